This is an optimization exercise on Yosys and OpenROAD, whose aim is small area, a short achievable clock period and few clock cycles per item, not a production implementation. Where RTL was checked, it was by simulation tests only, not by an equivalence proof against the original. Runs are listed by start time; runs that overlapped did not see each other's results, and the first one shown may already differ from the original design. Some runs may be left out. An edit can pass the tests and still lose a function that they never use. For runs 3 to 5, 8, 14 and 15, only the layout was checked, not whether the RTL still works.

File: run.sh
#!/bin/bash
# synth_recipe.tcl (not shown) runs the flow's synth.tcl, then flattens the netlist and writes it again
# the make line also repeats each setting of config.mk as NAME=value (left out here)
make -C /OpenROAD-flow-scripts/flow DESIGN_CONFIG=/design/flow/config.mk WORK_HOME=/design/flow/orfs CLKGATE_MAP_FILE= SYNTH_SCRIPT=/design/flow/synth_recipe.tcl finish
File: config.mk
export PLATFORM = sky130hd
export DESIGN_NAME = rms_sound_level_meter
export DESIGN_NICKNAME = rms_sound_level_meter
export VERILOG_FILES = /design/flow/design.v
export SDC_FILE = /design/flow/constraint.sdc
export NUM_CORES = 4
export LEC_CHECK = 0
export CAP_MARGIN = 20
export CORE_MARGIN = 2
export CORE_UTILIZATION = 40
export SLEW_MARGIN = 20
File: constraint.sdc
create_clock -name core_clock -period 13.0 [get_ports {clock}]
set_input_delay 2.6000 -clock core_clock [delete_from_list [all_inputs] [get_ports {clock}]]
set_output_delay 2.6000 -clock core_clock [all_outputs]
set_load 0.01 [all_outputs]
File: design.v
`timescale 1ns / 1ps
`default_nettype none
module rms_sound_level_meter #(
   parameter int MAX_BLOCK = 1024
) (
   input  logic                 clock,
   input  logic                 reset,
   input  logic                 req_valid,
   output logic                 req_stall,
   input  logic signed [31:0]   audio_word,
   input  logic                 block_end,
   output logic                 rsp_valid,
   input  logic                 rsp_stall,
   output logic signed [15:0]   level_db,
   output logic                 report_out,
   output logic                 silent,
   input  logic                 csr_we,
   input  logic [1:0]           csr_index,
   input  logic [14:0]          csr_wdata
);
   localparam int SUM_W     = 57;           
   localparam int MAG_W     = 24;           
   localparam int SQ_W      = 47;           
   localparam int M_W       = 31;           
   localparam int FRAC_W    = 16;           
   localparam int EXP_W     = 6;            
   localparam int LOG_W     = EXP_W + FRAC_W;
   localparam int D_W       = 24;           
   localparam int MUL_W     = 34;           
   localparam int PROD_W    = 48;           
   localparam int CFG_W     = 15;
   localparam int LEVEL_W   = 16;
   localparam int CSR_IDX_W = 2;
   localparam int COARSE    = 8;            
   localparam int NORM_TOP  = SUM_W - 1;
   localparam int KDB_W     = 18;
   localparam logic [CSR_IDX_W-1:0] CSR_REPORT_THRESHOLD  = 2'd0;
   localparam logic [CSR_IDX_W-1:0] CSR_FULL_SCALE_OFFSET = 2'd1;
   localparam logic [CFG_W-1:0] THRESHOLD_RESET = 15'd256;
   localparam logic [CFG_W-1:0] OFFSET_RESET    = 15'd30720;
   localparam logic [KDB_W-1:0] DB_PER_OCTAVE_Q16 = 18'd197283;
   localparam logic signed [D_W-1:0] REF_LOG2_Q16 = 24'sd3014656;
   localparam logic signed [PROD_W-1:0] ROUND_HALF = 48'sd8388608;
   localparam logic [3:0] ST_IDLE   = 4'd0;
   localparam logic [3:0] ST_SQUARE = 4'd1;
   localparam logic [3:0] ST_ACCUM  = 4'd2;
   localparam logic [3:0] ST_CHECK  = 4'd3;
   localparam logic [3:0] ST_NORM   = 4'd4;
   localparam logic [3:0] ST_LOG    = 4'd5;
   localparam logic [3:0] ST_SCALE  = 4'd6;
   localparam logic [3:0] ST_ROUND  = 4'd7;
   localparam logic [3:0] ST_DECIDE = 4'd8;
   localparam int CNT_W = $clog2(MAX_BLOCK + 1);
   localparam logic [CNT_W-1:0] CNT_MAX = CNT_W'(MAX_BLOCK);
   localparam logic [3:0] LAST_ROUND = 4'(FRAC_W - 1);
   logic [3:0]                 state_ff, state_in;
   logic [CFG_W-1:0]           thr_ff, thr_in;
   logic [CFG_W-1:0]           ofs_ff, ofs_in;
   logic [SUM_W-1:0]           sum_ff, sum_in;
   logic [CNT_W-1:0]           cnt_ff, cnt_in;
   logic signed [LEVEL_W-1:0]  last_ff, last_in;
   logic                       have_ff, have_in;
   logic                       rsp_valid_ff, rsp_valid_in;
   logic [MAG_W-1:0]           mag_ff, mag_in;
   logic                       end_ff, end_in;
   logic                       take_ff, take_in;
   logic [SQ_W-1:0]            sq_ff, sq_in;
   logic [SUM_W-1:0]           norm_ff, norm_in;
   logic [EXP_W-1:0]           shift_ff, shift_in;
   logic [M_W-1:0]             m_ff, m_in;
   logic [FRAC_W-1:0]          frac_ff, frac_in;
   logic [3:0]                 round_ff, round_in;
   logic                       phase_ff, phase_in;
   logic [LOG_W-1:0]           lsum_ff, lsum_in;
   logic signed [D_W-1:0]      d_ff, d_in;
   logic signed [PROD_W-1:0]   prod_ff, prod_in;
   logic signed [LEVEL_W-1:0]  level_ff, level_in;
   logic                       silent_ff, silent_in;
   logic signed [LEVEL_W-1:0]  rlevel_ff, rlevel_in;
   logic                       rreport_ff, rreport_in;
   logic                       rsilent_ff, rsilent_in;
   logic signed [MUL_W-1:0]    mul_a, mul_b;
   logic signed [2*MUL_W-1:0]  mul_p;
   logic                       accept;
   logic                       out_free;
   logic                       decide_fire;
   logic [MAG_W-1:0]           u24;
   logic                       frac_bit;
   logic [M_W-1:0]             m_next;
   logic [FRAC_W-1:0]          frac_next;
   logic [LOG_W-1:0]           log_cur;
   logic signed [PROD_W-1:0]   rnd;
   logic signed [24:0]         lv;
   logic signed [LEVEL_W:0]    diff;
   logic [LEVEL_W:0]           absd;
   logic                       report;
   assign accept   = req_valid && !req_stall;
   assign out_free = !rsp_valid_ff || !rsp_stall;
   assign mul_p    = mul_a * mul_b;
   always_comb begin
      state_in = state_ff;
      case (state_ff)
         ST_IDLE:   if (accept) state_in = ST_SQUARE;
         ST_SQUARE: state_in = ST_ACCUM;
         ST_ACCUM:  state_in = end_ff ? ST_CHECK : ST_IDLE;
         ST_CHECK:  state_in = (sum_ff == '0) ? ST_DECIDE : ST_NORM;
         ST_NORM:   if (norm_ff[NORM_TOP]) state_in = ST_LOG;
         ST_LOG: begin
            if (round_ff == LAST_ROUND) state_in = phase_ff ? ST_SCALE : ST_NORM;
         end
         ST_SCALE:  state_in = ST_ROUND;
         ST_ROUND:  state_in = ST_DECIDE;
         ST_DECIDE: if (out_free) state_in = ST_IDLE;
         default:   state_in = ST_IDLE;
      endcase
   end
   always_comb begin
      req_stall   = (state_ff != ST_IDLE);
      decide_fire = (state_ff == ST_DECIDE) && out_free;
      mul_a       = '0;
      mul_b       = '0;
      case (state_ff)
         ST_SQUARE: begin
            mul_a = {{(MUL_W-MAG_W){1'b0}}, mag_ff};
            mul_b = {{(MUL_W-MAG_W){1'b0}}, mag_ff};
         end
         ST_LOG: begin
            mul_a = {{(MUL_W-M_W){1'b0}}, m_ff};
            mul_b = {{(MUL_W-M_W){1'b0}}, m_ff};
         end
         ST_SCALE: begin
            mul_a = {{(MUL_W-D_W){d_ff[D_W-1]}}, d_ff};
            mul_b = {{(MUL_W-KDB_W){1'b0}}, DB_PER_OCTAVE_Q16};
         end
         default: begin
            mul_a = '0;
            mul_b = '0;
         end
      endcase
   end
   always_comb begin
      u24 = audio_word[31:8];
      frac_bit  = mul_p[2*M_W-1];
      m_next    = frac_bit ? mul_p[2*M_W-1:M_W] : mul_p[2*M_W-2:M_W-1];
      frac_next = {frac_ff[FRAC_W-2:0], frac_bit};
      log_cur   = {EXP_W'(NORM_TOP) - shift_ff, frac_next};
      rnd  = prod_ff + ROUND_HALF;
      lv   = $signed({rnd[PROD_W-1], rnd[PROD_W-1:24]}) + $signed({10'b0, ofs_ff});
      diff = $signed({level_ff[LEVEL_W-1], level_ff}) - $signed({last_ff[LEVEL_W-1], last_ff});
      absd = diff[LEVEL_W] ? (LEVEL_W+1)'(-diff) : (LEVEL_W+1)'(diff);
      report = !have_ff || (absd >= {2'b00, thr_ff});
      thr_in       = thr_ff;
      ofs_in       = ofs_ff;
      sum_in       = sum_ff;
      cnt_in       = cnt_ff;
      last_in      = last_ff;
      have_in      = have_ff;
      mag_in       = mag_ff;
      end_in       = end_ff;
      take_in      = take_ff;
      sq_in        = sq_ff;
      norm_in      = norm_ff;
      shift_in     = shift_ff;
      m_in         = m_ff;
      frac_in      = frac_ff;
      round_in     = round_ff;
      phase_in     = phase_ff;
      lsum_in      = lsum_ff;
      d_in         = d_ff;
      prod_in      = prod_ff;
      level_in     = level_ff;
      silent_in    = silent_ff;
      rlevel_in    = rlevel_ff;
      rreport_in   = rreport_ff;
      rsilent_in   = rsilent_ff;
      rsp_valid_in = rsp_valid_ff && rsp_stall;
      if (csr_we) begin
         case (csr_index)
            CSR_REPORT_THRESHOLD:  thr_in = csr_wdata;
            CSR_FULL_SCALE_OFFSET: ofs_in = csr_wdata;
            default: ;
         endcase
      end
      case (state_ff)
         ST_IDLE: begin
            if (accept) begin
               mag_in  = u24[MAG_W-1] ? (~u24 + 1'b1) : u24;
               end_in  = block_end;
               take_in = (cnt_ff < CNT_MAX);
            end
         end
         ST_SQUARE: sq_in = mul_p[SQ_W-1:0];
         ST_ACCUM: begin
            if (take_ff) begin
               sum_in = sum_ff + SUM_W'(sq_ff);
               cnt_in = cnt_ff + 1'b1;
            end
         end
         ST_CHECK: begin
            norm_in   = sum_ff;
            shift_in  = '0;
            phase_in  = 1'b0;
            silent_in = (sum_ff == '0);
            level_in  = '0;
         end
         ST_NORM: begin
            if (norm_ff[NORM_TOP]) begin
               m_in     = norm_ff[NORM_TOP -: M_W];
               frac_in  = '0;
               round_in = '0;
            end else if (norm_ff[NORM_TOP -: COARSE] == '0) begin
               norm_in  = norm_ff << COARSE;
               shift_in = shift_ff + EXP_W'(COARSE);
            end else begin
               norm_in  = norm_ff << 1;
               shift_in = shift_ff + 1'b1;
            end
         end
         ST_LOG: begin
            m_in     = m_next;
            frac_in  = frac_next;
            round_in = round_ff + 1'b1;
            if (round_ff == LAST_ROUND) begin
               if (!phase_ff) begin
                  lsum_in  = log_cur;
                  norm_in  = SUM_W'(cnt_ff);
                  shift_in = '0;
                  phase_in = 1'b1;
               end else begin
                  d_in = $signed({2'b00, lsum_ff}) - $signed({2'b00, log_cur})
                         - REF_LOG2_Q16;
               end
            end
         end
         ST_SCALE: prod_in = mul_p[PROD_W-1:0];
         ST_ROUND: begin
            if (lv > 25'sd32767)
               level_in = 16'sh7FFF;
            else if (lv < -25'sd32768)
               level_in = -16'sh8000;
            else
               level_in = lv[LEVEL_W-1:0];
         end
         ST_DECIDE: begin
            if (decide_fire) begin
               rlevel_in            = level_ff;
               rreport_in           = report;
               rsilent_in           = silent_ff;
               rsp_valid_in         = 1'b1;
               sum_in               = '0;
               cnt_in               = '0;
               if (report) begin
                  last_in = level_ff;
                  have_in = 1'b1;
               end
            end
         end
         default: ;
      endcase
   end
   always_ff @(posedge clock) begin
      if (reset) begin
         state_ff     <= ST_IDLE;
         thr_ff       <= THRESHOLD_RESET;
         ofs_ff       <= OFFSET_RESET;
         sum_ff       <= '0;
         cnt_ff       <= '0;
         last_ff      <= '0;
         have_ff      <= 1'b0;
         rsp_valid_ff <= 1'b0;
      end else begin
         state_ff     <= state_in;
         thr_ff       <= thr_in;
         ofs_ff       <= ofs_in;
         sum_ff       <= sum_in;
         cnt_ff       <= cnt_in;
         last_ff      <= last_in;
         have_ff      <= have_in;
         rsp_valid_ff <= rsp_valid_in;
      end
   end
   always_ff @(posedge clock) begin
      mag_ff      <= mag_in;
      end_ff      <= end_in;
      take_ff     <= take_in;
      sq_ff       <= sq_in;
      norm_ff     <= norm_in;
      shift_ff    <= shift_in;
      m_ff        <= m_in;
      frac_ff     <= frac_in;
      round_ff    <= round_in;
      phase_ff    <= phase_in;
      lsum_ff     <= lsum_in;
      d_ff        <= d_in;
      prod_ff     <= prod_in;
      level_ff    <= level_in;
      silent_ff   <= silent_in;
      rlevel_ff   <= rlevel_in;
      rreport_ff  <= rreport_in;
      rsilent_ff  <= rsilent_in;
   end
   assign rsp_valid  = rsp_valid_ff;
   assign level_db   = rlevel_ff;
   assign report_out = rreport_ff;
   assign silent     = rsilent_ff;
endmodule
`default_nettype wire
==> key figures, run 1 <==
Route
  • Overall via count from detail_route: 44000
  • Vias/cell: 5.41
  • Wirelength per Cell: 24.2 µm
  • Final WL: 197000 µm
  • Drt pass-1 iters: 6
  • DRC: 0
  • Post-DRT Antenna Nets: 0
  • Initial drt markers: 4035

STA
  • Final Hold Violating Endpoints: 0
  • RSZ-0062 raised after global routing: false
  • Maximum clock frequency: 80.1 MHz
  • Relative slew slack: 22.1%
  • Final setup fails: 0
  • Period minus WS final: 12480 ps
  • Setup TNS Final: 0 ps
  • Fin crit share: 96.0%
  • Clock skew: 64.6 ps
  • Slew Limit Fails: 0
  • Worst Max-Slew Pin Slew: 1170 ps

Worst hold path
  • Worst hold path type: flop to flop
  • Hold path depth: 0
  • Hold Path Origin: frac_ff[6]
  • Hold EP: lsum_ff[7]

Logic synthesis
  • Synth Register Bits: 413
  • Synth cell types: 97
  • Ys async rst share: 0%
  • Syn Area/Cell: 9.30 µm²
  • Seq/Total Area, Yosys: 19.6%
  • Ys flop type: edfxtp_1
  • Synth warnings: 1
  • Syn Inst Count: 6149
  • Post-synth EDFFs: 293
  • Post-Syn Area: 57200 µm²

Outcome
  • Outcome: finished clean

Die
  • Die extent in y: 382 µm
  • IO Count: 75
  • DIE AREA: 146000 µm²
  • Die span in x: 382 µm
  • Starting density of the core: 40.4%
  • FP Rows: 138
  • CORE AREA: 142000 µm²

Placement
  • Routability cong.: 0.980
  • Hpwl dp: 159000 µm
  • IO buf count: 66

Clocking
  • Root Buffer: clkbuf_16
  • CTS hold repair buffers: 0
  • H-tree Lvls: 2
  • Num CTS Buffers: 47
  • CTS clk-pin slew, worst paths: 70 ps
  • Bufs on Longest Clock Path: 3
  • CTS tree: built
  • # clock sinks: 413
  • Setup bufs post-CTS: 0
  • Post-CTS Resized: 0
  • Worst-Skew Late Latency: 660 ps

Worst setup path
  • Worst R2R End: d_ff[22]
  • CP max stage delay: 640 ps
  • Crit. End Element: flop
  • Critical-path top delay cell: nand2_1
  • Path type of the worst setup path: flop to flop
  • Crit start category: flop
  • Crit path top cell by count: fa_1
  • Crit path arrival time: 12890 ps
  • R2R depth: 42
  • CP max FO: 14
  • Reg2Reg Launch Point: state_ff[3]
  • WP data required: 13410 ps
  • Worst reg-to-reg setup slack: 520 ps

Global route
  • Global-route wire length before repair: 293000 µm
  • GRT overflow: 0
  • GRT Total Usage: 27.1%
  • Number of global-route vias before repair: 45900
  • Initial antenna violation count: 2
  • Largest net degree at the start of global routing: 71

Final layout
  • Share of cells above drive strength 1: 5.22%
  • Area delta synth->final: 9.03%
  • Nets: 7603
  • Fill cells: 13900

Job
  • Max_cap viols: 0
==> Yosys cell counts, drive strengths merged, types with 34 or more instances <==
cell type | instances | share of area [%]
a21o | 77 | 1.0
a21oi | 228 | 2.0
a22oi | 49 | 0.64
a31oi | 39 | 0.45
buf | 34 | 0.28
clkbuf | 231 | 1.5
dfxtp | 120 | 4.2
edfxtp | 293 | 15
fa | 1035 | 36
ha | 307 | 6.7
inv | 1199 | 7.9
mux2i | 78 | 1.4
nand2 | 740 | 4.9
nand2b | 59 | 0.65
nand3 | 58 | 0.51
nand4 | 38 | 0.45
nor2 | 642 | 4.2
nor3 | 50 | 0.46
o21ai | 204 | 1.8
xnor2 | 155 | 2.4
xor2 | 83 | 1.3
==> cell families (layout without fill, tap and decap cells) <==
logic type | count (synthesis) | in the layout | share of synthesized area (%)
xor+xnor | 239 | 239 | 3.71
buf+inv | 1474 | 1527 | 9.73
flops | 413 | 413 | 19.6
compound gates | 822 | 822 | 9.25
fa+ha+maj | 1342 | 1342 | 42.9
simple gates | 1779 | 1779 | 13.4
mux | 78 | 78 | 1.36
other cells | 2 | 48 | 0.0131
==> worst max path at each step <==
stage | startpoint | endpoint | slack, ps | cells past startpoint
after floorplan | state_ff[3] | d_ff[22] | 80 | 45
after global placement | state_ff[3] | d_ff[22] | 340 | 40
after detailed placement | state_ff[0] | d_ff[22] | 450 | 44
after CTS | state_ff[0] | d_ff[22] | 370 | 44
after global routing | state_ff[0] | d_ff[22] | 110 | 45
final | state_ff[3] | d_ff[22] | 520 | 42
==> layout make-up <==
cell class / count / area, µm² / share of cell area, %
timing repair buffer: 230 / 1890 / 3.03
clock inverter: 30 / 358 / 0.574
multi-input combinational: 4305 / 40700 / 65.2
antenna: 3 / 7.51 / 0.0120
clock buffer: 58 / 1330 / 2.13
inverter: 1209 / 4540 / 7.28
sequential: 413 / 11200 / 18.0
tap: 1890 / 2360 / 3.79
==> critical path, delay by kind of cell (launching register included) <==
| family | cells | cell delay [ps] |
|---|---|---|
| buffers and inverters | 9 | 1090 |
| XOR/XNOR | 1 | 180 |
| AO/OA/AOI/OAI | 12 | 3050 |
| AND/OR/NAND/NOR | 9 | 2430 |
| flip-flops | 1 | 520 |
| adder cells (fa/ha/maj) | 11 | 4930 |
==> routing by layer <==
metal	global-route usage (%)	share of wire, %	vias up
met5	0	0	-
met4	13.9	6.3	0
met3	5.44	8.8	432
met2	42.0	44	1879
met1	36.2	41	22300
li1	-	-	19400
==> per-stage QoR <==
stage / util, % / area (µm²) / worst slack [ps] / cells / hold WS (ps)
after floorplan: - / 57400 / 77.7 / 6192 / 400
after global placement: 42.8 / 60600 / 340 / 8047 / 430
after detailed placement: 42.8 / 60700 / 449 / 8047 / 443
after CTS: 44.0 / 62300 / 375 / 8135 / 452
after global routing: 44.0 / 62400 / 106 / 8135 / 460
final: 44.0 / 62400 / 517 / 8138 / 450
==> flip-flops by register name, summed over array words and instances, names as in the netlist, 22 cells and up <==
signal	cells
lsum_ff	22
norm_ff	57
m_ff	31
d_ff	24
sum_ff	57
sq_ff	47
prod_ff	25
mag_ff	24
==> cell usage in the layout, fill, tap and decap left out, drive strengths merged, types with 49 or more instances in the layout <==
master and instances:
nand3 58, a22oi 49, xnor2 155, a21o 77
inv 1203, nand2 740, edfxtp 293, mux2i 78
nor3 50, nor2 642, dfxtp 120, fa 1035
o21ai 204, a21oi 228, buf 165, xor2 83
clkbuf 58, nand2b 59, clkdlybuf4s50 65, ha 307
Testbench counts, summed over its fixed seeds: cycles 63,833, samples 19,106.
Power of run 1 is not shown: the default activity estimate is doubtful for this run.
==> run 2: too many edits to list; what changed since run 1 <==
design.v: 307 -> 1562 lines; modules unchanged: 0
  rms_sound_level_meter: edited, 304 -> 1559 lines, shown in part
==> module rms_sound_level_meter as of run 2, first 42 of 1559 lines <==
module rms_sound_level_meter #(
   parameter int MAX_BLOCK = 1024
) (
   input  logic                 clock,
   input  logic                 reset,
   input  logic                 req_valid,
   output logic                 req_stall,
   input  logic signed [31:0]   audio_word,
   input  logic                 block_end,
   output logic                 rsp_valid,
   input  logic                 rsp_stall,
   output logic signed [15:0]   level_db,
   output logic                 report_out,
   output logic                 silent,
   input  logic                 csr_we,
   input  logic [1:0]           csr_index,
   input  logic [14:0]          csr_wdata
);
   localparam logic [14:0] THRESHOLD_RESET = 15'd256;
   localparam logic [14:0] OFFSET_RESET    = 15'd30720;
   localparam logic signed [41:0] KDB      = 42'sd197283;    
   localparam logic [5:0]  B_START         = 6'd40;
   logic        st_q;
   logic [10:0] cnt_in_q;
   logic [22:0] x_q;
   logic        a_q;
   logic        v_s_q, e_s_q, tk_s_q;
   logic        accept, take, tk;
   assign req_stall = st_q;
   assign accept    = req_valid & ~st_q;
   assign take      = (cnt_in_q < 11'(MAX_BLOCK));
   assign tk        = accept & take;
   always_ff @(posedge clock) begin
      x_q <= tk ? (audio_word[30:8] ^ {23{audio_word[31]}}) : 23'd0;
      a_q <= tk & audio_word[31];
   end
   logic [46:0] sq_r1, sq_r2;
   wire sq_1 = (x_q[0] & x_q[15]) ^ (x_q[1] & x_q[14]);
   wire sq_2 = (x_q[0] & x_q[15]) & (x_q[1] & x_q[14]);
   wire sq_3 = (x_q[0] & x_q[16]) ^ (x_q[1] & x_q[15]);
   wire sq_4 = (x_q[0] & x_q[16]) & (x_q[1] & x_q[15]);
   wire sq_5 = (x_q[0] & x_q[17]) ^ (x_q[1] & x_q[16]) ^ (x_q[2] & x_q[15]);
==> run 2 against run 1 <==
Effect of this change:
- critical path depth decreased by 20
- flip-flop and latch count increased by 71
- routed wire length decreased by 36%
- synthesized cell count decreased by 12%
- cell count decreased by 14%
- first-iteration DRC count decreased by 38%
- die area decreased by 15%
- fmax increased by 98%
- sequential share of layout area increased by 2.4 points
==> key figures, run 2 <==
Outcome
  • Outcome: finished clean

STA
  • Slew Limit Fails: 0
  • Relative slew slack: 24.1%
  • Maximum clock frequency: 158 MHz
  • Final Hold Violating Endpoints: 0
  • Fin crit share: 48.5%
  • Worst Max-Slew Pin Slew: 1140 ps
  • RSZ-0062 raised after global routing: false
  • Setup TNS Final: 0 ps
  • Final setup fails: 0
  • Period minus WS final: 6310 ps
  • Clock skew: 39.2 ps

Route
  • Vias/cell: 5.23
  • Drt pass-1 iters: 5
  • Final WL: 126000 µm
  • Overall via count from detail_route: 36800
  • Wirelength per Cell: 17.9 µm
  • Post-DRT Antenna Nets: 0
  • Initial drt markers: 2514
  • DRC: 0

Global route
  • Largest net degree at the start of global routing: 68
  • GRT overflow: 0
  • GRT Total Usage: 20.2%
  • Initial antenna violation count: 1
  • Number of global-route vias before repair: 37200
  • Global-route wire length before repair: 204000 µm

Worst setup path
  • Crit. End Element: flop
  • Path type of the worst setup path: flop to flop
  • Worst reg-to-reg setup slack: 6690 ps
  • R2R depth: 22
  • Crit path arrival time: 6840 ps
  • Worst R2R End: acc_q[48]
  • Crit path from: b_q[0]
  • WP data required: 13530 ps
  • Reg2Reg Launch Point: b_q[0]
  • CP max FO: 26
  • Crit start category: flop

Logic synthesis
  • Synth warnings: 1
  • Largest family of logic cells by synthesized area: adder cells
  • Ys flop type: dfxtp_1
  • Largest cells by area after synthesis: fa_1, dfxtp_1, ha_1, edfxtp_1, inv_1
  • XOR/XNOR Fraction of Synth Area: 3.13%
  • Adder-Cell Fraction of Synth Area: 34.0%
  • Cell with the most instances after synthesis: inv_1
  • Post-synthesis mux area share: 3.38%
  • Seq/Total Area, Yosys: 22.1%
  • Cell taking the most area after synthesis: fa_1
  • Compound-gate portion of the synthesized area: 11.6%
  • Post-synth EDFFs: 109
  • Syn Inst Count: 5418
  • Area fraction of the dominant cell type after synthesis: 26.2%
  • Ys async rst share: 0%
  • Commonest cells post-synth: inv_1, fa_1, nand2_1, and2_1, dfxtp_1
  • Post-Syn Area: 48700 µm²
  • Synth cell types: 94
  • Syn Area/Cell: 8.99 µm²
  • Synth Register Bits: 484
  • Simple-gate area share of the yosys netlist: 17.4%

Clocking
  • # clock sinks: 484
  • Worst-Skew Late Latency: 680 ps
  • Post-CTS Resized: 0
  • Num CTS Buffers: 57
  • Setup bufs post-CTS: 0
  • CTS tree: built
  • CTS hold repair buffers: 0
  • H-tree Lvls: 2
  • Root Buffer: clkbuf_16
  • CTS clk-pin slew, worst paths: 60 ps
  • Bufs on Longest Clock Path: 3

Worst hold path
  • Hold Path Origin: r1_q
  • Worst hold path type: flop to flop
  • Hold path depth: 0
  • Hold EP: r2_q

Die
  • FP Rows: 128
  • Starting density of the core: 40.1%
  • IO Count: 75
  • Die span in x: 353 µm
  • DIE AREA: 125000 µm²
  • Die extent in y: 353 µm
  • CORE AREA: 121000 µm²

Final layout
  • N_diodes: 0
  • Largest registers: u1_q x59, acc_q x57, u2_q x57
  • Share of cells above drive strength 1: 4.41%
  • Top reg by flops: u1_q
  • Max reg flops: 59
  • Nets: 6362
  • Most frequent cells in the layout: inv_1, fa_1, nand2_1, and2_1, dfxtp_1
  • Area delta synth->final: 8.58%
  • Commonest non-fill, non-tap cell in the layout: inv_1

Placement
  • Routability cong.: 0.925
  • IO buf count: 66
  • Hpwl dp: 93100 µm

Job
  • Max_cap viols: 0
[run 2: changes by cell type after synthesis, sizes merged, moves of 35 or more]
cell / previous run / this run
and2: 32 / 433
dfxtp: 120 / 375
o21ai: 204 / 167
xnor2: 155 / 120
fa: 1035 / 638
nand2: 740 / 554
mux2i: 78 / 147
edfxtp: 293 / 109
inv: 1199 / 805
nor2: 642 / 371
[run 2: kinds of logic (layout without fill, tap and decap cells)]
| group | after synthesis | count (layout) |
|---|---|---|
| buffers and inverters | 1066 | 1062 |
| adder cells (fa/ha/maj) | 941 | 941 |
| AND/OR/NAND/NOR | 1731 | 1731 |
| XOR/XNOR | 174 | 174 |
| AO/OA/AOI/OAI | 862 | 862 |
| multiplexers | 160 | 160 |
| flip-flops | 484 | 484 |
[run 2: stage by stage]
stage / hold slack (ps) / worst slack [ps] / utilization, % / instances / cell area [µm²]
finish: 376 / 6690 / 43.6 / 7039 / 52900
global route: 385 / 6090 / 43.6 / 7039 / 52900
CTS: 378 / 6650 / 43.6 / 7039 / 52900
detailed placement: 370 / 6720 / 42.0 / 6932 / 51000
global placement: 365 / 6750 / 42.0 / 6932 / 51000
floorplan: 346 / 7120 / - / 5418 / 48700
[run 2: layout make-up]
type	count	area, µm²
Clock inverter	33	313
Tap cell	1625	2030
Multi-Input combinational cell	3868	33900
Clock buffer	74	1610
Fill cell	12100	68500
Timing Repair Buffer	145	1240
Inverter	810	3040
Sequential cell	484	10800
[run 2: critical path: stages, from the launching register on]
cell       delay (ps)
dfxtp_1           530
inv_1             140
ha_1              270
nand3_1            90
buf_4             290
clkinv_1          160
nor3_2            170
buf_4             290
and2_1            180
fa_1              460
ha_1              330
a211o_1           340
a2111oi_0         710
o211ai_1          230
a31oi_1           350
o211ai_1          200
nand3_1           160
a21oi_1           160
a211oi_1          400
nor2_1            110
a41oi_1           360
xor2_1            180
nor2_1             50
[run 2: routing by layer]
layer  wire [µm]  vias up  global-route usage, %
met1       58200    18300                   28.1
li1            -    17400                      -
met3        6400      198                   2.63
met5           0        -                      0
met2       58200      932                   33.2
met4        3170        0                   5.22
[run 2: worst max-delay path by stage]
stage	end	cells after the start
5_1_grt	acc_q[56]	22
2_1_floorplan	acc_q[48]	22
3_5_place_dp	acc_q[48]	22
4_1_cts	acc_q[48]	22
6_report	acc_q[48]	22
3_3_place_gp	acc_q[48]	22
Testbench counts for the RTL of run 2, summed over its fixed seeds: cycles 19,499, samples 19,106.
Power of run 2 is left out: the tool's default activity adds up to more than one toggle a clock period on the data nets, which glitch-free logic cannot reach.
==> run 3, diff against run 2 <==
--- a/design.v
+++ b/design.v
@@ -20,20 +20,48 @@
 );
    localparam logic [14:0] THRESHOLD_RESET = 15'd256;
    localparam logic [14:0] OFFSET_RESET    = 15'd30720;
-   localparam logic signed [41:0] KDB      = 42'sd197283;    
-   localparam logic [5:0]  B_START         = 6'd40;
+   localparam logic [41:0] KDB             = 42'd197283;     
+   localparam logic [41:0] KDB_NEG         = -42'd197283;
+   localparam logic [5:0]  B_START         = 6'd39;   
+   localparam logic [5:0]  B_LAST_E        = 6'd34;   
+   localparam logic [5:0]  B_LOAD_N        = 6'd35;   
+   localparam logic [5:0]  B_LAST_STEP     = 6'd2;    
    logic        st_q;
    logic [10:0] cnt_in_q;
    logic [22:0] x_q;
    logic        a_q;
-   logic        v_s_q, e_s_q, tk_s_q;
+   logic        e_s_q, tk_s_q;
+   logic [46:0] t1_q, t2_q;
+   logic        e_t_q, tk_t_q;
+   logic [56:0] acc_q;
+   logic [10:0] cnt_q;
+   logic        pend_q, cap_q, zero_q, r1_q;
+   logic [5:0]  b_q;
+   logic [29:0] mr_q;
+   logic [61:0] u1_q, u2_q;
+   logic        br_q;
+   logic [5:0]  ls_q, ln_q;
+   logic [9:0]  nm_q;
+   logic signed [41:0] p_q;
+   logic        h_en_q, h_first_q, h_e_q, h_s_q, h_n_q;
+   logic        ld_n_q, ld_r_q;
+   logic        sil_c_q;
+   logic        f1_q;
+   logic [14:0] thr_q, ofs_q;
+   logic signed [15:0] last_q;
+   logic        have_q;
+   logic        rsp_valid_q;
+   logic signed [15:0] level_q;
+   logic        report_q, silent_q;
    logic        accept, take, tk;
-   assign req_stall = st_q;
-   assign accept    = req_valid & ~st_q;
-   assign take      = (cnt_in_q < 11'(MAX_BLOCK));
-   assign tk        = accept & take;
+   logic [10:0] cnt_in_inc;
+   assign req_stall  = st_q;
+   assign accept     = req_valid & ~st_q;
+   assign take       = (cnt_in_q < 11'(MAX_BLOCK));
+   assign tk         = accept & take;
+   assign cnt_in_inc = cnt_in_q + {10'd0, take};
    always_ff @(posedge clock) begin
-      x_q <= tk ? (audio_word[30:8] ^ {23{audio_word[31]}}) : 23'd0;
+      x_q <= (audio_word[30:8] ^ {23{audio_word[31]}}) & {23{tk}};
       a_q <= tk & audio_word[31];
    end
    logic [46:0] sq_r1, sq_r2;
@@ -545,56 +573,34 @@
    wire sq_506 = (x_q[21] & x_q[22]) & x_q[22];
    assign sq_r1 = {1'b0, sq_506, sq_504, sq_502, sq_500, sq_498, sq_496, sq_494, sq_492, sq_490, sq_488, sq_486, sq_484, sq_482, sq_480, sq_478, sq_476, sq_474, sq_472, sq_470, sq_468, sq_466, sq_464, sq_462, sq_460, sq_458, sq_456, sq_454, sq_452, sq_450, sq_448, sq_446, sq_444, sq_442, sq_440, sq_438, sq_436, sq_434, sq_432, sq_430, sq_428, sq_426, sq_424, sq_422, sq_421, (a_q & x_q[0]), x_q[0]};
    assign sq_r2 = {1'b0, 1'b0, sq_505, sq_503, sq_501, sq_499, sq_497, sq_495, sq_493, sq_491, sq_489, sq_487, sq_485, sq_483, sq_481, sq_479, sq_477, sq_475, sq_473, sq_471, sq_469, sq_467, sq_465, sq_463, sq_461, sq_459, sq_457, sq_455, sq_453, sq_451, sq_449, sq_447, sq_445, sq_443, sq_441, sq_439, sq_437, sq_435, sq_433, sq_431, sq_429, sq_427, sq_425, sq_423, (a_q & x_q[1]), 1'b0, a_q};
-   logic [46:0] t1_q, t2_q;
-   logic        v_t_q, e_t_q, tk_t_q;
    always_ff @(posedge clock) begin
       t1_q <= sq_r1;
       t2_q <= sq_r2;
    end
-   logic [56:0] acc_q;
-   logic [10:0] cnt_q;
-   logic        pend_q;
-   logic        r1_q, r2_q;
-   logic [5:0]  b_q;
-   logic        capture, zero;
    logic [56:0] acc_g, csa_s, csa_c;
-   assign capture = pend_q & (b_q == 6'd0);
-   assign zero    = capture | r1_q | r2_q;
    always_comb begin
-      acc_g = zero ? 57'd0 : acc_q;
+      acc_g = acc_q & {57{~zero_q}};
       csa_s = acc_g ^ {10'd0, t1_q} ^ {10'd0, t2_q};
       csa_c = {(acc_g[55:0] & {9'd0, t1_q}) | (acc_g[55:0] & {9'd0, t2_q})
                | ({9'd0, t1_q} & {9'd0, t2_q}), 1'b0};
    end
    always_ff @(posedge clock) begin
       acc_q <= csa_s + csa_c;
-      r1_q  <= reset;
-      r2_q  <= r1_q;
    end
-   logic [5:0]  lz;
+   logic [5:0]  lzs;
    logic [56:0] sh;
-   logic [3:0]  en;
-   logic [6:0]  e_cap;
+   logic [3:0]  lzn;
+   logic [10:0] nsh;
    always_comb begin
-      lz = 6'd0;
+      lzs = 6'd0;
       for (int i = 0; i < 57; i++)
-         if (acc_q[i]) lz = 6'(56 - i);
-      en = 4'd0;
+         if (acc_q[i]) lzs = 6'(56 - i);
+      lzn = 4'd0;
       for (int i = 0; i < 11; i++)
-         if (cnt_q[i]) en = 4'(i);
-      sh    = acc_q << lz;
-      e_cap = 7'd10 - {1'b0, lz} - {3'd0, en};
+         if (cnt_q[i]) lzn = 4'(10 - i);
+      sh  = acc_q << lzs;
+      nsh = cnt_q << lzn;
    end
-   logic [10:0] n_q;
-   logic [3:0]  en_n;
-   logic [30:0] mn;
-   always_comb begin
-      en_n = 4'd0;
-      for (int i = 0; i < 11; i++)
-         if (n_q[i]) en_n = 4'(i);
-      mn = 31'(n_q) << (5'd30 - {1'b0, en_n});
-   end
-   logic [29:0] mr_q;
    logic [61:0] lg_r1, lg_r2;
    wire lg_1 = (mr_q[0] & mr_q[25]) ^ (mr_q[1] & mr_q[24]);
    wire lg_2 = (mr_q[0] & mr_q[25]) & (mr_q[1] & mr_q[24]);
@@ -1410,97 +1416,93 @@
    wire lg_812 = (mr_q[27] & (mr_q[28] & mr_q[29])) | (mr_q[27] & mr_q[29]) | ((mr_q[28] & mr_q[29]) & mr_q[29]);
    assign lg_r1 = {1'b0, mr_q[29], lg_812, lg_810, lg_808, lg_806, lg_804, lg_802, lg_800, lg_798, lg_796, lg_794, lg_792, lg_790, lg_788, lg_786, lg_784, lg_782, lg_780, lg_778, lg_776, lg_774, lg_772, lg_770, lg_768, lg_766, lg_764, lg_762, lg_760, lg_758, lg_756, lg_754, lg_752, lg_750, lg_748, lg_746, lg_744, lg_742, lg_740, lg_738, lg_736, lg_734, lg_732, lg_730, lg_728, lg_726, lg_724, lg_722, lg_720, lg_718, lg_716, lg_714, lg_712, lg_710, lg_708, lg_706, lg_704, lg_703, (mr_q[0] & mr_q[2]), (mr_q[0] & mr_q[1]), 1'b0, mr_q[0]};
    assign lg_r2 = {1'b0, 1'b1, mr_q[28], lg_811, lg_809, lg_807, lg_805, lg_803, lg_801, lg_799, lg_797, lg_795, lg_793, lg_791, lg_789, lg_787, lg_785, lg_783, lg_781, lg_779, lg_777, lg_775, lg_773, lg_771, lg_769, lg_767, lg_765, lg_763, lg_761, lg_759, lg_757, lg_755, lg_753, lg_751, lg_749, lg_747, lg_745, lg_743, lg_741, lg_739, lg_737, lg_735, lg_733, lg_731, lg_729, lg_727, lg_725, lg_723, lg_721, lg_719, lg_717, lg_715, lg_713, lg_711, lg_709, lg_707, lg_705, mr_q[2], 1'b0, mr_q[1], 1'b0, 1'b0};
-   logic [61:0] u1_q, u2_q;
-   logic [61:0] usum;
-   logic [31:0] q;
-   logic        fbit;
-   logic [29:0] m_next;
    always_ff @(posedge clock) begin
       u1_q <= lg_r1;
       u2_q <= lg_r2;
    end
+   logic [61:0] usum;
+   logic [31:0] q;
+   logic        fbit;
+   logic [29:0] m_next;
    always_comb begin
       usum   = u1_q + u2_q;
       q      = usum[61:30];
       fbit   = q[31];
       m_next = fbit ? q[30:1] : q[29:0];
    end
-   logic        br_q;
-   logic [6:0]  e_q;
-   logic signed [41:0] p_q;
-   logic        sil_c_q;
-   logic        f1_q;
-   logic [14:0] thr_q, ofs_q;
-   logic signed [15:0] last_q;
-   logic        have_q;
-   logic        rsp_valid_q;
-   logic signed [15:0] level_q;
-   logic        report_q, silent_q;
-   logic               h_dbl, h_add, h_sub, h_zero, h_en;
-   logic signed [41:0] h_base, h_op;
+   logic        op_add, op_sub;
+   logic [41:0] h_base, h_op;
    always_comb begin
-      h_en   = (b_q >= 6'd2);
-      h_zero = (b_q == B_START);
-      if (b_q >= 6'd34) begin
-         h_dbl = 1'b1;
-         h_add = e_q[6] & ~h_zero;
-         h_sub = e_q[6] & h_zero;
-      end else begin
-         h_dbl = b_q[0];
-         h_add = br_q & b_q[0];
-         h_sub = br_q & ~b_q[0];
-      end
-      h_base = h_zero ? 42'sd0 : (h_dbl ? (p_q <<< 1) : p_q);
-      h_op   = h_add ? KDB : (h_sub ? -KDB : 42'sd0);
+      op_add = h_e_q ? (ln_q[5] & ~ls_q[5]) : (h_s_q & br_q);
+      op_sub = h_e_q ? (ls_q[5] & ~ln_q[5]) : (h_n_q & br_q);
+      h_base = h_first_q ? 42'd0 : (h_n_q ? p_q : {p_q[40:0], 1'b0});
+      h_op   = op_add ? KDB : (op_sub ? KDB_NEG : 42'd0);
    end
-   logic signed [18:0] lv;
+   logic [18:0]        lv;
    logic signed [15:0] level_new;
    logic               f1_fire;
    assign f1_fire = (b_q == 6'd1) & ~rsp_valid_q;
    always_comb begin
-      lv = $signed(p_q[41:24]) + $signed({4'd0, ofs_q}) + $signed({18'd0, p_q[23]});
+      lv = {p_q[41], p_q[41:24]} + {4'd0, ofs_q} + {18'd0, p_q[23]};
       if (sil_c_q)
          level_new = 16'sd0;
-      else if (lv > 19'sd32767)
-         level_new = 16'sh7FFF;
-      else if (lv < -19'sd32768)
-         level_new = -16'sh8000;
-      else
+      else if (lv[18:15] == 4'b0000 || lv[18:15] == 4'b1111)
          level_new = lv[15:0];
+      else
+         level_new = {lv[18], {15{~lv[18]}}};
    end
-   logic signed [17:0] dpos, dneg;
-   logic               report;
+   logic [17:0] dpos, dneg;
+   logic        report;
    always_comb begin
-      dpos   = $signed({{2{level_q[15]}}, level_q}) - $signed({{2{last_q[15]}}, last_q})
-               - $signed({3'd0, thr_q});
-      dneg   = $signed({{2{last_q[15]}}, last_q}) - $signed({{2{level_q[15]}}, level_q})
-               - $signed({3'd0, thr_q});
+      dpos   = {{2{level_q[15]}}, level_q} - {{2{last_q[15]}}, last_q} - {3'd0, thr_q};
+      dneg   = {{2{last_q[15]}}, last_q} - {{2{level_q[15]}}, level_q} - {3'd0, thr_q};
       report = ~have_q | ~dpos[17] | ~dneg[17];
    end
-   logic [2:0] ahead;
-   logic       le_soon, st_d;
+   logic [5:0] b_next;
+   logic       pend_next, cap_next, capture;
+   assign capture = cap_q;
    always_comb begin
-      ahead   = {2'd0, accept & block_end} + {2'd0, e_s_q} + {2'd0, e_t_q & v_t_q}
-                + {2'd0, pend_q & ~capture};
+      pend_next = e_t_q | (pend_q & ~capture);
+      if (capture)
+         b_next = B_START;
+      else if (b_q >= 6'd2)
+         b_next = b_q - 6'd1;
+      else if (f1_fire)
+         b_next = 6'd0;
+      else
+         b_next = b_q;
+      cap_next = pend_next & (b_next == 6'd0);
+   end
+   logic in_end, int_p, int_one, int_two, le_soon, st_a, st_b, st_d;
+   always_comb begin
+      int_p   = pend_q & ~capture;
+      int_two = (e_s_q & e_t_q) | (e_s_q & int_p) | (e_t_q & int_p);
+      int_one = e_s_q | e_t_q | int_p;
       le_soon = ~capture & (b_q <= 6'd3) & ~rsp_valid_q;
-      st_d    = (ahead >= 3'd2) | ((ahead == 3'd1) & ~le_soon);
+      st_a    = int_one | ~le_soon;               
+      st_b    = int_two | (int_one & ~le_soon);   
+      in_end  = req_valid & block_end & ~st_q;
+      st_d    = in_end ? st_a : st_b;
    end
    always_ff @(posedge clock) begin
       br_q <= fbit;
       if (capture) begin
          mr_q    <= sh[55:26];
-         e_q     <= e_cap;
-         n_q     <= cnt_q;
+         ls_q    <= lzs;
+         ln_q    <= {2'd0, lzn};
+         nm_q    <= nsh[9:0];
          sil_c_q <= (acc_q == 57'd0);
       end else begin
-         if (b_q == 6'd35)
-            mr_q <= mn[29:0];
-         else if (b_q <= 6'd34)
+         if (ld_n_q)
+            mr_q <= {nm_q, 20'd0};
+         else if (ld_r_q)
             mr_q <= m_next;
-         if (b_q >= 6'd34)
-            e_q <= {e_q[5:0], 1'b0};
+         if (h_e_q) begin
+            ls_q <= {ls_q[4:0], 1'b0};
+            ln_q <= {ln_q[4:0], 1'b0};
+         end
       end
-      if (h_en)
+      if (h_en_q)
          p_q <= h_base + h_op;
       if (f1_fire) begin
          level_q  <= level_new;
@@ -1508,17 +1510,25 @@
       end
       if (f1_q)
          report_q <= report;
+      h_en_q    <= (b_next >= B_LAST_STEP);
+      h_first_q <= (b_next == B_START);
+      h_e_q     <= (b_next >= B_LAST_E);
+      h_s_q     <= (b_next < B_LAST_E) & b_next[0];
+      h_n_q     <= (b_next < B_LAST_E) & ~b_next[0];
+      ld_n_q    <= (b_next == B_LOAD_N);
+      ld_r_q    <= (b_next < B_LOAD_N);
+      r1_q      <= reset;
+      zero_q    <= reset | r1_q | cap_next;
       if (reset) begin
          st_q        <= 1'b0;
          cnt_in_q    <= 11'd0;
-         v_s_q       <= 1'b0;
-         tk_s_q      <= 1'b0;
          e_s_q       <= 1'b0;
-         v_t_q       <= 1'b0;
+         tk_s_q      <= 1'b0;
          e_t_q       <= 1'b0;
          tk_t_q      <= 1'b0;
          cnt_q       <= 11'd0;
          pend_q      <= 1'b0;
+         cap_q       <= 1'b0;
          b_q         <= 6'd0;
          f1_q        <= 1'b0;
          rsp_valid_q <= 1'b0;
@@ -1527,23 +1537,17 @@
          thr_q       <= THRESHOLD_RESET;
          ofs_q       <= OFFSET_RESET;
       end else begin
-         st_q  <= st_d;
+         st_q <= st_d;
          if (accept)
-            cnt_in_q <= block_end ? 11'd0 : (cnt_in_q + {10'd0, take});
-         v_s_q  <= accept;
-         tk_s_q <= tk;
+            cnt_in_q <= block_end ? 11'd0 : cnt_in_inc;
          e_s_q  <= accept & block_end;
-         v_t_q  <= v_s_q;
+         tk_s_q <= tk;
          e_t_q  <= e_s_q;
          tk_t_q <= tk_s_q;
          cnt_q  <= (capture ? 11'd0 : cnt_q) + {10'd0, tk_t_q};
-         pend_q <= (v_t_q & e_t_q) | (pend_q & ~capture);
-         if (capture)
-            b_q <= B_START;
-         else if (b_q >= 6'd2)
-            b_q <= b_q - 6'd1;
-         else if (f1_fire)
-            b_q <= 6'd0;
+         pend_q <= pend_next;
+         cap_q  <= cap_next;
+         b_q    <= b_next;
          f1_q        <= f1_fire;
          rsp_valid_q <= f1_q | (rsp_valid_q & rsp_stall);
          if (f1_q & report) begin
==> flow/run.sh (new file) <==
#!/bin/bash
# The standard layout (standard.sh: standard synthesis, then ORFS
# floorplan to finish), with ORFS's repair_timing asked to keep a larger
# setup margin so that it sizes and buffers the critical paths.
set -euo pipefail
MARGIN=$(cat flow/margin.txt)
bash standard.sh SETUP_SLACK_MARGIN=$MARGIN finish > make_finish.log 2>&1
==> flow/margin.txt (new file) <==
9.0
==> standard.sh (new file) <==
#!/bin/bash
# synth_recipe.tcl (not shown) runs the flow's synth.tcl, then flattens the netlist and writes it again
# the make line also repeats each setting of config.mk as NAME=value (left out here)
make -C /OpenROAD-flow-scripts/flow DESIGN_CONFIG=/design/flow/config.mk WORK_HOME=/design/flow/orfs CLKGATE_MAP_FILE= SYNTH_SCRIPT=/design/flow/synth_recipe.tcl "${@:-finish}"
removed: run.sh
==> run 3 against run 2 <==
Effect of this change:
- still clean on timing, DRC and antenna
- synthesized cell count shrank 1.7%
- final area grew 5.8%
- clock skew grew 4.6 ps
- count of clock-buffer cells in the layout grew 4
- synthesized area shrank 0.41%
- flip-flop and latch count grew 10
- global-route usage grew 0.97 points
- first-iteration DRC count grew 15%
- critical path depth shrank 7
- hold slack gained 62 ps
- non-clock buffer count grew 156
- worst setup slack gained 2200 ps
- critical path type unchanged
- critical endpoint is now acc_q[47]
==> key figures, run 3 <==
Outcome
  • Outcome: finished clean

Worst setup path
  • Worst reg-to-reg setup slack: 8850 ps
  • CP max stage delay: 460 ps
  • R2R depth: 15
  • Path type of the worst setup path: flop to flop
  • Crit path arrival time: 4710 ps
  • Crit start category: flop
  • Worst R2R End: acc_q[47]
  • Worst Setup EP: acc_q[47]
  • Crit path cell chain: inv_1 > nor2_1 > fa_1 > ha_2 > a21o_1 > a21oi_2 > nand2_1 > a2111oi_4 > o32a_1 > nor2_2 > nor3_2 > o21ai_2 > o41a_1 > buf_4 > xor2_1
  • Crit path from: acc_q[14]
  • WP data required: 13570 ps
  • Reg2Reg Launch Point: acc_q[14]
  • Critical-path top delay cell: o41a_1
  • Crit. End Element: flop
  • CP max FO: 7

Final layout
  • Post-route design area: 56000 µm²
  • Fill cells: 11600
  • Final Core Density: 46.6%
  • Largest registers: u1_q x59, acc_q x57, u2_q x57
  • Nets: 6395
  • Top reg by flops: u1_q
  • Max reg flops: 59
  • Most frequent cells in the layout: inv_1, fa_1, nand2_1, nor2_1, and2_1
  • Share of cells above drive strength 1: 11.9%
  • Area delta synth->final: 15.4%
  • Commonest non-fill, non-tap cell in the layout: inv_1

Logic synthesis
  • Synth cell types: 89
  • Commonest cells post-synth: inv_1, fa_1, nand2_1, nor2_1, and2_1
  • Post-synth EDFFs: 111
  • Syn Area/Cell: 9.11 µm²
  • Cell with the most instances after synthesis: inv_1
  • Seq/Total Area, Yosys: 22.7%
  • Synth warnings: 1
  • Synth Register Bits: 494
  • Cell taking the most area after synthesis: fa_1
  • Post-Syn Area: 48500 µm²
  • Ys async rst share: 0%
  • Syn Inst Count: 5328
  • Ys flop type: dfxtp_1
  • Area fraction of the dominant cell type after synthesis: 26.2%
  • Largest cells by area after synthesis: fa_1, dfxtp_1, ha_1, edfxtp_1, inv_1

Global route
  • Met2 Use GR: 34.2%
  • Largest net degree at the start of global routing: 71
  • Met3 Use GR: 3.15%
  • Initial antenna violation count: 0
  • GRT overflow: 0
  • Number of global-route vias before repair: 38200
  • GRT met1 Usage: 29.6%
  • GRT Total Usage: 21.2%
  • Global-route wire length before repair: 212000 µm
  • GRT busiest layer: met2

STA
  • Final Hold Violating Endpoints: 0
  • Clock skew: 43.8 ps
  • Period minus WS final: 4150 ps
  • Relative slew slack: 43.7%
  • Fin crit share: 31.9%
  • Final setup fails: 0
  • RSZ-0062 raised after global routing: true
  • Fin worst setup slack: 8850 ps
  • Slew Limit Fails: 0
  • Maximum clock frequency: 241 MHz
  • Setup TNS Final: 0 ps
  • Worst Max-Slew Pin Slew: 836 ps

Placement
  • Hpwl dp: 92200 µm
  • Routability cong.: 0.918
  • Area after DPL: 50800 µm²
  • IO buf count: 66
  • Dpl ws: 7810 ps

Clocking
  • # clock sinks: 494
  • H-tree Lvls: 2
  • CTS tree: built
  • CTS hold repair buffers: 0
  • Root Buffer: clkbuf_16
  • Worst-Skew Late Latency: 700 ps
  • Num CTS Buffers: 59
  • Bufs on Longest Clock Path: 3
  • CTS clk-pin slew, worst paths: 60 ps

Die
  • Starting density of the core: 40.4%
  • Die extent in y: 352 µm
  • IO Count: 75
  • FP Rows: 127
  • DIE AREA: 124000 µm²
  • Die span in x: 352 µm
  • CORE AREA: 120000 µm²

Worst hold path
  • Hold path depth: 2
  • Worst hold path type: flop to flop

Route
  • DRC: 0
  • Overall via count from detail_route: 37700
  • Initial drt markers: 2890
  • Post-DRT Antenna Nets: 0
  • Vias/cell: 5.32
  • Wirelength per Cell: 18.9 µm
  • Drt pass-1 iters: 6
  • Final WL: 134000 µm

Job
  • Max_cap viols: 0
-- run 3: what timing repair did --
action / 4_1_cts / 5_1_grt
resized for setup: 254 / 233
gates cloned: 6 / 11
endpoints found under the setup margin: 163 / 135
setup buffers: 79 / 56
pin swaps: 38 / 100
-- run 3: layer usage --
layer | vias up | part of all wire, %
met1 | 18900 | 44
met5 | - | 0
li1 | 17300 | -
met4 | 0 | 3.0
met2 | 1182 | 46
met3 | 260 | 6.8
-- run 3: critical path: cells and delay by family (launching register included) --
family,cells,cell delay [ps]
xor gates and xnor gates,1,140
adders and majority gates,2,780
DFF,1,450
and+or+nand+nor,4,540
AOI/OAI and AO/OA,6,1750
buffers and inverters,2,370
-- run 3: cell families (layout without fill, tap and decap cells) --
logic type	count (synthesis)	after routing	synth area share, %
compound gates	782	782	10.4
simple gates	1670	1670	16.9
buf+inv	1049	1188	8.34
fa+ha+maj	924	924	33.7
xor+xnor	186	186	3.36
mux	223	223	4.69
other cells	0	1	0
flops	494	494	22.7
-- run 3: area by class of cell --
type                    count  area [µm²]  share of cell area, %
clock buffers              78        1690                   3.02
repair buffers            301        3130                   5.60
well taps                1612        2020                   3.60
inverters                 775        2980                   5.32
diodes                      1        2.50                0.00447
multi-input cells        3785       34600                   61.8
flip-flops and latches    494       11100                   19.7
clock inverters            34         490                  0.876
-- run 3: worst min path at each step --
stage	startpoint	endpoint	slack (ps)
2_1_floorplan	mr_q[29]	u1_q[60]	380
3_3_place_gp	tk_s_q	tk_t_q	430
3_5_place_dp	tk_s_q	tk_t_q	430
4_1_cts	tk_s_q	tk_t_q	440
5_1_grt	tk_s_q	tk_t_q	460
6_report	r1_q	zero_q	440
-- run 3: metrics by stage --
step                hold slack [ps]  instances
CTS                             443       7011
global route                    460       7079
detailed placement              431       6814
global placement                425       6814
floorplan                       383       5328
finish                          437       7080
Power of run 3 is left out for the same reason.
==> run 4, diff against run 3 <==
--- a/design.v
+++ b/design.v
@@ -43,7 +43,7 @@
    logic [5:0]  ls_q, ln_q;
    logic [9:0]  nm_q;
    logic signed [41:0] p_q;
-   logic        h_en_q, h_first_q, h_e_q, h_s_q, h_n_q;
+   logic        h_first_q, h_dbl_q, h_e_q, h_s_q, h_n_q;
    logic        ld_n_q, ld_r_q;
    logic        sil_c_q;
    logic        f1_q;
@@ -1435,7 +1435,7 @@
    always_comb begin
       op_add = h_e_q ? (ln_q[5] & ~ls_q[5]) : (h_s_q & br_q);
       op_sub = h_e_q ? (ls_q[5] & ~ln_q[5]) : (h_n_q & br_q);
-      h_base = h_first_q ? 42'd0 : (h_n_q ? p_q : {p_q[40:0], 1'b0});
+      h_base = h_first_q ? 42'd0 : (h_dbl_q ? {p_q[40:0], 1'b0} : p_q);
       h_op   = op_add ? KDB : (op_sub ? KDB_NEG : 42'd0);
    end
    logic [18:0]        lv;
@@ -1502,19 +1502,18 @@
             ln_q <= {ln_q[4:0], 1'b0};
          end
       end
-      if (h_en_q)
-         p_q <= h_base + h_op;
+      p_q <= h_base + h_op;       
       if (f1_fire) begin
          level_q  <= level_new;
          silent_q <= sil_c_q;
       end
       if (f1_q)
          report_q <= report;
-      h_en_q    <= (b_next >= B_LAST_STEP);
       h_first_q <= (b_next == B_START);
       h_e_q     <= (b_next >= B_LAST_E);
-      h_s_q     <= (b_next < B_LAST_E) & b_next[0];
-      h_n_q     <= (b_next < B_LAST_E) & ~b_next[0];
+      h_s_q     <= (b_next < B_LAST_E) & (b_next >= B_LAST_STEP) & b_next[0];
+      h_n_q     <= (b_next < B_LAST_E) & (b_next >= B_LAST_STEP) & ~b_next[0];
+      h_dbl_q   <= (b_next >= B_LAST_E) | ((b_next >= B_LAST_STEP) & b_next[0]);
       ld_n_q    <= (b_next == B_LOAD_N);
       ld_r_q    <= (b_next < B_LOAD_N);
       r1_q      <= reset;
==> flow/run.sh (replaced) <==
#!/bin/bash
# The standard layout (standard.sh: standard synthesis, then ORFS
# floorplan to finish) with two changes to how it is optimized:
#  - ORFS's repair_timing keeps a larger setup margin (flow/margin.txt), so
#    it sizes and buffers the critical paths;
#  - the port buffers are a plain buffer cell instead of the delay cell the
#    resizer picks by default.
set -euo pipefail
MARGIN=$(cat flow/margin.txt)
bash standard.sh SETUP_SLACK_MARGIN=$MARGIN \
  "BUFFER_PORTS_ARGS=-buffer_cell sky130_fd_sc_hd__buf_4" finish > make_finish.log 2>&1
--- a/config.mk
+++ b/config.mk
@@ -8,4 +8,5 @@
 export CAP_MARGIN = 20
 export CORE_MARGIN = 2
 export CORE_UTILIZATION = 40
+export CTS_CLUSTER_SIZE = 30
 export SLEW_MARGIN = 20
==> run 4 against run 3 <==
Effect of this change:
- die area fell by 1.3%
- core utilization rose by 0.73 points
- largest cell class unchanged
- synthesized area fell by 1.4%
- hold slack improved by 17 ps
- via count fell by 2.5%
- global-route usage rose by 0.072 points
- worst setup slack got worse by 6.1 ps
- first-iteration DRC count fell by 17%
- clock skew fell by 2.7 ps
- routed wire length fell by 3.0%
- fmax fell by 0.15%
- highest routed layer unchanged
==> key figures, run 4 <==
Outcome
  • Outcome: finished clean

Global route
  • Number of global-route vias before repair: 37800
  • Global-route wire length before repair: 208000 µm
  • GRT overflow: 0
  • Largest net degree at the start of global routing: 79
  • Initial antenna violation count: 0
  • GRT Total Usage: 21.3%

Clocking
  • Num CTS Buffers: 59
  • H-tree Lvls: 2
  • # clock sinks: 494
  • Bufs on Longest Clock Path: 3
  • Worst-Skew Late Latency: 690 ps
  • CTS hold repair buffers: 0
  • Root Buffer: clkbuf_16
  • CTS tree: built
  • CTS clk-pin slew, worst paths: 60 ps

Logic synthesis
  • Commonest cells post-synth: inv_1, fa_1, nand2_1, dfxtp_1
  • Seq/Total Area, Yosys: 22.1%
  • Syn Inst Count: 5238
  • Cell with the most instances after synthesis: inv_1
  • Cell taking the most area after synthesis: fa_1
  • Synth cell types: 99
  • Largest cells by area after synthesis: fa_1, dfxtp_1, ha_1, inv_1, and2_1
  • Synth warnings: 1
  • Area fraction of the dominant cell type after synthesis: 26.6%
  • Post-synth EDFFs: 69
  • Post-Syn Area: 47900 µm²
  • Synth Register Bits: 494
  • Syn Area/Cell: 9.14 µm²
  • Ys flop type: dfxtp_1
  • Ys async rst share: 0%

Final layout
  • Max reg flops: 59
  • Nets: 6321
  • Commonest non-fill, non-tap cell in the layout: inv_1
  • Largest registers: u1_q x59, acc_q x57, u2_q x57
  • Share of cells above drive strength 1: 14.6%
  • Most frequent cells in the layout: inv_1, fa_1, nand2_1, dfxtp_1, and2_1
  • Top reg by flops: u1_q
  • N_diodes: 0
  • Area delta synth->final: 17.1%

Worst setup path
  • CP max FO: 8
  • WP data required: 13390 ps
  • Cell family with most CP delay: compound AO/OA/AOI/OAI gates
  • Crit start category: flop
  • Crit. End Element: flop
  • Crit path cell chain: or4_1 > or4_4 > nor4_4 > o211ai_2 > a31oi_4 > nor2_4 > buf_12 > buf_16 > mux2i_4 > a22o_1 > a221oi_2 > a222oi_1 > buf_4 > o311ai_2 > o2bb2ai_1
  • Path type of the worst setup path: flop to flop
  • Buf/Inv on CP: 3
  • Critical-path top delay cell: or4_1
  • Worst reg-to-reg setup slack: 8850 ps
  • CP max stage delay: 470 ps
  • Crit path arrival time: 4540 ps

STA
  • Fin crit share: 32.0%
  • Relative slew slack: 27.3%
  • Worst Max-Slew Pin Slew: 1090 ps
  • Final setup fails: 0
  • Maximum clock frequency: 241 MHz
  • Slew Limit Fails: 0
  • RSZ-0062 raised after global routing: true
  • Period minus WS final: 4150 ps
  • Setup TNS Final: 0 ps
  • Final Hold Violating Endpoints: 0
  • Clock skew: 41.1 ps

Placement
  • Hpwl dp: 89600 µm
  • Routability cong.: 0.934
  • IO buf count: 66

Route
  • Overall via count from detail_route: 36700
  • Initial drt markers: 2389
  • Vias/cell: 5.25
  • Post-DRT Antenna Nets: 0
  • Drt pass-1 iters: 5
  • DRC: 0
  • Final WL: 130000 µm
  • Wirelength per Cell: 18.6 µm

Worst hold path
  • Worst hold path type: flop to flop

Die
  • Die span in x: 350 µm
  • DIE AREA: 122000 µm²
  • Starting density of the core: 40.4%
  • CORE AREA: 118000 µm²
  • Die extent in y: 350 µm
  • IO Count: 75
  • FP Rows: 126

Job
  • Max_cap viols: 0
==> run 4: changes by cell type after synthesis, moves of 14 or more <==
cell	before	now
edfxtp_1	111	69
nor2_1	418	399
o21ai_0	145	126
a21oi_1	258	200
dfxtp_1	383	425
o22ai_1	5	19
nand2_1	463	440
==> run 4: final timing paths <==
path                                start  endpoint  depth (start not counted)
worst max-delay path            acc_q[49]   mr_q[9]                         15
worst min-delay path             thr_q[2]  thr_q[2]                          2
worst max register to register  acc_q[49]   mr_q[9]                         15
worst min register to register   thr_q[2]  thr_q[2]                          2
==> run 4: area by class of cell <==
| cell class | instances | area [µm²] |
|---|---|---|
| Clock buffer | 79 | 1730 |
| Clock inverter | 31 | 392 |
| Fill cell | 11100 | 62400 |
| Inverter | 780 | 3010 |
| Multi-Input combinational cell | 3706 | 35300 |
| Sequential cell | 494 | 10600 |
| Tap cell | 1600 | 2000 |
| Timing Repair Buffer | 301 | 2900 |
==> run 4: timing repair <==
action                                  CTS  global route
gates resized for setup                 257           278
pin swaps                                29            99
endpoints found under the setup margin  152           116
setup buffers                            83            62
cloned                                   11             4
==> run 4: kinds of logic after synthesis <==
logic type	Yosys count	synth area share (%)
buffers and inverters	1038	8.25
flip-flops	494	22.1
XOR/XNOR	196	3.59
adder cells (fa/ha/maj)	924	34.1
AO/OA/AOI/OAI	757	10.5
multiplexers	222	4.83
AND/OR/NAND/NOR	1607	16.5
==> run 4: layer usage <==
layer	up-vias	GRT usage, %	routed length (µm)
li1	17100	-	-
met1	18400	29.9	59000
met2	1024	34.1	59400
met3	219	2.99	8110
met4	0	6.01	3630
met5	-	0	0
==> run 4: worst min-delay path: stages, from the launching register on <==
cell and delay [ps]:
dfxtp_1 310, nand2_1 50, a21oi_1 50
==> run 4: stage by stage <==
step	setup slack, ps	hold slack (ps)	utilization [%]	cell area (µm²)	cells
finish	8850	454	47.3	56000	6991
floorplan	8950	383	-	47900	5238
CTS	8900	456	45.8	54200	6924
global route	8720	475	47.3	56000	6991
global placement	7750	444	42.2	50000	6720
detailed placement	7700	448	42.2	50000	6720
Power of run 4 is left out for the same reason.
==> run 5, diff against run 4 <==
==> flow/margin.txt (replaced) <==
9.4
==> run 5 against run 4 <==
Effect of this change:
- final area grew 4.3%
- critical path type unchanged
- synthesized cell count unchanged
- synthesized area did not move
- via count grew 1.8%
- highest routed layer unchanged
- core utilization is 2.0 points higher
- count of clock-buffer cells in the layout is 15 higher
==> key figures, run 5 <==
STA
  • Worst Max-Slew Pin Slew: 930 ps
  • Relative slew slack: 37.5%
  • Final Hold Violating Endpoints: 0
  • Period minus WS final: 4080 ps
  • Maximum clock frequency: 245 MHz
  • Setup TNS Final: 0 ps
  • Slew Limit Fails: 0
  • Fin crit share: 31.4%
  • Final setup fails: 0
  • RSZ-0062 raised after global routing: true
  • Clock skew: 52.7 ps

Route
  • DRC: 0
  • Wirelength per Cell: 18.3 µm
  • Drt pass-1 iters: 6
  • Vias/cell: 5.24
  • Initial drt markers: 2583
  • Overall via count from detail_route: 37400
  • Post-DRT Antenna Nets: 0
  • Final WL: 130000 µm

Die
  • Die extent in y: 350 µm
  • DIE AREA: 122000 µm²
  • IO Count: 75
  • Die span in x: 350 µm
  • CORE AREA: 118000 µm²
  • FP Rows: 126
  • Starting density of the core: 40.4%

Final layout
  • N_diodes: 0
  • Fin cells: 7134
  • Most frequent cells in the layout: inv_1, fa_1, nand2_1, dfxtp_1, nor2_1
  • Area delta synth->final: 22.0%
  • Share of cells above drive strength 1: 20.8%
  • Top reg by flops: u1_q
  • Area of the multi-input gates: 36000 µm²
  • Nets: 6462
  • Commonest non-fill, non-tap cell in the layout: inv_1
  • Reg area: 10600 µm²
  • Fill cells: 10900
  • Largest registers: u1_q x59, acc_q x57, u2_q x57
  • Max reg flops: 59

Logic synthesis
  • Synth warnings: 1
  • Post-synth EDFFs: 69
  • Syn Area/Cell: 9.14 µm²
  • Synth Register Bits: 494
  • Syn Inst Count: 5238
  • Commonest cells post-synth: inv_1, fa_1, nand2_1, dfxtp_1
  • Cell with the most instances after synthesis: inv_1
  • Area fraction of the dominant cell type after synthesis: 26.6%
  • Seq/Total Area, Yosys: 22.1%
  • Post-Syn Area: 47900 µm²
  • Cell taking the most area after synthesis: fa_1
  • Synth cell types: 99
  • Ys async rst share: 0%
  • Largest cells by area after synthesis: fa_1, dfxtp_1, ha_1, inv_1, and2_1
  • Ys flop type: dfxtp_1

Clocking
  • Worst-Skew Late Latency: 680 ps
  • H-tree Lvls: 2
  • CTS clk-pin slew, worst paths: 60 ps
  • CTS tree: built
  • Bufs on Longest Clock Path: 3
  • Num CTS Buffers: 61
  • Root Buffer: clkbuf_16
  • # clock sinks: 494

Worst setup path
  • CP max FO: 9
  • Crit. End Element: flop
  • WP data required: 13420 ps
  • Path type of the worst setup path: flop to flop
  • Crit path arrival time: 4500 ps
  • Crit start category: flop

Placement
  • Routability cong.: 0.909
  • Dpl cells: 6715
  • IO buf count: 66
  • Hpwl dp: 86800 µm

Global route
  • GRT busiest layer: met2
  • Initial antenna violation count: 0
  • GRT met1 Usage: 28.2%
  • Number of global-route vias before repair: 38800
  • GRT overflow: 0
  • GRT Total Usage: 21.3%
  • Met2 Use GR: 35.8%
  • Met3 Use GR: 3.31%
  • Global-route wire length before repair: 209000 µm
  • Largest net degree at the start of global routing: 72

Job
  • Max_cap viols: 0

Worst hold path
  • Worst hold path type: flop to flop

Outcome
  • Outcome: finished clean
[run 5: cell types whose count changed in the layout (fill, tap and decap cells not counted), sizes merged]
cell      delta
clkbuf      +14
o2bb2ai      +1
clkinvlp     -4
buf        +126
inv          +3
or2          +1
clkinv       -7
bufbuf      +12
bufinv       -3
[run 5: metrics by stage]
step | hold slack (ps) | util [%] | worst slack (ps) | area [µm²]
after detailed placement | 414 | 42.4 | 7790 | 50200
final | 419 | 49.3 | 8920 | 58400
after CTS | 421 | 47.9 | 8870 | 56700
after global placement | 424 | 42.4 | 7790 | 50200
after floorplan | 385 | - | 9100 | 48300
after global routing | 440 | 49.3 | 8790 | 58400
[run 5: final cells by class]
| cell class | count | area share (%) |
|---|---|---|
| inverters | 780 | 5.21 |
| clock inverters | 20 | 0.351 |
| well taps | 1600 | 3.43 |
| clock buffers | 94 | 3.19 |
| repair buffers | 438 | 8.04 |
| multi-input cells | 3708 | 61.6 |
| flip-flops and latches | 494 | 18.2 |
[run 5: layer usage]
metal / wire, µm / share of wire, %
met1: 57100 / 44
met2: 62200 / 48
met3: 7380 / 5.7
met4: 3750 / 2.9
met5: 0 / 0
[run 5: cell families after synthesis]
group | count (synthesis) | synth area share, %
xor gates and xnor gates | 196 | 3.59
muxes | 222 | 4.83
adders and majority gates | 924 | 34.1
buffers and inverters | 1038 | 8.25
and+or+nand+nor | 1607 | 16.5
DFF | 494 | 22.1
AOI/OAI and AO/OA | 757 | 10.5
[run 5: final timing paths]
kind	start	end	slack, ps	cells past startpoint
max reg2reg	acc_q[45]	mr_q[25]	8920	14
min	r1_q	zero_q	420	2
min reg2reg	r1_q	zero_q	420	2
max	acc_q[45]	mr_q[25]	8920	14
[run 5: what timing repair did]
action                                  in CTS  in global routing
hold buffers                                 0                  0
endpoints found under the setup margin     245                219
resized for setup                          532                294
gates cloned                                24                  4
setup buffers                              191                 86
pin swaps                                  202                181
[run 5: critical path, stage by stage, from the launching register on]
cell and delay [ps]:
dfxtp_4 350, or4_1 510, or4_4 450, nor4_4 230, o211ai_2 170, a31oi_4 270
nor2_4 130, buf_16 210, mux2i_4 260, a22o_1 230, a221oi_4 60, a222oi_1 380
buf_4 190, a21oi_1 60, or3_1 300
Power of run 5 is left out for the same reason.
==> run 6, diff against run 5 <==
--- a/design.v
+++ b/design.v
@@ -38,13 +38,14 @@
    logic        pend_q, cap_q, zero_q, r1_q;
    logic [5:0]  b_q;
    logic [29:0] mr_q;
+   logic [6:0]  mx_q;
    logic [61:0] u1_q, u2_q;
    logic        br_q;
    logic [5:0]  ls_q, ln_q;
    logic [9:0]  nm_q;
    logic signed [41:0] p_q;
    logic        h_first_q, h_dbl_q, h_e_q, h_s_q, h_n_q;
-   logic        ld_n_q, ld_r_q;
+   logic        ld_f_q, ld_n_q, ld_r_q;
    logic        sil_c_q;
    logic        f1_q;
    logic [14:0] thr_q, ofs_q;
@@ -588,7 +589,8 @@
       acc_q <= csa_s + csa_c;
    end
    logic [5:0]  lzs;
-   logic [56:0] sh;
+   logic [56:0] csh;
+   logic [36:0] fsh;
    logic [3:0]  lzn;
    logic [10:0] nsh;
    always_comb begin
@@ -598,7 +600,8 @@
       lzn = 4'd0;
       for (int i = 0; i < 11; i++)
          if (cnt_q[i]) lzn = 4'(10 - i);
-      sh  = acc_q << lzs;
+      csh = acc_q << {lzs[5:3], 3'd0};               
+      fsh = {mr_q, mx_q} << ls_q[2:0];               
       nsh = cnt_q << lzn;
    end
    logic [61:0] lg_r1, lg_r2;
@@ -1486,14 +1489,17 @@
    end
    always_ff @(posedge clock) begin
       br_q <= fbit;
+      mx_q <= csh[25:19];
       if (capture) begin
-         mr_q    <= sh[55:26];
+         mr_q    <= csh[55:26];
          ls_q    <= lzs;
          ln_q    <= {2'd0, lzn};
          nm_q    <= nsh[9:0];
          sil_c_q <= (acc_q == 57'd0);
       end else begin
-         if (ld_n_q)
+         if (ld_f_q)
+            mr_q <= fsh[36:7];
+         else if (ld_n_q)
             mr_q <= {nm_q, 20'd0};
          else if (ld_r_q)
             mr_q <= m_next;
@@ -1514,6 +1520,7 @@
       h_s_q     <= (b_next < B_LAST_E) & (b_next >= B_LAST_STEP) & b_next[0];
       h_n_q     <= (b_next < B_LAST_E) & (b_next >= B_LAST_STEP) & ~b_next[0];
       h_dbl_q   <= (b_next >= B_LAST_E) | ((b_next >= B_LAST_STEP) & b_next[0]);
+      ld_f_q    <= (b_next == B_START);
       ld_n_q    <= (b_next == B_LOAD_N);
       ld_r_q    <= (b_next < B_LOAD_N);
       r1_q      <= reset;
==> flow/run.sh (replaced) <==
#!/bin/bash
# The standard layout (standard.sh: ORFS synthesis with the standard flow's script,
# then floorplan to finish) with these changes to how it is optimized:
#  - Yosys's synth skips its early ABC pass (SYNTH_ARGS=-noabc), so the
#    full adders written in the RTL are extracted as they are, without
#    inverters between them; registers are the same as in the standard
#    synthesis;
#  - ORFS's repair_timing keeps a larger setup margin (flow/margin.txt), so
#    it sizes and buffers the critical paths;
#  - the port buffers are a plain buffer cell instead of the delay cell the
#    resizer picks by default.
# All output goes to make_finish.log here; ORFS's own logs are in orfs/logs.
set -euo pipefail
MARGIN=$(cat flow/margin.txt)
bash standard.sh SYNTH_ARGS=-noabc SETUP_SLACK_MARGIN=$MARGIN \
  "BUFFER_PORTS_ARGS=-buffer_cell sky130_fd_sc_hd__buf_4" finish > make_finish.log 2>&1
==> flow/margin.txt (replaced) <==
8.5
==> run 6 against run 5 <==
Effect of this change:
- still clean on timing, DRC and antenna
- global-route usage decreased by 0.90 points
- count of clock-buffer cells in the layout decreased by 17
- final area decreased by 14%
- first-iteration DRC count shrank 25%
- clock skew down 0.94 ps
- synthesized cell count down 12%
- routed wire length is 9.8% lower
- critical endpoint is now u2_q[35]
- largest cell class unchanged
==> key figures, run 6 <==
Outcome
  • Outcome: finished clean

Worst hold path
  • Worst hold path type: flop to flop
  • Hold path depth: 1

Die
  • CORE AREA: 114000 µm²
  • Starting density of the core: 40.3%
  • FP Rows: 124
  • Die extent in y: 343 µm
  • Die span in x: 343 µm
  • DIE AREA: 118000 µm²
  • IO Count: 75

Global route
  • GRT overflow: 0
  • GRT Total Usage: 20.4%
  • Number of global-route vias before repair: 34700
  • Global-route wire length before repair: 191000 µm
  • Initial antenna violation count: 5
  • Largest net degree at the start of global routing: 64

Final layout
  • N_diodes: 0
  • Nets: 5548
  • Largest registers: u1_q x59, acc_q x57, u2_q x57
  • Top reg by flops: u1_q
  • Fin cells: 6111
  • Area delta synth->final: 9.19%
  • Share of cells above drive strength 1: 6.89%
  • Max reg flops: 59
  • Post-route design area: 50300 µm²
  • Most frequent cells in the layout: and2_1, fa_1, dfxtp_1, nor2_1, ha_1
  • Commonest non-fill, non-tap cell in the layout: and2_1

Clocking
  • Worst-Skew Late Latency: 670 ps
  • H-tree Lvls: 2
  • CTS clk-pin slew, worst paths: 60 ps
  • CTS tree: built
  • Bufs on Longest Clock Path: 3
  • Num CTS Buffers: 58
  • Root Buffer: clkbuf_16
  • CTS hold repair buffers: 0
  • # clock sinks: 501

Worst setup path
  • Cell family with most CP delay: adder cells
  • CP Depth: 8
  • Crit path cell chain: buf_4 > and2_1 > fa_1 > fa_1 > fa_1 > fa_1 > fa_1 > fa_1
  • Crit path top cell by count: fa_1
  • CP max stage delay: 600 ps
  • Path type of the worst setup path: flop to flop
  • R2R depth: 8
  • Crit start category: flop
  • CP max FO: 24
  • Buf/Inv on CP: 1
  • Crit. End Element: flop
  • Crit path arrival time: 4780 ps
  • WP data required: 13500 ps
  • Critical-path top delay cell: edfxtp_1

Placement
  • Hpwl dp: 85000 µm
  • Routability cong.: 0.949
  • Dpl cells: 5992
  • Area after DPL: 48000 µm²
  • IO buf count: 66

Logic synthesis
  • Post-Syn Area: 46000 µm²
  • Syn Inst Count: 4609
  • Cell with the most instances after synthesis: and2_1
  • Commonest cells post-synth: and2_1, fa_1, dfxtp_1, nor2_1, ha_1
  • Ys flop type: dfxtp_1
  • Ys async rst share: 0%
  • Area fraction of the dominant cell type after synthesis: 28.9%
  • Largest cells by area after synthesis: fa_1, dfxtp_1, and2_1, ha_1, edfxtp_1
  • Cell taking the most area after synthesis: fa_1
  • Synth warnings: 1
  • Synth cell types: 83
  • Synth Register Bits: 501
  • Syn Area/Cell: 9.99 µm²
  • Seq/Total Area, Yosys: 23.3%
  • Post-synth EDFFs: 69

Route
  • Initial drt markers: 1945
  • Vias/cell: 5.41
  • DRC: 0
  • Drt pass-1 iters: 6
  • Final WL: 118000 µm
  • Wirelength per Cell: 19.3 µm
  • Post-DRT Antenna Nets: 0
  • Overall via count from detail_route: 33000

STA
  • Hold Slack: 442 ps
  • RSZ-0062 raised after global routing: false
  • Final setup fails: 0
  • Period minus WS final: 4280 ps
  • Setup TNS Final: 0 ps
  • Slew Limit Fails: 0
  • Relative slew slack: 30.5%
  • Fin crit share: 32.9%
  • Final Hold Violating Endpoints: 0
  • Clock skew: 51.8 ps
  • Worst Max-Slew Pin Slew: 1040 ps
  • Maximum clock frequency: 234 MHz

Job
  • Max_cap viols: 0
==> run 6: repair_timing <==
action                                  in CTS  in global routing
pin swaps                                    1                  4
setup buffers                                3                  5
hold endpoints to repair                     0                  0
resized for setup                           12                 12
endpoints found under the setup margin      21                 19
cloned                                       0                  2
==> run 6: cells by family (layout without fill, tap and decap cells) <==
group	after synthesis	in the layout	synth area share [%]
xor gates and xnor gates	167	167	3.18
muxes	145	145	3.29
and+or+nand+nor	1613	1613	18.7
adders and majority gates	943	943	36.5
AOI/OAI and AO/OA	807	807	11.5
DFF	501	501	23.3
buffers and inverters	433	423	3.58
==> run 6: final timing paths <==
kind,from,end,slack [ps]
min,tk_s_q,tk_t_q,440
max reg2reg,mr_q[6],u2_q[35],8720
max,mr_q[6],u2_q[35],8720
min reg2reg,tk_s_q,tk_t_q,440
==> run 6: layout make-up <==
cell class                 instances  area [µm²]
fill                           11000       63900
timing repair buffer             144        1140
sequential                       501       10700
inverter                         170         641
multi-input combinational       3675       33800
tap                             1512        1890
clock buffer                      77        1600
clock inverter                    32         469
==> run 6: stage by stage <==
stage                     worst slack [ps]  utilization, %
after floorplan                       8690               -
after global placement                7830            42.0
after detailed placement              7800            42.0
after CTS                             8500            43.9
after global routing                  8430            44.0
final                                 8720            44.0
==> run 6: layer usage <==
| layer | track usage [%] | wire, µm | vias up |
|---|---|---|---|
| li1 | - | - | 15400 |
| met1 | 27.4 | 52600 | 16600 |
| met2 | 34.1 | 55900 | 785 |
| met3 | 2.56 | 5400 | 209 |
| met4 | 6.25 | 3780 | 2 |
| met5 | 0 | 13 | - |
Testbench counts for the RTL of run 6, summed over its fixed seeds: cycles 19,485, samples 19,106.
Power of run 6 is left out for the same reason.
==> run 7, diff against run 6 <==
==> flow/margin.txt (replaced) <==
9.0
==> run 7 against run 6 <==
Effect of this change:
- still clean on timing, DRC and antenna
- worst setup slack better by 320 ps
- clock skew is 20 ps lower
- die area stayed put
- synthesized area stayed put
- global-route usage is 0.34 points lower
- flip-flop and latch count stayed put
- critical path type is now flop to primary output
- largest cell class unchanged
==> key figures, run 7 <==
Global route
  • Number of global-route vias before repair: 34600
  • Global-route wire length before repair: 189000 µm
  • GRT Total Usage: 20.0%
  • Initial antenna violation count: 3
  • Largest net degree at the start of global routing: 64
  • GRT overflow: 0

Route
  • Vias/cell: 5.39
  • Overall via count from detail_route: 33100
  • Initial drt markers: 1874
  • DRC: 0
  • Final WL: 117000 µm
  • Wirelength per Cell: 19.1 µm
  • Post-DRT Antenna Nets: 0
  • Drt pass-1 iters: 6

Worst setup path
  • Crit path arrival time: 1360 ps
  • Crit start category: flop
  • R2R depth: 8
  • CP Depth: 1
  • WP data required: 10400 ps
  • Cell family with most CP delay: flip-flops
  • Crit path cell chain: buf_4
  • CP max FO: 4
  • Critical-path top delay cell: edfxtp_1
  • Path type of the worst setup path: flop to primary output
  • Crit. End Element: primary output
  • CP max stage delay: 510 ps
  • Buf/Inv on CP: 1

Logic synthesis
  • Post-synth EDFFs: 69
  • Largest cells by area after synthesis: fa_1, dfxtp_1, and2_1, ha_1, edfxtp_1
  • Syn Inst Count: 4609
  • Ys flop type: dfxtp_1
  • Ys async rst share: 0%
  • Post-Syn Area: 46000 µm²
  • Commonest cells post-synth: and2_1, fa_1, dfxtp_1, nor2_1, ha_1
  • Area fraction of the dominant cell type after synthesis: 28.9%
  • Cell with the most instances after synthesis: and2_1
  • Synth Register Bits: 501
  • Synth cell types: 83
  • Seq/Total Area, Yosys: 23.3%
  • Cell taking the most area after synthesis: fa_1
  • Synth warnings: 1
  • Syn Area/Cell: 9.99 µm²

Final layout
  • Top reg by flops: u1_q
  • N_diodes: 0
  • Share of cells above drive strength 1: 8.86%
  • Final Core Density: 44.7%
  • Post-route design area: 51000 µm²
  • Nets: 5580
  • Largest registers: u1_q x59, acc_q x57, u2_q x57
  • Most frequent cells in the layout: and2_1, fa_1, dfxtp_1, nor2_1, ha_1
  • Commonest non-fill, non-tap cell in the layout: and2_1
  • Max reg flops: 59
  • Area delta synth->final: 10.8%
  • Fill cells: 10900

STA
  • Fin crit share: 30.5%
  • Maximum clock frequency: 253 MHz
  • RSZ-0062 raised after global routing: true
  • Relative slew slack: 26.5%
  • Slew Limit Fails: 0
  • Final Hold Violating Endpoints: 0
  • Setup TNS Final: 0 ps
  • Final setup fails: 0
  • Worst Max-Slew Pin Slew: 1100 ps
  • Period minus WS final: 3960 ps
  • Clock skew: 31.9 ps

Clocking
  • Worst-Skew Late Latency: 660 ps
  • CTS hold repair buffers: 0
  • CTS tree: built
  • Bufs on Longest Clock Path: 3
  • # clock sinks: 501
  • Num CTS Buffers: 57
  • H-tree Lvls: 2
  • CTS clk-pin slew, worst paths: 60 ps
  • Root Buffer: clkbuf_16

Placement
  • Routability cong.: 0.892
  • Hpwl dp: 82700 µm
  • IO buf count: 66
  • Area after DPL: 47900 µm²

Job
  • Max_cap viols: 0

Die
  • CORE AREA: 114000 µm²
  • Starting density of the core: 40.3%
  • DIE AREA: 118000 µm²
  • Die extent in y: 343 µm
  • Die span in x: 343 µm
  • FP Rows: 124
  • IO Count: 75

Worst hold path
  • Hold path depth: 2
  • Worst hold path type: flop to flop

Outcome
  • Outcome: finished clean
## run 7: path summary, 6_finish.rpt
kind | from | to | slack (ps)
worst max-delay path | level_q[9] | level_db[9] | 9040
worst min-delay path | e_s_q | e_t_q | 430
worst max register to register | mr_q[5] | u2_q[34] | 9110
worst min register to register | e_s_q | e_t_q | 430
## run 7: timing repair
item	in CTS	in global routing
pin swaps	10	27
setup endpoints to repair	102	134
cloned	2	5
endpoints found under the hold margin	0	0
setup buffers	30	21
gates resized for setup	40	89
## run 7: metal layers
layer | share of wire [%] | routed length [µm] | GRT usage (%) | up-vias
met5 | 0 | 0 | 0 | -
met4 | 2.4 | 2860 | 5.74 | 0
met3 | 5.2 | 6140 | 2.60 | 178
met2 | 47 | 54500 | 32.8 | 802
met1 | 46 | 53600 | 27.7 | 16600
li1 | - | - | - | 15500
## run 7: stage by stage
stage,std cells,hold slack (ps),worst slack (ps)
after floorplan,4609,373,9000
after global placement,5977,420,8100
after detailed placement,5977,427,8030
after CTS,6113,438,8990
after global routing,6139,454,8920
final,6139,434,9040
## run 7: area by class of cell
cell class	count	area, µm²	share of cell area (%)
inverter	170	643	1.26
clock buffer	74	1540	3.02
tap	1512	1890	3.71
multi-input combinational	3676	34200	67.0
sequential	501	10800	21.1
timing repair buffer	176	1620	3.17
clock inverter	30	390	0.765
## run 7: logic make-up (layout without fill, tap and decap cells)
family,after synthesis,after routing,share of synthesized area [%]
muxes,145,145,3.29
AOI/OAI and AO/OA,807,808,11.5
buffers and inverters,433,450,3.58
DFF,501,501,23.3
xor gates and xnor gates,167,167,3.18
adders and majority gates,943,943,36.5
and+or+nand+nor,1613,1613,18.7
## run 7: worst register-to-register path, delay by kind of cell, from the launching register on
kind,cells,cell delay (ps)
flip-flops,1,380
AND/OR/NAND/NOR,1,230
buffers and inverters,1,240
adder cells (fa/ha/maj),6,2900
Power of run 7 is left out for the same reason.
==> run 8, diff against run 7 <==
--- a/design.v
+++ b/design.v
@@ -51,8 +51,8 @@
    logic [14:0] thr_q, ofs_q;
    logic signed [15:0] last_q;
    logic        have_q;
-   logic        rsp_valid_q;
-   logic signed [15:0] level_q;
+   logic        rsp_valid_q, rv_q;        
+   logic signed [15:0] level_q, lvl_q;   
    logic        report_q, silent_q;
    logic        accept, take, tk;
    logic [10:0] cnt_in_inc;
@@ -1444,7 +1444,7 @@
    logic [18:0]        lv;
    logic signed [15:0] level_new;
    logic               f1_fire;
-   assign f1_fire = (b_q == 6'd1) & ~rsp_valid_q;
+   assign f1_fire = (b_q == 6'd1) & ~rv_q;
    always_comb begin
       lv = {p_q[41], p_q[41:24]} + {4'd0, ofs_q} + {18'd0, p_q[23]};
       if (sil_c_q)
@@ -1457,8 +1457,8 @@
    logic [17:0] dpos, dneg;
    logic        report;
    always_comb begin
-      dpos   = {{2{level_q[15]}}, level_q} - {{2{last_q[15]}}, last_q} - {3'd0, thr_q};
-      dneg   = {{2{last_q[15]}}, last_q} - {{2{level_q[15]}}, level_q} - {3'd0, thr_q};
+      dpos   = {{2{lvl_q[15]}}, lvl_q} - {{2{last_q[15]}}, last_q} - {3'd0, thr_q};
+      dneg   = {{2{last_q[15]}}, last_q} - {{2{lvl_q[15]}}, lvl_q} - {3'd0, thr_q};
       report = ~have_q | ~dpos[17] | ~dneg[17];
    end
    logic [5:0] b_next;
@@ -1481,7 +1481,7 @@
       int_p   = pend_q & ~capture;
       int_two = (e_s_q & e_t_q) | (e_s_q & int_p) | (e_t_q & int_p);
       int_one = e_s_q | e_t_q | int_p;
-      le_soon = ~capture & (b_q <= 6'd3) & ~rsp_valid_q;
+      le_soon = ~capture & (b_q <= 6'd3) & ~rv_q;
       st_a    = int_one | ~le_soon;               
       st_b    = int_two | (int_one & ~le_soon);   
       in_end  = req_valid & block_end & ~st_q;
@@ -1510,11 +1510,13 @@
       end
       p_q <= h_base + h_op;       
       if (f1_fire) begin
-         level_q  <= level_new;
+         lvl_q    <= level_new;
          silent_q <= sil_c_q;
       end
-      if (f1_q)
+      if (f1_q) begin
+         level_q  <= lvl_q;
          report_q <= report;
+      end
       h_first_q <= (b_next == B_START);
       h_e_q     <= (b_next >= B_LAST_E);
       h_s_q     <= (b_next < B_LAST_E) & (b_next >= B_LAST_STEP) & b_next[0];
@@ -1532,16 +1534,12 @@
          tk_s_q      <= 1'b0;
          e_t_q       <= 1'b0;
          tk_t_q      <= 1'b0;
-         cnt_q       <= 11'd0;
          pend_q      <= 1'b0;
          cap_q       <= 1'b0;
          b_q         <= 6'd0;
          f1_q        <= 1'b0;
          rsp_valid_q <= 1'b0;
-         have_q      <= 1'b0;
-         last_q      <= 16'sd0;
-         thr_q       <= THRESHOLD_RESET;
-         ofs_q       <= OFFSET_RESET;
+         rv_q        <= 1'b0;
       end else begin
          st_q <= st_d;
          if (accept)
@@ -1550,19 +1548,28 @@
          tk_s_q <= tk;
          e_t_q  <= e_s_q;
          tk_t_q <= tk_s_q;
-         cnt_q  <= (capture ? 11'd0 : cnt_q) + {10'd0, tk_t_q};
          pend_q <= pend_next;
          cap_q  <= cap_next;
          b_q    <= b_next;
          f1_q        <= f1_fire;
          rsp_valid_q <= f1_q | (rsp_valid_q & rsp_stall);
+         rv_q        <= f1_q | (rv_q & rsp_stall);
+      end
+      if (r1_q) begin
+         cnt_q  <= 11'd0;
+         have_q <= 1'b0;
+         last_q <= 16'sd0;
+      end else begin
+         cnt_q <= (capture ? 11'd0 : cnt_q) + {10'd0, tk_t_q};
          if (f1_q & report) begin
-            last_q <= level_q;
+            last_q <= lvl_q;
             have_q <= 1'b1;
          end
-         if (csr_we && csr_index == 2'd0) thr_q <= csr_wdata;
-         if (csr_we && csr_index == 2'd1) ofs_q <= csr_wdata;
       end
+      if (csr_we && !reset && csr_index == 2'd0) thr_q <= csr_wdata;
+      else if (r1_q)                            thr_q <= THRESHOLD_RESET;
+      if (csr_we && !reset && csr_index == 2'd1) ofs_q <= csr_wdata;
+      else if (r1_q)                            ofs_q <= OFFSET_RESET;
    end
    assign rsp_valid  = rsp_valid_q;
    assign level_db   = level_q;
==> run 8 against run 7 <==
Effect of this change:
- die area rose by 2.2%
- cell count fell by 0.26%
- flip-flop and latch count rose by 17
- core utilization rose by 0.55 points
- synthesized cell count fell by 1.3%
- synthesized area rose by 2.2%
- routed wire length rose by 4.2%
- count of clock-buffer cells in the layout rose by 15
- critical path depth rose by 7
- highest routed layer unchanged
- non-clock buffer count rose by 14
==> key figures, run 8 <==
Outcome
  • Outcome: finished clean

Logic synthesis
  • Ys async rst share: 0%
  • Syn Inst Count: 4550
  • Cell with the most instances after synthesis: and2_1
  • Post-Syn Area: 47000 µm²
  • Synth warnings: 1
  • Commonest cells post-synth: and2_1, fa_1, dfxtp_1, nor2_1, ha_1
  • Post-synth EDFFs: 115
  • Synth cell types: 92
  • Ys flop type: dfxtp_1
  • Synth Register Bits: 518
  • Area fraction of the dominant cell type after synthesis: 28.3%
  • Seq/Total Area, Yosys: 24.5%
  • Cell taking the most area after synthesis: fa_1
  • Syn Area/Cell: 10.3 µm²
  • Largest cells by area after synthesis: fa_1, dfxtp_1, and2_1, ha_1, edfxtp_1

Die
  • Die span in x: 347 µm
  • FP Rows: 125
  • IO Count: 75
  • Die extent in y: 347 µm
  • DIE AREA: 120000 µm²
  • CORE AREA: 116000 µm²
  • Starting density of the core: 40.4%

Worst setup path
  • Crit path cell chain: buf_6 > and2_1 > fa_1 > fa_1 > fa_1 > fa_1 > fa_1 > fa_1
  • Crit start category: flop
  • Crit path top cell by count: fa_1
  • CP max FO: 18
  • Critical-path top delay cell: fa_1
  • Path type of the worst setup path: flop to flop
  • R2R depth: 8
  • Crit path arrival time: 4430 ps
  • Worst reg-to-reg setup slack: 9060 ps
  • Reg2Reg Launch Point: mr_q[5]
  • Crit. End Element: flop
  • WP data required: 13490 ps
  • Worst R2R End: u2_q[38]
  • CP max stage delay: 580 ps

Final layout
  • Fill cells: 11000
  • Max reg flops: 59
  • Most frequent cells in the layout: and2_1, fa_1, dfxtp_1, nor2_1, ha_1
  • Top reg by flops: u1_q
  • Nets: 5543
  • Commonest non-fill, non-tap cell in the layout: and2_1
  • Area of the multi-input gates: 34400 µm²
  • Share of cells above drive strength 1: 10.0%
  • Reg area: 11600 µm²
  • Area delta synth->final: 11.9%
  • Largest registers: u1_q x59, acc_q x57, u2_q x57

Route
  • Wirelength per Cell: 19.9 µm
  • Final WL: 122000 µm
  • Drt pass-1 iters: 6
  • DRC: 0
  • Vias/cell: 5.43
  • Initial drt markers: 2213
  • Post-DRT Antenna Nets: 0
  • Overall via count from detail_route: 33300

STA
  • Slew Limit Fails: 0
  • Clock skew: 41.4 ps
  • Setup TNS Final: 0 ps
  • RSZ-0062 raised after global routing: true
  • Fin crit share: 30.3%
  • Final Hold Violating Endpoints: 0
  • Period minus WS final: 3940 ps
  • Relative slew slack: 25.5%
  • Final setup fails: 0
  • Worst Max-Slew Pin Slew: 1120 ps
  • Maximum clock frequency: 254 MHz

Global route
  • Number of global-route vias before repair: 34600
  • Global-route wire length before repair: 195000 µm
  • Initial antenna violation count: 3
  • GRT overflow: 0
  • GRT Total Usage: 20.3%
  • Largest net degree at the start of global routing: 69

Clocking
  • Root Buffer: clkbuf_16
  • Num CTS Buffers: 67
  • Bufs on Longest Clock Path: 3
  • H-tree Lvls: 3
  • # clock sinks: 518
  • CTS clk-pin slew, worst paths: 60 ps
  • CTS tree: built
  • Worst-Skew Late Latency: 640 ps

Worst hold path
  • Worst hold path type: flop to flop
  • Hold EP: e_t_q
  • Hold Path Origin: e_s_q
  • Hold path depth: 2

Placement
  • IO buf count: 66
  • Routability cong.: 0.886
  • Hpwl dp: 84400 µm

Job
  • Max_cap viols: 0
==> run 8: cells by family after synthesis <==
kind of cell / Yosys count / synth area share, %
buffers and inverters: 427 / 3.50
XOR/XNOR: 161 / 3.00
AND/OR/NAND/NOR: 1587 / 18.6
multiplexers: 171 / 4.18
AO/OA/AOI/OAI: 743 / 10.5
adder cells (fa/ha/maj): 943 / 35.7
flip-flops: 518 / 24.5
==> run 8: how the worst max path moves through the flow <==
stage	start	endpoint	slack [ps]	depth (start not counted)
4_1_cts	zero_q	acc_q[56]	8940	14
2_1_floorplan	br_q	p_q[41]	8920	13
3_3_place_gp	zero_q	acc_q[56]	8190	14
5_1_grt	u1_q[20]	mr_q[17]	8930	10
3_5_place_dp	zero_q	acc_q[56]	8140	14
6_report	mr_q[5]	u2_q[38]	9060	8
==> run 8: worst max-delay path, delay by kind of cell (launching register included) <==
kind / cells / cell delay (ps)
adder cells (fa/ha/maj): 6 / 2920
flip-flops: 1 / 460
buffers and inverters: 1 / 230
AND/OR/NAND/NOR: 1 / 200
==> run 8: area by class of cell <==
| class | instances | area share (%) |
|---|---|---|
| Antenna cell | 2 | 0.00951 |
| Clock buffer | 89 | 3.62 |
| Clock inverter | 32 | 0.711 |
| Inverter | 163 | 1.17 |
| Multi-Input combinational cell | 3605 | 65.3 |
| Sequential cell | 518 | 22.0 |
| Tap cell | 1524 | 3.62 |
| Timing Repair Buffer | 190 | 3.56 |
==> run 8: routing by layer <==
layer	wire [µm]	track usage (%)	vias up
met4	3240	5.64	0
met2	55800	32.5	870
met5	0	0	-
met1	56800	28.8	16800
met3	6170	2.58	195
li1	-	-	15400
==> run 8: timing repair <==
item	CTS	global route
setup buffers	20	43
gates cloned	1	7
hold buffers	0	0
gates resized for setup	53	105
pin swaps	7	41
endpoints found under the setup margin	109	110
==> run 8: stage by stage <==
| stage | hold slack (ps) | util, % | instance area (µm²) | setup slack [ps] | instances |
|---|---|---|---|---|---|
| after floorplan | 373 | - | 47200 | 8920 | 4550 |
| after global placement | 426 | 42.1 | 49000 | 8190 | 5928 |
| after detailed placement | 438 | 42.1 | 49000 | 8140 | 5928 |
| after CTS | 443 | 44.4 | 51700 | 8940 | 6070 |
| after global routing | 461 | 45.2 | 52600 | 8930 | 6121 |
| final | 447 | 45.2 | 52600 | 9060 | 6123 |
Power of run 8 is left out for the same reason.
==> run 9, diff against run 8 <==
==> design.v: back to that of run 6 <==
--- a/config.mk
+++ b/config.mk
@@ -7,6 +7,6 @@
 export LEC_CHECK = 0
 export CAP_MARGIN = 20
 export CORE_MARGIN = 2
-export CORE_UTILIZATION = 40
+export CORE_UTILIZATION = 60
 export CTS_CLUSTER_SIZE = 30
 export SLEW_MARGIN = 20
==> run 9 against run 8 <==
Effect of this change:
- critical path depth grew 8
- global-route usage grew 11 points
- die area shrank 34%
- cell count shrank 6.9%
- critical endpoint is now acc_q[52]
- highest routed layer unchanged
==> key figures, run 9 <==
Route
  • Wirelength per Cell: 21.3 µm
  • Initial drt markers: 2424
  • Overall via count from detail_route: 33700
  • Drt pass-1 iters: 5
  • Final WL: 121000 µm
  • Post-DRT Antenna Nets: 0
  • DRC: 0
  • Vias/cell: 5.91

STA
  • Slew Limit Fails: 0
  • Final Hold Violating Endpoints: 0
  • Period minus WS final: 3990 ps
  • Relative slew slack: 26.9%
  • Clock skew: 27.6 ps
  • Final setup fails: 0
  • Fin worst setup slack: 9010 ps
  • Maximum clock frequency: 251 MHz
  • RSZ-0062 raised after global routing: true
  • Fin crit share: 30.7%
  • Setup TNS Final: 0 ps
  • Worst Max-Slew Pin Slew: 1100 ps

Worst setup path
  • Crit path arrival time: 4530 ps
  • CP max stage delay: 560 ps
  • Crit. End Element: flop
  • Path type of the worst setup path: flop to flop
  • Worst reg-to-reg setup slack: 9010 ps
  • CP max FO: 8
  • WP data required: 13540 ps
  • Cell family with most CP delay: compound AO/OA/AOI/OAI gates
  • Crit start category: flop
  • Buf/Inv on CP: 2
  • Crit path top cell by count: a21oi_2
  • Critical-path top delay cell: fa_1
  • Crit path cell chain: buf_12 > nor2b_4 > fa_1 > ha_4 > o21a_1 > o2111a_1 > a211oi_2 > a21oi_2 > o31ai_4 > a21oi_2 > o211ai_1 > a311oi_2 > buf_4 > nand3_1 > xor2_1 > nor2_1

Global route
  • GRT Total Usage: 31.0%
  • Largest net degree at the start of global routing: 64
  • GRT overflow: 0
  • Global-route wire length before repair: 191000 µm
  • Number of global-route vias before repair: 34000
  • Initial antenna violation count: 2

Final layout
  • Commonest non-fill, non-tap cell in the layout: and2_1
  • Area delta synth->final: 11.0%
  • Top reg by flops: u1_q
  • Nets: 5619
  • Share of cells above drive strength 1: 10.1%
  • Max reg flops: 59
  • N_diodes: 0
  • Area of the multi-input gates: 34300 µm²
  • Most frequent cells in the layout: and2_1, fa_1, dfxtp_1, nor2_1, ha_1
  • Fill cells: 6188
  • Largest registers: u1_q x59, acc_q x57, u2_q x57
  • Reg area: 10700 µm²

Logic synthesis
  • Area fraction of the dominant cell type after synthesis: 28.9%
  • Post-Syn Area: 46000 µm²
  • Commonest cells post-synth: and2_1, fa_1, dfxtp_1, nor2_1, ha_1
  • Cell taking the most area after synthesis: fa_1
  • Syn Inst Count: 4609
  • Synth Register Bits: 501
  • Post-synth EDFFs: 69
  • Cell with the most instances after synthesis: and2_1
  • Post-synthesis mux area share: 3.29%
  • Ys flop type: dfxtp_1
  • Simple-gate area share of the yosys netlist: 18.7%
  • Compound-gate portion of the synthesized area: 11.5%
  • Seq/Total Area, Yosys: 23.3%
  • Synth warnings: 1
  • Largest family of logic cells by synthesized area: adder cells
  • Adder-Cell Fraction of Synth Area: 36.5%
  • Ys async rst share: 0%
  • Syn Area/Cell: 9.99 µm²
  • Synth cell types: 83
  • Largest cells by area after synthesis: fa_1, dfxtp_1, and2_1, ha_1, edfxtp_1
  • XOR/XNOR Fraction of Synth Area: 3.18%

Die
  • CORE AREA: 75900 µm²
  • Die span in x: 281 µm
  • FP Rows: 101
  • Starting density of the core: 60.6%
  • Die extent in y: 281 µm
  • IO Count: 75
  • DIE AREA: 78900 µm²

Clocking
  • CTS hold repair buffers: 0
  • Worst-Skew Late Latency: 660 ps
  • Bufs on Longest Clock Path: 3
  • CTS clk-pin slew, worst paths: 70 ps
  • Num CTS Buffers: 60
  • H-tree Lvls: 2
  • CTS tree: built
  • # clock sinks: 501
  • Root Buffer: clkbuf_16

Placement
  • Routability cong.: 0.906
  • Hpwl dp: 84400 µm
  • Dpl ws: 7750 ps
  • IO buf count: 66

Job
  • Max_cap viols: 0

Outcome
  • Outcome: finished clean

Worst hold path
  • Worst hold path type: flop to flop
run 9: layout make-up:
cell class	instances	share of cell area, %
inverter	170	1.26
sequential	501	21.0
tap	1030	2.52
clock inverter	40	0.894
multi-input combinational	3676	67.1
clock buffer	74	3.35
timing repair buffer	212	3.83
run 9: repair_timing:
item,4_1_cts,5_1_grt
gates cloned,3,7
pin swaps,8,39
endpoints found under the setup margin,120,87
resized for setup,40,114
setup buffers,30,43
run 9: worst paths after layout:
path           from  cells after the start        end
min reg2reg   e_s_q                      2      e_t_q
max          zero_q                     16  acc_q[52]
max reg2reg  zero_q                     16  acc_q[52]
min           e_s_q                      2      e_t_q
run 9: metal layers:
layer  up-vias  track usage (%)  wire (µm)
met2      1008             48.6      55200
met5         -                0          0
met4         0             7.23       2710
li1      15600                -          -
met1     17000             45.8      55700
met3       175             4.21       7680
run 9: worst min-delay path, stage by stage (launching register included):
cell,delay [ps]
dfxtp_1,300
inv_1,60
nor2_1,40
run 9: cell families (layout without fill, tap and decap cells):
logic type	count (synthesis)	after routing
AOI/OAI and AO/OA	807	808
adders and majority gates	943	943
xor gates and xnor gates	167	167
DFF	501	501
buffers and inverters	433	496
muxes	145	145
and+or+nand+nor	1613	1613
run 9: through the flow:
| stage | instances | hold WS (ps) | cell area [µm²] | util [%] |
|---|---|---|---|---|
| 3_3_place_gp | 5505 | 418 | 47400 | 62.4 |
| 4_1_cts | 5652 | 432 | 50100 | 65.9 |
| 6_report | 5703 | 431 | 51100 | 67.3 |
| 3_5_place_dp | 5505 | 425 | 47400 | 62.4 |
| 5_1_grt | 5703 | 452 | 51100 | 67.3 |
| 2_1_floorplan | 4609 | 373 | 46100 | - |
Testbench counts for the RTL of run 9, summed over its fixed seeds: cycles 19,485, samples 19,106.
Power of run 9 is left out for the same reason.
--- run 10: outline of the changes from run 9 ---
design.v: 1572 -> 1588 lines; modules unchanged: 0
  rms_sound_level_meter: edited, 1569 -> 1585 lines, shown in part
==> module rms_sound_level_meter as of run 10, first 50 of 1585 lines <==
module rms_sound_level_meter #(
   parameter int MAX_BLOCK = 1024
) (
   input  logic                 clock,
   input  logic                 reset,
   input  logic                 req_valid,
   output logic                 req_stall,
   input  logic signed [31:0]   audio_word,
   input  logic                 block_end,
   output logic                 rsp_valid,
   input  logic                 rsp_stall,
   output logic signed [15:0]   level_db,
   output logic                 report_out,
   output logic                 silent,
   input  logic                 csr_we,
   input  logic [1:0]           csr_index,
   input  logic [14:0]          csr_wdata
);
   localparam logic [14:0] THRESHOLD_RESET = 15'd256;
   localparam logic [14:0] OFFSET_RESET    = 15'd30720;
   localparam logic [41:0] KDB             = 42'd197283;     
   localparam logic [41:0] KDB_NEG         = -42'd197283;
   localparam logic [5:0]  B_START         = 6'd39;   
   localparam logic [5:0]  B_LAST_E        = 6'd34;   
   localparam logic [5:0]  B_LOAD_N        = 6'd35;   
   localparam logic [5:0]  B_LAST_STEP     = 6'd2;    
   logic        st_q;
   logic [10:0] cnt_in_q;
   logic [22:0] x_q;
   logic        a_q;
   logic        e_s_q, tk_s_q;
   logic [46:0] t1_q, t2_q;
   logic        e_t_q, tk_t_q;
   logic [56:0] acc_q;
   logic [10:0] cnt_q;
   logic        pend_q, cap_q, zero_q, r1_q;
   logic [5:0]  b_q;
   logic [29:0] mr_q;
   logic [6:0]  mx_q;
   logic [45:0] u1_q, u2_q;     
   logic        uc_q;           
   logic        br_q;
   logic [5:0]  ls_q, ln_q;
   logic [9:0]  nm_q;
   logic signed [41:0] p_q;
   logic        h_first_q, h_dbl_q, h_e_q, h_s_q, h_n_q;
   logic        ld_f_q, ld_n_q, ld_r_q;
   logic        sil_c_q;
   logic        f1_q;
   logic [14:0] thr_q, ofs_q;
==> flow/margin.txt (replaced) <==
9.15
--- a/config.mk
+++ b/config.mk
@@ -7,6 +7,6 @@
 export LEC_CHECK = 0
 export CAP_MARGIN = 20
 export CORE_MARGIN = 2
-export CORE_UTILIZATION = 60
+export CORE_UTILIZATION = 40
 export CTS_CLUSTER_SIZE = 30
 export SLEW_MARGIN = 20
==> run 10 against run 9 <==
Effect of this change:
- final area is 1.1% higher
- synthesized cell count fell by 3.6%
- synthesized area is 2.0% lower
- hold slack better by 17 ps
- fmax grew 2.2%
- non-clock buffer count rose by 35
- critical path depth shrank 15
- register-to-register slack improved by 130 ps
- die area up 46%
- highest routed layer is now met5
==> key figures, run 10 <==
Global route
  • GRT overflow: 0
  • Number of global-route vias before repair: 33600
  • GRT busiest layer: met2
  • GRT Total Usage: 20.3%
  • Global-route wire length before repair: 187000 µm
  • Met2 Use GR: 32.5%
  • Largest net degree at the start of global routing: 68
  • GRT met1 Usage: 28.5%
  • Initial antenna violation count: 1
  • Met3 Use GR: 3.52%

Logic synthesis
  • Cell with the most instances after synthesis: and2_1
  • Synth Register Bits: 475
  • Post-synth EDFFs: 99
  • Ys async rst share: 0%
  • Commonest cells post-synth: and2_1, fa_1, dfxtp_1, nor2_1, ha_1
  • Syn Area/Cell: 10.1 µm²
  • Post-Syn Area: 45100 µm²
  • Cell taking the most area after synthesis: fa_1
  • Largest cells by area after synthesis: fa_1, dfxtp_1, and2_1, ha_1, edfxtp_1
  • Synth warnings: 1
  • Ys flop type: dfxtp_1
  • Area fraction of the dominant cell type after synthesis: 29.5%
  • Synth cell types: 91
  • Seq/Total Area, Yosys: 23.3%
  • Syn Inst Count: 4445

Clocking
  • # clock sinks: 475
  • H-tree Lvls: 2
  • Bufs on Longest Clock Path: 3
  • CTS clk-pin slew, worst paths: 60 ps
  • Num CTS Buffers: 58
  • Worst-Skew Late Latency: 680 ps
  • CTS tree: built
  • Root Buffer: clkbuf_16

STA
  • Fin worst setup slack: 9090 ps
  • Final setup fails: 0
  • Slew Limit Fails: 0
  • Fin crit share: 30.1%
  • Maximum clock frequency: 256 MHz
  • Period minus WS final: 3910 ps
  • Worst Max-Slew Pin Slew: 1060 ps
  • Relative slew slack: 29.4%
  • Clock skew: 77.2 ps
  • Setup TNS Final: 0 ps
  • RSZ-0062 raised after global routing: true
  • Final Hold Violating Endpoints: 0

Worst setup path
  • Crit start category: flop
  • CP max stage delay: 460 ps
  • Crit. End Element: primary output
  • Critical-path top delay cell: edfxtp_1
  • Crit path cell chain: buf_6
  • WP data required: 10400 ps
  • Buf/Inv on CP: 1
  • Path type of the worst setup path: flop to primary output
  • Crit path arrival time: 1310 ps
  • CP max FO: 2
  • Cell family with most CP delay: flip-flops

Job
  • Max_cap viols: 0

Route
  • Final WL: 118000 µm
  • Overall via count from detail_route: 32300
  • DRC: 0
  • Post-DRT Antenna Nets: 0
  • Initial drt markers: 2132
  • Vias/cell: 5.34
  • Wirelength per Cell: 19.5 µm
  • Drt pass-1 iters: 6

Placement
  • IO buf count: 66
  • Area after DPL: 47100 µm²
  • Dpl cells: 5816
  • Routability cong.: 0.895
  • Hpwl dp: 81300 µm
  • Dpl ws: 8030 ps

Die
  • DIE AREA: 115000 µm²
  • CORE AREA: 112000 µm²
  • Die span in x: 340 µm
  • IO Count: 75
  • FP Rows: 123
  • Die extent in y: 340 µm
  • Starting density of the core: 40.2%

Final layout
  • Most frequent cells in the layout: and2_1, fa_1, dfxtp_1, nor2_1, ha_1
  • Share of cells above drive strength 1: 13.6%
  • Nets: 5498
  • Top reg by flops: acc_q
  • N_diodes: 0
  • Max reg flops: 57
  • Largest registers: acc_q x57, t1_q x46, u1_q x45
  • Fin cells: 6046
  • Commonest non-fill, non-tap cell in the layout: and2_1
  • Area delta synth->final: 14.5%
  • Post-route design area: 51700 µm²

Worst hold path
  • Worst hold path type: flop to flop

Outcome
  • Outcome: finished clean
-- run 10: changes by cell type after synthesis, sizes merged, moves of 16 or more --
| cell | before | now |
|---|---|---|
| nand2 | 252 | 216 |
| a21oi | 266 | 217 |
| nand4 | 32 | 15 |
| nor3 | 47 | 63 |
| o21bai | 36 | 19 |
| a21o | 68 | 47 |
| and2 | 728 | 753 |
| inv | 170 | 152 |
| edfxtp | 69 | 99 |
| dfxtp | 432 | 376 |
| o211ai | 36 | 20 |
-- run 10: area by class of cell --
| type | count | area, µm² |
|---|---|---|
| Fill cell | 10400 | 60500 |
| Multi-Input combinational cell | 3561 | 34100 |
| Sequential cell | 475 | 10600 |
| Timing Repair Buffer | 247 | 2410 |
| Tap cell | 1500 | 1880 |
| Clock buffer | 68 | 1580 |
| Inverter | 154 | 583 |
| Clock inverter | 41 | 534 |
-- run 10: cells by family after synthesis --
| family | count (synthesis) | synth area share, % |
|---|---|---|
| fa+ha+maj | 946 | 37.3 |
| buf+inv | 409 | 3.44 |
| flops | 475 | 23.3 |
| compound gates | 691 | 10.1 |
| xor+xnor | 167 | 3.24 |
| simple gates | 1614 | 19.3 |
| mux | 143 | 3.33 |
-- run 10: final timing paths --
path | startpoint | to | slack (ps) | depth (start not counted)
max | level_q[8] | level_db[8] | 9090 | 1
min | e_s_q | e_t_q | 450 | 2
max reg2reg | zero_q | acc_q[48] | 9140 | 15
min reg2reg | e_s_q | e_t_q | 450 | 2
-- run 10: through the flow --
step / util [%] / hold WS (ps)
floorplan: - / 373
global placement: 42.0 / 433
detailed placement: 42.0 / 442
CTS: 44.8 / 453
global route: 46.1 / 494
finish: 46.1 / 448
-- run 10: routing by layer --
| metal | part of all wire (%) | up-vias |
|---|---|---|
| met5 | 0.010 | - |
| met1 | 46 | 16300 |
| met2 | 46 | 803 |
| li1 | - | 15000 |
| met4 | 2.3 | 2 |
| met3 | 5.6 | 153 |
-- run 10: tightest hold or removal path: cells and delay by family, from the launching register on --
family / cells / cell delay, ps
and+or+nand+nor: 1 / 40
buffers and inverters: 1 / 70
DFF: 1 / 300
-- run 10: repair_timing --
action	in CTS	in global routing
hold buffers	0	0
setup buffers	61	49
gates cloned	2	9
endpoints found under the setup margin	176	124
endpoints found under the hold margin	0	0
pin swaps	23	72
resized for setup	117	196
Testbench counts for the RTL of run 10, summed over its fixed seeds: cycles 19,485, samples 19,106.
Power of run 10 is left out for the same reason.
==> run 11, diff against run 10 <==
==> flow/margin.txt (replaced) <==
8.85
==> run 11 against run 10 <==
Effect of this change:
- still clean
- cell count fell by 1.7%
- fmax fell by 4.4%
- synthesized area did not move
- first-iteration DRC count fell by 14%
- count of clock-buffer cells in the layout rose by 4
- core utilization fell by 1.7 points
- worst setup slack got worse by 180 ps
- via count fell by 1.2%
- flip-flop and latch count did not move
==> key figures, run 11 <==
STA
  • Worst Max-Slew Pin Slew: 1100 ps
  • Fin crit share: 31.4%
  • Final setup fails: 0
  • Hold Slack: 439 ps
  • Final Hold Violating Endpoints: 0
  • Relative slew slack: 26.3%
  • RSZ-0062 raised after global routing: true
  • Slew Limit Fails: 0
  • Clock skew: 63.7 ps
  • Maximum clock frequency: 245 MHz
  • Period minus WS final: 4090 ps
  • Setup TNS Final: 0 ps
  • Fin worst setup slack: 8910 ps

Route
  • DRC: 0
  • Post-DRT Antenna Nets: 0
  • Overall via count from detail_route: 31900
  • Vias/cell: 5.37
  • Final WL: 115000 µm
  • Drt pass-1 iters: 6
  • Wirelength per Cell: 19.3 µm
  • Initial drt markers: 1834

Final layout
  • Largest registers: acc_q x57, t1_q x46, u1_q x45
  • Share of cells above drive strength 1: 8.60%
  • Fill cells: 10700
  • Most frequent cells in the layout: and2_1, fa_1, dfxtp_1, nor2_1, ha_1
  • Nets: 5399
  • Top reg by flops: acc_q
  • Max reg flops: 57
  • Commonest non-fill, non-tap cell in the layout: and2_1
  • Area delta synth->final: 10.4%
  • N_diodes: 0

Logic synthesis
  • Commonest cells post-synth: and2_1, fa_1, dfxtp_1, nor2_1, ha_1
  • Ys flop type: dfxtp_1
  • Adder-Cell Fraction of Synth Area: 37.3%
  • Synth Register Bits: 475
  • Largest family of logic cells by synthesized area: adder cells
  • Area fraction of the dominant cell type after synthesis: 29.5%
  • Synth cell types: 91
  • Simple-gate area share of the yosys netlist: 19.3%
  • Ys async rst share: 0%
  • Synth warnings: 1
  • Seq/Total Area, Yosys: 23.3%
  • Largest cells by area after synthesis: fa_1, dfxtp_1, and2_1, ha_1, edfxtp_1
  • Cell with the most instances after synthesis: and2_1
  • XOR/XNOR Fraction of Synth Area: 3.24%
  • Post-synthesis mux area share: 3.33%
  • Syn Area/Cell: 10.1 µm²
  • Post-Syn Area: 45100 µm²
  • Syn Inst Count: 4445
  • Post-synth EDFFs: 99
  • Compound-gate portion of the synthesized area: 10.1%
  • Cell taking the most area after synthesis: fa_1

Worst setup path
  • CP max FO: 30
  • Crit path arrival time: 4470 ps
  • Crit path cell chain: or4_1 > o311ai_1 > a41o_1 > a41oi_2 > nand2b_1 > buf_4 > and2_1 > a221oi_1 > o221ai_1
  • Crit. End Element: flop
  • Critical-path top delay cell: a221oi_1
  • Path type of the worst setup path: flop to flop
  • Crit start category: flop
  • CP max stage delay: 790 ps
  • WP data required: 13380 ps

Clocking
  • H-tree Lvls: 2
  • CTS clk-pin slew, worst paths: 60 ps
  • Bufs on Longest Clock Path: 3
  • Root Buffer: clkbuf_16
  • CTS tree: built
  • Num CTS Buffers: 58
  • Worst-Skew Late Latency: 670 ps
  • CTS hold repair buffers: 0
  • # clock sinks: 475

Job
  • Max_cap viols: 0

Global route
  • GRT Total Usage: 20.1%
  • Largest net degree at the start of global routing: 77
  • GRT overflow: 0
  • Initial antenna violation count: 2
  • Number of global-route vias before repair: 33700
  • Global-route wire length before repair: 186000 µm

Placement
  • IO buf count: 66
  • Hpwl dp: 81700 µm
  • Dpl ws: 8160 ps
  • Routability cong.: 0.884

Die
  • IO Count: 75
  • CORE AREA: 112000 µm²
  • FP Rows: 123
  • Die span in x: 340 µm
  • Die extent in y: 340 µm
  • Starting density of the core: 40.2%
  • DIE AREA: 115000 µm²

Worst hold path
  • Worst hold path type: flop to flop

Outcome
  • Outcome: finished clean
## run 11: cell counts after synthesis
No cell type changed its count.
## run 11: cell families after synthesis
kind of cell / Yosys count
xor gates and xnor gates: 167
DFF: 475
AOI/OAI and AO/OA: 691
and+or+nand+nor: 1614
buffers and inverters: 409
adders and majority gates: 946
muxes: 143
## run 11: path summary, 6_finish.rpt
kind	startpoint	end	slack, ps	depth (start not counted)
worst max register to register	acc_q[5]	mr_q[10]	8910	9
worst max-delay path	acc_q[5]	mr_q[10]	8910	9
worst min register to register	e_s_q	e_t_q	440	2
worst min-delay path	e_s_q	e_t_q	440	2
## run 11: final cells by class
| type | count | area, µm² | share of cell area, % |
|---|---|---|---|
| clock buffer | 72 | 1590 | 3.20 |
| clock inverter | 34 | 475 | 0.955 |
| inverter | 154 | 578 | 1.16 |
| multi-input combinational | 3562 | 33500 | 67.3 |
| sequential | 475 | 10500 | 21.1 |
| tap | 1500 | 1880 | 3.77 |
| timing repair buffer | 147 | 1230 | 2.46 |
## run 11: timing repair
action | 4_1_cts | 5_1_grt
resized for setup | 26 | 71
gates cloned | 2 | 1
endpoints found under the setup margin | 45 | 40
setup buffers | 10 | 9
pin swaps | 10 | 20
## run 11: per-layer routing
layer | routed length (µm) | up-vias | GRT usage (%)
met4 | 3150 | 0 | 5.69
met2 | 53500 | 802 | 33.0
met3 | 6840 | 171 | 3.66
li1 | - | 14800 | -
met1 | 51300 | 16100 | 27.3
met5 | 0 | - | 0
## run 11: critical path, delay by kind of cell, from the launching register on
kind,cells,cell delay (ps)
buffers and inverters,1,290
flip-flops,1,400
AND/OR/NAND/NOR,3,1260
AO/OA/AOI/OAI,5,1810
## run 11: stage by stage
step                      instances  instance area, µm²  utilization, %
after global routing           5944               49800            44.4
after detailed placement       5816               47000            41.9
after global placement         5816               47000            41.9
final                          5944               49800            44.4
after floorplan                4445               45200               -
after CTS                      5934               49400            44.0
Power of run 11 is left out for the same reason.
==> run 12, diff against run 11 <==
==> flow/margin.txt (replaced) <==
9.0
==> run 12 against run 11 <==
Effect of this change:
- critical path type is now flop to primary output
- via count rose by 0.70%
- cell count rose by 0.87%
- register-to-register slack better by 180 ps
- synthesized area is the same
- worst setup slack improved by 98 ps
==> key figures, run 12 <==
Outcome
  • Outcome: finished clean

Route
  • Vias/cell: 5.36
  • DRC: 0
  • Wirelength per Cell: 19.3 µm
  • Final WL: 116000 µm
  • Overall via count from detail_route: 32100
  • Met3 WL: 6570 µm
  • Initial drt markers: 2173
  • Met2 wire len: 53700 µm
  • DRT met1 WL: 52000 µm
  • Max layer used: met5
  • Drt pass-1 iters: 5
  • Post-DRT Antenna Nets: 0

Worst setup path
  • Crit path arrival time: 1390 ps
  • Worst R2R End: acc_q[56]
  • Critical-path top delay cell: edfxtp_1
  • Worst reg-to-reg setup slack: 9090 ps
  • Crit path cell chain: buf_6
  • Crit start category: flop
  • Buf/Inv on CP: 1
  • Worst Setup EP: level_db[5]
  • R2R depth: 15
  • Cell family with most CP delay: flip-flops
  • Path type of the worst setup path: flop to primary output
  • Reg2Reg Launch Point: zero_q
  • Crit path from: level_q[5]
  • CP Depth: 1
  • Crit. End Element: primary output
  • CP max FO: 2
  • CP max stage delay: 520 ps
  • WP data required: 10400 ps

Global route
  • Largest net degree at the start of global routing: 75
  • Global-route wire length before repair: 187000 µm
  • GRT overflow: 0
  • GRT Total Usage: 20.2%
  • Number of global-route vias before repair: 33800
  • Initial antenna violation count: 1

Die
  • FP Rows: 123
  • CORE AREA: 112000 µm²
  • Die span in x: 340 µm
  • IO Count: 75
  • DIE AREA: 115000 µm²
  • Die extent in y: 340 µm
  • Starting density of the core: 40.2%

Final layout
  • Largest registers: acc_q x57, t1_q x46, u1_q x45
  • Top reg by flops: acc_q
  • Most frequent cells in the layout: and2_1, fa_1, dfxtp_1, nor2_1, ha_1
  • Share of cells above drive strength 1: 9.97%
  • Fill cells: 10500
  • Fin cells: 5996
  • Nets: 5447
  • Max reg flops: 57
  • Area delta synth->final: 11.9%
  • Commonest non-fill, non-tap cell in the layout: and2_1

Placement
  • IO buf count: 66
  • Routability cong.: 0.902
  • Hpwl dp: 80900 µm
  • Dpl cells: 5817

Clocking
  • CTS clk-pin slew, worst paths: 60 ps
  • Worst-Skew Late Latency: 690 ps
  • CTS hold repair buffers: 0
  • # clock sinks: 475
  • Root Buffer: clkbuf_16
  • H-tree Lvls: 2
  • CTS tree: built
  • Num CTS Buffers: 59
  • Bufs on Longest Clock Path: 3

Worst hold path
  • Worst hold path type: flop to flop
  • Hold Path Origin: e_s_q

Logic synthesis
  • Seq/Total Area, Yosys: 23.3%
  • Synth Register Bits: 475
  • Ys async rst share: 0%
  • Syn Inst Count: 4445
  • Largest cells by area after synthesis: fa_1, dfxtp_1, and2_1, ha_1, edfxtp_1
  • Syn Area/Cell: 10.1 µm²
  • Cell with the most instances after synthesis: and2_1
  • Synth cell types: 91
  • Post-Syn Area: 45100 µm²
  • Synth warnings: 1
  • Ys flop type: dfxtp_1
  • Commonest cells post-synth: and2_1, fa_1, dfxtp_1, nor2_1, ha_1
  • Post-synth EDFFs: 99
  • Area fraction of the dominant cell type after synthesis: 29.5%
  • Cell taking the most area after synthesis: fa_1

STA
  • Final Hold Violating Endpoints: 0
  • Setup TNS Final: 0 ps
  • Final setup fails: 0
  • Period minus WS final: 3990 ps
  • Maximum clock frequency: 251 MHz
  • Fin crit share: 30.7%
  • Relative slew slack: 30.5%
  • RSZ-0062 raised after global routing: true
  • Clock skew: 50.5 ps
  • Slew Limit Fails: 0
  • Worst Max-Slew Pin Slew: 1040 ps

Job
  • Max_cap viols: 0
-- run 12: kinds of logic (layout without fill, tap and decap cells) --
family,count (synthesis),count (layout),synth area share (%)
simple gates,1614,1615,19.3
xor+xnor,167,167,3.24
mux,143,143,3.33
compound gates,691,691,10.1
fa+ha+maj,946,946,37.3
other cells,0,1,0
flops,475,475,23.3
buf+inv,409,458,3.44
-- run 12: worst min-delay path by stage --
stage | to | slack (ps) | cells after the start
final | e_t_q | 450 | 2
after global routing | e_t_q | 510 | 2
after CTS | e_t_q | 470 | 2
after detailed placement | e_t_q | 460 | 2
after global placement | e_t_q | 450 | 2
after floorplan | t1_q[0] | 370 | 0
-- run 12: through the flow --
stage               instance area (µm²)  util (%)  setup WS [ps]  hold WS [ps]
floorplan                         45200         -           8890           373
global placement                  47100      41.9           8220           455
detailed placement                47100      41.9           8210           456
CTS                               49800      44.4           8920           467
global route                      50500      45.0           8920           508
finish                            50500      45.0           9010           454
-- run 12: area by class of cell --
class	instances	area, µm²	share of cell area (%)
Clock inverter	27	399	0.791
Tap cell	1500	1880	3.72
Multi-Input combinational cell	3562	33700	66.8
Sequential cell	475	10500	20.8
Inverter	154	581	1.15
Antenna cell	1	2.50	0.00496
Clock buffer	83	1630	3.22
Timing Repair Buffer	194	1760	3.49
-- run 12: routing by layer --
| metal | up-vias | GRT usage (%) |
|---|---|---|
| li1 | 14900 | - |
| met3 | 184 | 3.23 |
| met2 | 798 | 33.1 |
| met5 | - | 0 |
| met1 | 16200 | 27.7 |
| met4 | 2 | 5.67 |
-- run 12: what timing repair did --
| item | 4_1_cts | 5_1_grt |
|---|---|---|
| resized for setup | 72 | 93 |
| pin swaps | 21 | 39 |
| setup buffers | 36 | 26 |
| gates cloned | 3 | 3 |
| endpoints found under the hold margin | 0 | 0 |
| endpoints found under the setup margin | 96 | 83 |
-- run 12: worst reg2reg max path, cell delays in order (launching register included) --
cell	delay [ps]
dfxtp_4	420
buf_12	140
buf_8	150
nor2b_4	60
fa_1	480
ha_4	270
and3_1	190
and2_4	170
a221o_1	400
o311a_4	440
o21ai_4	190
o31ai_4	90
o41a_1	410
buf_4	170
nand4_1	90
xnor2_1	120
Power of run 12 is left out for the same reason.
==> run 13, diff against run 12 <==
--- a/config.mk
+++ b/config.mk
@@ -8,5 +8,6 @@
 export CAP_MARGIN = 20
 export CORE_MARGIN = 2
 export CORE_UTILIZATION = 40
-export CTS_CLUSTER_SIZE = 30
+export CTS_CLUSTER_DIAMETER = 100
+export CTS_CLUSTER_SIZE = 25
 export SLEW_MARGIN = 20
==> run 13 against run 12 <==
Effect of this change:
- still clean
- global-route usage down 0.40 points
- flip-flop and latch count stayed put
- clock skew is 13 ps higher
- fmax decreased by 0.48%
- synthesized cell count unchanged
- critical path depth is the same
- largest cell class unchanged
==> key figures, run 13 <==
STA
  • Setup TNS Final: 0 ps
  • Final setup fails: 0
  • Maximum clock frequency: 250 MHz
  • Clock skew: 63.7 ps
  • Final Hold Violating Endpoints: 0
  • Slew Limit Fails: 0
  • RSZ-0062 raised after global routing: true
  • Fin crit share: 30.8%
  • Worst Max-Slew Pin Slew: 1090 ps
  • Relative slew slack: 27.5%
  • Period minus WS final: 4010 ps

Worst setup path
  • Crit path arrival time: 1410 ps
  • Crit path from: level_q[5]
  • Crit start category: flop
  • Crit path cell chain: buf_6
  • Crit. End Element: primary output
  • CP max stage delay: 540 ps
  • WP data required: 10400 ps
  • Cell family with most CP delay: flip-flops
  • Worst reg-to-reg setup slack: 9090 ps
  • Worst R2R End: u2_q[15]
  • CP max FO: 2
  • Buf/Inv on CP: 1
  • CP Depth: 1
  • Path type of the worst setup path: flop to primary output
  • Critical-path top delay cell: edfxtp_1
  • Reg2Reg Launch Point: mr_q[3]
  • R2R depth: 8
  • Worst Setup EP: level_db[5]

Route
  • Overall via count from detail_route: 31900
  • Initial drt markers: 2315
  • Wirelength per Cell: 19.2 µm
  • Final WL: 114000 µm
  • DRC: 0
  • Drt pass-1 iters: 6
  • Post-DRT Antenna Nets: 0
  • Vias/cell: 5.36

Clocking
  • H-tree Lvls: 1
  • Worst-Skew Late Latency: 690 ps
  • CTS clk-pin slew, worst paths: 110 ps
  • Num CTS Buffers: 29
  • Bufs on Longest Clock Path: 3
  • # clock sinks: 475
  • Root Buffer: clkbuf_16
  • CTS tree: built

Logic synthesis
  • Syn Area/Cell: 10.1 µm²
  • Commonest cells post-synth: and2_1, fa_1, dfxtp_1, nor2_1, ha_1
  • Synth warnings: 1
  • Largest cells by area after synthesis: fa_1, dfxtp_1, and2_1, ha_1, edfxtp_1
  • Ys flop type: dfxtp_1
  • Ys async rst share: 0%
  • Cell with the most instances after synthesis: and2_1
  • Post-synth EDFFs: 99
  • Synth cell types: 91
  • Area fraction of the dominant cell type after synthesis: 29.5%
  • Post-Syn Area: 45100 µm²
  • Syn Inst Count: 4445
  • Seq/Total Area, Yosys: 23.3%
  • Cell taking the most area after synthesis: fa_1
  • Synth Register Bits: 475

Die
  • Die span in x: 340 µm
  • Die extent in y: 340 µm
  • CORE AREA: 112000 µm²
  • FP Rows: 123
  • IO Count: 75
  • Starting density of the core: 40.2%
  • DIE AREA: 115000 µm²

Final layout
  • Area delta synth->final: 9.72%
  • Area of the multi-input gates: 33700 µm²
  • Fill cells: 10600
  • Commonest non-fill, non-tap cell in the layout: and2_1
  • Reg area: 10500 µm²
  • Top reg by flops: acc_q
  • Share of cells above drive strength 1: 9.21%
  • Largest registers: acc_q x57, t1_q x46, u1_q x45
  • Nets: 5422
  • Most frequent cells in the layout: and2_1, fa_1, dfxtp_1, nor2_1, ha_1
  • Max reg flops: 57

Worst hold path
  • Worst hold path type: flop to flop

Global route
  • GRT overflow: 0
  • GRT Total Usage: 19.8%
  • Global-route wire length before repair: 185000 µm
  • Initial antenna violation count: 1
  • Largest net degree at the start of global routing: 75
  • Number of global-route vias before repair: 33400

Placement
  • IO buf count: 66
  • Hpwl dp: 80900 µm
  • Routability cong.: 0.902

Outcome
  • Outcome: finished clean

Job
  • Max_cap viols: 0
-- run 13: cell counts after synthesis --
Identical to the previous run, type by type.
-- run 13: area by class of cell --
class / instances / area share [%]
Inverter: 154 / 1.17
Clock buffer: 37 / 1.55
Clock inverter: 16 / 0.463
Timing Repair Buffer: 199 / 3.64
Sequential cell: 475 / 21.2
Tap cell: 1500 / 3.79
Antenna cell: 1 / 0.00506
Multi-Input combinational cell: 3562 / 68.1
-- run 13: how the worst min path moves through the flow --
stage,from,end,slack [ps],cells past startpoint
floorplan,x_q[0],t1_q[0],370,0
global placement,e_s_q,e_t_q,450,2
detailed placement,e_s_q,e_t_q,460,2
CTS,e_s_q,e_t_q,470,2
global route,e_s_q,e_t_q,510,2
finish,e_s_q,e_t_q,460,2
-- run 13: per-layer routing --
metal	wire [µm]	vias to the layer above	GRT usage [%]
met2	53300	781	32.7
met1	52200	16100	27.6
met3	5750	149	2.51
li1	-	14800	-
met5	13	-	0
met4	2990	2	4.97
-- run 13: cells by family (layout without fill, tap and decap cells) --
group / Yosys count / in the layout / synth area share [%]
buf+inv: 409 / 406 / 3.44
simple gates: 1614 / 1615 / 19.3
fa+ha+maj: 946 / 946 / 37.3
xor+xnor: 167 / 167 / 3.24
mux: 143 / 143 / 3.33
compound gates: 691 / 691 / 10.1
flops: 475 / 475 / 23.3
other cells: 0 / 1 / 0
-- run 13: repair_timing --
action	CTS	global route
hold buffers	0	0
cloned	2	3
endpoints found under the setup margin	95	81
pin swaps	24	40
setup buffers	40	28
hold endpoints to repair	0	0
gates resized for setup	81	95
-- run 13: metrics by stage --
stage | setup WS [ps] | cell area (µm²) | hold slack (ps) | std cells | util (%)
2_1_floorplan | 8890 | 45200 | 373 | 4445 | -
3_3_place_gp | 8220 | 47100 | 455 | 5817 | 41.9
3_5_place_dp | 8210 | 47100 | 456 | 5817 | 41.9
4_1_cts | 8920 | 48800 | 466 | 5912 | 43.5
5_1_grt | 8960 | 49500 | 505 | 5943 | 44.1
6_report | 8990 | 49500 | 456 | 5944 | 44.1
Power of run 13 is left out for the same reason.
==> run 14, diff against run 13 <==
--- a/design.v
+++ b/design.v
@@ -1446,13 +1446,11 @@
       fbit   = q[31];
       m_next = fbit ? q[30:1] : q[29:0];
    end
-   logic        op_add, op_sub;
+   logic        op_add_q, op_sub_q;      
    logic [41:0] h_base, h_op;
    always_comb begin
-      op_add = h_e_q ? (ln_q[5] & ~ls_q[5]) : (h_s_q & br_q);
-      op_sub = h_e_q ? (ls_q[5] & ~ln_q[5]) : (h_n_q & br_q);
       h_base = h_first_q ? 42'd0 : (h_dbl_q ? {p_q[40:0], 1'b0} : p_q);
-      h_op   = op_add ? KDB : (op_sub ? KDB_NEG : 42'd0);
+      h_op   = op_add_q ? KDB : (op_sub_q ? KDB_NEG : 42'd0);
    end
    logic [18:0]        lv;
    logic signed [15:0] level_new;
@@ -1489,6 +1487,22 @@
          b_next = b_q;
       cap_next = pend_next & (b_next == 6'd0);
    end
+   logic h_e_next, h_s_next, h_n_next, ls5_next, ln5_next;
+   always_comb begin
+      h_e_next = (b_next >= B_LAST_E);
+      h_s_next = (b_next < B_LAST_E) & (b_next >= B_LAST_STEP) & b_next[0];
+      h_n_next = (b_next < B_LAST_E) & (b_next >= B_LAST_STEP) & ~b_next[0];
+      if (capture) begin
+         ls5_next = lzs[5];
+         ln5_next = 1'b0;
+      end else if (h_e_q) begin
+         ls5_next = ls_q[4];
+         ln5_next = ln_q[4];
+      end else begin
+         ls5_next = ls_q[5];
+         ln5_next = ln_q[5];
+      end
+   end
    logic in_end, int_p, int_one, int_two, le_soon, st_a, st_b, st_d;
    always_comb begin
       int_p   = pend_q & ~capture;
@@ -1529,9 +1543,11 @@
       if (f1_q)
          report_q <= report;
       h_first_q <= (b_next == B_START);
-      h_e_q     <= (b_next >= B_LAST_E);
-      h_s_q     <= (b_next < B_LAST_E) & (b_next >= B_LAST_STEP) & b_next[0];
-      h_n_q     <= (b_next < B_LAST_E) & (b_next >= B_LAST_STEP) & ~b_next[0];
+      h_e_q     <= h_e_next;
+      h_s_q     <= h_s_next;
+      h_n_q     <= h_n_next;
+      op_add_q  <= h_e_next ? (ln5_next & ~ls5_next) : (h_s_next & fbit);
+      op_sub_q  <= h_e_next ? (ls5_next & ~ln5_next) : (h_n_next & fbit);
       h_dbl_q   <= (b_next >= B_LAST_E) | ((b_next >= B_LAST_STEP) & b_next[0]);
       ld_f_q    <= (b_next == B_START);
       ld_n_q    <= (b_next == B_LOAD_N);
@@ -1575,10 +1591,10 @@
             have_q <= 1'b1;
          end
       end
-      if (csr_we && !reset && csr_index == 2'd0) thr_q <= csr_wdata;
-      else if (r1_q)                            thr_q <= THRESHOLD_RESET;
-      if (csr_we && !reset && csr_index == 2'd1) ofs_q <= csr_wdata;
-      else if (r1_q)                            ofs_q <= OFFSET_RESET;
+      if (csr_we && csr_index == 2'd0) thr_q <= csr_wdata;
+      else if (r1_q)                  thr_q <= THRESHOLD_RESET;
+      if (csr_we && csr_index == 2'd1) ofs_q <= csr_wdata;
+      else if (r1_q)                  ofs_q <= OFFSET_RESET;
    end
    assign rsp_valid  = rsp_valid_q;
    assign level_db   = level_q;
==> run 14 against run 13 <==
Effect of this change:
- largest cell class unchanged
- non-clock buffer count down 9
- critical path depth up 16
- count of clock-buffer cells in the layout down 4
- hold slack worse by 12 ps
==> key figures, run 14 <==
Route
  • Final WL: 114000 µm
  • Overall via count from detail_route: 31900
  • Vias/cell: 5.38
  • Wirelength per Cell: 19.2 µm
  • Post-DRT Antenna Nets: 0
  • DRC: 0
  • Initial drt markers: 1960
  • Drt pass-1 iters: 5

STA
  • Fin crit share: 32.8%
  • Slew Limit Fails: 0
  • Maximum clock frequency: 235 MHz
  • Period minus WS final: 4260 ps
  • Fin worst setup slack: 8740 ps
  • Clock skew: 62.2 ps
  • Relative slew slack: 24.8%
  • RSZ-0062 raised after global routing: true
  • Worst Max-Slew Pin Slew: 1130 ps
  • Setup TNS Final: 0 ps
  • Final setup fails: 0
  • Final Hold Violating Endpoints: 0

Logic synthesis
  • Synth warnings: 1
  • Cell taking the most area after synthesis: fa_1
  • Syn Area/Cell: 10.2 µm²
  • Area fraction of the dominant cell type after synthesis: 29.4%
  • Synth Register Bits: 474
  • Commonest cells post-synth: and2_1, fa_1, dfxtp_1, nor2_1, ha_1
  • Ys flop type: dfxtp_1
  • Ys async rst share: 0%
  • Adder-Cell Fraction of Synth Area: 37.2%
  • Largest family of logic cells by synthesized area: adder cells
  • Seq/Total Area, Yosys: 23.2%
  • Post-Syn Area: 45200 µm²
  • Post-synth EDFFs: 99
  • Simple-gate area share of the yosys netlist: 19.0%
  • Largest cells by area after synthesis: fa_1, dfxtp_1, and2_1, ha_1, edfxtp_1
  • Compound-gate portion of the synthesized area: 10.6%
  • Post-synthesis mux area share: 3.87%
  • Synth cell types: 91
  • XOR/XNOR Fraction of Synth Area: 2.85%
  • Cell with the most instances after synthesis: and2_1
  • Syn Inst Count: 4434

Outcome
  • Outcome: finished clean

Final layout
  • Most frequent cells in the layout: and2_1, fa_1, dfxtp_1, nor2_1, ha_1
  • N_diodes: 0
  • Top reg by flops: acc_q
  • Fill cells: 10800
  • Share of cells above drive strength 1: 9.55%
  • Max reg flops: 57
  • Commonest non-fill, non-tap cell in the layout: and2_1
  • Area delta synth->final: 10.1%
  • Largest registers: acc_q x57, t1_q x46, u1_q x45
  • Area of the multi-input gates: 34100 µm²
  • Reg area: 10500 µm²
  • Nets: 5411

Job
  • Max_cap viols: 0

Clocking
  • Root Buffer: clkbuf_16
  • H-tree Lvls: 1
  • CTS tree: built
  • CTS hold repair buffers: 0
  • # clock sinks: 474
  • CTS clk-pin slew, worst paths: 100 ps
  • Num CTS Buffers: 28
  • Worst-Skew Late Latency: 690 ps
  • Bufs on Longest Clock Path: 3

Global route
  • GRT met1 Usage: 27.9%
  • GRT overflow: 0
  • GRT busiest layer: met2
  • Largest net degree at the start of global routing: 70
  • GRT Total Usage: 19.8%
  • Met2 Use GR: 32.7%
  • Initial antenna violation count: 0
  • Met3 Use GR: 2.41%
  • Global-route wire length before repair: 185000 µm
  • Number of global-route vias before repair: 33400

Die
  • FP Rows: 123
  • CORE AREA: 112000 µm²
  • Starting density of the core: 40.2%
  • Die span in x: 340 µm
  • Die extent in y: 340 µm
  • DIE AREA: 116000 µm²
  • IO Count: 75

Placement
  • Hpwl dp: 79900 µm
  • Routability cong.: 0.885
  • IO buf count: 66
  • Dpl ws: 8060 ps

Worst setup path
  • WP data required: 13580 ps
  • CP max FO: 7
  • Crit. End Element: flop
  • Path type of the worst setup path: flop to flop
  • Crit path arrival time: 4840 ps
  • Crit start category: flop

Worst hold path
  • Worst hold path type: flop to flop
[run 14: stage by stage]
step	hold slack, ps	utilization (%)	instances	area (µm²)
after floorplan	373	-	4434	45300
after global placement	418	41.9	5805	47100
after detailed placement	427	41.9	5805	47100
after CTS	444	43.7	5911	49100
after global routing	469	44.3	5929	49800
final	444	44.3	5929	49800
[run 14: worst paths after layout]
| path | start | end | slack [ps] | cells past startpoint |
|---|---|---|---|---|
| setup / recovery | zero_q | acc_q[53] | 8740 | 17 |
| hold / removal | e_s_q | e_t_q | 440 | 2 |
| setup reg to reg | zero_q | acc_q[53] | 8740 | 17 |
| hold reg to reg | e_s_q | e_t_q | 440 | 2 |
[run 14: per-layer routing]
metal  routed length [µm]  part of all wire [%]  up-vias
met4                 2640                   2.3        0
met5                    0                     0        -
met3                 5100                   4.5      158
met2                53600                    47      674
li1                     -                     -    14900
met1                52300                    46    16200
[run 14: logic make-up after synthesis]
logic type	count (synthesis)
AND/OR/NAND/NOR	1569
adder cells (fa/ha/maj)	946
AO/OA/AOI/OAI	737
flip-flops	474
buffers and inverters	394
multiplexers	167
XOR/XNOR	147
[run 14: repair_timing]
action / in CTS / in global routing
setup buffers: 50 / 18
pin swaps: 45 / 53
gates resized for setup: 99 / 120
cloned: 7 / 0
endpoints found under the setup margin: 109 / 83
[run 14: final cells by class]
type                       instances  share of cell area [%]
multi-input combinational       3569                    68.4
sequential                       474                    21.1
tap                             1500                    3.77
timing repair buffer             190                    3.64
clock buffer                      33                    1.45
inverter                         147                    1.11
clock inverter                    16                   0.477
[run 14: worst max-delay path: stages, from the launching register on]
cell,delay [ps]
dfxtp_4,370
buf_12,150
buf_12,140
nor2b_1,140
fa_1,440
ha_1,370
a21o_1,200
a211oi_1,230
nor2_1,110
a211oi_2,260
o41ai_4,80
buf_4,160
o311ai_4,310
o2111ai_4,160
a2111oi_4,400
o31a_2,260
nor3b_2,60
mux2_1,300
Power of run 14 is left out for the same reason.
==> run 15, diff against run 14 <==
--- a/design.v
+++ b/design.v
@@ -21,7 +21,9 @@
    localparam logic [14:0] THRESHOLD_RESET = 15'd256;
    localparam logic [14:0] OFFSET_RESET    = 15'd30720;
    localparam logic [41:0] KDB             = 42'd197283;     
+   localparam logic [41:0] KDB2            = 42'd394566;      
    localparam logic [41:0] KDB_NEG         = -42'd197283;
+   localparam logic [41:0] KDB2_NEG        = -42'd394566;
    localparam logic [5:0]  B_START         = 6'd39;   
    localparam logic [5:0]  B_LAST_E        = 6'd34;   
    localparam logic [5:0]  B_LOAD_N        = 6'd35;   
@@ -1446,11 +1448,13 @@
       fbit   = q[31];
       m_next = fbit ? q[30:1] : q[29:0];
    end
-   logic        op_add_q, op_sub_q;      
+   logic        opk_q, op2k_q;           
+   logic        cm1_q, cm2_q;            
    logic [41:0] h_base, h_op;
    always_comb begin
-      h_base = h_first_q ? 42'd0 : (h_dbl_q ? {p_q[40:0], 1'b0} : p_q);
-      h_op   = op_add_q ? KDB : (op_sub_q ? KDB_NEG : 42'd0);
+      h_base = h_first_q ? (cm2_q ? KDB2_NEG : (cm1_q ? KDB_NEG : 42'd0))
+                         : (h_dbl_q ? {p_q[40:0], 1'b0} : p_q);
+      h_op   = op2k_q ? KDB2 : (opk_q ? KDB : 42'd0);
    end
    logic [18:0]        lv;
    logic signed [15:0] level_new;
@@ -1465,12 +1469,15 @@
       else
          level_new = {lv[18], {15{~lv[18]}}};
    end
-   logic [17:0] dpos, dneg;
-   logic        report;
+   logic [16:0] rd, ry;
+   logic [17:0] rz;
+   logic        rs, report;
    always_comb begin
-      dpos   = {{2{level_q[15]}}, level_q} - {{2{last_q[15]}}, last_q} - {3'd0, thr_q};
-      dneg   = {{2{last_q[15]}}, last_q} - {{2{level_q[15]}}, level_q} - {3'd0, thr_q};
-      report = ~have_q | ~dpos[17] | ~dneg[17];
+      rd     = {level_q[15], level_q} - {last_q[15], last_q};
+      rs     = rd[16];
+      ry     = rd ^ {17{rs}};
+      rz     = {1'b0, ry} + {3'b111, ~thr_q};
+      report = ~have_q | ~rz[17] | ((&rz[17:1]) & (rz[0] | rs));
    end
    logic [5:0] b_next;
    logic       pend_next, cap_next, capture;
@@ -1487,7 +1494,9 @@
          b_next = b_q;
       cap_next = pend_next & (b_next == 6'd0);
    end
-   logic h_e_next, h_s_next, h_n_next, ls5_next, ln5_next;
+   logic h_e_next, h_s_next, h_n_next, ls5_next, ln5_next, first_next;
+   logic [1:0] edig;
+   logic opk_next, op2k_next;
    always_comb begin
       h_e_next = (b_next >= B_LAST_E);
       h_s_next = (b_next < B_LAST_E) & (b_next >= B_LAST_STEP) & b_next[0];
@@ -1502,6 +1511,25 @@
          ls5_next = ls_q[5];
          ln5_next = ln_q[5];
       end
+      first_next = (b_next == B_START);
+      edig       = {1'b0, ln5_next} + {1'b0, ~ls5_next};
+      opk_next   = 1'b0;
+      op2k_next  = 1'b0;
+      if (first_next) begin
+         opk_next  = 1'b0;                        
+      end else if (h_e_next) begin
+         opk_next  = (edig == 2'd1);
+         op2k_next = (edig == 2'd2);
+      end else if (h_s_next) begin
+         opk_next  = fbit;
+      end else if (h_n_next) begin
+         if (b_next == B_LAST_STEP) begin
+            opk_next  = fbit;
+            op2k_next = ~fbit;
+         end else begin
+            opk_next  = ~fbit;
+         end
+      end
    end
    logic in_end, int_p, int_one, int_two, le_soon, st_a, st_b, st_d;
    always_comb begin
@@ -1542,12 +1570,14 @@
       end
       if (f1_q)
          report_q <= report;
-      h_first_q <= (b_next == B_START);
+      h_first_q <= first_next;
       h_e_q     <= h_e_next;
       h_s_q     <= h_s_next;
       h_n_q     <= h_n_next;
-      op_add_q  <= h_e_next ? (ln5_next & ~ls5_next) : (h_s_next & fbit);
-      op_sub_q  <= h_e_next ? (ls5_next & ~ln5_next) : (h_n_next & fbit);
+      opk_q     <= opk_next;
+      op2k_q    <= op2k_next;
+      cm1_q     <= first_next & (edig == 2'd1);
+      cm2_q     <= first_next & (edig == 2'd0);
       h_dbl_q   <= (b_next >= B_LAST_E) | ((b_next >= B_LAST_STEP) & b_next[0]);
       ld_f_q    <= (b_next == B_START);
       ld_n_q    <= (b_next == B_LOAD_N);
==> run 15 against run 14 <==
Effect of this change:
- worst setup slack worse by 480 ps
- cell count decreased by 1.5%
- first-iteration DRC count fell by 3.6%
- flip-flop and latch count grew 2
- critical path depth is 10 higher
- global-route usage fell by 0.28 points
- core utilization up 0.082 points
- via count fell by 1.1%
- synthesized area shrank 1.0%
- non-clock buffer count rose by 7
- clock skew decreased by 30 ps
- hold slack improved by 6.5 ps
==> key figures, run 15 <==
Job
  • Max_cap viols: 0

Die
  • Die span in x: 338 µm
  • FP Rows: 122
  • IO Count: 75
  • Starting density of the core: 40.4%
  • CORE AREA: 111000 µm²
  • Die extent in y: 338 µm
  • DIE AREA: 115000 µm²

STA
  • RSZ-0062 raised after global routing: true
  • Maximum clock frequency: 211 MHz
  • Slew Limit Fails: 0
  • Final Hold Violating Endpoints: 0
  • Fin crit share: 36.5%
  • Period minus WS final: 4740 ps
  • Final setup fails: 0
  • Fin worst setup slack: 8260 ps
  • Worst Max-Slew Pin Slew: 1110 ps
  • Hold Slack: 451 ps
  • Relative slew slack: 26.2%
  • Clock skew: 32.6 ps
  • Setup TNS Final: 0 ps

Logic synthesis
  • Area fraction of the dominant cell type after synthesis: 28.5%
  • Synth Register Bits: 476
  • Syn Area/Cell: 10.3 µm²
  • Synth cell types: 96
  • Largest cells by area after synthesis: fa_1, dfxtp_1, and2_1, ha_1, edfxtp_1
  • Cell taking the most area after synthesis: fa_1
  • Cell with the most instances after synthesis: and2_1
  • Syn Inst Count: 4364
  • Post-synth EDFFs: 99
  • Post-Syn Area: 44700 µm²
  • Seq/Total Area, Yosys: 23.5%
  • Synth warnings: 1
  • Ys flop type: dfxtp_1
  • Commonest cells post-synth: and2_1, fa_1, dfxtp_1, nor2_1, ha_1
  • Ys async rst share: 0%

Final layout
  • Max reg flops: 57
  • Nets: 5270
  • Fill cells: 10600
  • Share of cells above drive strength 1: 11.1%
  • Area of the multi-input gates: 33700 µm²
  • N_diodes: 0
  • Top reg by flops: acc_q
  • Area delta synth->final: 9.98%
  • Reg area: 10500 µm²
  • Largest registers: acc_q x57, t1_q x46, u1_q x45
  • Commonest non-fill, non-tap cell in the layout: and2_1
  • Most frequent cells in the layout: and2_1, fa_1, dfxtp_1, nor2_1, ha_1

Clocking
  • Num CTS Buffers: 27
  • CTS hold repair buffers: 0
  • Root Buffer: clkbuf_16
  • CTS tree: built
  • # clock sinks: 476
  • Worst-Skew Late Latency: 630 ps
  • Bufs on Longest Clock Path: 3
  • H-tree Lvls: 1
  • CTS clk-pin slew, worst paths: 100 ps

Worst setup path
  • Crit start category: flop
  • Cell family with most CP delay: compound AO/OA/AOI/OAI gates
  • Path type of the worst setup path: flop to flop
  • WP data required: 13510 ps
  • Critical-path top delay cell: edfxtp_1
  • Crit. End Element: flop
  • Crit path arrival time: 5250 ps
  • CP max stage delay: 380 ps
  • Buf/Inv on CP: 5
  • CP max FO: 8

Route
  • DRC: 0
  • Initial drt markers: 1890
  • Post-DRT Antenna Nets: 0
  • Drt pass-1 iters: 6
  • Vias/cell: 5.40
  • Final WL: 113000 µm
  • Overall via count from detail_route: 31600
  • Wirelength per Cell: 19.3 µm

Worst hold path
  • Worst hold path type: flop to flop

Global route
  • Largest net degree at the start of global routing: 82
  • GRT overflow: 0
  • Initial antenna violation count: 0
  • GRT Total Usage: 19.5%
  • Global-route wire length before repair: 182000 µm
  • Number of global-route vias before repair: 32800

Placement
  • Dpl ws: 7330 ps
  • IO buf count: 66
  • Routability cong.: 0.862
  • Hpwl dp: 78900 µm

Outcome
  • Outcome: finished clean
-- run 15: what timing repair did --
item,CTS,global route
setup endpoints to repair,134,108
gates resized for setup,109,115
setup buffers,46,23
gates cloned,4,2
pin swaps,49,55
-- run 15: kinds of logic (layout without fill, tap and decap cells) --
family / count (synthesis) / after routing / share of synthesized area, %
DFF: 476 / 476 / 23.5
AOI/OAI and AO/OA: 753 / 754 / 11.1
adders and majority gates: 882 / 882 / 35.4
xor gates and xnor gates: 187 / 187 / 3.66
and+or+nand+nor: 1532 / 1532 / 19.0
buffers and inverters: 359 / 345 / 3.16
muxes: 175 / 175 / 4.25
-- run 15: through the flow --
step / cells / cell area, µm² / utilization (%)
after global routing: 5839 / 49200 / 44.4
after global placement: 5717 / 46600 / 42.0
after floorplan: 4364 / 44800 / -
after CTS: 5814 / 48400 / 43.7
final: 5839 / 49200 / 44.4
after detailed placement: 5717 / 46600 / 42.0
-- run 15: metal layers --
layer  vias up  part of all wire [%]  GRT usage (%)
li1      14700                     -              -
met1     16000                    45           26.6
met2       726                    48           33.2
met3       193                   4.2           1.88
met4         0                   3.3           5.44
met5         -                     0              0
-- run 15: worst reg2reg max path: cells and delay by family, from the launching register on --
family | cells | cell delay [ps]
simple gates | 4 | 480
fa+ha+maj | 3 | 790
buf+inv | 5 | 500
xor+xnor | 1 | 130
flops | 1 | 380
compound gates | 13 | 2140
mux | 1 | 200
-- run 15: path summary, 6_finish.rpt --
path | start | endpoint | slack, ps | cells after the start
max reg2reg | level_q[0] | last_q[6] | 8260 | 27
min reg2reg | tk_s_q | tk_t_q | 450 | 1
min | tk_s_q | tk_t_q | 450 | 1
max | level_q[0] | last_q[6] | 8260 | 27
-- run 15: layout make-up --
class,count,share of cell area [%]
clock buffers,38,1.50
repair buffers,197,3.68
inverters,101,0.771
clock inverters,9,0.282
multi-input cells,3530,68.5
well taps,1488,3.78
flip-flops and latches,476,21.4
Power of run 15 is left out for the same reason.
==> run 16, diff against run 15 <==
--- a/design.v
+++ b/design.v
@@ -1469,15 +1469,12 @@
       else
          level_new = {lv[18], {15{~lv[18]}}};
    end
-   logic [16:0] rd, ry;
-   logic [17:0] rz;
-   logic        rs, report;
+   logic [17:0] dpos, dneg;
+   logic        report;
    always_comb begin
-      rd     = {level_q[15], level_q} - {last_q[15], last_q};
-      rs     = rd[16];
-      ry     = rd ^ {17{rs}};
-      rz     = {1'b0, ry} + {3'b111, ~thr_q};
-      report = ~have_q | ~rz[17] | ((&rz[17:1]) & (rz[0] | rs));
+      dpos   = {{2{level_q[15]}}, level_q} - {{2{last_q[15]}}, last_q} - {3'd0, thr_q};
+      dneg   = {{2{last_q[15]}}, last_q} - {{2{level_q[15]}}, level_q} - {3'd0, thr_q};
+      report = ~have_q | ~dpos[17] | ~dneg[17];
    end
    logic [5:0] b_next;
    logic       pend_next, cap_next, capture;
==> run 16 against run 15 <==
Effect of this change:
- register-to-register slack better by 780 ps
- sequential share of layout area up 0.42 points
- hold slack got worse by 4.3 ps
- die area increased by 0.35%
- largest cell class unchanged
==> key figures, run 16 <==
Worst setup path
  • Crit path arrival time: 4310 ps
  • WP data required: 13340 ps
  • Crit path cell chain: or4_1 > o311ai_2 > a41oi_2 > o31a_1 > nor2_4 > buf_4 > o21ai_0 > a221oi_1 > a22oi_1
  • Crit. End Element: flop
  • Critical-path top delay cell: a221oi_1
  • CP max FO: 19
  • CP max stage delay: 740 ps
  • CP Depth: 9
  • Buf/Inv on CP: 1
  • Crit start category: flop
  • Path type of the worst setup path: flop to flop
  • Cell family with most CP delay: compound AO/OA/AOI/OAI gates
  • R2R depth: 9

Placement
  • Routability cong.: 0.910
  • IO buf count: 66
  • Hpwl dp: 80500 µm
  • Dpl ws: 8190 ps

STA
  • RSZ-0062 raised after global routing: true
  • Slew Limit Fails: 0
  • Maximum clock frequency: 252 MHz
  • Final Hold Violating Endpoints: 0
  • Relative slew slack: 28.4%
  • Period minus WS final: 3970 ps
  • Clock skew: 48.8 ps
  • Fin crit share: 30.5%
  • Final setup fails: 0
  • Worst Max-Slew Pin Slew: 1070 ps
  • Setup TNS Final: 0 ps
  • Fin worst setup slack: 9030 ps

Die
  • DIE AREA: 115000 µm²
  • Die span in x: 339 µm
  • IO Count: 75
  • Starting density of the core: 40.5%
  • CORE AREA: 111000 µm²
  • FP Rows: 122
  • Die extent in y: 339 µm

Final layout
  • Fill cells: 10600
  • Max reg flops: 57
  • Top reg by flops: acc_q
  • Most frequent cells in the layout: and2_1, fa_1, dfxtp_1, nor2_1, ha_1
  • Share of cells above drive strength 1: 7.15%
  • Commonest non-fill, non-tap cell in the layout: and2_1
  • Area delta synth->final: 7.32%
  • Largest registers: acc_q x57, t1_q x46, u1_q x45
  • Reg area: 10500 µm²
  • Area of the multi-input gates: 33100 µm²
  • Nets: 5266

Logic synthesis
  • Post-synth EDFFs: 99
  • Ys flop type: dfxtp_1
  • Synth cell types: 86
  • Synth Register Bits: 476
  • Cell taking the most area after synthesis: fa_1
  • Largest cells by area after synthesis: fa_1, dfxtp_1, and2_1, ha_1, edfxtp_1
  • Ys async rst share: 0%
  • Area fraction of the dominant cell type after synthesis: 29.7%
  • Commonest cells post-synth: and2_1, fa_1, dfxtp_1, nor2_1, ha_1
  • Cell with the most instances after synthesis: and2_1
  • Syn Inst Count: 4358
  • Synth warnings: 1
  • Seq/Total Area, Yosys: 23.4%
  • Post-Syn Area: 44900 µm²
  • Syn Area/Cell: 10.3 µm²

Route
  • Vias/cell: 5.41
  • Drt pass-1 iters: 6
  • Final WL: 112000 µm
  • Post-DRT Antenna Nets: 0
  • Overall via count from detail_route: 31400
  • DRC: 0
  • Initial drt markers: 2216
  • Wirelength per Cell: 19.3 µm

Clocking
  • # clock sinks: 476
  • H-tree Lvls: 1
  • Root Buffer: clkbuf_16
  • CTS clk-pin slew, worst paths: 120 ps
  • CTS tree: built
  • Worst-Skew Late Latency: 640 ps
  • Num CTS Buffers: 25
  • Bufs on Longest Clock Path: 3

Global route
  • Number of global-route vias before repair: 32900
  • GRT overflow: 0
  • Global-route wire length before repair: 182000 µm
  • Initial antenna violation count: 0
  • Largest net degree at the start of global routing: 70
  • GRT Total Usage: 19.5%

Worst hold path
  • Hold path depth: 2
  • Worst hold path type: flop to flop

Outcome
  • Outcome: finished clean

Job
  • Max_cap viols: 0
[run 16: metrics by stage]
stage | instances | instance area [µm²] | hold slack [ps] | util, %
3_3_place_gp | 5720 | 46800 | 437 | 42.1
4_1_cts | 5781 | 47800 | 453 | 43.1
5_1_grt | 5794 | 48200 | 473 | 43.4
3_5_place_dp | 5721 | 46800 | 438 | 42.1
2_1_floorplan | 4358 | 44900 | 373 | -
6_report | 5796 | 48200 | 446 | 43.4
[run 16: cell type report]
class	count	area share (%)
multi-input cells	3480	68.7
inverters	152	1.18
flip-flops and latches	476	21.9
diodes	2	0.0104
clock buffers	33	1.40
clock inverters	10	0.234
well taps	1488	3.86
repair buffers	155	2.74
[run 16: kinds of logic after synthesis]
logic type	share of synthesized area (%)
adders and majority gates	36.8
buffers and inverters	3.41
and+or+nand+nor	18.8
DFF	23.4
xor gates and xnor gates	3.00
muxes	3.75
AOI/OAI and AO/OA	10.8
[run 16: path summary, 6_finish.rpt]
check | startpoint | end | slack [ps]
min reg2reg | e_s_q | e_t_q | 450
max | acc_q[8] | mr_q[11] | 9030
min | e_s_q | e_t_q | 450
max reg2reg | acc_q[8] | mr_q[11] | 9030
[run 16: worst reg2reg max path: cells and delay by family (launching register included)]
| kind | cells | cell delay [ps] |
|---|---|---|
| compound gates | 6 | 2110 |
| buf+inv | 1 | 310 |
| flops | 1 | 400 |
| simple gates | 2 | 850 |
[run 16: layer usage]
| metal | vias to the layer above | routed length, µm | track usage [%] |
|---|---|---|---|
| met4 | 0 | 2710 | 4.32 |
| met2 | 682 | 53200 | 32.8 |
| met5 | - | 0 | 0 |
| met3 | 148 | 4290 | 1.66 |
| li1 | 14600 | - | - |
| met1 | 16000 | 51500 | 27.3 |
[run 16: what timing repair did]
action	CTS	global route
cloned	0	2
hold buffers	0	0
pin swaps	2	7
setup endpoints to repair	69	83
gates resized for setup	20	55
setup buffers	17	10
Testbench counts for the RTL of run 16, summed over its fixed seeds: cycles 19,485, samples 19,106.
Power of run 16 is left out for the same reason.
==> run 17, diff against run 16 <==
==> flow/run.sh (replaced) <==
#!/bin/bash
# The standard layout (standard.sh: ORFS synthesis with the standard flow's script,
# then floorplan to finish) with these changes to how it is optimized:
#  - Yosys's synth skips its early ABC pass (SYNTH_ARGS=-noabc), so the
#    full adders written in the RTL are extracted as they are, without
#    inverters between them;
#  - adders use Yosys's own carry-lookahead mapping instead of ORFS's
#    Kogge-Stone extra map (setting SYNTH_OPERATIONS_ARGS to -nordff, a
#    no-op here since the design has no memories, drops that extra map);
#    registers are the same as in the standard synthesis;
#  - ORFS's repair_timing keeps a larger setup margin (flow/margin.txt), so
#    it sizes and buffers the critical paths;
#  - the port buffers are a plain buffer cell instead of the delay cell the
#    resizer picks by default.
# All output goes to make_finish.log here; ORFS's own logs are in orfs/logs.
set -euo pipefail
MARGIN=$(cat flow/margin.txt)
bash standard.sh SYNTH_ARGS=-noabc SYNTH_OPERATIONS_ARGS=-nordff SETUP_SLACK_MARGIN=$MARGIN \
  "BUFFER_PORTS_ARGS=-buffer_cell sky130_fd_sc_hd__buf_4" finish > make_finish.log 2>&1
--- a/config.mk
+++ b/config.mk
@@ -5,9 +5,9 @@
 export SDC_FILE = /design/flow/constraint.sdc
 export NUM_CORES = 4
 export LEC_CHECK = 0
-export CAP_MARGIN = 20
+export CAP_MARGIN = 10
 export CORE_MARGIN = 2
 export CORE_UTILIZATION = 40
 export CTS_CLUSTER_DIAMETER = 100
 export CTS_CLUSTER_SIZE = 25
-export SLEW_MARGIN = 20
+export SLEW_MARGIN = 10
==> run 17 against run 16 <==
Effect of this change:
- critical path type unchanged
- largest cell class unchanged
- hold slack better by 4.9 ps
- first-iteration DRC count fell by 28%
- critical path depth up 10
- still clean on timing, DRC and antenna
- highest routed layer unchanged
- final area up 1.3%
==> key figures, run 17 <==
Global route
  • Global-route wire length before repair: 178000 µm
  • Number of global-route vias before repair: 31300
  • Initial antenna violation count: 0
  • GRT overflow: 0
  • Largest net degree at the start of global routing: 78
  • GRT Total Usage: 20.1%

Die
  • CORE AREA: 109000 µm²
  • FP Rows: 121
  • Starting density of the core: 40.2%
  • Die extent in y: 334 µm
  • Die span in x: 334 µm
  • IO Count: 75
  • DIE AREA: 112000 µm²

Worst setup path
  • Reg2Reg Launch Point: u1_q[8]
  • Crit path cell chain: ha_4 > nand4_1 > a211oi_2 > o41ai_4 > buf_4 > a21oi_4 > o31a_1 > a21oi_4 > o31ai_4 > a41oi_2 > a211o_1 > ha_4 > buf_6 > buf_8 > buf_16 > nand2_1 > o21ai_0 > a221oi_1 > a21oi_1
  • Cell family with most CP delay: compound AO/OA/AOI/OAI gates
  • Crit path from: u1_q[8]
  • WP data required: 13380 ps
  • Worst reg-to-reg setup slack: 8770 ps
  • Buf/Inv on CP: 4
  • Critical-path top delay cell: a221oi_1
  • CP max stage delay: 370 ps
  • Crit. End Element: flop
  • R2R depth: 19
  • Worst R2R End: mr_q[6]
  • Crit path arrival time: 4610 ps
  • CP max FO: 7
  • Crit start category: flop
  • Path type of the worst setup path: flop to flop

STA
  • Clock skew: 35.8 ps
  • Slew Limit Fails: 0
  • Relative slew slack: 22.8%
  • RSZ-0062 raised after global routing: true
  • Final setup fails: 0
  • Worst Max-Slew Pin Slew: 1150 ps
  • Fin crit share: 32.5%
  • Period minus WS final: 4230 ps
  • Final Hold Violating Endpoints: 0
  • Maximum clock frequency: 236 MHz
  • Setup TNS Final: 0 ps

Clocking
  • # clock sinks: 476
  • Root Buffer: clkbuf_16
  • Worst-Skew Late Latency: 660 ps
  • H-tree Lvls: 1
  • CTS clk-pin slew, worst paths: 100 ps
  • Bufs on Longest Clock Path: 3
  • Num CTS Buffers: 30
  • CTS tree: built

Logic synthesis
  • Largest family of logic cells by synthesized area: adder cells
  • Ys flop type: dfxtp_1
  • Cell taking the most area after synthesis: fa_1
  • Syn Area/Cell: 10.8 µm²
  • Adder-Cell Fraction of Synth Area: 41.1%
  • Syn Inst Count: 4024
  • Simple-gate area share of the yosys netlist: 17.2%
  • Post-synthesis mux area share: 4.21%
  • Post-Syn Area: 43600 µm²
  • Commonest cells post-synth: and2_1, fa_1, dfxtp_1, ha_1, clkbuf_1
  • Cell with the most instances after synthesis: and2_1
  • Ys async rst share: 0%
  • Post-synth EDFFs: 99
  • Synth warnings: 1
  • Synth Register Bits: 476
  • Synth cell types: 77
  • Compound-gate portion of the synthesized area: 7.95%
  • Largest cells by area after synthesis: fa_1, dfxtp_1, and2_1, ha_1, edfxtp_1
  • Seq/Total Area, Yosys: 24.1%
  • Area fraction of the dominant cell type after synthesis: 33.0%
  • XOR/XNOR Fraction of Synth Area: 2.09%

Worst hold path
  • Worst hold path type: flop to flop
  • Hold EP: tk_t_q
  • Hold path depth: 1
  • Hold Path Origin: tk_s_q

Final layout
  • Largest registers: acc_q x57, t1_q x46, u1_q x45
  • Nets: 5085
  • Max reg flops: 57
  • Most frequent cells in the layout: and2_1, fa_1, dfxtp_1, ha_1, nor2_1
  • Area delta synth->final: 11.8%
  • Share of cells above drive strength 1: 12.3%
  • Commonest non-fill, non-tap cell in the layout: and2_1
  • Top reg by flops: acc_q

Route
  • Vias/cell: 5.37
  • DRC: 0
  • Overall via count from detail_route: 29300
  • Final WL: 111000 µm
  • Drt pass-1 iters: 7
  • Wirelength per Cell: 20.2 µm
  • Initial drt markers: 1592
  • Post-DRT Antenna Nets: 0

Placement
  • Hpwl dp: 76300 µm
  • Routability cong.: 0.858
  • IO buf count: 66

Outcome
  • Outcome: finished clean

Job
  • Max_cap viols: 0
run 17: changes by cell type after synthesis, sizes merged, moves of 24 or more:
cell / change
ha: +28
xnor2: -62
nor3: -24
nor2: -82
a21oi: -27
fa: +54
nand3: -31
run 17: kinds of logic after synthesis:
family | count (synthesis)
buf+inv | 376
simple gates | 1348
fa+ha+maj | 1003
xor+xnor | 104
flops | 476
compound gates | 550
mux | 167
run 17: repair_timing:
action	CTS	global route
hold buffers	0	0
pin swaps	65	53
setup endpoints to repair	138	118
resized for setup	193	148
cloned	9	2
setup buffers	42	27
run 17: routing by layer:
metal | GRT usage, % | part of all wire (%) | routed length (µm)
met5 | 0 | 0 | 0
met4 | 4.29 | 2.1 | 2300
met3 | 2.85 | 4.7 | 5190
met2 | 34.6 | 49 | 54600
met1 | 26.9 | 44 | 48500
run 17: final cells by class:
type	instances	area (µm²)
Fill cell	10100	59700
Inverter	138	533
Tap cell	1414	1770
Timing Repair Buffer	209	2100
Clock inverter	18	241
Multi-Input combinational cell	3172	32800
Antenna cell	2	5.00
Sequential cell	476	10600
Clock buffer	35	791
run 17: worst max path at each step:
| stage | depth (start not counted) | slack [ps] | to |
|---|---|---|---|
| 3_3_place_gp | 18 | 7600 | mr_q[20] |
| 4_1_cts | 18 | 8670 | mr_q[1] |
| 5_1_grt | 19 | 8620 | mr_q[6] |
| 2_1_floorplan | 16 | 9010 | acc_q[46] |
| 6_report | 19 | 8770 | mr_q[6] |
| 3_5_place_dp | 18 | 7570 | mr_q[20] |
run 17: through the flow:
step | instance area, µm² | instances | hold WS, ps | setup WS, ps | utilization (%)
floorplan | 43700 | 4024 | 373 | 9010 | -
global placement | 45500 | 5329 | 420 | 7600 | 42.0
detailed placement | 45500 | 5329 | 437 | 7570 | 42.0
CTS | 48000 | 5433 | 459 | 8670 | 44.2
global route | 48800 | 5462 | 472 | 8620 | 45.0
finish | 48800 | 5464 | 451 | 8770 | 45.0
run 17: worst register-to-register path, delay by kind of cell (launching register included):
family / cells / cell delay (ps)
adder cells (fa/ha/maj): 2 / 430
buffers and inverters: 4 / 580
AO/OA/AOI/OAI: 11 / 2310
flip-flops: 1 / 350
AND/OR/NAND/NOR: 2 / 300
Power of run 17 is left out for the same reason.
==> run 18, diff against run 17 <==
==> flow/margin.txt (replaced) <==
9.1
==> run 18 against run 17 <==
Effect of this change:
- core utilization rose by 0.42 points
- first-iteration DRC count fell by 3.3%
- die area unchanged
- routed wire length is 2.5% higher
- register-to-register slack lost 30 ps
- synthesized area unchanged
- non-clock buffer count grew 27
- fmax shrank 0.63%
- synthesized cell count is the same
- count of clock-buffer cells in the layout grew 1
- clock skew down 9.3 ps
- via count up 0.44%
- critical path type unchanged
==> key figures, run 18 <==
Outcome
  • Outcome: finished clean

Clocking
  • CTS tree: built
  • CTS clk-pin slew, worst paths: 100 ps
  • Num CTS Buffers: 28
  • Worst-Skew Late Latency: 650 ps
  • Root Buffer: clkbuf_16
  • # clock sinks: 476
  • Bufs on Longest Clock Path: 3
  • H-tree Lvls: 1

Logic synthesis
  • Post-synth EDFFs: 99
  • Synth cell types: 77
  • Area fraction of the dominant cell type after synthesis: 33.0%
  • Commonest cells post-synth: and2_1, fa_1, dfxtp_1, ha_1, clkbuf_1
  • Synth warnings: 1
  • Largest cells by area after synthesis: fa_1, dfxtp_1, and2_1, ha_1, edfxtp_1
  • Ys flop type: dfxtp_1
  • Synth Register Bits: 476
  • Seq/Total Area, Yosys: 24.1%
  • Syn Inst Count: 4024
  • Ys async rst share: 0%
  • Cell with the most instances after synthesis: and2_1
  • Post-Syn Area: 43600 µm²
  • Syn Area/Cell: 10.8 µm²
  • Cell taking the most area after synthesis: fa_1

Placement
  • Routability cong.: 0.864
  • Hpwl dp: 76000 µm
  • Dpl cells: 5332
  • IO buf count: 66

Die
  • Die span in x: 334 µm
  • FP Rows: 121
  • CORE AREA: 109000 µm²
  • Starting density of the core: 40.2%
  • IO Count: 75
  • DIE AREA: 112000 µm²
  • Die extent in y: 334 µm

Worst setup path
  • Critical-path top delay cell: dfxtp_4
  • Path type of the worst setup path: flop to flop
  • Cell family with most CP delay: compound AO/OA/AOI/OAI gates
  • CP max FO: 8
  • Buf/Inv on CP: 3
  • CP max stage delay: 490 ps
  • Crit path arrival time: 4790 ps
  • CP Depth: 16
  • Crit start category: flop
  • Crit path cell chain: buf_12 > nor2b_4 > fa_1 > ha_4 > o211ai_1 > a2111oi_4 > o41ai_2 > a21boi_2 > a221oi_2 > buf_4 > o31ai_4 > a211oi_2 > o31a_1 > buf_6 > a311oi_2 > ha_2
  • Crit. End Element: flop
  • R2R depth: 16
  • WP data required: 13530 ps

Global route
  • Initial antenna violation count: 2
  • Global-route wire length before repair: 182000 µm
  • Largest net degree at the start of global routing: 61
  • GRT overflow: 0
  • GRT Total Usage: 20.5%
  • Number of global-route vias before repair: 31900

STA
  • Fin crit share: 32.7%
  • Worst Max-Slew Pin Slew: 1220 ps
  • Maximum clock frequency: 235 MHz
  • Slew Limit Fails: 0
  • Final setup fails: 0
  • Setup TNS Final: 0 ps
  • Clock skew: 26.5 ps
  • Relative slew slack: 18.7%
  • RSZ-0062 raised after global routing: true
  • Period minus WS final: 4260 ps
  • Final Hold Violating Endpoints: 0

Final layout
  • Largest registers: acc_q x57, t1_q x46, u1_q x45
  • Nets: 5110
  • Max reg flops: 57
  • Share of cells above drive strength 1: 13.8%
  • Top reg by flops: acc_q
  • Final Core Density: 45.4%
  • Fin cells: 5488
  • Commonest non-fill, non-tap cell in the layout: and2_1
  • Area delta synth->final: 12.9%
  • Most frequent cells in the layout: and2_1, fa_1, dfxtp_1, ha_1, nor2_1

Route
  • Wirelength per Cell: 20.7 µm
  • Overall via count from detail_route: 29500
  • DRC: 0
  • Vias/cell: 5.37
  • Final WL: 113000 µm
  • Drt pass-1 iters: 7
  • Post-DRT Antenna Nets: 0
  • Initial drt markers: 1539

Job
  • Max_cap viols: 0

Worst hold path
  • Hold path depth: 1
  • Worst hold path type: flop to flop
==> run 18: cell counts after synthesis <==
Identical to the previous run, type by type.
==> run 18: timing repair <==
item,CTS,global route
pin swaps,87,80
hold buffers,0,0
setup buffers,58,28
setup endpoints to repair,178,143
gates cloned,10,8
gates resized for setup,243,164
==> run 18: layer usage <==
metal	track usage (%)	wire length, µm
met2	35.0	55000
met4	5.35	3040
met5	0	0
met3	2.32	5540
met1	27.7	49800
==> run 18: layout make-up <==
cell class                 count  area (µm²)
fill                        9983       59300
multi-input combinational   3172       32900
sequential                   476       10500
timing repair buffer         236        2560
tap                         1414        1770
clock buffer                  36         772
inverter                     138         533
clock inverter                15         179
antenna                        1        2.50
==> run 18: stage by stage <==
step	worst slack [ps]	cell area [µm²]	hold WS, ps
3_3_place_gp	7510	45600	446
5_1_grt	8560	49300	472
2_1_floorplan	9060	43800	373
3_5_place_dp	7480	45600	446
6_report	8740	49300	460
4_1_cts	8740	48200	464
==> run 18: worst register-to-register path, stage by stage (launching register included) <==
cell       delay (ps)
dfxtp_4           490
buf_12            180
nor2b_4            60
fa_1              470
ha_4              300
o211ai_1          170
a2111oi_4         400
o41ai_2           150
a21boi_2          200
a221oi_2           70
buf_4             160
o31ai_4           310
a211oi_2          150
o31a_1            340
buf_6             160
a311oi_2          210
ha_2              310
==> run 18: worst paths after layout <==
check	start	end	slack [ps]
max	zero_q	acc_q[53]	8740
min	tk_s_q	tk_t_q	460
max reg2reg	zero_q	acc_q[53]	8740
min reg2reg	tk_s_q	tk_t_q	460
==> run 18: kinds of logic (layout without fill, tap and decap cells) <==
kind of cell | count (synthesis) | after routing | synth area share, %
xor gates and xnor gates | 104 | 104 | 2.09
other | 0 | 1 | 0
buffers and inverters | 376 | 425 | 3.28
adders and majority gates | 1003 | 1003 | 41.1
AOI/OAI and AO/OA | 550 | 550 | 7.95
DFF | 476 | 476 | 24.1
and+or+nand+nor | 1348 | 1348 | 17.2
muxes | 167 | 167 | 4.21
Power of run 18 is left out for the same reason.
==> run 19, diff against run 18 <==
==> flow/run.sh (replaced) <==
#!/bin/bash
# The standard layout (standard.sh: ORFS synthesis with the standard flow's script,
# then floorplan to finish) with these changes to how it is optimized:
#  - Yosys's synth skips its early ABC pass (SYNTH_ARGS=-noabc), so the
#    full adders written in the RTL are extracted as they are, without
#    inverters between them; registers are the same as in the standard
#    synthesis;
#  - ORFS's repair_timing keeps a larger setup margin (flow/margin.txt), so
#    it sizes and buffers the critical paths;
#  - the port buffers are a plain buffer cell instead of the delay cell the
#    resizer picks by default.
# All output goes to make_finish.log here; ORFS's own logs are in orfs/logs.
set -euo pipefail
MARGIN=$(cat flow/margin.txt)
bash standard.sh SYNTH_ARGS=-noabc SETUP_SLACK_MARGIN=$MARGIN \
  "BUFFER_PORTS_ARGS=-buffer_cell sky130_fd_sc_hd__buf_4" finish > make_finish.log 2>&1
==> flow/margin.txt (replaced) <==
9.0
==> run 19 against run 18 <==
Effect of this change:
- via count up 6.6%
- cell count up 5.6%
- non-clock buffer count down 86
- routed wire length down 1.6%
- critical path type is now flop to primary output
- core utilization down 2.0 points
- sequential share of layout area up 0.45 points
- still clean
- first-iteration DRC count up 38%
==> key figures, run 19 <==
Worst setup path
  • WP data required: 10400 ps
  • Crit. End Element: primary output
  • Path type of the worst setup path: flop to primary output
  • CP max FO: 6
  • Worst R2R End: u2_q[19]
  • Buf/Inv on CP: 1
  • Worst reg-to-reg setup slack: 9090 ps
  • Crit path arrival time: 1340 ps
  • Cell family with most CP delay: flip-flops
  • Critical-path top delay cell: edfxtp_1
  • Crit path cell chain: buf_4
  • CP max stage delay: 520 ps
  • Crit start category: flop
  • Reg2Reg Launch Point: mr_q[6]
  • R2R depth: 8

Clocking
  • H-tree Lvls: 1
  • Num CTS Buffers: 26
  • # clock sinks: 476
  • Worst-Skew Late Latency: 630 ps
  • CTS tree: built
  • Bufs on Longest Clock Path: 3
  • Root Buffer: clkbuf_16
  • CTS clk-pin slew, worst paths: 100 ps

Placement
  • Dpl ws: 8200 ps
  • IO buf count: 66
  • Routability cong.: 0.910
  • Hpwl dp: 80300 µm

Route
  • Final WL: 112000 µm
  • Wirelength per Cell: 19.2 µm
  • Drt pass-1 iters: 5
  • Overall via count from detail_route: 31400
  • Initial drt markers: 2118
  • DRC: 0
  • Vias/cell: 5.42
  • Post-DRT Antenna Nets: 0

Logic synthesis
  • Commonest cells post-synth: and2_1, fa_1, dfxtp_1, nor2_1, ha_1
  • Synth cell types: 86
  • Syn Area/Cell: 10.3 µm²
  • Seq/Total Area, Yosys: 23.4%
  • Cell with the most instances after synthesis: and2_1
  • Cell taking the most area after synthesis: fa_1
  • Ys flop type: dfxtp_1
  • Synth warnings: 1
  • Ys async rst share: 0%
  • Syn Inst Count: 4358
  • Area fraction of the dominant cell type after synthesis: 29.7%
  • Post-synth EDFFs: 99
  • Largest cells by area after synthesis: fa_1, dfxtp_1, and2_1, ha_1, edfxtp_1
  • Synth Register Bits: 476
  • Post-Syn Area: 44900 µm²

STA
  • Setup TNS Final: 0 ps
  • Final Hold Violating Endpoints: 0
  • Maximum clock frequency: 254 MHz
  • Period minus WS final: 3940 ps
  • Relative slew slack: 25.5%
  • Final setup fails: 0
  • RSZ-0062 raised after global routing: false
  • Clock skew: 28.2 ps
  • Fin crit share: 30.3%
  • Worst Max-Slew Pin Slew: 1120 ps
  • Slew Limit Fails: 0
  • Fin worst setup slack: 9060 ps

Global route
  • Number of global-route vias before repair: 32800
  • GRT Total Usage: 19.4%
  • GRT overflow: 0
  • Global-route wire length before repair: 182000 µm
  • Largest net degree at the start of global routing: 70
  • Initial antenna violation count: 4

Final layout
  • Top reg by flops: acc_q
  • Area delta synth->final: 7.35%
  • Share of cells above drive strength 1: 7.30%
  • Final Core Density: 43.4%
  • Nets: 5262
  • Most frequent cells in the layout: and2_1, fa_1, dfxtp_1, nor2_1, ha_1
  • Max reg flops: 57
  • Largest registers: acc_q x57, t1_q x46, u1_q x45
  • Commonest non-fill, non-tap cell in the layout: and2_1
  • Fill cells: 10500

Worst hold path
  • Hold path depth: 2
  • Hold EP: e_t_q
  • Worst hold path type: flop to flop
  • Hold Path Origin: e_s_q

Die
  • IO Count: 75
  • FP Rows: 122
  • Starting density of the core: 40.5%
  • Die extent in y: 339 µm
  • DIE AREA: 115000 µm²
  • CORE AREA: 111000 µm²
  • Die span in x: 339 µm

Job
  • Max_cap viols: 0

Outcome
  • Outcome: finished clean
-- run 19: cell count changes in the layout (fill, tap and decap cells not counted), moves of 20 or more --
cell / delta
xnor2_1: +65
nor3_1: +22
a21oi_1: +41
buf_4: -34
nand3_1: +32
nor2_1: +89
fa_2: -40
nand2_1: +28
or3_1: +20
-- run 19: area by class of cell --
cell class | instances | area (µm²) | share of cell area, %
multi-input combinational | 3480 | 33100 | 68.6
timing repair buffer | 150 | 1300 | 2.70
clock inverter | 12 | 119 | 0.247
tap | 1488 | 1860 | 3.86
inverter | 152 | 571 | 1.18
sequential | 476 | 10500 | 21.9
clock buffer | 34 | 733 | 1.52
antenna | 1 | 2.50 | 0.00519
-- run 19: how the worst max path moves through the flow --
stage                    start     endpoint  slack, ps  cells past startpoint
global route            zero_q    acc_q[52]       9000                     13
finish              level_q[1]  level_db[1]       9060                      1
floorplan               zero_q    acc_q[55]       9000                     15
CTS                    u1_q[0]     mr_q[21]       9010                     10
detailed placement      zero_q    acc_q[51]       8200                     14
global placement        zero_q    acc_q[53]       8250                     14
-- run 19: timing repair --
| action | in CTS | in global routing |
|---|---|---|
| pin swaps | 2 | 9 |
| setup buffers | 15 | 8 |
| cloned | 0 | 3 |
| hold buffers | 0 | 0 |
| endpoints found under the hold margin | 0 | 0 |
| endpoints found under the setup margin | 66 | 110 |
| resized for setup | 24 | 62 |
-- run 19: kinds of logic (layout without fill, tap and decap cells) --
logic type / count (synthesis) / count (layout) / synth area share, %
simple gates: 1534 / 1534 / 18.8
fa+ha+maj: 921 / 921 / 36.8
compound gates: 717 / 717 / 10.8
flops: 476 / 476 / 23.4
buf+inv: 402 / 348 / 3.41
xor+xnor: 154 / 154 / 3.00
mux: 154 / 154 / 3.75
other cells: 0 / 1 / 0
-- run 19: per-layer routing --
metal	track usage, %	wire, µm
met2	32.7	52900
met4	4.60	2750
met3	1.97	5120
met1	26.9	50700
met5	0	13
-- run 19: worst min-delay path, stage by stage (launching register included) --
cell	delay [ps]
dfxtp_1	310
inv_1	60
nor2_1	40
-- run 19: per-stage QoR --
stage | hold WS, ps | cells | instance area (µm²)
finish | 445 | 5793 | 48200
global route | 460 | 5792 | 48200
CTS | 448 | 5781 | 47800
detailed placement | 433 | 5720 | 46800
global placement | 437 | 5720 | 46800
floorplan | 373 | 4358 | 44900
Power of run 19 is left out for the same reason.
==> run 20, diff against run 19 <==
--- a/config.mk
+++ b/config.mk
@@ -10,4 +10,5 @@
 export CORE_UTILIZATION = 40
 export CTS_CLUSTER_DIAMETER = 100
 export CTS_CLUSTER_SIZE = 25
+export GPL_ROUTABILITY_DRIVEN = 0
 export SLEW_MARGIN = 10
==> run 20 against run 19 <==
Effect of this change:
- final area did not move
- flip-flop and latch count stayed put
- count of clock-buffer cells in the layout did not move
- non-clock buffer count unchanged
- routed wire length did not move
- synthesized area unchanged
- critical path depth is the same
- die area did not move
- sequential share of layout area is the same
- first-iteration DRC count did not move
- cell count stayed put
- core utilization did not move
- critical path type unchanged
==> key figures, run 20 <==
STA
  • Setup TNS Final: 0 ps
  • Fin crit share: 30.3%
  • Final setup fails: 0
  • Worst Max-Slew Pin Slew: 1120 ps
  • Final Hold Violating Endpoints: 0
  • Maximum clock frequency: 254 MHz
  • Period minus WS final: 3940 ps
  • Clock skew: 28.2 ps
  • RSZ-0062 raised after global routing: false
  • Relative slew slack: 25.5%
  • Slew Limit Fails: 0

Worst setup path
  • WP data required: 10400 ps
  • R2R depth: 8
  • Crit path cell chain: buf_4
  • Buf/Inv on CP: 1
  • Critical-path top delay cell: edfxtp_1
  • CP max stage delay: 520 ps
  • Worst reg-to-reg setup slack: 9090 ps
  • Crit path arrival time: 1340 ps
  • Crit start category: flop
  • Reg2Reg Launch Point: mr_q[6]
  • CP Depth: 1
  • Crit path from: level_q[1]
  • Worst R2R End: u2_q[19]
  • Path type of the worst setup path: flop to primary output
  • Cell family with most CP delay: flip-flops
  • Worst Setup EP: level_db[1]
  • CP max FO: 6
  • Crit. End Element: primary output

Outcome
  • Outcome: finished clean

Final layout
  • Area delta synth->final: 7.35%
  • Share of cells above drive strength 1: 7.30%
  • Area of the multi-input gates: 33100 µm²
  • Max reg flops: 57
  • Fill cells: 10500
  • Nets: 5262
  • Commonest non-fill, non-tap cell in the layout: and2_1
  • Top reg by flops: acc_q
  • Largest registers: acc_q x57, t1_q x46, u1_q x45
  • Fin cells: 5793
  • Most frequent cells in the layout: and2_1, fa_1, dfxtp_1, nor2_1, ha_1
  • Reg area: 10500 µm²

Global route
  • Largest net degree at the start of global routing: 70
  • GRT Total Usage: 19.4%
  • GRT overflow: 0
  • Number of global-route vias before repair: 32800
  • Global-route wire length before repair: 182000 µm
  • Initial antenna violation count: 4

Die
  • Starting density of the core: 40.5%
  • IO Count: 75
  • DIE AREA: 115000 µm²
  • CORE AREA: 111000 µm²
  • Die span in x: 339 µm
  • FP Rows: 122
  • Die extent in y: 339 µm

Worst hold path
  • Hold Path Origin: e_s_q
  • Worst hold path type: flop to flop

Route
  • DRC: 0
  • Vias/cell: 5.42
  • Wirelength per Cell: 19.2 µm
  • Overall via count from detail_route: 31400
  • Post-DRT Antenna Nets: 0
  • Drt pass-1 iters: 5
  • Initial drt markers: 2118
  • Final WL: 112000 µm

Clocking
  • H-tree Lvls: 1
  • Bufs on Longest Clock Path: 3
  • Num CTS Buffers: 26
  • CTS tree: built
  • Worst-Skew Late Latency: 630 ps
  • # clock sinks: 476
  • Root Buffer: clkbuf_16
  • CTS hold repair buffers: 0
  • CTS clk-pin slew, worst paths: 100 ps

Logic synthesis
  • Synth warnings: 1
  • Area fraction of the dominant cell type after synthesis: 29.7%
  • Ys async rst share: 0%
  • Commonest cells post-synth: and2_1, fa_1, dfxtp_1, nor2_1, ha_1
  • Synth cell types: 86
  • Synth Register Bits: 476
  • Cell with the most instances after synthesis: and2_1
  • Syn Area/Cell: 10.3 µm²
  • Ys flop type: dfxtp_1
  • Post-synth EDFFs: 99
  • Post-Syn Area: 44900 µm²
  • Cell taking the most area after synthesis: fa_1
  • Syn Inst Count: 4358
  • Largest cells by area after synthesis: fa_1, dfxtp_1, and2_1, ha_1, edfxtp_1
  • Seq/Total Area, Yosys: 23.4%

Placement
  • Dpl cells: 5720
  • IO buf count: 66
  • Hpwl dp: 80300 µm

Job
  • Max_cap viols: 0
run 20: cell counts in the layout (fill, tap and decap cells not counted):
Identical to the previous run, type by type.
run 20: cell type report:
cell class                 instances  share of cell area, %
clock inverter                    12                  0.247
inverter                         152                   1.18
tap                             1488                   3.86
clock buffer                      34                   1.52
sequential                       476                   21.9
antenna                            1                0.00519
timing repair buffer             150                   2.70
multi-input combinational       3480                   68.6
run 20: cell families after synthesis:
family,after synthesis,share of synthesized area [%]
mux,154,3.75
simple gates,1534,18.8
xor+xnor,154,3.00
flops,476,23.4
buf+inv,402,3.41
fa+ha+maj,921,36.8
compound gates,717,10.8
run 20: worst min path at each step:
stage,endpoint,slack [ps],cells after the start
3_3_place_gp,e_t_q,440,2
3_5_place_dp,e_t_q,430,2
6_report,e_t_q,450,2
5_1_grt,e_t_q,460,2
2_1_floorplan,t1_q[0],370,0
4_1_cts,e_t_q,450,2
run 20: repair_timing:
item	in CTS	in global routing
gates cloned	0	3
setup buffers	15	8
endpoints found under the hold margin	0	0
pin swaps	2	9
gates resized for setup	24	62
endpoints found under the setup margin	66	110
run 20: routing by layer:
layer	vias up	global-route usage (%)	wire, µm
met2	762	32.7	52900
met5	-	0	13
met3	152	1.97	5120
li1	14600	-	-
met4	2	4.60	2750
met1	15900	26.9	50700
run 20: through the flow:
| stage | worst slack [ps] | hold WS (ps) | util, % | area (µm²) |
|---|---|---|---|---|
| CTS | 9010 | 448 | 43.1 | 47800 |
| global placement | 8250 | 437 | 42.1 | 46800 |
| global route | 9000 | 460 | 43.4 | 48200 |
| detailed placement | 8200 | 433 | 42.1 | 46800 |
| floorplan | 9000 | 373 | - | 44900 |
| finish | 9060 | 445 | 43.4 | 48200 |
Power of run 20 is left out for the same reason.
==> run 21, diff against run 20 <==
--- a/config.mk
+++ b/config.mk
@@ -7,8 +7,7 @@
 export LEC_CHECK = 0
 export CAP_MARGIN = 10
 export CORE_MARGIN = 2
-export CORE_UTILIZATION = 40
+export CORE_UTILIZATION = 47
 export CTS_CLUSTER_DIAMETER = 100
 export CTS_CLUSTER_SIZE = 25
-export GPL_ROUTABILITY_DRIVEN = 0
 export SLEW_MARGIN = 10
==> run 21 against run 20 <==
Effect of this change:
- largest cell class unchanged
- clock skew up 1.8 ps
- sequential share of layout area is essentially flat
- critical path depth unchanged
- critical path type unchanged
- register-to-register slack is essentially flat
- routed wire length fell by 0.12%
- synthesized cell count did not move
==> key figures, run 21 <==
Outcome
  • Outcome: finished clean

Logic synthesis
  • Cell taking the most area after synthesis: fa_1
  • Syn Inst Count: 4358
  • Synth warnings: 1
  • Post-synthesis mux area share: 3.75%
  • Synth Register Bits: 476
  • Seq/Total Area, Yosys: 23.4%
  • XOR/XNOR Fraction of Synth Area: 3.00%
  • Largest family of logic cells by synthesized area: adder cells
  • Ys flop type: dfxtp_1
  • Syn Area/Cell: 10.3 µm²
  • Post-synth EDFFs: 99
  • Post-Syn Area: 44900 µm²
  • Area fraction of the dominant cell type after synthesis: 29.7%
  • Synth cell types: 86
  • Compound-gate portion of the synthesized area: 10.8%
  • Largest cells by area after synthesis: fa_1, dfxtp_1, and2_1, ha_1, edfxtp_1
  • Ys async rst share: 0%
  • Simple-gate area share of the yosys netlist: 18.8%
  • Commonest cells post-synth: and2_1, fa_1, dfxtp_1, nor2_1, ha_1
  • Cell with the most instances after synthesis: and2_1
  • Adder-Cell Fraction of Synth Area: 36.8%

Worst setup path
  • Reg2Reg Launch Point: mr_q[6]
  • Cell family with most CP delay: flip-flops
  • Crit path arrival time: 1320 ps
  • Buf/Inv on CP: 1
  • WP data required: 10400 ps
  • Crit. End Element: primary output
  • Path type of the worst setup path: flop to primary output
  • Crit path cell chain: buf_4
  • Crit path from: level_q[1]
  • CP max FO: 6
  • CP max stage delay: 510 ps
  • Crit start category: flop
  • Critical-path top delay cell: edfxtp_1

Route
  • Vias/cell: 5.62
  • DRC: 0
  • Initial drt markers: 2031
  • Overall via count from detail_route: 31400
  • Final WL: 111000 µm
  • Post-DRT Antenna Nets: 0
  • Wirelength per Cell: 19.9 µm
  • Drt pass-1 iters: 6

Job
  • Max_cap viols: 0

Die
  • Starting density of the core: 47.3%
  • IO Count: 75
  • Die span in x: 313 µm
  • CORE AREA: 94900 µm²
  • Die extent in y: 313 µm
  • DIE AREA: 98000 µm²
  • FP Rows: 113

Placement
  • Dpl ws: 8170 ps
  • Dpl cells: 5496
  • Hpwl dp: 80900 µm
  • Routability cong.: 0.918
  • IO buf count: 66

STA
  • RSZ-0062 raised after global routing: true
  • Setup TNS Final: 0 ps
  • Worst Max-Slew Pin Slew: 1100 ps
  • Relative slew slack: 26.7%
  • Fin crit share: 30.2%
  • Final Hold Violating Endpoints: 0
  • Final setup fails: 0
  • Maximum clock frequency: 255 MHz
  • Clock skew: 30.0 ps
  • Period minus WS final: 3920 ps
  • Fin worst setup slack: 9080 ps
  • Slew Limit Fails: 0

Final layout
  • Top reg by flops: acc_q
  • Fin cells: 5587
  • Most frequent cells in the layout: and2_1, fa_1, dfxtp_1, nor2_1, ha_1
  • Share of cells above drive strength 1: 7.50%
  • Largest registers: acc_q x57, t1_q x46, u1_q x45
  • Area delta synth->final: 7.17%
  • Commonest non-fill, non-tap cell in the layout: and2_1
  • N_diodes: 0
  • Fill cells: 8712
  • Nets: 5278
  • Max reg flops: 57

Clocking
  • CTS clk-pin slew, worst paths: 100 ps
  • CTS hold repair buffers: 0
  • Root Buffer: clkbuf_16
  • CTS tree: built
  • Num CTS Buffers: 27
  • Bufs on Longest Clock Path: 3
  • # clock sinks: 476
  • Worst-Skew Late Latency: 620 ps
  • H-tree Lvls: 1

Global route
  • Initial antenna violation count: 2
  • GRT Total Usage: 23.0%
  • GRT overflow: 0
  • Largest net degree at the start of global routing: 74
  • Number of global-route vias before repair: 32800
  • Global-route wire length before repair: 182000 µm

Worst hold path
  • Hold Path Origin: e_s_q
  • Worst hold path type: flop to flop
## run 21: changes by cell type in the layout (fill, tap and decap cells not counted), sizes merged
cell,previous run,this run
diode,1,0
clkinv,3,4
buf,147,160
clkinvlp,1,0
clkbuf,37,42
## run 21: repair_timing
action                     in CTS  in global routing
resized for setup              31                 52
setup endpoints to repair      80                 90
setup buffers                  15                 22
pin swaps                       1                 11
gates cloned                    0                  5
## run 21: kinds of logic (layout without fill, tap and decap cells)
kind of cell | Yosys count | after routing
AO/OA/AOI/OAI | 717 | 717
buffers and inverters | 402 | 366
AND/OR/NAND/NOR | 1534 | 1534
adder cells (fa/ha/maj) | 921 | 921
XOR/XNOR | 154 | 154
flip-flops | 476 | 476
multiplexers | 154 | 154
## run 21: area by class of cell
cell class | instances | area (µm²) | share of cell area (%)
well taps | 1265 | 1580 | 3.29
clock buffers | 37 | 776 | 1.61
multi-input cells | 3480 | 33000 | 68.7
inverters | 152 | 571 | 1.19
clock inverters | 12 | 141 | 0.294
flip-flops and latches | 476 | 10500 | 21.9
repair buffers | 165 | 1470 | 3.06
## run 21: final timing paths
check | end | slack (ps) | cells after the start
worst max-delay path | level_db[1] | 9080 | 1
worst min-delay path | e_t_q | 440 | 2
worst max register to register | u2_q[19] | 9080 | 8
worst min register to register | e_t_q | 440 | 2
## run 21: through the flow
step | util, % | hold slack, ps | area, µm²
2_1_floorplan | - | 373 | 44900
3_3_place_gp | 49.0 | 439 | 46500
3_5_place_dp | 49.0 | 426 | 46500
4_1_cts | 50.2 | 446 | 47600
5_1_grt | 50.7 | 475 | 48100
6_report | 50.7 | 443 | 48100
## run 21: layer usage
metal	track usage (%)	vias up	part of all wire, %
met3	2.22	150	4.5
met2	38.7	702	48
met1	32.3	16000	45
met5	0	-	0.0099
li1	-	14600	-
met4	4.85	2	2.3
Power of run 21 is left out for the same reason.
==> run 22, diff against run 21 <==
--- a/config.mk
+++ b/config.mk
@@ -5,9 +5,9 @@
 export SDC_FILE = /design/flow/constraint.sdc
 export NUM_CORES = 4
 export LEC_CHECK = 0
-export CAP_MARGIN = 10
+export CAP_MARGIN = 5
 export CORE_MARGIN = 2
-export CORE_UTILIZATION = 47
+export CORE_UTILIZATION = 40
 export CTS_CLUSTER_DIAMETER = 100
 export CTS_CLUSTER_SIZE = 25
-export SLEW_MARGIN = 10
+export SLEW_MARGIN = 5
==> run 22 against run 21 <==
Effect of this change:
- still clean on timing, DRC and antenna
- first-iteration DRC count increased by 4.3%
- fmax decreased by 0.29%
- clock skew decreased by 1.8 ps
- final area increased by 0.17%
- critical path depth unchanged
- hold slack improved by 2.2 ps
- routed wire length increased by 0.12%
- flip-flop and latch count unchanged
- cell count increased by 3.7%
- global-route usage decreased by 3.5 points
- largest cell class unchanged
- highest routed layer unchanged
==> key figures, run 22 <==
Clocking
  • CTS tree: built
  • Num CTS Buffers: 26
  • Bufs on Longest Clock Path: 3
  • Root Buffer: clkbuf_16
  • CTS hold repair buffers: 0
  • # clock sinks: 476
  • CTS clk-pin slew, worst paths: 100 ps
  • H-tree Lvls: 1
  • Worst-Skew Late Latency: 630 ps

Global route
  • GRT overflow: 0
  • GRT Total Usage: 19.4%
  • Global-route wire length before repair: 182000 µm
  • Largest net degree at the start of global routing: 70
  • Number of global-route vias before repair: 32800
  • Initial antenna violation count: 4

Logic synthesis
  • Synth cell types: 86
  • Syn Inst Count: 4358
  • Largest cells by area after synthesis: fa_1, dfxtp_1, and2_1, ha_1, edfxtp_1
  • Seq/Total Area, Yosys: 23.4%
  • Ys flop type: dfxtp_1
  • Cell taking the most area after synthesis: fa_1
  • Synth warnings: 1
  • Synth Register Bits: 476
  • Ys async rst share: 0%
  • Cell with the most instances after synthesis: and2_1
  • Area fraction of the dominant cell type after synthesis: 29.7%
  • Post-Syn Area: 44900 µm²
  • Commonest cells post-synth: and2_1, fa_1, dfxtp_1, nor2_1, ha_1
  • Post-synth EDFFs: 99
  • Syn Area/Cell: 10.3 µm²

Placement
  • IO buf count: 66
  • Routability cong.: 0.910
  • Hpwl dp: 80300 µm

Final layout
  • Most frequent cells in the layout: and2_1, fa_1, dfxtp_1, nor2_1, ha_1
  • Share of cells above drive strength 1: 7.30%
  • Nets: 5262
  • Largest registers: acc_q x57, t1_q x46, u1_q x45
  • Commonest non-fill, non-tap cell in the layout: and2_1
  • Top reg by flops: acc_q
  • Fill cells: 10500
  • Area delta synth->final: 7.35%
  • Max reg flops: 57

Die
  • IO Count: 75
  • Starting density of the core: 40.5%
  • CORE AREA: 111000 µm²
  • Die extent in y: 339 µm
  • FP Rows: 122
  • DIE AREA: 115000 µm²
  • Die span in x: 339 µm

Worst setup path
  • Crit start category: flop
  • CP max FO: 6
  • Crit path cell chain: buf_4
  • Critical-path top delay cell: edfxtp_1
  • Crit. End Element: primary output
  • Buf/Inv on CP: 1
  • Path type of the worst setup path: flop to primary output
  • Cell family with most CP delay: flip-flops
  • CP max stage delay: 520 ps
  • Crit path arrival time: 1340 ps
  • WP data required: 10400 ps

STA
  • RSZ-0062 raised after global routing: false
  • Final setup fails: 0
  • Relative slew slack: 25.5%
  • Setup TNS Final: 0 ps
  • Slew Limit Fails: 0
  • Period minus WS final: 3940 ps
  • Worst Max-Slew Pin Slew: 1120 ps
  • Final Hold Violating Endpoints: 0
  • Fin crit share: 30.3%
  • Maximum clock frequency: 254 MHz
  • Clock skew: 28.2 ps

Route
  • Final WL: 112000 µm
  • DRC: 0
  • Wirelength per Cell: 19.2 µm
  • Vias/cell: 5.42
  • Drt pass-1 iters: 5
  • Overall via count from detail_route: 31400
  • Initial drt markers: 2118
  • Post-DRT Antenna Nets: 0

Job
  • Max_cap viols: 0

Outcome
  • Outcome: finished clean

Worst hold path
  • Worst hold path type: flop to flop
==> run 22: cell counts after synthesis <==
Identical to the previous run, type by type.
==> run 22: final cells by class <==
cell class              count  area [µm²]  share of cell area (%)
diodes                      1        2.50                 0.00519
clock buffers              34         733                    1.52
clock inverters            12         119                   0.247
inverters                 152         571                    1.18
multi-input cells        3480       33100                    68.6
flip-flops and latches    476       10500                    21.9
well taps                1488        1860                    3.86
repair buffers            150        1300                    2.70
==> run 22: metrics by stage <==
step                cell area, µm²  hold WS (ps)  util (%)  std cells  setup WS, ps
CTS                          47800           448      43.1       5781          9010
detailed placement           46800           433      42.1       5720          8200
floorplan                    44900           373         -       4358          9000
global route                 48200           460      43.4       5792          9000
global placement             46800           437      42.1       5720          8250
finish                       48200           445      43.4       5793          9060
==> run 22: timing repair <==
action / CTS / global route
cloned: 0 / 3
setup buffers: 15 / 8
setup endpoints to repair: 66 / 110
pin swaps: 2 / 9
resized for setup: 24 / 62
==> run 22: routing by layer <==
layer	vias to the layer above	GRT usage [%]	wire [µm]
li1	14600	-	-
met2	762	32.7	52900
met3	152	1.97	5120
met1	15900	26.9	50700
met5	-	0	13
met4	2	4.60	2750
==> run 22: worst paths after layout <==
path / start / endpoint / slack (ps) / cells after the start
max: level_q[1] / level_db[1] / 9060 / 1
min: e_s_q / e_t_q / 450 / 2
max reg2reg: mr_q[6] / u2_q[19] / 9090 / 8
min reg2reg: e_s_q / e_t_q / 450 / 2
==> run 22: kinds of logic after synthesis <==
group	share of synthesized area (%)
buffers and inverters	3.41
xor gates and xnor gates	3.00
and+or+nand+nor	18.8
muxes	3.75
DFF	23.4
adders and majority gates	36.8
AOI/OAI and AO/OA	10.8
Power of run 22 is left out for the same reason.
==> run 23, diff against run 22 <==
==> flow/margin.txt (replaced) <==
8.95
--- a/config.mk
+++ b/config.mk
@@ -5,9 +5,9 @@
 export SDC_FILE = /design/flow/constraint.sdc
 export NUM_CORES = 4
 export LEC_CHECK = 0
-export CAP_MARGIN = 5
+export CAP_MARGIN = 10
 export CORE_MARGIN = 2
 export CORE_UTILIZATION = 40
 export CTS_CLUSTER_DIAMETER = 100
 export CTS_CLUSTER_SIZE = 25
-export SLEW_MARGIN = 5
+export SLEW_MARGIN = 10
==> run 23 against run 22 <==
Effect of this change:
- count of clock-buffer cells in the layout unchanged
- core utilization about the same
- routed wire length increased by 0.50%
- via count up 0.18%
- flip-flop and latch count unchanged
- first-iteration DRC count is 3.8% lower
- worst setup slack got worse by 23 ps
- clock skew increased by 8.9 ps
- global-route usage hardly changed
- synthesized area unchanged
- critical path type unchanged
- critical endpoint is now level_db[8]
==> key figures, run 23 <==
Placement
  • Hpwl dp: 80700 µm
  • Dpl cells: 5722
  • Routability cong.: 0.906
  • IO buf count: 66

Route
  • Post-DRT Antenna Nets: 0
  • Initial drt markers: 2037
  • Final WL: 112000 µm
  • Wirelength per Cell: 19.3 µm
  • Overall via count from detail_route: 31500
  • DRC: 0
  • Met3 WL: 5100 µm
  • Max layer used: met5
  • Drt pass-1 iters: 5
  • DRT met1 WL: 51000 µm
  • Met2 wire len: 53000 µm
  • Vias/cell: 5.43

Clocking
  • Bufs on Longest Clock Path: 3
  • H-tree Lvls: 1
  • Num CTS Buffers: 25
  • Worst-Skew Late Latency: 630 ps
  • Root Buffer: clkbuf_16
  • # clock sinks: 476
  • CTS tree: built
  • CTS clk-pin slew, worst paths: 100 ps

Worst setup path
  • R2R depth: 8
  • Buf/Inv on CP: 1
  • Worst R2R End: u2_q[17]
  • CP max FO: 5
  • Reg2Reg Launch Point: mr_q[8]
  • Crit path from: level_q[8]
  • Crit. End Element: primary output
  • Crit path cell chain: buf_4
  • Path type of the worst setup path: flop to primary output
  • WP data required: 10400 ps
  • Critical-path top delay cell: edfxtp_1
  • Crit start category: flop
  • CP max stage delay: 530 ps
  • Cell family with most CP delay: flip-flops
  • Crit path arrival time: 1360 ps
  • Worst reg-to-reg setup slack: 9050 ps

Logic synthesis
  • Area fraction of the dominant cell type after synthesis: 29.7%
  • Commonest cells post-synth: and2_1, fa_1, dfxtp_1, nor2_1, ha_1
  • Syn Inst Count: 4358
  • Syn Area/Cell: 10.3 µm²
  • Cell taking the most area after synthesis: fa_1
  • Ys async rst share: 0%
  • Cell with the most instances after synthesis: and2_1
  • Post-Syn Area: 44900 µm²
  • Largest cells by area after synthesis: fa_1, dfxtp_1, and2_1, ha_1, edfxtp_1
  • Synth cell types: 86
  • Ys flop type: dfxtp_1
  • Synth warnings: 1
  • Post-synth EDFFs: 99
  • Seq/Total Area, Yosys: 23.4%
  • Synth Register Bits: 476

Final layout
  • Reg area: 10500 µm²
  • Commonest non-fill, non-tap cell in the layout: and2_1
  • Fin cells: 5797
  • Area delta synth->final: 7.33%
  • Top reg by flops: acc_q
  • Largest registers: acc_q x57, t1_q x46, u1_q x45
  • Fill cells: 10600
  • Max reg flops: 57
  • Nets: 5267
  • Share of cells above drive strength 1: 7.10%
  • Most frequent cells in the layout: and2_1, fa_1, dfxtp_1, nor2_1, ha_1
  • N_diodes: 0
  • Area of the multi-input gates: 33000 µm²

STA
  • Clock skew: 37.2 ps
  • Fin crit share: 30.5%
  • Maximum clock frequency: 253 MHz
  • Relative slew slack: 24.5%
  • Slew Limit Fails: 0
  • Final setup fails: 0
  • Period minus WS final: 3960 ps
  • Final Hold Violating Endpoints: 0
  • Hold Slack: 447 ps
  • RSZ-0062 raised after global routing: true
  • Setup TNS Final: 0 ps
  • Worst Max-Slew Pin Slew: 1130 ps

Die
  • Die span in x: 339 µm
  • CORE AREA: 111000 µm²
  • DIE AREA: 115000 µm²
  • Starting density of the core: 40.5%
  • IO Count: 75
  • FP Rows: 122
  • Die extent in y: 339 µm

Global route
  • GRT overflow: 0
  • Initial antenna violation count: 5
  • Largest net degree at the start of global routing: 74
  • Number of global-route vias before repair: 32800
  • Global-route wire length before repair: 181000 µm
  • GRT Total Usage: 19.4%

Outcome
  • Outcome: finished clean

Worst hold path
  • Hold path depth: 2
  • Worst hold path type: flop to flop
  • Hold EP: e_t_q
  • Hold Path Origin: e_s_q

Job
  • Max_cap viols: 0
## run 23: cell count changes in the layout (fill, tap and decap cells not counted), moves of 2 or more
| cell | before | now |
|---|---|---|
| a221oi_1 | 11 | 13 |
| buf_4 | 124 | 132 |
| fa_1 | 659 | 662 |
| clkinv_2 | 0 | 2 |
| a221oi_2 | 5 | 3 |
| fa_2 | 7 | 4 |
| clkbuf_1 | 5 | 7 |
| buf_6 | 19 | 11 |
| buf_12 | 4 | 7 |
## run 23: final cells by class
| type | instances | share of cell area, % |
|---|---|---|
| timing repair buffer | 156 | 2.89 |
| tap | 1488 | 3.86 |
| sequential | 476 | 21.9 |
| multi-input combinational | 3480 | 68.5 |
| inverter | 152 | 1.18 |
| clock inverter | 11 | 0.252 |
| clock buffer | 34 | 1.43 |
## run 23: worst max-delay path by stage
| stage | slack, ps | end | cells after the start |
|---|---|---|---|
| final | 9040 | level_db[8] | 1 |
| after global routing | 8900 | acc_q[56] | 15 |
| after CTS | 8950 | u2_q[18] | 8 |
| after detailed placement | 8150 | acc_q[53] | 14 |
| after global placement | 8190 | acc_q[53] | 14 |
| after floorplan | 8980 | acc_q[55] | 15 |
## run 23: repair_timing
item                                    CTS  global route
endpoints found under the setup margin   60            85
hold buffers                              0             0
setup buffers                            13            12
gates cloned                              0             5
pin swaps                                 0             9
resized for setup                        15            52
## run 23: metal layers
layer | vias to the layer above | GRT usage, %
li1 | 14600 | -
met4 | 4 | 4.46
met3 | 160 | 2.42
met2 | 741 | 32.6
met1 | 16000 | 26.7
met5 | - | 0
## run 23: cell families after synthesis
group                      synth area share (%)
and+or+nand+nor                            18.8
adders and majority gates                  36.8
AOI/OAI and AO/OA                          10.8
DFF                                        23.4
buffers and inverters                      3.41
xor gates and xnor gates                   3.00
muxes                                      3.75
## run 23: stage by stage
stage          setup WS (ps)  area, µm²  util, %
6_report                9040      48200     43.4
5_1_grt                 8900      48200     43.4
4_1_cts                 8950      47800     43.0
3_5_place_dp            8150      46800     42.1
3_3_place_gp            8190      46800     42.1
2_1_floorplan           8980      44900        -
Power of run 23 is left out for the same reason.

## port drivers added, routing unchanged
No port has a modelled driver above. Below, the same layouts with a new extraction and two added sets of constraints.
Step 1, drivers: a clkbuf_16 drives clock and a buf_2 each remaining input, both assumed.
Step 2, shift: input delay + t, output delay - t, t = (earliest + latest rising clock arrival at the registers) / 2. This alone moves slack from input paths to output paths.
a / b / c = ideal / step 1 / step 2; a / b = the first two.
run	t (ns)	slack for setup (ns)	worst hold slack (ns)	worst setup path at the end	worst register clock-pin slew, ns
run 1	0.706	0.517 / 0.517 / 0.517	0.450 / 0.450 / 0.450	register to register	0.07 / 0.07
run 2	0.736	6.689 / 6.689 / 6.689	0.376 / 0.376 / 0.376	register to register	0.07 / 0.07
run 3	0.744	8.852 / 8.852 / 8.560	0.437 / 0.437 / 0.437	input to register	0.08 / 0.08
run 4	0.729	8.846 / 8.846 / 8.586	0.454 / 0.454 / 0.454	input to register	0.08 / 0.08
run 5	0.734	8.916 / 8.916 / 8.916	0.419 / 0.419 / 0.419	register to register	0.08 / 0.08
run 6	0.713	8.721 / 8.721 / 8.581	0.442 / 0.442 / 0.442	input to register	0.07 / 0.07
run 7	0.710	9.041 / 8.971 / 8.458	0.434 / 0.434 / 0.434	input to register	0.07 / 0.07
run 8	0.687	9.059 / 9.059 / 8.676	0.447 / 0.447 / 0.447	input to register	0.06 / 0.06
run 9	0.712	9.009 / 8.954 / 8.702	0.431 / 0.431 / 0.431	input to register	0.07 / 0.07
run 10	0.709	9.093 / 9.032 / 8.622	0.448 / 0.448 / 0.448	input to register	0.07 / 0.07
run 11	0.706	8.914 / 8.852 / 8.606	0.439 / 0.439 / 0.439	input to register	0.06 / 0.06
run 12	0.730	9.012 / 8.951 / 8.886	0.454 / 0.454 / 0.454	input to register	0.06 / 0.06
run 13	0.710	8.992 / 8.933 / 8.911	0.456 / 0.456 / 0.456	input to register	0.11 / 0.11
run 14	0.724	8.736 / 8.736 / 8.635	0.444 / 0.444 / 0.444	input to register	0.11 / 0.11
run 15	0.686	8.258 / 8.258 / 8.258	0.451 / 0.451 / 0.451	register to register	0.11 / 0.11
run 16	0.686	9.034 / 8.998 / 8.677	0.446 / 0.446 / 0.446	input to register	0.12 / 0.12
run 17	0.708	8.771 / 8.771 / 8.622	0.451 / 0.451 / 0.451	input to register	0.11 / 0.11
run 18	0.711	8.744 / 8.744 / 8.742	0.460 / 0.460 / 0.460	input to register	0.11 / 0.11
run 19	0.679	9.064 / 8.996 / 8.674	0.445 / 0.445 / 0.445	input to register	0.12 / 0.12
run 20	0.679	9.064 / 8.996 / 8.674	0.445 / 0.445 / 0.445	input to register	0.12 / 0.12
run 21	0.677	9.075 / 9.005 / 8.675	0.443 / 0.443 / 0.443	input to register	0.11 / 0.11
run 22	0.679	9.064 / 8.996 / 8.674	0.445 / 0.445 / 0.445	input to register	0.12 / 0.12
run 23	0.685	9.041 / 8.971 / 8.663	0.447 / 0.447 / 0.447	input to register	0.11 / 0.11
After both steps every run listed still meets setup and hold. For run 7, which loses most, drivers alone change the setup slack by -0.070 ns; drivers and shift together by -0.583 ns.
